Context: an optimization exercise on an open-source flow, tuned for small area, a short achievable clock period and few clock cycles per item. The choices shown serve that exercise and are no tape-out recipe. At most, simulation tests tie the RTL to the original design; equivalence was not proved. The runs stand in the order in which they began. Some may have run side by side, so a run need not build on the results above it, and the first need not be the original design. The series may have gaps, and a smaller design here may also do less where the tests do not look. Function not checked in runs 2 to 8, 10, 14 to 16, 18 and 19: the RTL went through the layout flow alone.

### design/flow/run.sh
#!/bin/bash
# synth_recipe.tcl (not shown) runs the flow's synth.tcl, then flattens the netlist and writes it again
# the make line also repeats each setting of config.mk as NAME=value (left out here)
make -C /OpenROAD-flow-scripts/flow DESIGN_CONFIG=/design/flow/config.mk WORK_HOME=/design/flow/orfs CLKGATE_MAP_FILE= SYNTH_SCRIPT=/design/flow/synth_recipe.tcl finish
### design/flow/config.mk
export PLATFORM = sky130hd
export DESIGN_NAME = binary_op_pipe
export DESIGN_NICKNAME = binary_op_pipe
export VERILOG_FILES = /design/flow/design.v
export SDC_FILE = /design/flow/constraint.sdc
export NUM_CORES = 4
export LEC_CHECK = 0
export CAP_MARGIN = 20
export CORE_MARGIN = 2
export CORE_UTILIZATION = 40
export SLEW_MARGIN = 20
### design/flow/constraint.sdc
create_clock -name core_clock -period 12.0 [get_ports {clk}]
set_input_delay 2.4000 -clock core_clock [delete_from_list [all_inputs] [get_ports {clk}]]
set_output_delay 2.4000 -clock core_clock [all_outputs]
set_load 0.01 [all_outputs]
### design/flow/design.v
package hdbe_op_pkg;
  typedef enum logic [3:0] {
    ADD  = 4'd0,
    SUB  = 4'd1,
    MUL  = 4'd2,
    SHL  = 4'd3,
    LSHR = 4'd4,
    ASHR = 4'd5,
    AND  = 4'd6,
    OR   = 4'd7,
    XOR  = 4'd8
  } op_e;
  localparam logic [3:0] OpLastLegal = 4'd8;
  typedef struct packed {
    logic ovf;
    logic zero;
    logic illegal;
  } op_flags_t;
  function automatic logic op_is_legal(input logic [3:0] op);
    op_is_legal = (op <= OpLastLegal);
  endfunction
endpackage
module binary_op_alu (
  input  logic [3:0]  op,
  input  logic [31:0] lhs,
  input  logic [31:0] rhs,
  output logic [31:0] result,
  output logic        ovf
);
  logic        sub_s;
  logic [31:0] rhs_x_s;
  logic [31:0] sum_s;
  logic        is_shl_s;
  logic        fill_s;
  logic        amt_big_s;
  logic [31:0] src_s;
  logic [31:0] shr_s;
  logic [31:0] sh_s;
  assign sub_s   = (op == hdbe_op_pkg::SUB);
  assign rhs_x_s = rhs ^ {32{sub_s}};
  assign sum_s   = lhs + rhs_x_s + {31'd0, sub_s};
  assign is_shl_s  = (op == hdbe_op_pkg::SHL);
  assign fill_s    = (op == hdbe_op_pkg::ASHR) && lhs[31];
  assign amt_big_s = |rhs[31:5];
  always_comb begin
    for (int i = 0; i < 32; i++) src_s[i] = is_shl_s ? lhs[31-i] : lhs[i];
  end
  assign shr_s = 32'($signed({fill_s, src_s}) >>> rhs[4:0]);
  always_comb begin
    for (int i = 0; i < 32; i++) sh_s[i] = amt_big_s ? fill_s : (is_shl_s ? shr_s[31-i] : shr_s[i]);
  end
  always_comb begin
    result = '0;
    ovf    = 1'b0;
    case (op)
      hdbe_op_pkg::ADD,
      hdbe_op_pkg::SUB: begin
        result = sum_s;
        ovf    = (lhs[31] == rhs_x_s[31]) && (sum_s[31] != lhs[31]);
      end
      hdbe_op_pkg::SHL,
      hdbe_op_pkg::LSHR,
      hdbe_op_pkg::ASHR: result = sh_s;
      hdbe_op_pkg::AND:  result = lhs & rhs;
      hdbe_op_pkg::OR:   result = lhs | rhs;
      hdbe_op_pkg::XOR:  result = lhs ^ rhs;
      default:           result = '0;
    endcase
  end
endmodule
module binary_op_mulstep #(
  parameter int G = 4
) (
  input  logic [31:0]       a,
  input  logic [31:0]       h,
  input  logic [2*G:0]      y,
  output logic [32+2*G-1:0] t
);
  localparam int TW = 32 + 2 * G;
  logic [TW-1:0] rows_s [G];
  logic [TW-1:0] negs_s;
  always_comb begin
    negs_s = '0;
    for (int i = 0; i < G; i++) begin
      logic       neg, one, two;
      logic [32:0] mag;
      neg = y[2*i+2];
      one = y[2*i+1] ^ y[2*i];
      two = (y[2*i+2] & ~y[2*i+1] & ~y[2*i]) | (~y[2*i+2] & y[2*i+1] & y[2*i]);
      mag = ({33{one}} & {a[31], a}) | ({33{two}} & {a, 1'b0});
      mag = mag ^ {33{neg}};
      rows_s[i] = TW'($signed(mag)) << (2 * i);
      negs_s[2*i] = neg;
    end
  end
  always_comb begin
    t = TW'($signed(h)) + negs_s;
    for (int i = 0; i < G; i++) t = t + rows_s[i];
  end
endmodule
module binary_op_pipe
#(
  parameter int ParamBitWidth = 32,
  parameter int ParamLatency  = 2,
  parameter int ParamTagWidth = 8
) (
  input  logic                     clk,
  input  logic                     reset,
  input  logic                     in_valid,
  output logic                     in_ready,
  input  logic [3:0]               in_op,
  input  logic [ParamBitWidth-1:0] in_lhs,
  input  logic [ParamBitWidth-1:0] in_rhs,
  input  logic [ParamTagWidth-1:0] in_tag,
  output logic                     out_valid,
  input  logic                     out_ready,
  output logic [ParamBitWidth-1:0] out_result,
  output logic [ParamTagWidth-1:0] out_tag,
  output logic                     out_ovf,
  output logic                     out_zero,
  output logic                     out_illegal
);
  localparam int G  = 4;                
  localparam int K  = (16 + G - 1) / G;  
  localparam int BW = 2 * G * K;         
  localparam int CW = 4;                 
  logic          valid_r;
  logic          busy_r;
  logic [CW-1:0] cnt_r;
  logic [BW-1:0] res_r;
  logic [31:0]   a_r;
  logic [31:0]   h_r;
  logic          bprev_r;
  logic [7:0]    tag_r;
  logic          ovf_r;
  logic          ill_r;
  logic          mul_r;
  logic          take_s;
  logic          in_mul_s;
  logic [31:0]   alu_result_s;
  logic          alu_ovf_s;
  logic [32+2*G-1:0] step_s;
  logic [BW-32:0] hi_low_s;
  binary_op_alu u_alu (
    .op     (in_op),
    .lhs    (in_lhs),
    .rhs    (in_rhs),
    .result (alu_result_s),
    .ovf    (alu_ovf_s)
  );
  binary_op_mulstep #(
    .G(G)
  ) u_mulstep (
    .a (a_r),
    .h (h_r),
    .y ({res_r[2*G-1:0], bprev_r}),
    .t (step_s)
  );
  assign in_ready = !busy_r && (!valid_r || out_ready);
  assign take_s   = in_valid && in_ready;
  assign in_mul_s = (in_op == hdbe_op_pkg::MUL);
  always_ff @(posedge clk or posedge reset) begin
    if (reset) begin
      valid_r <= 1'b0;
      busy_r  <= 1'b0;
      cnt_r   <= '0;
    end else if (take_s) begin
      valid_r <= !in_mul_s;
      busy_r  <= in_mul_s;
      cnt_r   <= CW'(K - 1);
    end else if (busy_r) begin
      cnt_r <= cnt_r - 1'b1;
      if (cnt_r == '0) begin
        busy_r  <= 1'b0;
        valid_r <= 1'b1;
      end
    end else if (out_ready) begin
      valid_r <= 1'b0;
    end
  end
  always_ff @(posedge clk) begin
    if (take_s) begin
      tag_r   <= in_tag;
      ill_r   <= !hdbe_op_pkg::op_is_legal(in_op);
      mul_r   <= in_mul_s;
      ovf_r   <= alu_ovf_s;
      a_r     <= in_lhs;
      h_r     <= '0;
      bprev_r <= 1'b0;
      res_r   <= in_mul_s ? BW'($signed(in_rhs)) : BW'(alu_result_s);
    end else if (busy_r) begin
      h_r     <= step_s[32+2*G-1:2*G];
      res_r   <= {step_s[2*G-1:0], res_r[BW-1:2*G]};
      bprev_r <= res_r[2*G-1];
    end
  end
  assign hi_low_s    = res_r[BW-1:31];
  assign out_valid   = valid_r;
  assign out_result  = res_r[31:0];
  assign out_tag     = tag_r;
  assign out_ovf     = ovf_r || (mul_r && !((&{h_r, hi_low_s}) || !(|{h_r, hi_low_s})));
  assign out_zero    = (res_r[31:0] == 32'd0);
  assign out_illegal = ill_r;
endmodule
==> results of run 1 <==
## registers in the layout (all words and copies together) (netlist names)
signal	cells
cnt_r	4
res_r	32
busy_r	1
bprev_r	1
ill_r	1
tag_r	8
ovf_r	1
valid_r	1
a_r	32
h_r	32
mul_r	1
## cells by family (layout without fill, tap and decap cells)
group,after synthesis,count (layout)
AO/OA/AOI/OAI,928,928
XOR/XNOR,102,102
adder cells (fa/ha/maj),361,361
buffers and inverters,534,462
flip-flops,114,114
multiplexers,95,95
other,0,1
AND/OR/NAND/NOR,646,646
## per-layer routing
layer | track usage | share of wire | vias up
met5 | 0 | 0.00015 | -
met4 | 0.129 | 0.044 | 2
met3 | 0.0500 | 0.085 | 147
met2 | 0.454 | 0.44 | 1040
met1 | 0.409 | 0.43 | 10688
li1 | - | - | 9954
## worst reg2reg max path: cells and delay by family, from the launching register on
kind	cells	cell delay, ns
flops	1	0.44
compound gates	10	3.27
simple gates	1	0.19
buf+inv	4	1.42
fa+ha+maj	5	1.92
## placed cells by master (no fill, tap or decap), types with 18 or more instances in the layout
master           instances
nand2_1                210
nand3_1                 41
mux4_2                  39
a21o_1                  36
o211ai_1                28
mux2i_1                 30
a211oi_1                20
a221oi_1                59
o31ai_1                 87
nor2_1                 157
nor2b_1                 93
a31oi_1                 18
a22oi_1                 29
a21oi_1                309
ha_1                   167
dfxtp_1                 32
xor2_1                  35
inv_1                  257
fa_1                   106
o21ai_0                104
edfxtp_1                75
nor4_1                  20
maj3_1                  88
clkdlybuf4s50_1        123
and3_1                  24
nor3_1                  24
o22ai_1                135
xnor2_1                 66
buf_4                   41
## how the worst max path moves through the flow
stage | start | to | slack (ns)
2_1_floorplan | in_op[0] | res_r[30]$_DFFE_PP_ | 5.57
3_3_place_gp | in_rhs[1] | res_r[30]$_DFFE_PP_ | 4.24
3_5_place_dp | in_rhs[1] | res_r[30]$_DFFE_PP_ | 4.22
4_1_cts | in_rhs[1] | res_r[30]$_DFFE_PP_ | 4.73
5_1_grt | res_r[5]$_DFFE_PP_ | h_r[31]$_SDFFE_PP0P_ | 4.38
6_report | res_r[1]$_DFFE_PP_ | h_r[31]$_SDFFE_PP0P_ | 4.67
## synthesized netlist by cell type (all sizes together), types with 36 or more instances
cell      n  area, µm²
o31ai    87        653
maj3     88        881
nand3    41        205
nor2    161        604
ha      167       2090
a21oi   309       1550
buf      59        323
xnor2    67        606
o21ai   108        541
clkbuf  209        885
nand2   212        801
fa      106       2120
o22ai   135        845
a221oi   59        517
edfxtp   75       2250
inv     261        980
nor2b    93        582
a21o     36        270
mux4     52       1220
## per-stage QoR
step,worst slack [ns],std cells,hold slack [ns],utilization
after floorplan,5.57,2780,0.464,-
after global placement,4.24,3372,0.490,0.429
after detailed placement,4.22,3372,0.513,0.429
after CTS,4.73,3404,0.523,0.441
after global routing,4.38,3404,0.556,0.441
final,4.67,3405,0.530,0.441
## final cells by class
type / instances / area (µm²) / share of cell area
multi-input combinational: 2132 / 16700 / 0.701
sequential: 114 / 3070 / 0.129
timing repair buffer: 166 / 1560 / 0.0656
inverter: 264 / 991 / 0.0415
tap: 696 / 871 / 0.0365
clock buffer: 17 / 425 / 0.0178
clock inverter: 15 / 205 / 0.00860
antenna: 1 / 2.50 / 0.000105
==> run notes, run 1 <==
- Worst-Skew Late Latency: approximately 0.46 ns
- GR Util All Layers: 0.296
- Max-slew headroom: 0.277
- Initial DRC Count: 2,422
- Adder-cell share of the synthesized area: 0.232
- Hold depth: 1
- Max-Cap Viols: 0
- # setup viols final: 0
- Seq/Total Area, Yosys: 0.139
- Most frequent cell on the critical path: fa_1
- Simple-gate share of the synthesized area: 0.140
- Routed vias: 21,831
- Post-route DRC: 0
- Die area: between 50,000 and 60,000 µm²
- Max Fclk: about 140 MHz
- Crit Path Category: reg2reg
- Largest net degree at the start of global routing: 183
- Share of cells above drive strength 1: 0.0576
- Syn avg cell area: around 7.9 µm²
- Synth Register Bits: between 100 and 150
- Reg2Reg Setup Slack: 4.67 ns
- Largest family of logic cells by synthesized area: compound AO/OA/AOI/OAI gates
- Worst path arrival time: around 7.7 ns
- Total gr overflow: 0
- Area delta synth->final: 8.52%
- Clock transition at the registers of the reported paths: 0.06 ns
- R2R depth: 20
- Mapped Cells: approximately 2,800
- Number of global-route vias before repair: 20,394
- Worst Setup End Kind: flop
- Startpoint Class: flop
- Slowest CP cell: buf_4
- Hold Crit Class: reg2reg
- Cts bufs inserted: 17
- TritonCTS clock tree: built
- Root Buffer Master: clkbuf_16
- Xor/xnor cell area share of the yosys netlist: 0.0415
- Initial Utilization: 0.406
- Crit path buffers/inverters: 4
- Delay of the slowest cell on the worst path: about 0.63 ns
- Post-route ant nets: 0
- Critical R2R Launch: res_r[1]$_DFFE_PP_
- RSZ-0062 raised after global routing: no
- Dpl cell area: between 20,000 and 25,000 µm²
- Critical Path RT: around 12 ns
- Tmin final: ~7.3 ns
- Hpwl dp: roughly 60,000 µm
- Initial antenna violation count: 3
- Core region area: ~54,000 µm²
- First-pass GRT wire length: 128,000 µm
- TNS Setup: 0 ns
- Hold Vio Cnt, Final: 0
- Warnings, synthesis: 4
- Die W: around 240 µm
- Setup repair bufs after CTS: 0
- H-Tree Depth: 4
- Slew Viols, Final: 0
- Compound-Gate Fraction of Synth Area: 0.270
- Drt total wl: 84,400 µm
- Final Cycle Share: 0.611
- Worst Max-Slew Pin Slew: 1.08 ns
- Cells along the critical path: buf_4 > buf_4 > maj3_1 > o22ai_1 > a21oi_1 > fa_1 > inv_1 > fa_1 > inv_1 > fa_1 > ha_1 > nor2b_1 > o31ai_1 > a21oi_1 > a32o_1 > a31oi_1 > o21ai_1 > a31oi_1 > a211oi_1 > a221o_1
- Startpoint of the worst hold path: cnt_r[0]$_DFFE_PP0P_
- Critical path depth: 20
- Row count: 85
- Number of hold buffers added after CTS: 0
- Port bufs: about 120
- Delay-heaviest family, CP: compound AO/OA/AOI/OAI gates
- WL/cell: 24.8 µm
- TritonCTS Sinks: around 110
- Design area: roughly 24,000 µm²
- Mux contribution to synthesized area: 0.0763
- Max clock buf depth: 2
- DR pass1 iterations: 6
- Synth Net Count: between 3,000 and 4,000
- Async S/R FF share, synth: 0.0526
- Netlist cell types: a little under 90
- Synth Cell Area: between 20,000 and 25,000 µm²
- # IOs: 125
- Largest fanout on the critical path: 72
- Ys flop type: edfxtp_1
- Final GP Congestion: approximately 1.0
- Cts repair resizes: 0
- Reg2reg end: h_r[31]$_SDFFE_PP0P_
- Clk_skew: roughly 0.014 ns
- Outcome: no timing/DRC/antenna violations
- Post-synth EDFFs: 75
- Die height: roughly 240 µm
- Nets: 3,048
- Hold Path End: cnt_r[0]$_DFFE_PP0P_
- Vias per cell: 6.41
- FILL cells: 5,437
Testbench counts, summed over its fixed seeds: cycles 11,260, items 8,000.
Power of run 1 is not shown: default switching activity piles up to over one toggle a cycle in this logic, so the estimate is an artifact.
==> run 2, diff against run 1 <==
--- a/design/flow/design.v
+++ b/design/flow/design.v
@@ -71,32 +71,53 @@
 module binary_op_mulstep #(
   parameter int G = 4
 ) (
-  input  logic [31:0]       a,
-  input  logic [31:0]       h,
-  input  logic [2*G:0]      y,
-  output logic [32+2*G-1:0] t
+  input  logic [31:0]  a,
+  input  logic [32:0]  hs,
+  input  logic [32:0]  hc,
+  input  logic         cin,
+  input  logic [2*G:0] y,
+  output logic [32:0]  hs_o,
+  output logic [32:0]  hc_o,
+  output logic         cout,
+  output logic [2*G-1:0] low
 );
-  localparam int TW = 32 + 2 * G;
-  logic [TW-1:0] rows_s [G];
-  logic [TW-1:0] negs_s;
-  always_comb begin
-    negs_s = '0;
+  localparam int TW = 33 + 2 * G;
+  localparam int NR = G + 3;    
+  logic [TW-1:0] terms_s [NR];
+  logic [TW-1:0] s_s;
+  logic [TW-1:0] c_s;
+  always_comb begin
+    logic [TW-1:0] negs;
+    negs = '0;
     for (int i = 0; i < G; i++) begin
-      logic       neg, one, two;
+      logic        neg, one, two;
       logic [32:0] mag;
       neg = y[2*i+2];
       one = y[2*i+1] ^ y[2*i];
       two = (y[2*i+2] & ~y[2*i+1] & ~y[2*i]) | (~y[2*i+2] & y[2*i+1] & y[2*i]);
       mag = ({33{one}} & {a[31], a}) | ({33{two}} & {a, 1'b0});
       mag = mag ^ {33{neg}};
-      rows_s[i] = TW'($signed(mag)) << (2 * i);
-      negs_s[2*i] = neg;
-    end
-  end
-  always_comb begin
-    t = TW'($signed(h)) + negs_s;
-    for (int i = 0; i < G; i++) t = t + rows_s[i];
-  end
+      terms_s[i] = TW'({~mag[32], mag[31:0]}) << (2 * i);
+      negs[2*i] = neg;
+    end
+    terms_s[G]   = negs;
+    terms_s[G+1] = TW'(hs);
+    terms_s[G+2] = TW'(hc);
+  end
+  logic [TW-1:0] s1a_s, c1a_s, s1b_s, c1b_s, s2_s, c2_s, s3_s, c3_s;
+  assign s1a_s = terms_s[0] ^ terms_s[1] ^ terms_s[2];
+  assign c1a_s = ((terms_s[0] & terms_s[1]) | (terms_s[0] & terms_s[2]) | (terms_s[1] & terms_s[2])) << 1;
+  assign s1b_s = terms_s[3] ^ terms_s[5] ^ terms_s[6];
+  assign c1b_s = ((terms_s[3] & terms_s[5]) | (terms_s[3] & terms_s[6]) | (terms_s[5] & terms_s[6])) << 1;
+  assign s2_s  = s1a_s ^ c1a_s ^ s1b_s;
+  assign c2_s  = ((s1a_s & c1a_s) | (s1a_s & s1b_s) | (c1a_s & s1b_s)) << 1;
+  assign s3_s  = s2_s ^ c2_s ^ c1b_s;
+  assign c3_s  = ((s2_s & c2_s) | (s2_s & c1b_s) | (c2_s & c1b_s)) << 1;
+  assign s_s   = s3_s ^ c3_s ^ terms_s[4];
+  assign c_s   = ((s3_s & c3_s) | (s3_s & terms_s[4]) | (c3_s & terms_s[4])) << 1;
+  assign {cout, low} = {1'b0, s_s[2*G-1:0]} + {1'b0, c_s[2*G-1:0]} + {{2*G{1'b0}}, cin};
+  assign hs_o = s_s[TW-1:2*G];
+  assign hc_o = c_s[TW-1:2*G];
 endmodule
 module binary_op_pipe
 #(
@@ -129,7 +150,9 @@
   logic [CW-1:0] cnt_r;
   logic [BW-1:0] res_r;
   logic [31:0]   a_r;
-  logic [31:0]   h_r;
+  logic [32:0]   hs_r;
+  logic [32:0]   hc_r;
+  logic          cin_r;
   logic          bprev_r;
   logic [7:0]    tag_r;
   logic          ovf_r;
@@ -139,8 +162,13 @@
   logic          in_mul_s;
   logic [31:0]   alu_result_s;
   logic          alu_ovf_s;
-  logic [32+2*G-1:0] step_s;
-  logic [BW-32:0] hi_low_s;
+  logic [32:0]   step_hs_s;
+  logic [32:0]   step_hc_s;
+  logic          step_cout_s;
+  logic [2*G-1:0] step_low_s;
+  logic [31:0]   hi_k_s;
+  logic [31:0]   hi_r_s;
+  logic          hi_eq_s;
   binary_op_alu u_alu (
     .op     (in_op),
     .lhs    (in_lhs),
@@ -151,10 +179,15 @@
   binary_op_mulstep #(
     .G(G)
   ) u_mulstep (
-    .a (a_r),
-    .h (h_r),
-    .y ({res_r[2*G-1:0], bprev_r}),
-    .t (step_s)
+    .a    (a_r),
+    .hs   (hs_r),
+    .hc   (hc_r),
+    .cin  (cin_r),
+    .y    ({res_r[2*G-1:0], bprev_r}),
+    .hs_o (step_hs_s),
+    .hc_o (step_hc_s),
+    .cout (step_cout_s),
+    .low  (step_low_s)
   );
   assign in_ready = !busy_r && (!valid_r || out_ready);
   assign take_s   = in_valid && in_ready;
@@ -185,20 +218,32 @@
       mul_r   <= in_mul_s;
       ovf_r   <= alu_ovf_s;
       a_r     <= in_lhs;
-      h_r     <= '0;
+      hs_r    <= '0;
+      hc_r    <= '0;
+      cin_r   <= 1'b0;
       bprev_r <= 1'b0;
       res_r   <= in_mul_s ? BW'($signed(in_rhs)) : BW'(alu_result_s);
     end else if (busy_r) begin
-      h_r     <= step_s[32+2*G-1:2*G];
-      res_r   <= {step_s[2*G-1:0], res_r[BW-1:2*G]};
+      hs_r    <= step_hs_s;
+      hc_r    <= step_hc_s;
+      cin_r   <= step_cout_s;
+      res_r   <= {step_low_s, res_r[BW-1:2*G]};
       bprev_r <= res_r[2*G-1];
     end
   end
-  assign hi_low_s    = res_r[BW-1:31];
+  assign hi_k_s = res_r[31] ? 32'h5555_5554 : 32'h5555_5555;
+  assign hi_r_s = hs_r[31:0] ^ hc_r[31:0] ^ hi_k_s;
+  always_comb begin
+    hi_eq_s = (hi_r_s[0] == cin_r);
+    for (int i = 0; i < 31; i++) begin
+      hi_eq_s = hi_eq_s &&
+                (((hs_r[i] & hc_r[i]) | (hs_r[i] & hi_r_s[i]) | (hc_r[i] & hi_r_s[i])) == hi_r_s[i+1]);
+    end
+  end
   assign out_valid   = valid_r;
   assign out_result  = res_r[31:0];
   assign out_tag     = tag_r;
-  assign out_ovf     = ovf_r || (mul_r && !((&{h_r, hi_low_s}) || !(|{h_r, hi_low_s})));
+  assign out_ovf     = ovf_r || (mul_r && !hi_eq_s);
   assign out_zero    = (res_r[31:0] == 32'd0);
   assign out_illegal = ill_r;
 endmodule
--- a/design/flow/config.mk
+++ b/design/flow/config.mk
@@ -8,4 +8,5 @@
 export CAP_MARGIN = 20
 export CORE_MARGIN = 2
 export CORE_UTILIZATION = 40
+export SETUP_SLACK_MARGIN = 5
 export SLEW_MARGIN = 20
==> run 2 against run 1 <==
  * Maximum frequency is 8.1% higher
  * Core utilization increased by 0.43 points
  * Count of clock-buffer cells in the layout is 9 higher
  * Non-clock buffer count is 5 higher
  * Critical path type is now in2reg
  * Still clean
  * Synthesized cell count decreased by 0.97%
  * Synthesized area is 1.7% higher
  * Sequential cell count up 32
  * Largest cell class unchanged
  * Register-to-register slack improved by 1.1 ns
  * Final area up 3.0%
==> run notes, run 2 <==
- Most frequent cell on the critical path: mux4_2
- Post-synth top cells: inv_1 (280), nor2_1 (259), a21oi_1 (221)
- Seq/Total Area, Yosys: 0.166 (+0.0262)
- Reg2Reg Setup Slack: 5.77 ns (+1.10 ns)
- Async S/R FF share, synth: 0.0411 (-0.0115)
- Synth Register Bits: 146 (+28%)
- GR Util All Layers: 0.291 (-0.00440)
- Largest regs: a_r: 32 flops, hc_r: 32 flops, res_r: 32 flops
- Largest family of logic cells by synthesized area: adder cells
- Vias per cell: 6.31 (-1.6%)
- Root Buffer Master: clkbuf_16
- Max-slew headroom: 0.245 (-0.0321)
- Worst Max-Slew Pin Slew: 1.13 ns (+0.0506 ns)
- Worst path arrival time: 7.00 ns (-0.68 ns)
- Core region area: 55,200 µm² (+2.0%)
- Netlist cell types: 80 (-10%)
- Routed vias: 21,661 (-0.78%)
- Most frequent cells in the layout: inv_1 (279), nor2_1 (257), a21oi_1 (221)
- Non-Filler Instances: 3,434 (+0.85%)
- Clk_skew: 0.0159 ns (+0.00141 ns)
- Max Fclk: 147 MHz (+8.1%)
- Worst Setup End Kind: flop
- Top cell type's share of synthesized area: 0.112 (+0.00943)
- Crit Path Category: in2reg
- Most common cell after layout, fill and taps aside: inv_1
- Port bufs: 124 (unchanged)
- Register area: 3710 µm² (+21%)
- Die area: 57,800 µm² (+1.7%)
- Leading area contributor after synthesis: fa_1
- First-pass GRT wire length: 128,000 µm (-0.32%)
- Critical R2R Launch: res_r[3]$_DFFE_PP_
- Largest net degree at the start of global routing: 97 (-47%)
- Synth area leaders: fa_1 (11%), ha_1 (10%), edfxtp_1 (10%), dfxtp_1 (5.8%), mux2i_1 (5.1%)
- # IOs: 125 (unchanged)
- Initial antenna violation count: 7 (+4)
- Multi-input gate area: 16,600 µm² (-0.79%)
- Die W: 240 µm (+0.86%)
- Cts bufs inserted: 17 (unchanged)
- Setup ws final: 5.22 ns (+0.551 ns)
- Mux contribution to synthesized area: 0.0949 (+0.0186)
- Simple-gate share of the synthesized area: 0.125 (-0.0151)
- Area delta synth->final: 9.81%
- Clock transition at the registers of the reported paths: 0.07 ns (about the same)
- Most instantiated library cell after synthesis: inv_1
- RSZ-0062 raised after global routing: no
- Synth Net Count: 3,145 (+0.38%)
- Delay of the slowest cell on the worst path: 0.66 ns (+0.03 ns)
- Nets: 3,066 (+0.59%)
- Syn avg cell area: 8.13 µm² (+2.7%)
- Tmin final: 6.78 ns (-0.551 ns)
- H-Tree Depth: 4 (unchanged)
- FILL cells: 5,427 (-0.18%)
- Placed insts: 3,402 (+0.89%)
- Drt total wl: 84,200 µm (-0.21%)
- # diodes: 0 (-1)
- Critical Path RT: 12.22 ns (-0.13 ns)
- DR pass1 iterations: 7 (+1)
- Dpl ws: 4.70 ns (+0.481 ns)
- Compound-Gate Fraction of Synth Area: 0.236 (-0.0349)
- Hold Crit Class: reg2reg
- Final GP Congestion: 0.985 (-2.0%)
- Max clock buf depth: 2 (unchanged)
- Max-Cap Viols: 0 (unchanged)
- TritonCTS Sinks: 146 (+28%)
- Post-route DRC: 0 (unchanged)
- Die height: 240 µm (+0.86%)
- Total gr overflow: 0 (unchanged)
- Slew Viols, Final: 0 (unchanged)
- Setup crit end: res_r[16]$_DFFE_PP_
- Cells along the critical path: clkdlybuf4s50_1 > and4bb_2 > buf_4 > mux4_2 > mux4_2 > mux2_4 > mux2i_4 > nor2_2 > o31ai_1 > o211ai_1 > a221o_1
- Worst-Skew Late Latency: 0.47 ns (about the same)
- Ys flop type: edfxtp_1
- Initial Utilization: 0.405 (-0.000894)
- TNS Setup: 0 ns (unchanged)
- Share of cells above drive strength 1: 0.0544 (-0.00325)
- Row count: 86 (+1.2%)
- Warnings, synthesis: 4 (unchanged)
- Reg2reg end: res_r[31]$_DFFE_PP_
- Adder-cell share of the synthesized area: 0.244 (+0.0126)
- Number of global-route vias before repair: 20,242 (-0.75%)
- Hpwl dp: 60,400 µm (-2.3%)
- # setup viols final: 0 (unchanged)
- R2R depth: 19 (-5.0%)
- TritonCTS clock tree: built
- Xor/xnor cell area share of the yosys netlist: 0.0411 (-0.000377)
- Slowest CP cell: buf_4
- Initial DRC Count: 2,740 (+13%)
- Post-synth EDFFs: 75 (unchanged)
- Startpoint Class: input port
- Synth Cell Area: 22,400 µm² (+1.7%)
- WL/cell: 24.5 µm (-1.0%)
- Mapped Cells: 2,753 (-0.97%)
- CP startpoint: in_op[3]
- Final Cycle Share: 0.565 (-0.0459)
- Outcome: no timing/DRC/antenna violations
- Post-route ant nets: 0 (unchanged)
- Largest fanout on the critical path: 63 (-13%)
- Hold Vio Cnt, Final: 0 (unchanged)
## run 2: what timing repair did
| action | CTS | global route |
|---|---|---|
| setup buffers | 0 | 0 |
| endpoints found under the setup margin | 0 | 2 |
| gates resized for setup | 0 | 2 |
| hold buffers | 0 | 0 |
| endpoints found under the hold margin | 0 | 0 |
## run 2: kinds of logic after synthesis
group	Yosys count
mux	163
flops	146
buf+inv	553
simple gates	612
fa+ha+maj	374
xor+xnor	105
compound gates	800
## run 2: cell type report
type                            instances  share of cell area
Timing Repair Buffer                  171              0.0658
Sequential cell                       146               0.151
Clock buffer                           26              0.0234
Tap cell                              748              0.0381
Multi-Input combinational cell       2054               0.676
Inverter                              284              0.0435
Clock inverter                          5             0.00229
## run 2: worst min-delay path by stage
| stage | start | to | slack, ns | cells past startpoint |
|---|---|---|---|---|
| 3_3_place_gp | hc_r[25]$_SDFFE_PP0P_ | hc_r[25]$_SDFFE_PP0P_ | 0.48 | 2 |
| 4_1_cts | hs_r[9]$_SDFFE_PP0P_ | hs_r[9]$_SDFFE_PP0P_ | 0.50 | 2 |
| 3_5_place_dp | hs_r[9]$_SDFFE_PP0P_ | hs_r[9]$_SDFFE_PP0P_ | 0.49 | 2 |
| 6_report | hc_r[15]$_SDFFE_PP0P_ | hc_r[15]$_SDFFE_PP0P_ | 0.50 | 2 |
| 2_1_floorplan | hc_r[11]$_SDFFE_PP0P_ | hc_r[11]$_SDFFE_PP0P_ | 0.46 | 2 |
| 5_1_grt | hc_r[25]$_SDFFE_PP0P_ | hc_r[25]$_SDFFE_PP0P_ | 0.52 | 2 |
## run 2: worst max-delay path, delay by kind of cell
kind                   cells  cell delay [ns]
and+or+nand+nor            2             0.44
buffers and inverters      2             1.30
AOI/OAI and AO/OA          3             1.18
muxes                      4             1.63
## run 2: layer usage
layer  track usage  up-vias  share of wire
li1              -     9702              -
met4        0.0986        4          0.032
met3        0.0497      175          0.092
met1         0.422    10595           0.44
met2         0.435     1185           0.44
met5             0        -        0.00030
## run 2: stage by stage
step	area, µm²	utilization	hold WS (ns)
6_report	24600	0.445	0.499
5_1_grt	24600	0.445	0.516
4_1_cts	24500	0.444	0.500
3_5_place_dp	23900	0.433	0.485
3_3_place_gp	23900	0.433	0.478
2_1_floorplan	22400	-	0.460
Power of run 2 is left out for the same reason.
==> run 3, diff against run 2 <==
==> design/flow/flow/run.sh (new file) <==
#!/bin/bash
set -euo pipefail
MARGIN=$(cat flow/margin.txt)
bash standard.sh SETUP_SLACK_MARGIN=$MARGIN finish > flow_make.log 2>&1
==> design/flow/flow/margin.txt (new file) <==
6.5
==> design/flow/standard.sh (new file) <==
#!/bin/bash
# synth_recipe.tcl (not shown) runs the flow's synth.tcl, then flattens the netlist and writes it again
# the make line also repeats each setting of config.mk as NAME=value (left out here)
make -C /OpenROAD-flow-scripts/flow DESIGN_CONFIG=/design/flow/config.mk WORK_HOME=/design/flow/orfs CLKGATE_MAP_FILE= SYNTH_SCRIPT=/design/flow/synth_recipe.tcl "${@:-finish}"
--- a/design/flow/config.mk
+++ b/design/flow/config.mk
@@ -8,5 +8,4 @@
 export CAP_MARGIN = 20
 export CORE_MARGIN = 2
 export CORE_UTILIZATION = 40
-export SETUP_SLACK_MARGIN = 5
 export SLEW_MARGIN = 20
removed: design/flow/run.sh
==> run 3 against run 2 <==
  * Maximum frequency is 21% higher
  * Largest cell class unchanged
  * Wire length grew 4.3%
  * Critical endpoint is now res_r[23]$_DFFE_PP_
  * Sequential cell count did not move
  * Sequential share of layout area is 0.61 points lower
  * Final area grew 4.2%
  * Non-clock buffer count increased by 49
  * Still clean on timing, DRC and antenna
  * Highest routed layer unchanged
  * Via count rose by 2.4%
  * Setup slack improved by 1.2 ns
  * Synthesized cell count did not move
  * Synthesized area stayed put
  * Hold slack lost 0.0033 ns
==> run notes, run 3 <==
- Clk_skew: 0.0173 ns (+0.00141 ns)
- Post-synth top cells: inv_1 (280), nor2_1 (259), a21oi_1 (221)
- Core region area: 55,200 µm² (unchanged)
- Max clock buf depth: 2 (unchanged)
- Clock transition at the registers of the reported paths: 0.07 ns (about the same)
- Synth area leaders: fa_1 (11%), ha_1 (10%), edfxtp_1 (10%), dfxtp_1 (5.8%), mux2i_1 (5.1%)
- Netlist cell types: 80 (unchanged)
- Max Fclk: 179 MHz (+21%)
- TritonCTS clock tree: built
- # IOs: 125 (unchanged)
- WL/cell: 25.2 µm (+2.8%)
- Mapped Cells: 2,753 (unchanged)
- Ys flop type: edfxtp_1
- Reg2Reg Setup Slack: 6.67 ns (+0.90 ns)
- Worst Setup End Kind: flop
- Synth Cell Area: 22,400 µm² (unchanged)
- Worst-Skew Late Latency: 0.47 ns (about the same)
- Port bufs: 124 (unchanged)
- DR pass1 iterations: 5 (-2)
- Warnings, synthesis: 4 (unchanged)
- Number of global-route vias before repair: 20,413 (+0.84%)
- Final Cycle Share: 0.466 (-0.0990)
- Die W: 240 µm (unchanged)
- TNS Setup: 0 ns (unchanged)
- Crit Path Category: in2reg
- Vias per cell: 6.37 (+0.94%)
- Die height: 240 µm (unchanged)
- Dpl cell area: 24,000 µm² (+0.26%)
- Register area: 3710 µm² (unchanged)
- Total gr overflow: 0 (unchanged)
- # diodes: 0 (unchanged)
- Async S/R FF share, synth: 0.0411 (unchanged)
- Area delta synth->final: 14.5%
- R2R depth: 17 (-2)
- Drt total wl: 87,900 µm (+4.3%)
- Startpoint Class: input port
- Largest regs: a_r: 32 flops, hc_r: 32 flops, res_r: 32 flops
- RSZ-0062 raised after global routing: yes
- Slew Viols, Final: 0 (unchanged)
- Largest fanout on the critical path: 18 (-71%)
- Leading area contributor after synthesis: fa_1
- Routed vias: 22,189 (+2.4%)
- Hold Vio Cnt, Final: 0 (unchanged)
- Outcome: no timing/DRC/antenna violations
- First-pass GRT wire length: 130,000 µm (+1.5%)
- Post-route ant nets: 0 (unchanged)
- Max-Cap Viols: 0 (unchanged)
- Die area: 57,800 µm² (unchanged)
- Root Buffer Master: clkbuf_16
- Critical Path RT: 12.23 ns (about the same)
- Hold depth: 2 (unchanged)
- Most instantiated library cell after synthesis: inv_1
- Initial antenna violation count: 3 (-4)
- Syn avg cell area: 8.13 µm² (unchanged)
- Design area: 25,600 µm² (+4.2%)
- Worst path arrival time: 5.82 ns (-1.18 ns)
- Post-route DRC: 0 (unchanged)
- Multi-input gate area: 17,000 µm² (+2.4%)
- Synth Register Bits: 146 (unchanged)
- Most frequent cells in the layout: inv_1 (277), nor2_1 (253), a21oi_1 (211)
- Nets: 3,116 (+1.6%)
- # setup viols final: 0 (unchanged)
- H-Tree Depth: 4 (unchanged)
- Post-synth EDFFs: 75 (unchanged)
- GR Util All Layers: 0.297 (+0.00534)
- Most common cell after layout, fill and taps aside: inv_1
- Seq/Total Area, Yosys: 0.166 (unchanged)
- Max-slew headroom: 0.295 (+0.0507)
- Number of hold buffers added after CTS: 0 (unchanged)
- Cts bufs inserted: 17 (unchanged)
- Initial DRC Count: 2,523 (-7.9%)
- FILL cells: 5,400 (-0.50%)
- Share of cells above drive strength 1: 0.0954 (+0.0410)
- Initial Utilization: 0.405 (unchanged)
- Worst Max-Slew Pin Slew: 1.06 ns (-0.0719 ns)
- TritonCTS Sinks: 146 (unchanged)
- Hpwl dp: 62,000 µm (+2.7%)
- Largest net degree at the start of global routing: 97 (unchanged)
- Synth Net Count: 3,145 (unchanged)
- Row count: 86 (unchanged)
- Top cell type's share of synthesized area: 0.112 (unchanged)
- Tmin final: 5.59 ns (-1.19 ns)
- Final GP Congestion: 1.01 (+2.5%)
- Hold Crit Class: reg2reg
## run 3: cell counts after synthesis
No cell type changed its count.
## run 3: metal layers
metal,share of wire,vias up,global-route usage
li1,-,9794,-
met2,0.43,1295,0.440
met3,0.096,216,0.0561
met4,0.035,6,0.106
met5,0.00051,-,0
met1,0.44,10878,0.427
## run 3: logic make-up (layout without fill, tap and decap cells)
family | count (synthesis) | in the layout | synth area share
xor+xnor | 105 | 105 | 0.0411
buf+inv | 553 | 536 | 0.0940
mux | 163 | 163 | 0.0949
flops | 146 | 146 | 0.166
fa+ha+maj | 374 | 374 | 0.244
compound gates | 800 | 800 | 0.236
simple gates | 612 | 613 | 0.125
## run 3: worst paths after layout
| check | from | end |
|---|---|---|
| min in group asynchronous | reset | busy_r$_DFF_PP0_ |
| max reg2reg | res_r[3]$_DFFE_PP_ | res_r[31]$_DFFE_PP_ |
| max in group asynchronous | reset | busy_r$_DFF_PP0_ |
| min reg2reg | hs_r[27]$_SDFFE_PP0P_ | hs_r[27]$_SDFFE_PP0P_ |
| max | in_rhs[25] | res_r[23]$_DFFE_PP_ |
| min | hs_r[27]$_SDFFE_PP0P_ | hs_r[27]$_SDFFE_PP0P_ |
## run 3: area by class of cell
cell class	instances	share of cell area
multi-input combinational	2055	0.664
clock inverter	10	0.00318
timing repair buffer	220	0.0889
tap	748	0.0366
inverter	284	0.0421
clock buffer	22	0.0207
sequential	146	0.145
## run 3: metrics by stage
| stage | instances | worst slack (ns) | hold slack [ns] | utilization |
|---|---|---|---|---|
| finish | 3485 | 6.41 | 0.495 | 0.464 |
| global route | 3485 | 6.39 | 0.535 | 0.464 |
| CTS | 3450 | 6.45 | 0.501 | 0.452 |
| detailed placement | 3403 | 4.82 | 0.485 | 0.434 |
| global placement | 3403 | 4.75 | 0.477 | 0.434 |
| floorplan | 2753 | 6.43 | 0.460 | - |
## run 3: worst max-delay path, stage by stage
cell             delay, ns
clkdlybuf4s50_1       0.50
nor4_1                0.62
nand3_1               0.39
or2_2                 0.59
nor2_1                0.35
o21ai_0               0.15
o211ai_1              0.31
o211ai_1              0.18
a221o_1               0.32
## run 3: repair_timing
| item | 4_1_cts | 5_1_grt |
|---|---|---|
| gates resized for setup | 72 | 79 |
| setup endpoints to repair | 37 | 31 |
| setup buffers | 11 | 31 |
| endpoints found under the hold margin | 0 | 0 |
| cloned | 4 | 4 |
| pin swaps | 9 | 33 |
Power of run 3 is left out for the same reason.
==> run 4, diff against run 3 <==
--- a/design/flow/config.mk
+++ b/design/flow/config.mk
@@ -5,6 +5,7 @@
 export SDC_FILE = /design/flow/constraint.sdc
 export NUM_CORES = 4
 export LEC_CHECK = 0
+export ABC_AREA = 1
 export CAP_MARGIN = 20
 export CORE_MARGIN = 2
 export CORE_UTILIZATION = 40
==> run 4 against run 3 <==
  * Highest routed layer is now met4
  * Count of clock-buffer cells in the layout shrank 3
  * Critical endpoint is now res_r[17]$_DFFE_PP_
  * Clock skew shrank 0.0016 ns
  * Setup slack gained 0.14 ns
  * Final area shrank 12%
==> run notes, run 4 <==
- Core region area: 48,700 µm² (-12%)
- Total gr overflow: 0 (unchanged)
- TritonCTS Sinks: 146 (unchanged)
- Most frequent cells in the layout: nand2_1 (475), inv_1 (443), nand3_1 (432)
- Vias per cell: 5.69 (-11%)
- Clk_skew: 0.0157 ns (-0.00159 ns)
- Async S/R FF share, synth: 0.0411 (unchanged)
- Ys flop type: edfxtp_1
- Initial antenna violation count: 1 (-2)
- Hold slack: 0.542 ns (+0.0463 ns)
- Mapped Cells: 2,720 (-1.2%)
- WL/cell: 22.1 µm (-13%)
- Row count: 81 (-5.8%)
- Final Cycle Share: 0.455 (-0.0115)
- H-Tree Depth: 4 (unchanged)
- Synth area leaders: fa_1 (13%), ha_1 (12%), edfxtp_1 (11%), nand3_1 (11%), nand2_1 (9.1%)
- Clock transition at the registers of the reported paths: 0.07 ns (about the same)
- Seq/Total Area, Yosys: 0.188 (+0.0225)
- GR Util All Layers: 0.298 (+0.00177)
- Cts bufs inserted: 17 (unchanged)
- DR pass1 iterations: 7 (+2)
- R2R depth: 21 (+4)
- Synth Register Bits: 146 (unchanged)
- Number of global-route vias before repair: 18,683 (-8.5%)
- Worst path arrival time: 5.68 ns (-0.14 ns)
- Share of cells above drive strength 1: 0.0527 (-0.0427)
- Synth Cell Area: 19,700 µm² (-12%)
- # setup viols final: 0 (unchanged)
- Setup crit end: res_r[17]$_DFFE_PP_
- Routed vias: 19,654 (-11%)
- Die W: 226 µm (-6.1%)
- Post-synth EDFFs: 75 (unchanged)
- Initial Utilization: 0.404 (-0.00131)
- Worst Max-Slew Pin Slew: 1.03 ns (-0.0263 ns)
- Area delta synth->final: 14.8%
- Max clock buf depth: 2 (unchanged)
- Initial DRC Count: 2,074 (-18%)
- Largest fanout on the critical path: 16 (-2)
- TNS Setup: 0 ns (unchanged)
- CP startpoint: in_op[0]
- Netlist cell types: 49 (-39%)
- Max-Cap Viols: 0 (unchanged)
- TritonCTS clock tree: built
- Leading area contributor after synthesis: fa_1
- Critical R2R Launch: res_r[1]$_DFFE_PP_
- Nets: 3,169 (+1.7%)
- First-pass GRT wire length: 114,000 µm (-12%)
- Number of hold buffers added after CTS: 0 (unchanged)
- Startpoint Class: input port
- # IOs: 125 (unchanged)
- Crit Path Category: in2reg
- Max-slew headroom: 0.312 (+0.0168)
- Most common cell after layout, fill and taps aside: nand2_1
- Synth Net Count: 3,112 (-1.0%)
- Hold Vio Cnt, Final: 0 (unchanged)
- Critical Path RT: 12.22 ns (about the same)
- Worst Setup End Kind: flop
- Reg2reg end: res_r[31]$_DFFE_PP_
- Slew Viols, Final: 0 (unchanged)
- Hold Crit Class: reg2reg
- Post-route ant nets: 0 (unchanged)
- RSZ-0062 raised after global routing: no
- Largest net degree at the start of global routing: 73 (-25%)
- Worst-Skew Late Latency: 0.47 ns (about the same)
- Most instantiated library cell after synthesis: nand2_1
- Post-synth top cells: nand2_1 (479), inv_1 (445), nand3_1 (432)
- Die area: 51,000 µm² (-12%)
- Reg2Reg Setup Slack: 6.64 ns (-0.03 ns)
- Post-route DRC: 0 (unchanged)
- Final GP Congestion: 0.976 (-3.3%)
- Warnings, synthesis: 4 (unchanged)
- Drt total wl: 76,200 µm (-13%)
- Tmin final: 5.45 ns (-0.138 ns)
- Max Fclk: 183 MHz (+2.5%)
- Die height: 226 µm (-6.1%)
- Port bufs: 124 (unchanged)
- Startpoint of the worst hold path: cnt_r[1]$_DFFE_PP0P_
- Outcome: no timing/DRC/antenna violations
- Hpwl dp: 57,900 µm (-6.6%)
- Largest regs: a_r: 32 flops, hc_r: 32 flops, res_r: 32 flops
- Top cell type's share of synthesized area: 0.127 (+0.0152)
- Syn avg cell area: 7.24 µm² (-11%)
- Root Buffer Master: clkbuf_16
-- run 4: cell types whose count changed in the layout (fill, tap and decap cells not counted), sizes merged, moves of 69 or more --
| cell | previous run | this run |
|---|---|---|
| nor2 | 260 | 94 |
| inv | 286 | 452 |
| xor2 | 51 | 190 |
| a21oi | 221 | 71 |
| nand3 | 22 | 433 |
| nand2 | 151 | 493 |
| nor2b | 69 | 0 |
| mux2i | 116 | 0 |
-- run 4: cells by family after synthesis --
| family | count (synthesis) | synth area share |
|---|---|---|
| simple gates | 1071 | 0.241 |
| buf+inv | 595 | 0.117 |
| compound gates | 405 | 0.123 |
| fa+ha+maj | 312 | 0.246 |
| xor+xnor | 191 | 0.0850 |
| flops | 146 | 0.188 |
-- run 4: worst min-delay path by stage --
stage                     slack [ns]                   end  cells after the start
after floorplan                 0.48  cnt_r[1]$_DFFE_PP0P_                      2
after global routing            0.57  cnt_r[1]$_DFFE_PP0P_                      2
after detailed placement        0.51  cnt_r[1]$_DFFE_PP0P_                      2
after global placement          0.50  cnt_r[1]$_DFFE_PP0P_                      2
final                           0.54  cnt_r[1]$_DFFE_PP0P_                      2
after CTS                       0.53  cnt_r[1]$_DFFE_PP0P_                      2
-- run 4: layout make-up --
cell class,instances,area (µm²)
antenna,1,2.50
clock buffer,19,433
clock inverter,13,153
fill,4938,26100
inverter,451,1720
multi-input combinational,1982,14000
sequential,146,3710
tap,664,831
timing repair buffer,179,1800
-- run 4: repair_timing --
item	4_1_cts	5_1_grt
resized for setup	38	37
pin swaps	5	5
setup buffers	4	11
endpoints found under the setup margin	33	31
gates cloned	2	3
-- run 4: critical path, cell delays in order --
cell	delay (ns)
clkdlybuf4s50_1	0.51
inv_1	0.09
nor2_4	0.10
buf_12	0.14
buf_12	0.11
nand2_8	0.13
xor2_1	0.18
ha_1	0.38
nand2_1	0.15
o21ai_0	0.43
a21oi_1	0.14
nand2_1	0.20
nand2_1	0.08
nand2_1	0.09
a21oi_1	0.06
o21ai_1	0.19
nand3_1	0.13
nand2_1	0.08
nand2_1	0.06
-- run 4: metrics by stage --
step	setup slack, ns	instances	area (µm²)	utilization
3_3_place_gp	5.02	3400	21500	0.440
2_1_floorplan	6.90	2720	19700	-
5_1_grt	6.49	3454	22600	0.464
4_1_cts	6.48	3440	22300	0.457
6_report	6.55	3455	22600	0.464
3_5_place_dp	5.08	3402	21500	0.441
-- run 4: layer usage --
layer,part of all wire,vias to the layer above,track usage
met5,0,-,0
met4,0.044,0,0.132
met3,0.072,160,0.0403
met2,0.47,882,0.487
met1,0.42,9487,0.393
li1,-,9125,-
Power of run 4 is left out for the same reason.
==> run 5, diff against run 4 <==
==> design/flow/design.v (replaced) <==
package hdbe_op_pkg;
  typedef enum logic [3:0] {
    ADD  = 4'd0,
    SUB  = 4'd1,
    MUL  = 4'd2,
    SHL  = 4'd3,
    LSHR = 4'd4,
    ASHR = 4'd5,
    AND  = 4'd6,
    OR   = 4'd7,
    XOR  = 4'd8
  } op_e;
  localparam logic [3:0] OpLastLegal = 4'd8;
  typedef struct packed {
    logic ovf;
    logic zero;
    logic illegal;
  } op_flags_t;
  function automatic logic op_is_legal(input logic [3:0] op);
    op_is_legal = (op <= OpLastLegal);
  endfunction
endpackage
module binary_op_alu (
  input  logic [3:0]  op,
  input  logic [31:0] lhs,
  input  logic [31:0] rhs,
  output logic [31:0] result,
  output logic        ovf
);
  logic        sub_s;
  logic [31:0] rhs_x_s;
  logic [31:0] sum_s;
  logic        is_shl_s;
  logic        fill_s;
  logic        amt_big_s;
  logic [31:0] src_s;
  logic [31:0] shr_s;
  logic [31:0] sh_s;
  assign sub_s   = (op == hdbe_op_pkg::SUB);
  assign rhs_x_s = rhs ^ {32{sub_s}};
  assign sum_s   = lhs + rhs_x_s + {31'd0, sub_s};
  assign is_shl_s  = (op == hdbe_op_pkg::SHL);
  assign fill_s    = (op == hdbe_op_pkg::ASHR) && lhs[31];
  assign amt_big_s = |rhs[31:5];
  always_comb begin
    for (int i = 0; i < 32; i++) src_s[i] = is_shl_s ? lhs[31-i] : lhs[i];
  end
  assign shr_s = 32'($signed({fill_s, src_s}) >>> rhs[4:0]);
  always_comb begin
    for (int i = 0; i < 32; i++) sh_s[i] = amt_big_s ? fill_s : (is_shl_s ? shr_s[31-i] : shr_s[i]);
  end
  always_comb begin
    result = '0;
    ovf    = 1'b0;
    case (op)
      hdbe_op_pkg::ADD,
      hdbe_op_pkg::SUB: begin
        result = sum_s;
        ovf    = (lhs[31] == rhs_x_s[31]) && (sum_s[31] != lhs[31]);
      end
      hdbe_op_pkg::SHL,
      hdbe_op_pkg::LSHR,
      hdbe_op_pkg::ASHR: result = sh_s;
      hdbe_op_pkg::AND:  result = lhs & rhs;
      hdbe_op_pkg::OR:   result = lhs | rhs;
      hdbe_op_pkg::XOR:  result = lhs ^ rhs;
      default:           result = '0;
    endcase
  end
endmodule
module binary_op_mulstep #(
  parameter int G = 4
) (
  input  logic [31:0]       a,
  input  logic [31:0]       h,
  input  logic [2*G:0]      y,
  output logic [32+2*G-1:0] t
);
  localparam int TW = 32 + 2 * G;
  logic [TW-1:0] rows_s [G];
  logic [TW-1:0] negs_s;
  always_comb begin
    negs_s = '0;
    for (int i = 0; i < G; i++) begin
      logic       neg, one, two;
      logic [32:0] mag;
      neg = y[2*i+2];
      one = y[2*i+1] ^ y[2*i];
      two = (y[2*i+2] & ~y[2*i+1] & ~y[2*i]) | (~y[2*i+2] & y[2*i+1] & y[2*i]);
      mag = ({33{one}} & {a[31], a}) | ({33{two}} & {a, 1'b0});
      mag = mag ^ {33{neg}};
      rows_s[i] = TW'($signed(mag)) << (2 * i);
      negs_s[2*i] = neg;
    end
  end
  always_comb begin
    t = TW'($signed(h)) + negs_s;
    for (int i = 0; i < G; i++) t = t + rows_s[i];
  end
endmodule
module binary_op_pipe
#(
  parameter int ParamBitWidth = 32,
  parameter int ParamLatency  = 2,
  parameter int ParamTagWidth = 8
) (
  input  logic                     clk,
  input  logic                     reset,
  input  logic                     in_valid,
  output logic                     in_ready,
  input  logic [3:0]               in_op,
  input  logic [ParamBitWidth-1:0] in_lhs,
  input  logic [ParamBitWidth-1:0] in_rhs,
  input  logic [ParamTagWidth-1:0] in_tag,
  output logic                     out_valid,
  input  logic                     out_ready,
  output logic [ParamBitWidth-1:0] out_result,
  output logic [ParamTagWidth-1:0] out_tag,
  output logic                     out_ovf,
  output logic                     out_zero,
  output logic                     out_illegal
);
  logic          valid_r;
  logic          busy_r;
  logic [1:0]    cnt_r;      
  logic [1:0]    len_r;      
  logic [31:0]   res_r;
  logic [31:0]   a_r;
  logic [31:0]   h_r;
  logic          bprev_r;
  logic [7:0]    tag_r;
  logic          ovf_r;
  logic          ill_r;
  logic          mul_r;
  logic          take_s;
  logic          in_mul_s;
  logic [31:0]   alu_result_s;
  logic          alu_ovf_s;
  logic [39:0]   step_s;
  logic [1:0]    lhs_len_s;
  logic [1:0]    rhs_len_s;
  logic          swap_s;
  logic [1:0]    sel_s;
  logic [31:0]   shifted_s;
  logic [31:0]   hi_mask_s;
  binary_op_alu u_alu (
    .op     (in_op),
    .lhs    (in_lhs),
    .rhs    (in_rhs),
    .result (alu_result_s),
    .ovf    (alu_ovf_s)
  );
  binary_op_mulstep #(
    .G(4)
  ) u_mulstep (
    .a (a_r),
    .h (h_r),
    .y ({res_r[7:0], bprev_r}),
    .t (step_s)
  );
  function automatic logic [1:0] mul_len(input logic [31:0] v);
    if (v[31:7] == {25{v[31]}}) mul_len = 2'd0;
    else if (v[31:15] == {17{v[31]}}) mul_len = 2'd1;
    else if (v[31:23] == {9{v[31]}}) mul_len = 2'd2;
    else mul_len = 2'd3;
  endfunction
  assign lhs_len_s = mul_len(in_lhs);
  assign rhs_len_s = mul_len(in_rhs);
  assign swap_s    = (lhs_len_s < rhs_len_s);
  assign in_ready = !busy_r && (!valid_r || out_ready);
  assign take_s   = in_valid && in_ready;
  assign in_mul_s = (in_op == hdbe_op_pkg::MUL);
  always_ff @(posedge clk or posedge reset) begin
    if (reset) begin
      valid_r <= 1'b0;
      busy_r  <= 1'b0;
      cnt_r   <= '0;
    end else if (take_s) begin
      valid_r <= !in_mul_s;
      busy_r  <= in_mul_s;
      cnt_r   <= swap_s ? lhs_len_s : rhs_len_s;
    end else if (busy_r) begin
      cnt_r <= cnt_r - 1'b1;
      if (cnt_r == 2'd0) begin
        busy_r  <= 1'b0;
        valid_r <= 1'b1;
      end
    end else if (out_ready) begin
      valid_r <= 1'b0;
    end
  end
  assign sel_s = (cnt_r == 2'd0) ? len_r : 2'd3;
  always_comb begin
    case (sel_s)
      2'd0:    shifted_s = {step_s[31:0]};
      2'd1:    shifted_s = {step_s[23:0], res_r[31:24]};
      2'd2:    shifted_s = {step_s[15:0], res_r[31:16]};
      default: shifted_s = {step_s[7:0], res_r[31:8]};
    endcase
  end
  always_ff @(posedge clk) begin
    if (take_s) begin
      tag_r   <= in_tag;
      ill_r   <= !hdbe_op_pkg::op_is_legal(in_op);
      mul_r   <= in_mul_s;
      ovf_r   <= alu_ovf_s;
      len_r   <= swap_s ? lhs_len_s : rhs_len_s;
      a_r     <= swap_s ? in_rhs : in_lhs;
      h_r     <= '0;
      bprev_r <= 1'b0;
      res_r   <= !in_mul_s ? alu_result_s : (swap_s ? in_lhs : in_rhs);
    end else if (busy_r) begin
      h_r     <= step_s[39:8];
      res_r   <= shifted_s;
      bprev_r <= res_r[7];
    end
  end
  always_comb begin
    case (len_r)
      2'd0:    hi_mask_s = 32'hFF00_0000;
      2'd1:    hi_mask_s = 32'hFFFF_0000;
      2'd2:    hi_mask_s = 32'hFFFF_FF00;
      default: hi_mask_s = 32'hFFFF_FFFF;
    endcase
  end
  assign out_valid   = valid_r;
  assign out_result  = res_r;
  assign out_tag     = tag_r;
  assign out_ovf     = ovf_r || (mul_r && (|((h_r ^ {32{res_r[31]}}) & hi_mask_s)));
  assign out_zero    = (res_r == 32'd0);
  assign out_illegal = ill_r;
endmodule
==> design/flow/flow/run.sh (replaced) <==
#!/bin/bash
set -euo pipefail
args=()
while IFS= read -r line; do
  [[ -z "$line" || "$line" == \#* ]] && continue
  args+=("$line")
done < flow/params.txt
printf '%s\n' "${args[@]}" > flow_params.log
bash standard.sh "${args[@]}" finish > flow_make.log 2>&1
==> design/flow/flow/params.txt (new file) <==
SETUP_SLACK_MARGIN=7
BUFFER_PORTS_ARGS=-buffer_cell sky130_fd_sc_hd__buf_2
removed: design/flow/flow/margin.txt
==> run 5 against run 4 <==
  * Synthesized area increased by 6.7%
  * Cell count increased by 18%
  * Final area increased by 19%
  * Sequential share of layout area decreased by 5.0 points
  * Critical endpoint is now res_r[26]$_DFFE_PP_
  * Count of clock-buffer cells in the layout increased by 4
  * Synthesized cell count increased by 18%
  * Register-to-register slack improved by 0.14 ns
  * Via count increased by 27%
  * Hold slack got worse by 0.014 ns
  * Core utilization increased by 5.1 points
==> run notes, run 5 <==
- Outcome: no timing/DRC/antenna violations
- Final design utilization: 0.515 (+0.0513)
- Hold Crit Class: reg2reg
- Nets: 3,716 (+17%)
- Syn avg cell area: 6.55 µm² (-9.5%)
- Design area: 26,900 µm² (+19%)
- Top cell type's share of synthesized area: 0.123 (-0.00395)
- Cts bufs inserted: 17 (unchanged)
- Clock transition at the registers of the reported paths: 0.06 ns (about the same)
- Ys flop type: edfxtp_1
- Core region area: 52,200 µm² (+7.2%)
- Post-route DRC: 0 (unchanged)
- Worst Max-Slew Pin Slew: 0.979 ns (-0.0516 ns)
- Number of global-route vias before repair: 22,339 (+20%)
- Dpl ws: 5.50 ns (+0.419 ns)
- # setup viols final: 0 (unchanged)
- Critical R2R Launch: res_r[3]$_DFFE_PP_
- WL/cell: 25.0 µm (+13%)
- Critical Path RT: 12.20 ns (-0.02 ns)
- Register area: 3070 µm² (-17%)
- Slew Viols, Final: 0 (unchanged)
- Row count: 84 (+3.7%)
- Most frequent cells in the layout: nand2_1 (576), nand3_1 (495), inv_1 (421)
- Share of cells above drive strength 1: 0.211 (+0.158)
- Port bufs: 124 (unchanged)
- Synth area leaders: nand3_1 (12%), nand2_1 (12%), edfxtp_1 (11%), fa_1 (10%), ha_1 (10%)
- Mapped Cells: 3,207 (+18%)
- Largest net degree at the start of global routing: 55 (-25%)
- TNS Setup: 0 ns (unchanged)
- RSZ-0062 raised after global routing: yes
- Synth Net Count: 3,562 (+14%)
- FILL cells: 5,080 (+2.9%)
- Most instantiated library cell after synthesis: nand2_1
- Multi-input gate area: 18,100 µm² (+30%)
- # IOs: 125 (unchanged)
- Final Cycle Share: 0.435 (-0.0197)
- Final GP Congestion: 1.01 (+3.4%)
- DR pass1 iterations: 6 (-1)
- Root Buffer Master: clkbuf_16
- Post-route ant nets: 0 (unchanged)
- Startpoint Class: flop
- GR Util All Layers: 0.350 (+0.0520)
- TritonCTS Sinks: 114 (-22%)
- Reg2reg end: res_r[26]$_DFFE_PP_
- Initial DRC Count: 3,180 (+53%)
- Synth Register Bits: 114 (-22%)
- Async S/R FF share, synth: 0.0351 (-0.00601)
- Seq/Total Area, Yosys: 0.146 (-0.0418)
- Drt total wl: 101,000 µm (+33%)
- Tmin final: 5.22 ns (-0.236 ns)
- First-pass GRT wire length: 142,000 µm (+25%)
- Largest regs: a_r: 32 flops, h_r: 32 flops, res_r: 32 flops
- R2R depth: 26 (+24%)
- Max Fclk: 192 MHz (+4.5%)
- Die W: 233 µm (+3.2%)
- Hold depth: 2 (unchanged)
- Max-Cap Viols: 0 (unchanged)
- Startpoint of the worst hold path: bprev_r$_SDFFE_PP0P_
- Hold Path End: bprev_r$_SDFFE_PP0P_
- Worst Setup End Kind: flop
- Clk_skew: 0.0141 ns (-0.00159 ns)
- Synth Cell Area: 21,000 µm² (+6.7%)
- Vias per cell: 6.14 (+7.9%)
- Most common cell after layout, fill and taps aside: nand2_1
- Die area: 54,400 µm² (+6.6%)
- Max clock buf depth: 2 (unchanged)
- Crit Path Category: reg2reg
- Die height: 233 µm (+3.2%)
- Netlist cell types: 56 (+14%)
- Largest fanout on the critical path: 8 (-8)
- Hpwl dp: 71,800 µm (+24%)
- Reg2Reg Setup Slack: 6.78 ns (+0.14 ns)
- H-Tree Depth: 4 (unchanged)
- TritonCTS clock tree: built
- Area delta synth->final: 28.0%
- Setup ws final: 6.78 ns (+0.236 ns)
- Post-synth EDFFs: 77 (+2.7%)
- Post-synth top cells: nand2_1 (657), nand3_1 (517), inv_1 (448)
- Worst path arrival time: 5.42 ns (-0.26 ns)
- Routed vias: 24,938 (+27%)
- Total gr overflow: 0 (unchanged)
- Hold Vio Cnt, Final: 0 (unchanged)
- Initial Utilization: 0.402 (-0.00165)
- Worst-Skew Late Latency: 0.44 ns (-0.03 ns)
- Max-slew headroom: 0.347 (+0.0344)
- Leading area contributor after synthesis: nand3_1
- Warnings, synthesis: 4 (unchanged)
- Dpl cell area: 22,100 µm² (+3.0%)
- Initial antenna violation count: 2 (+1)
==> run 5: changes by cell type after synthesis, sizes merged, moves of 11 or more <==
cell	delta
nand4	+21
nand2	+173
o21ai	+27
fa	-19
a31oi	+19
nor2	+108
nand3	+84
a21oi	+59
ha	-18
o21bai	+14
dfxtp	-32
buf	+11
xor2	-14
a22oi	-20
==> run 5: cells by family (layout without fill, tap and decap cells) <==
logic type	after synthesis	after routing	synth area share
AND/OR/NAND/NOR	1474	1479	0.307
buffers and inverters	615	777	0.113
AO/OA/AOI/OAI	548	548	0.157
adder cells (fa/ha/maj)	275	275	0.202
XOR/XNOR	181	181	0.0754
flip-flops	114	114	0.146
other	0	1	0
==> run 5: how the worst max path moves through the flow <==
| stage | startpoint | end | slack (ns) | depth (start not counted) |
|---|---|---|---|---|
| 2_1_floorplan | out_ready | in_ready | 7.00 | 2 |
| 3_3_place_gp | res_r[3]$_DFFE_PP_ | res_r[28]$_DFFE_PP_ | 5.55 | 26 |
| 3_5_place_dp | res_r[3]$_DFFE_PP_ | res_r[28]$_DFFE_PP_ | 5.50 | 26 |
| 4_1_cts | out_ready | in_ready | 6.81 | 4 |
| 5_1_grt | res_r[6]$_DFFE_PP_ | res_r[28]$_DFFE_PP_ | 6.65 | 27 |
| 6_report | res_r[3]$_DFFE_PP_ | res_r[26]$_DFFE_PP_ | 6.78 | 26 |
==> run 5: worst max-delay path, cell delays in order (launching register included) <==
cell       delay [ns]
edfxtp_1         0.42
buf_12           0.17
nor2_4           0.14
inv_2            0.09
nand2_8          0.13
clkbuf_16        0.16
buf_4            0.11
o22ai_2          0.08
xor2_2           0.22
fa_2             0.55
fa_1             0.42
fa_1             0.52
ha_4             0.37
inv_2            0.07
o21bai_4         0.18
a21oi_4          0.09
nand2_2          0.15
nand2_2          0.11
nand3_4          0.11
nand2_1          0.08
nand2_2          0.10
xor2_4           0.26
nor2_1           0.07
o21bai_1         0.21
nand2_1          0.07
inv_1            0.06
nand2_1          0.04
==> run 5: repair_timing <==
action / in CTS / in global routing
hold buffers: 0 / 0
cloned: 17 / 6
resized for setup: 239 / 330
pin swaps: 40 / 128
setup buffers: 45 / 66
endpoints found under the setup margin: 101 / 59
==> run 5: per-stage QoR <==
step | instances | hold WS [ns]
global route | 4062 | 0.559
global placement | 3896 | 0.499
CTS | 3990 | 0.515
floorplan | 3207 | 0.457
finish | 4063 | 0.528
detailed placement | 3896 | 0.493
==> run 5: layout make-up <==
| class | count | area share |
|---|---|---|
| inverter | 459 | 0.0653 |
| sequential | 114 | 0.114 |
| timing repair buffer | 284 | 0.0918 |
| tap | 688 | 0.0320 |
| clock buffer | 23 | 0.0174 |
| antenna | 1 | 0.0000930 |
| multi-input combinational | 2483 | 0.672 |
| clock inverter | 9 | 0.00665 |
| timing repair inverter | 2 | 0.000372 |
==> run 5: routing by layer <==
| layer | share of wire | wire, µm | GRT usage |
|---|---|---|---|
| met2 | 0.43 | 43900 | 0.543 |
| met3 | 0.092 | 9360 | 0.0558 |
| met5 | 0.00013 | 13 | 0 |
| met1 | 0.39 | 39700 | 0.452 |
| met4 | 0.083 | 8380 | 0.225 |
Power of run 5 is left out for the same reason.
==> run 6, diff against run 5 <==
--- a/design/flow/design.v
+++ b/design/flow/design.v
@@ -77,25 +77,32 @@
   output logic [32+2*G-1:0] t
 );
   localparam int TW = 32 + 2 * G;
-  logic [TW-1:0] rows_s [G];
+  function automatic logic [TW-1:0] bias();
+    logic [TW-1:0] b;
+    b = -(TW'(1) << 31);
+    for (int i = 0; i < G; i++) b = b - (TW'(1) << (32 + 2 * i));
+    bias = b;
+  endfunction
+  localparam logic [TW-1:0] Bias = bias();
+  logic [32:0]   rows_s [G];
   logic [TW-1:0] negs_s;
   always_comb begin
     negs_s = '0;
     for (int i = 0; i < G; i++) begin
-      logic       neg, one, two;
+      logic        neg, one, two;
       logic [32:0] mag;
       neg = y[2*i+2];
       one = y[2*i+1] ^ y[2*i];
       two = (y[2*i+2] & ~y[2*i+1] & ~y[2*i]) | (~y[2*i+2] & y[2*i+1] & y[2*i]);
       mag = ({33{one}} & {a[31], a}) | ({33{two}} & {a, 1'b0});
       mag = mag ^ {33{neg}};
-      rows_s[i] = TW'($signed(mag)) << (2 * i);
+      rows_s[i] = {~mag[32], mag[31:0]};
       negs_s[2*i] = neg;
     end
   end
   always_comb begin
-    t = TW'($signed(h)) + negs_s;
-    for (int i = 0; i < G; i++) t = t + rows_s[i];
+    t = TW'({~h[31], h[30:0]}) + negs_s + Bias;
+    for (int i = 0; i < G; i++) t = t + (TW'(rows_s[i]) << (2 * i));
   end
 endmodule
 module binary_op_pipe
==> design/flow/flow/params.txt (replaced) <==
SETUP_SLACK_MARGIN=6.8
BUFFER_PORTS_ARGS=-buffer_cell sky130_fd_sc_hd__buf_2
==> run 6 against run 5 <==
  * Largest cell class unchanged
  * Synthesized area increased by 2.3%
  * Still clean
  * Die area rose by 2.2%
  * Maximum frequency decreased by 12%
  * Final area is 0.75% higher
  * Synthesized cell count increased by 1.6%
  * Critical path depth grew 4
==> run notes, run 6 <==
- Met2 wire length: 47,100 µm (+7.2%)
- Largest fanout on the critical path: 5 (-3)
- Delay of the slowest cell on the worst path: 0.49 ns (-0.06 ns)
- TritonCTS Sinks: 114 (unchanged)
- Met3 Routed Length: 9730 µm (+3.9%)
- Root Buffer Master: clkbuf_16
- Syn avg cell area: 6.60 µm² (+0.68%)
- Cts bufs inserted: 17 (unchanged)
- Initial antenna violation count: 1 (-1)
- Area delta synth->final: 26.1%
- # setup viols final: 0 (unchanged)
- # IOs: 125 (unchanged)
- Routed vias: 25,337 (+1.6%)
- Warnings, synthesis: 4 (unchanged)
- Most frequent cell on the critical path: nand2_1
- Ys flop type: edfxtp_1
- Max clock buf depth: 2 (unchanged)
- Slowest CP cell: fa_1
- Die height: 236 µm (+1.1%)
- Number of hold buffers added after CTS: 0 (unchanged)
- Port bufs: 124 (unchanged)
- Max Fclk: 169 MHz (-12%)
- TNS Setup: 0 ns (unchanged)
- Die area: 55,600 µm² (+2.2%)
- Synth area leaders: nand3_1 (12%), nand2_1 (11%), ha_1 (11%), edfxtp_1 (11%), fa_1 (8.6%)
- Reg2reg end: res_r[28]$_DFFE_PP_
- Slew Viols, Final: 0 (unchanged)
- WL/cell: 25.4 µm (+2.0%)
- Max Used Layer: met5
- Synth Net Count: 3,616 (+1.5%)
- Worst path arrival time: 6.13 ns (+0.71 ns)
- Worst Max-Slew Pin Slew: 1.17 ns (+0.191 ns)
- Largest regs: a_r: 32 flops, h_r: 32 flops, res_r: 32 flops
- Tmin final: 5.91 ns (+0.687 ns)
- Number of global-route vias before repair: 23,676 (+6.0%)
- GR Util All Layers: 0.360 (+0.0101)
- DR pass1 iterations: 6 (unchanged)
- Share of cells above drive strength 1: 0.218 (+0.00743)
- TritonCTS clock tree: built
- Post-route DRC: 0 (unchanged)
- Async S/R FF share, synth: 0.0351 (unchanged)
- Mapped Cells: 3,258 (+1.6%)
- Crit Path Category: reg2reg
- Drt total wl: 105,000 µm (+3.8%)
- Nets: 3,792 (+2.0%)
- Hold depth: 1 (-1)
- Synth Cell Area: 21,500 µm² (+2.3%)
- Post-synth EDFFs: 77 (unchanged)
- Initial DRC Count: 3,153 (-0.85%)
- Initial Utilization: 0.407 (+0.00427)
- Outcome: no timing/DRC/antenna violations
- Most common cell after layout, fill and taps aside: nand2_1
- Max-slew headroom: 0.219 (-0.127)
- Worst Setup End Kind: flop
- Crit path buffers/inverters: 5 (-1)
- Final GP Congestion: 1.04 (+2.8%)
- Vias per cell: 6.13 (-0.17%)
- WL met1: 39,300 µm (-1.0%)
- FILL cells: 5,157 (+1.5%)
- Hold Crit Class: reg2reg
- Core region area: 52,900 µm² (+1.2%)
- Leading area contributor after synthesis: nand3_1
- Total gr overflow: 0 (unchanged)
- Critical path depth: 30 (+15%)
- H-Tree Depth: 4 (unchanged)
- Hold Vio Cnt, Final: 0 (unchanged)
- Hold Path End: cnt_r[0]$_DFFE_PP0P_
- Post-route ant nets: 0 (unchanged)
- Seq/Total Area, Yosys: 0.143 (-0.00326)
- Netlist cell types: 62 (+11%)
- RSZ-0062 raised after global routing: yes
- Worst-Skew Late Latency: 0.48 ns (+0.04 ns)
- Top cell type's share of synthesized area: 0.118 (-0.00484)
- Largest net degree at the start of global routing: 80 (+45%)
- Most instantiated library cell after synthesis: nand2_1
- Max-Cap Viols: 0 (unchanged)
- Critical Path RT: 12.23 ns (+0.03 ns)
- Clk_skew: 0.0196 ns (+0.00548 ns)
- Final Cycle Share: 0.492 (+0.0573)
- Startpoint Class: flop
- Reg2Reg Setup Slack: 6.09 ns (-0.69 ns)
- Most frequent cells in the layout: nand2_1 (570), nand3_1 (474), inv_1 (403)
- Row count: 84 (unchanged)
- R2R depth: 30 (+15%)
- Post-synth top cells: nand2_1 (631), nand3_1 (508), inv_1 (436)
- First-pass GRT wire length: 150,000 µm (+5.8%)
- Hpwl dp: 77,300 µm (+7.7%)
- Die W: 236 µm (+1.1%)
- Delay-heaviest family, CP: adder cells
- Clock transition at the registers of the reported paths: 0.07 ns (about the same)
- Startpoint of the worst hold path: cnt_r[0]$_DFFE_PP0P_
- Synth Register Bits: 114 (unchanged)
- Critical R2R Launch: res_r[3]$_DFFE_PP_
- # diodes: 0 (-1)
[run 6: cell types whose count changed after synthesis, sizes merged, moves of 8 or more]
| cell | previous run | this run |
|---|---|---|
| a21oi | 130 | 121 |
| buf | 66 | 75 |
| fa | 106 | 92 |
| ha | 169 | 186 |
| nand2 | 663 | 643 |
| nand4 | 33 | 42 |
| nor2 | 202 | 210 |
| nor3 | 18 | 27 |
| o21ai | 152 | 185 |
| xor2 | 176 | 198 |
[run 6: cell type report]
cell class | count | area, µm² | area share
clock inverters | 15 | 170 | 0.00628
flip-flops and latches | 114 | 3070 | 0.113
multi-input cells | 2537 | 18400 | 0.678
well taps | 688 | 861 | 0.0318
clock buffers | 17 | 425 | 0.0157
repair buffers | 315 | 2470 | 0.0912
inverters | 449 | 1720 | 0.0634
[run 6: cell families after synthesis]
logic type / share of synthesized area
simple gates: 0.313
buf+inv: 0.113
compound gates: 0.155
fa+ha+maj: 0.194
xor+xnor: 0.0823
flops: 0.143
[run 6: timing repair]
action,4_1_cts,5_1_grt
setup buffers,77,74
pin swaps,69,111
setup endpoints to repair,92,82
gates resized for setup,315,268
gates cloned,5,1
[run 6: worst max-delay path by stage]
stage | slack [ns] | end | from
final | 6.09 | res_r[28]$_DFFE_PP_ | res_r[3]$_DFFE_PP_
after global routing | 5.81 | res_r[28]$_DFFE_PP_ | res_r[3]$_DFFE_PP_
after CTS | 6.22 | res_r[29]$_DFFE_PP_ | res_r[3]$_DFFE_PP_
after detailed placement | 4.94 | res_r[31]$_DFFE_PP_ | res_r[1]$_DFFE_PP_
after global placement | 4.86 | res_r[31]$_DFFE_PP_ | res_r[1]$_DFFE_PP_
after floorplan | 6.73 | res_r[30]$_DFFE_PP_ | res_r[3]$_DFFE_PP_
[run 6: metrics by stage]
| step | utilization | hold WS [ns] | cell area, µm² | worst slack, ns | instances |
|---|---|---|---|---|---|
| final | 0.513 | 0.500 | 27100 | 6.09 | 4135 |
| after global routing | 0.513 | 0.534 | 27100 | 5.81 | 4135 |
| after CTS | 0.480 | 0.499 | 25400 | 6.22 | 4060 |
| after detailed placement | 0.427 | 0.489 | 22600 | 4.94 | 3946 |
| after global placement | 0.427 | 0.499 | 22600 | 4.86 | 3946 |
| after floorplan | - | 0.457 | 21500 | 6.73 | 3258 |
[run 6: worst reg2reg max path: cells and delay by family, from the launching register on]
kind / cells / cell delay (ns)
simple gates: 15 / 1.91
fa+ha+maj: 5 / 1.94
buf+inv: 5 / 0.48
compound gates: 4 / 0.73
xor+xnor: 1 / 0.17
flops: 1 / 0.43
[run 6: per-layer routing]
| layer | global-route usage | vias to the layer above |
|---|---|---|
| li1 | - | 11368 |
| met1 | 0.446 | 11996 |
| met2 | 0.573 | 1572 |
| met3 | 0.0561 | 399 |
| met4 | 0.260 | 2 |
| met5 | 0 | - |
Power of run 6 is left out for the same reason.
==> run 7, diff against run 6 <==
==> design/flow/flow/params.txt (replaced) <==
SETUP_SLACK_MARGIN=6.2
BUFFER_PORTS_ARGS=-buffer_cell sky130_fd_sc_hd__buf_2
==> run 7 against run 6 <==
  * Still clean
  * Die area is the same
  * Sequential share of layout area is 0.93 points higher
  * Synthesized cell count did not move
  * Sequential cell count unchanged
  * Count of clock-buffer cells in the layout is 2 higher
  * Largest cell class unchanged
==> run notes, run 7 <==
- TritonCTS Sinks: 114 (unchanged)
- Met3 Routed Length: 8830 µm (-9.2%)
- Post-route DRC: 0 (unchanged)
- Largest fanout on the critical path: 4 (-1)
- Async S/R FF share, synth: 0.0351 (unchanged)
- Synth Cell Area: 21,500 µm² (unchanged)
- Slew Viols, Final: 0 (unchanged)
- Synth Net Count: 3,616 (unchanged)
- First-pass GRT wire length: 145,000 µm (-3.5%)
- Clock transition at the registers of the reported paths: 0.07 ns (about the same)
- Setup ws final: 6.13 ns (+0.0386 ns)
- Largest net degree at the start of global routing: 77 (-3.8%)
- Post-synth top cells: nand2_1 (631), nand3_1 (508), inv_1 (436)
- Crit Path Category: reg2reg
- TNS Setup: 0 ns (unchanged)
- Netlist cell types: 62 (unchanged)
- Die W: 236 µm (unchanged)
- Total gr overflow: 0 (unchanged)
- Worst Setup End Kind: flop
- Hold slack: 0.501 ns (+0.00116 ns)
- Hold Crit Class: reg2reg
- Reg2reg end: res_r[31]$_DFFE_PP_
- Initial antenna violation count: 1 (unchanged)
- Share of cells above drive strength 1: 0.153 (-0.0654)
- Crit path buffers/inverters: 4 (-1)
- Area delta synth->final: 16.6%
- Seq/Total Area, Yosys: 0.143 (unchanged)
- Cts bufs inserted: 17 (unchanged)
- Max Used Layer: met5
- Hpwl dp: 76,300 µm (-1.2%)
- Hold Vio Cnt, Final: 0 (unchanged)
- Final design utilization: 0.474 (-0.0388)
- Routed vias: 24,342 (-3.9%)
- Setup crit end: res_r[31]$_DFFE_PP_
- Most frequent cells in the layout: nand2_1 (598), nand3_1 (491), inv_1 (425)
- Max-Cap Viols: 0 (unchanged)
- Max-slew headroom: 0.288 (+0.0686)
- Die height: 236 µm (unchanged)
- Port bufs: 124 (unchanged)
- Worst Max-Slew Pin Slew: 1.07 ns (-0.104 ns)
- Dpl ws: 5.37 ns (+0.432 ns)
- Met2 wire length: 44,000 µm (-6.4%)
- Vias per cell: 6.03 (-1.7%)
- Drt total wl: 99,300 µm (-5.7%)
- Leading area contributor after synthesis: nand3_1
- Startpoint Class: flop
- RSZ-0062 raised after global routing: yes
- Number of global-route vias before repair: 22,650 (-4.3%)
- Syn avg cell area: 6.60 µm² (unchanged)
- Delay of the slowest cell on the worst path: 0.51 ns (+0.02 ns)
- Most frequent cell on the critical path: nand2_2
- DR pass1 iterations: 6 (unchanged)
- Initial Utilization: 0.407 (unchanged)
- Synth area leaders: nand3_1 (12%), nand2_1 (11%), ha_1 (11%), edfxtp_1 (11%), fa_1 (8.6%)
- Clk_skew: 0.0173 ns (-0.00229 ns)
- Tmin final: 5.87 ns (-0.0386 ns)
- Critical path depth: 32 (+6.7%)
- FILL cells: 5,459 (+5.9%)
- Delay-heaviest family, CP: adder cells
- Post-route ant nets: 0 (unchanged)
- WL met1: 38,500 µm (-2.1%)
- Largest regs: a_r: 32 flops, h_r: 32 flops, res_r: 32 flops
- Die area: 55,600 µm² (unchanged)
- Most instantiated library cell after synthesis: nand2_1
- Worst path arrival time: 6.11 ns (-0.02 ns)
- Outcome: no timing/DRC/antenna violations
- # IOs: 125 (unchanged)
- Final Cycle Share: 0.489 (-0.00322)
- Reg2Reg Setup Slack: 6.13 ns (+0.04 ns)
- Max clock buf depth: 2 (unchanged)
- Critical Path RT: 12.24 ns (about the same)
- Slowest CP cell: fa_1
- Max Fclk: 170 MHz (+0.66%)
- # setup viols final: 0 (unchanged)
- Top cell type's share of synthesized area: 0.118 (unchanged)
- Post-synth EDFFs: 77 (unchanged)
- TritonCTS clock tree: built
- CP startpoint: res_r[3]$_DFFE_PP_
- H-Tree Depth: 4 (unchanged)
- Most common cell after layout, fill and taps aside: nand2_1
- Final GP Congestion: 1.04 (about the same)
- Synth Register Bits: 114 (unchanged)
- Ys flop type: edfxtp_1
- Mapped Cells: 3,258 (unchanged)
- GR Util All Layers: 0.348 (-0.0120)
- Root Buffer Master: clkbuf_16
- Core region area: 52,900 µm² (unchanged)
- Nets: 3,696 (-2.5%)
- R2R depth: 32 (+6.7%)
- Initial DRC Count: 3,002 (-4.8%)
- Warnings, synthesis: 4 (unchanged)
- Worst-Skew Late Latency: 0.49 ns (about the same)
- Row count: 84 (unchanged)
- WL/cell: 24.6 µm (-3.4%)
- Critical R2R Launch: res_r[3]$_DFFE_PP_
-- run 7: cell counts after synthesis --
Identical to the previous run, type by type.
-- run 7: kinds of logic after synthesis --
family	share of synthesized area
fa+ha+maj	0.194
buf+inv	0.113
simple gates	0.313
flops	0.143
compound gates	0.155
xor+xnor	0.0823
-- run 7: through the flow --
step | cell area, µm² | std cells
CTS | 24100 | 4017
finish | 25100 | 4040
global route | 25100 | 4039
floorplan | 21500 | 3258
detailed placement | 22500 | 3945
global placement | 22500 | 3945
-- run 7: repair_timing --
action	4_1_cts	5_1_grt
hold buffers	0	0
setup buffers	36	21
cloned	4	1
resized for setup	135	151
pin swaps	33	55
setup endpoints to repair	53	46
-- run 7: area by class of cell --
| type | count | area, µm² | share of cell area |
|---|---|---|---|
| repair buffers | 219 | 1550 | 0.0617 |
| diodes | 1 | 2.50 | 0.0000999 |
| clock inverters | 13 | 149 | 0.00594 |
| inverters | 449 | 1700 | 0.0677 |
| repair inverters | 1 | 5.00 | 0.000200 |
| flip-flops and latches | 114 | 3070 | 0.123 |
| multi-input cells | 2536 | 17300 | 0.689 |
| clock buffers | 19 | 453 | 0.0181 |
| well taps | 688 | 861 | 0.0344 |
-- run 7: worst min path at each step --
stage                          from                    to  depth (start not counted)
2_1_floorplan  bprev_r$_SDFFE_PP0P_  bprev_r$_SDFFE_PP0P_                          2
3_3_place_gp   cnt_r[0]$_DFFE_PP0P_  cnt_r[0]$_DFFE_PP0P_                          1
3_5_place_dp   cnt_r[0]$_DFFE_PP0P_  cnt_r[0]$_DFFE_PP0P_                          1
4_1_cts        cnt_r[0]$_DFFE_PP0P_  cnt_r[0]$_DFFE_PP0P_                          1
5_1_grt        cnt_r[0]$_DFFE_PP0P_  cnt_r[0]$_DFFE_PP0P_                          1
6_report       cnt_r[0]$_DFFE_PP0P_  cnt_r[0]$_DFFE_PP0P_                          1
-- run 7: layer usage --
layer  global-route usage  vias to the layer above
met2                0.550                     1450
met4                0.233                        2
met3               0.0530                      317
met5                    0                        -
met1                0.441                    11418
li1                     -                    11155
Power of run 7 is left out for the same reason.
==> run 8, diff against run 7 <==
--- a/design/flow/design.v
+++ b/design/flow/design.v
@@ -36,11 +36,11 @@
   logic [31:0] src_s;
   logic [31:0] shr_s;
   logic [31:0] sh_s;
-  assign sub_s   = (op == hdbe_op_pkg::SUB);
+  assign sub_s   = op[0];
   assign rhs_x_s = rhs ^ {32{sub_s}};
   assign sum_s   = lhs + rhs_x_s + {31'd0, sub_s};
-  assign is_shl_s  = (op == hdbe_op_pkg::SHL);
-  assign fill_s    = (op == hdbe_op_pkg::ASHR) && lhs[31];
+  assign is_shl_s  = !op[2];
+  assign fill_s    = op[2] && op[0] && lhs[31];
   assign amt_big_s = |rhs[31:5];
   always_comb begin
     for (int i = 0; i < 32; i++) src_s[i] = is_shl_s ? lhs[31-i] : lhs[i];
@@ -68,12 +68,30 @@
     endcase
   end
 endmodule
+module binary_op_booth_enc #(
+  parameter int G = 4
+) (
+  input  logic [2*G:0] y,
+  output logic [G-1:0] neg,
+  output logic [G-1:0] one,
+  output logic [G-1:0] two
+);
+  always_comb begin
+    for (int i = 0; i < G; i++) begin
+      neg[i] = y[2*i+2];
+      one[i] = y[2*i+1] ^ y[2*i];
+      two[i] = (y[2*i+2] & ~y[2*i+1] & ~y[2*i]) | (~y[2*i+2] & y[2*i+1] & y[2*i]);
+    end
+  end
+endmodule
 module binary_op_mulstep #(
   parameter int G = 4
 ) (
   input  logic [31:0]       a,
   input  logic [31:0]       h,
-  input  logic [2*G:0]      y,
+  input  logic [G-1:0]      neg,
+  input  logic [G-1:0]      one,
+  input  logic [G-1:0]      two,
   output logic [32+2*G-1:0] t
 );
   localparam int TW = 32 + 2 * G;
@@ -89,15 +107,11 @@
   always_comb begin
     negs_s = '0;
     for (int i = 0; i < G; i++) begin
-      logic        neg, one, two;
       logic [32:0] mag;
-      neg = y[2*i+2];
-      one = y[2*i+1] ^ y[2*i];
-      two = (y[2*i+2] & ~y[2*i+1] & ~y[2*i]) | (~y[2*i+2] & y[2*i+1] & y[2*i]);
-      mag = ({33{one}} & {a[31], a}) | ({33{two}} & {a, 1'b0});
-      mag = mag ^ {33{neg}};
+      mag = ({33{one[i]}} & {a[31], a}) | ({33{two[i]}} & {a, 1'b0});
+      mag = mag ^ {33{neg[i]}};
       rows_s[i] = {~mag[32], mag[31:0]};
-      negs_s[2*i] = neg;
+      negs_s[2*i] = neg[i];
     end
   end
   always_comb begin
@@ -134,7 +148,9 @@
   logic [31:0]   res_r;
   logic [31:0]   a_r;
   logic [31:0]   h_r;
-  logic          bprev_r;
+  logic [3:0]    neg_r;      
+  logic [3:0]    one_r;
+  logic [3:0]    two_r;
   logic [7:0]    tag_r;
   logic          ovf_r;
   logic          ill_r;
@@ -150,6 +166,9 @@
   logic [1:0]    sel_s;
   logic [31:0]   shifted_s;
   logic [31:0]   hi_mask_s;
+  logic [31:0]   mplier_s;
+  logic [3:0]    in_neg_s, in_one_s, in_two_s;
+  logic [3:0]    nx_neg_s, nx_one_s, nx_two_s;
   binary_op_alu u_alu (
     .op     (in_op),
     .lhs    (in_lhs),
@@ -160,10 +179,28 @@
   binary_op_mulstep #(
     .G(4)
   ) u_mulstep (
-    .a (a_r),
-    .h (h_r),
-    .y ({res_r[7:0], bprev_r}),
-    .t (step_s)
+    .a   (a_r),
+    .h   (h_r),
+    .neg (neg_r),
+    .one (one_r),
+    .two (two_r),
+    .t   (step_s)
+  );
+  binary_op_booth_enc #(
+    .G(4)
+  ) u_enc_in (
+    .y   ({mplier_s[7:0], 1'b0}),
+    .neg (in_neg_s),
+    .one (in_one_s),
+    .two (in_two_s)
+  );
+  binary_op_booth_enc #(
+    .G(4)
+  ) u_enc_next (
+    .y   (res_r[15:7]),
+    .neg (nx_neg_s),
+    .one (nx_one_s),
+    .two (nx_two_s)
   );
   function automatic logic [1:0] mul_len(input logic [31:0] v);
     if (v[31:7] == {25{v[31]}}) mul_len = 2'd0;
@@ -174,6 +211,7 @@
   assign lhs_len_s = mul_len(in_lhs);
   assign rhs_len_s = mul_len(in_rhs);
   assign swap_s    = (lhs_len_s < rhs_len_s);
+  assign mplier_s  = swap_s ? in_lhs : in_rhs;
   assign in_ready = !busy_r && (!valid_r || out_ready);
   assign take_s   = in_valid && in_ready;
   assign in_mul_s = (in_op == hdbe_op_pkg::MUL);
@@ -214,12 +252,16 @@
       len_r   <= swap_s ? lhs_len_s : rhs_len_s;
       a_r     <= swap_s ? in_rhs : in_lhs;
       h_r     <= '0;
-      bprev_r <= 1'b0;
-      res_r   <= !in_mul_s ? alu_result_s : (swap_s ? in_lhs : in_rhs);
+      neg_r   <= in_neg_s;
+      one_r   <= in_one_s;
+      two_r   <= in_two_s;
+      res_r   <= !in_mul_s ? alu_result_s : mplier_s;
     end else if (busy_r) begin
       h_r     <= step_s[39:8];
       res_r   <= shifted_s;
-      bprev_r <= res_r[7];
+      neg_r   <= nx_neg_s;
+      one_r   <= nx_one_s;
+      two_r   <= nx_two_s;
     end
   end
   always_comb begin
==> design/flow/flow/params.txt (replaced) <==
SETUP_SLACK_MARGIN=6.5
BUFFER_PORTS_ARGS=-buffer_cell sky130_fd_sc_hd__buf_2
==> run 8 against run 7 <==
  * Final area grew 5.0%
  * Cell count grew 5.8%
  * Wire length grew 1.9%
  * Register-to-register slack gained 0.20 ns
  * Non-clock buffer count grew 15
  * Count of clock-buffer cells in the layout shrank 1
  * Synthesized area grew 3.5%
  * Clock skew shrank 0.0048 ns
  * Critical path depth grew 1
  * Die area grew 3.5%
==> run notes, run 8 <==
- Hold Vio Cnt, Final: 0 (unchanged)
- Design area: 26,300 µm² (+5.0%)
- # setup viols final: 0 (unchanged)
- # IOs: 125 (unchanged)
- Total gr overflow: 0 (unchanged)
- WL/cell: 23.7 µm (-3.7%)
- Max Fclk: 177 MHz (+3.6%)
- Tmin final: 5.66 ns (-0.205 ns)
- Most frequent cells in the layout: nand2_1 (653), nand3_1 (500), inv_1 (449)
- Max-slew headroom: 0.210 (-0.0784)
- Slew Viols, Final: 0 (unchanged)
- Port bufs: 124 (unchanged)
- Most frequent cell on the critical path: nand2_1
- Number of hold buffers added after CTS: 0 (unchanged)
- Die height: 240 µm (+1.7%)
- Synth area leaders: edfxtp_1 (12%), nand3_1 (12%), nand2_1 (12%), ha_1 (10%), fa_1 (8.3%)
- FILL cells: 5,766 (+5.6%)
- Area delta synth->final: 18.2%
- Outcome: no timing/DRC/antenna violations
- RSZ-0062 raised after global routing: yes
- Slowest CP cell: fa_1
- DR pass1 iterations: 9 (+3)
- Hold slack: 0.529 ns (+0.0277 ns)
- Final Cycle Share: 0.472 (-0.0170)
- First-pass GRT wire length: 147,000 µm (+1.3%)
- Clk_skew: 0.0125 ns (-0.00476 ns)
- Hold depth: 2 (+1)
- Delay of the slowest cell on the worst path: 0.51 ns (about the same)
- Netlist cell types: 53 (-15%)
- H-Tree Depth: 4 (unchanged)
- GR Util All Layers: 0.341 (-0.00710)
- Initial DRC Count: 2,682 (-11%)
- Worst-Skew Late Latency: 0.45 ns (-0.04 ns)
- Max clock buf depth: 2 (unchanged)
- Hpwl dp: 76,000 µm (-0.45%)
- Die area: 57,500 µm² (+3.5%)
- Crit Path Category: reg2reg
- Number of global-route vias before repair: 23,593 (+4.2%)
- Worst path arrival time: 5.87 ns (-0.24 ns)
- Synth Net Count: 3,775 (+4.4%)
- Vias per cell: 5.90 (-2.1%)
- Post-route ant nets: 0 (unchanged)
- Mapped Cells: 3,417 (+4.9%)
- Initial antenna violation count: 3 (+2)
- Syn avg cell area: 6.51 µm² (-1.3%)
- Worst Max-Slew Pin Slew: 1.17 ns (+0.109 ns)
- Root Buffer Master: clkbuf_16
- Warnings, synthesis: 5 (+1)
- Drt total wl: 101,000 µm (+1.9%)
- TNS Setup: 0 ns (unchanged)
- Post-route DRC: 0 (unchanged)
- Nets: 3,871 (+4.7%)
- Hold Crit Class: reg2reg
- Max-Cap Viols: 0 (unchanged)
- TritonCTS Sinks: 125 (+9.6%)
- Critical Path RT: 12.21 ns (-0.03 ns)
- Share of cells above drive strength 1: 0.160 (+0.00745)
- Row count: 86 (+2.4%)
- Core region area: 55,100 µm² (+4.2%)
- Startpoint Class: flop
- Largest regs: a_r: 32 flops, h_r: 32 flops, res_r: 32 flops
- Async S/R FF share, synth: 0.0320 (-0.00309)
- Final GP Congestion: 1.05 (+1.6%)
- Clock transition at the registers of the reported paths: 0.07 ns (about the same)
- Top cell type's share of synthesized area: 0.120 (+0.00180)
- Seq/Total Area, Yosys: 0.153 (+0.0104)
- Largest fanout on the critical path: 5 (+1)
- Cts bufs inserted: 17 (unchanged)
- Synth Register Bits: 125 (+9.6%)
- TritonCTS clock tree: built
- Most common cell after layout, fill and taps aside: nand2_1
- Largest net degree at the start of global routing: 110 (+43%)
- Initial Utilization: 0.404 (-0.00260)
- Post-synth top cells: nand2_1 (697), nand3_1 (526), inv_1 (481)
- Routed vias: 25,222 (+3.6%)
- Most instantiated library cell after synthesis: nand2_1
- Die W: 240 µm (+1.7%)
- Post-synth EDFFs: 89 (+16%)
- Worst Setup End Kind: flop
- Synth Cell Area: 22,300 µm² (+3.5%)
- Ys flop type: edfxtp_1
- Dpl cell area: 23,300 µm² (+3.6%)
- Leading area contributor after synthesis: edfxtp_1
- R2R depth: 33 (+3.1%)
[run 8: final timing paths]
check                                       endpoint  slack [ns]           startpoint
worst max-delay path             res_r[30]$_DFFE_PP_        6.34   neg_r[1]$_DFFE_PP_
worst min-delay path             valid_r$_DFFE_PP0P_        0.53  valid_r$_DFFE_PP0P_
worst max register to register   res_r[30]$_DFFE_PP_        6.34   neg_r[1]$_DFFE_PP_
worst min register to register   valid_r$_DFFE_PP0P_        0.53  valid_r$_DFFE_PP0P_
max in group asynchronous       cnt_r[0]$_DFFE_PP0P_       10.04                reset
min in group asynchronous           busy_r$_DFF_PP0_        1.82                reset
[run 8: what timing repair did]
item,in CTS,in global routing
pin swaps,54,90
hold endpoints to repair,0,0
setup buffers,43,35
setup endpoints to repair,50,74
cloned,2,3
gates resized for setup,174,204
[run 8: layer usage]
layer	part of all wire	track usage	vias up	wire [µm]
li1	-	-	11664	-
met1	0.38	0.424	11904	38900
met2	0.44	0.534	1331	44700
met3	0.084	0.0543	321	8500
met4	0.089	0.257	2	8960
met5	0.00013	0	-	13
[run 8: cell families after synthesis]
| logic type | count (synthesis) | share of synthesized area |
|---|---|---|
| simple gates | 1576 | 0.311 |
| flops | 125 | 0.153 |
| compound gates | 570 | 0.152 |
| fa+ha+maj | 278 | 0.187 |
| buf+inv | 661 | 0.115 |
| xor+xnor | 207 | 0.0815 |
[run 8: area by class of cell]
type,count,area (µm²),share of cell area
clock inverters,14,168,0.00637
repair inverters,2,10.0,0.000381
diodes,1,2.50,0.0000951
well taps,748,936,0.0356
inverters,501,1890,0.0718
clock buffers,18,429,0.0163
repair buffers,234,1630,0.0621
flip-flops and latches,125,3410,0.130
multi-input cells,2632,17800,0.678
[run 8: stage by stage]
stage          cells   util  setup WS (ns)
3_5_place_dp    4155  0.424           5.62
6_report        4275  0.477           6.34
4_1_cts         4232  0.455           6.38
5_1_grt         4274  0.477           6.04
3_3_place_gp    4154  0.423           5.51
2_1_floorplan   3417      -           6.86
[run 8: worst max-delay path: cells and delay by family (launching register included)]
kind	cells	cell delay (ns)
AND/OR/NAND/NOR	21	2.15
adder cells (fa/ha/maj)	5	2.08
buffers and inverters	6	0.61
flip-flops	1	0.42
XOR/XNOR	1	0.18
Power of run 8 is left out for the same reason.
==> run 9, diff against run 8 <==
--- a/design/flow/design.v
+++ b/design/flow/design.v
@@ -102,22 +102,35 @@
     bias = b;
   endfunction
   localparam logic [TW-1:0] Bias = bias();
-  logic [32:0]   rows_s [G];
-  logic [TW-1:0] negs_s;
-  always_comb begin
-    negs_s = '0;
+  logic [TW-1:0] rows_s [G];
+  logic [TW-1:0] hrow_s;
+  logic [TW-1:0] krow_s;
+  logic [TW-1:0] s1_s, c1_s, s2_s, c2_s, s3_s, c3_s, s4_s, c4_s;
+  always_comb begin
     for (int i = 0; i < G; i++) begin
       logic [32:0] mag;
       mag = ({33{one[i]}} & {a[31], a}) | ({33{two[i]}} & {a, 1'b0});
       mag = mag ^ {33{neg[i]}};
-      rows_s[i] = {~mag[32], mag[31:0]};
-      negs_s[2*i] = neg[i];
-    end
-  end
-  always_comb begin
-    t = TW'({~h[31], h[30:0]}) + negs_s + Bias;
-    for (int i = 0; i < G; i++) t = t + (TW'(rows_s[i]) << (2 * i));
-  end
+      rows_s[i] = TW'({~mag[32], mag[31:0]}) << (2 * i);
+      if (i > 0) rows_s[i][2*i-2] = neg[i-1];
+    end
+    hrow_s = TW'({~h[31], h[30:0]});
+    krow_s = Bias;
+    krow_s[2*G-2] = neg[G-1];
+  end
+  function automatic logic [TW-1:0] maj(input logic [TW-1:0] x, input logic [TW-1:0] y,
+                                        input logic [TW-1:0] z);
+    maj = (x & y) | (x & z) | (y & z);
+  endfunction
+  assign s1_s = rows_s[0] ^ rows_s[1] ^ rows_s[2];
+  assign c1_s = maj(rows_s[0], rows_s[1], rows_s[2]) << 1;
+  assign s2_s = rows_s[3] ^ hrow_s ^ krow_s;
+  assign c2_s = maj(rows_s[3], hrow_s, krow_s) << 1;
+  assign s3_s = s1_s ^ c1_s ^ s2_s;
+  assign c3_s = maj(s1_s, c1_s, s2_s) << 1;
+  assign s4_s = s3_s ^ c3_s ^ c2_s;
+  assign c4_s = maj(s3_s, c3_s, c2_s) << 1;
+  assign t    = s4_s + c4_s;
 endmodule
 module binary_op_pipe
 #(
@@ -160,7 +173,6 @@
   logic [31:0]   alu_result_s;
   logic          alu_ovf_s;
   logic [39:0]   step_s;
-  logic [1:0]    lhs_len_s;
   logic [1:0]    rhs_len_s;
   logic          swap_s;
   logic [1:0]    sel_s;
@@ -208,9 +220,8 @@
     else if (v[31:23] == {9{v[31]}}) mul_len = 2'd2;
     else mul_len = 2'd3;
   endfunction
-  assign lhs_len_s = mul_len(in_lhs);
   assign rhs_len_s = mul_len(in_rhs);
-  assign swap_s    = (lhs_len_s < rhs_len_s);
+  assign swap_s    = (in_lhs[31:7] == {25{in_lhs[31]}});
   assign mplier_s  = swap_s ? in_lhs : in_rhs;
   assign in_ready = !busy_r && (!valid_r || out_ready);
   assign take_s   = in_valid && in_ready;
@@ -223,7 +234,7 @@
     end else if (take_s) begin
       valid_r <= !in_mul_s;
       busy_r  <= in_mul_s;
-      cnt_r   <= swap_s ? lhs_len_s : rhs_len_s;
+      cnt_r   <= swap_s ? 2'd0 : rhs_len_s;
     end else if (busy_r) begin
       cnt_r <= cnt_r - 1'b1;
       if (cnt_r == 2'd0) begin
@@ -249,7 +260,7 @@
       ill_r   <= !hdbe_op_pkg::op_is_legal(in_op);
       mul_r   <= in_mul_s;
       ovf_r   <= alu_ovf_s;
-      len_r   <= swap_s ? lhs_len_s : rhs_len_s;
+      len_r   <= swap_s ? 2'd0 : rhs_len_s;
       a_r     <= swap_s ? in_rhs : in_lhs;
       h_r     <= '0;
       neg_r   <= in_neg_s;
==> design/flow/flow/params.txt (replaced) <==
SETUP_SLACK_MARGIN=6.6
BUFFER_PORTS_ARGS=-buffer_cell sky130_fd_sc_hd__buf_2
==> run 9 against run 8 <==
  * Critical path depth decreased by 29
  * Sequential share of layout area rose by 1.6 points
  * Wire length is 10% lower
  * Critical path type is now in2out
  * Die area fell by 4.1%
  * Cell count decreased by 6.8%
  * Core utilization fell by 3.4 points
  * Register-to-register slack better by 0.42 ns
==> run notes, run 9 <==
- Outcome: no timing/DRC/antenna violations
- WL met1: 36,300 µm (-6.8%)
- Die height: 235 µm (-2.1%)
- # diodes: 0 (-1)
- Final GP Congestion: 1.03 (-1.9%)
- Hold Vio Cnt, Final: 0 (unchanged)
- Share of cells above drive strength 1: 0.0785 (-0.0817)
- Initial DRC Count: 2,624 (-2.2%)
- TNS Setup: 0 ns (unchanged)
- Routed vias: 23,388 (-7.3%)
- Slew Viols, Final: 0 (unchanged)
- Netlist cell types: 53 (unchanged)
- Clk_skew: 0.0112 ns (-0.00129 ns)
- Max Fclk: 189 MHz (+7.2%)
- Initial antenna violation count: 0 (-3)
- Number of hold buffers added after CTS: 0 (unchanged)
- Total gr overflow: 0 (unchanged)
- Most instantiated library cell after synthesis: nand2_1
- Async S/R FF share, synth: 0.0320 (unchanged)
- Met3 Routed Length: 7130 µm (-16%)
- Post-route ant nets: 0 (unchanged)
- Worst Max-Slew Pin Slew: 1.24 ns (+0.0660 ns)
- Number of global-route vias before repair: 21,543 (-8.7%)
- Most frequent cells in the layout: nand2_1 (683), inv_1 (477), nand3_1 (464)
- Synth Net Count: 3,584 (-5.1%)
- Initial Utilization: 0.405 (+0.000996)
- H-Tree Depth: 4 (unchanged)
- Seq/Total Area, Yosys: 0.160 (+0.00670)
- FILL cells: 5,669 (-1.7%)
- Largest fanout on the critical path: 2 (-3)
- Row count: 84 (-2.3%)
- Core region area: 52,700 µm² (-4.4%)
- Nets: 3,633 (-6.1%)
- Critical Path RT: 9.60 ns (-2.61 ns)
- Final Cycle Share: 0.440 (-0.0317)
- Area delta synth->final: 9.44%
- Post-synth EDFFs: 89 (unchanged)
- R2R depth: 21 (-36%)
- First-pass GRT wire length: 134,000 µm (-9.2%)
- Die area: 55,200 µm² (-4.1%)
- Tmin final: 5.28 ns (-0.380 ns)
- Max-Cap Viols: 0 (unchanged)
- Most common cell after layout, fill and taps aside: nand2_1
- Met2 wire length: 40,900 µm (-8.6%)
- Worst Setup End Kind: output pin
- TritonCTS Sinks: 125 (unchanged)
- Hpwl dp: 69,500 µm (-8.5%)
- Leading area contributor after synthesis: edfxtp_1
- Max clock buf depth: 2 (unchanged)
- Synth Cell Area: 21,300 µm² (-4.2%)
- Vias per cell: 5.87 (-0.55%)
- Syn avg cell area: 6.59 µm² (+1.2%)
- Warnings, synthesis: 5 (unchanged)
- Cts bufs inserted: 17 (unchanged)
- Synth area leaders: edfxtp_1 (13%), nand2_1 (12%), nand3_1 (11%), ha_1 (10%), fa_1 (8.8%)
- # setup viols final: 0 (unchanged)
- Startpoint Class: input port
- Post-route DRC: 0 (unchanged)
- Largest net degree at the start of global routing: 91 (-17%)
- WL/cell: 22.7 µm (-3.9%)
- Mapped Cells: 3,236 (-5.3%)
- Root Buffer Master: clkbuf_16
- Ys flop type: edfxtp_1
- Hold Crit Class: reg2reg
- Largest regs: a_r: 32 flops, h_r: 32 flops, res_r: 32 flops
- Worst path arrival time: 2.88 ns (-2.99 ns)
- DR pass1 iterations: 6 (-3)
- Max-slew headroom: 0.165 (-0.0444)
- Synth Register Bits: 125 (unchanged)
- Die W: 235 µm (-2.1%)
- Port bufs: 124 (unchanged)
- Top cell type's share of synthesized area: 0.125 (+0.00525)
- Post-synth top cells: nand2_1 (684), inv_1 (485), nand3_1 (464)
- TritonCTS clock tree: built
- Hold depth: 2 (unchanged)
- GR Util All Layers: 0.315 (-0.0258)
- Max Used Layer: met4
- Crit Path Category: in2out
- Clock transition at the registers of the reported paths: 0.06 ns (about the same)
- RSZ-0062 raised after global routing: yes
- Drt total wl: 90,700 µm (-10%)
- # IOs: 125 (unchanged)
- Worst-Skew Late Latency: 0.45 ns (about the same)
run 9: cell count changes after synthesis, moves of 24 or more:
cell	delta
o21ai_0	-45
nand3_1	-62
xor2_1	-24
o21ai_1	+39
nor2_1	-54
clkbuf_1	-25
run 9: what timing repair did:
| item | CTS | global route |
|---|---|---|
| setup buffers | 0 | 19 |
| setup endpoints to repair | 25 | 28 |
| gates cloned | 1 | 5 |
| gates resized for setup | 6 | 25 |
run 9: path summary, 6_finish.rpt:
kind | slack, ns | startpoint | end
setup / recovery | 6.72 | out_ready | in_ready
hold / removal | 0.52 | cnt_r[0]$_DFFE_PP0P_ | cnt_r[0]$_DFFE_PP0P_
setup reg to reg | 6.76 | one_r[0]$_DFFE_PP_ | res_r[31]$_DFFE_PP_
hold reg to reg | 0.52 | cnt_r[0]$_DFFE_PP0P_ | cnt_r[0]$_DFFE_PP0P_
max in group asynchronous | 9.96 | reset | cnt_r[1]$_DFFE_PP0P_
min in group asynchronous | 1.88 | reset | valid_r$_DFFE_PP0P_
run 9: per-layer routing:
metal / up-vias / global-route usage
met4: 0 / 0.204
met2: 1211 / 0.499
met5: - / 0
li1: 10994 / -
met3: 247 / 0.0338
met1: 10936 / 0.409
run 9: cells by family after synthesis:
| logic type | share of synthesized area |
|---|---|
| AND/OR/NAND/NOR | 0.295 |
| buffers and inverters | 0.119 |
| AO/OA/AOI/OAI | 0.162 |
| adder cells (fa/ha/maj) | 0.190 |
| XOR/XNOR | 0.0739 |
| flip-flops | 0.160 |
run 9: layout make-up:
| class | count | area (µm²) | area share |
|---|---|---|---|
| Clock buffer | 19 | 443 | 0.0190 |
| Clock inverter | 13 | 90.1 | 0.00386 |
| Inverter | 498 | 1890 | 0.0811 |
| Multi-Input combinational cell | 2465 | 15400 | 0.660 |
| Sequential cell | 125 | 3410 | 0.146 |
| Tap cell | 688 | 861 | 0.0369 |
| Timing Repair Buffer | 172 | 1190 | 0.0510 |
| Timing Repair inverter | 6 | 45.0 | 0.00193 |
run 9: worst max-delay path, cell delays in order:
cell     delay, ns
buf_2         0.09
inv_1         0.03
a21oi_1       0.18
buf_2         0.17
run 9: metrics by stage:
step | std cells | cell area [µm²] | setup WS [ns] | hold slack (ns) | utilization
after floorplan | 3236 | 21300 | 6.94 | 0.480 | -
after global placement | 3923 | 22300 | 6.21 | 0.495 | 0.424
after detailed placement | 3927 | 22400 | 6.29 | 0.505 | 0.426
after CTS | 3960 | 23000 | 6.59 | 0.518 | 0.436
after global routing | 3986 | 23300 | 6.55 | 0.525 | 0.443
final | 3986 | 23300 | 6.72 | 0.521 | 0.443
Testbench counts for the RTL of run 9, summed over its fixed seeds: cycles 9,780, items 8,000.
Power of run 9 is left out for the same reason.
==> run 10, diff against run 9 <==
--- a/design/flow/design.v
+++ b/design/flow/design.v
@@ -168,13 +168,28 @@
   logic          ovf_r;
   logic          ill_r;
   logic          mul_r;
+  logic          sv_r;
+  logic [31:0]   sres_r;
+  logic [7:0]    stag_r;
+  logic          sovf_r;
+  logic          sill_r;
+  logic          smul_r;
+  logic [1:0]    slen_r;
+  logic [3:0]    sneg_r;
+  logic [3:0]    sone_r;
+  logic [3:0]    stwo_r;
   logic          take_s;
+  logic          out_free_s;
+  logic          direct_s;
+  logic          move_s;
   logic          in_mul_s;
   logic [31:0]   alu_result_s;
   logic          alu_ovf_s;
   logic [39:0]   step_s;
   logic [1:0]    rhs_len_s;
   logic          swap_s;
+  logic [1:0]    in_len_s;
+  logic [31:0]   in_res_s;
   logic [1:0]    sel_s;
   logic [31:0]   shifted_s;
   logic [31:0]   hi_mask_s;
@@ -222,21 +237,30 @@
   endfunction
   assign rhs_len_s = mul_len(in_rhs);
   assign swap_s    = (in_lhs[31:7] == {25{in_lhs[31]}});
+  assign in_len_s  = swap_s ? 2'd0 : rhs_len_s;
+  assign in_mul_s  = (in_op == hdbe_op_pkg::MUL);
   assign mplier_s  = swap_s ? in_lhs : in_rhs;
-  assign in_ready = !busy_r && (!valid_r || out_ready);
-  assign take_s   = in_valid && in_ready;
-  assign in_mul_s = (in_op == hdbe_op_pkg::MUL);
+  assign in_res_s  = !in_mul_s ? alu_result_s : mplier_s;
+  assign in_ready   = !busy_r && !sv_r;
+  assign take_s     = in_valid && in_ready;
+  assign out_free_s = !valid_r || out_ready;
+  assign direct_s   = take_s && out_free_s;
+  assign move_s     = sv_r && out_free_s;
   always_ff @(posedge clk or posedge reset) begin
     if (reset) begin
       valid_r <= 1'b0;
       busy_r  <= 1'b0;
-      cnt_r   <= '0;
-    end else if (take_s) begin
+      sv_r    <= 1'b0;
+    end else if (direct_s) begin
       valid_r <= !in_mul_s;
       busy_r  <= in_mul_s;
-      cnt_r   <= swap_s ? 2'd0 : rhs_len_s;
+    end else if (take_s) begin
+      sv_r    <= 1'b1;
+    end else if (move_s) begin
+      valid_r <= !smul_r;
+      busy_r  <= smul_r;
+      sv_r    <= 1'b0;
     end else if (busy_r) begin
-      cnt_r <= cnt_r - 1'b1;
       if (cnt_r == 2'd0) begin
         busy_r  <= 1'b0;
         valid_r <= 1'b1;
@@ -256,18 +280,45 @@
   end
   always_ff @(posedge clk) begin
     if (take_s) begin
+      a_r <= swap_s ? in_rhs : in_lhs;
+    end
+    if (take_s && !out_free_s) begin
+      sres_r <= in_res_s;
+      stag_r <= in_tag;
+      sovf_r <= alu_ovf_s;
+      sill_r <= !hdbe_op_pkg::op_is_legal(in_op);
+      smul_r <= in_mul_s;
+      slen_r <= in_len_s;
+      sneg_r <= in_neg_s;
+      sone_r <= in_one_s;
+      stwo_r <= in_two_s;
+    end
+    if (direct_s) begin
       tag_r   <= in_tag;
       ill_r   <= !hdbe_op_pkg::op_is_legal(in_op);
       mul_r   <= in_mul_s;
       ovf_r   <= alu_ovf_s;
-      len_r   <= swap_s ? 2'd0 : rhs_len_s;
-      a_r     <= swap_s ? in_rhs : in_lhs;
+      len_r   <= in_len_s;
+      cnt_r   <= in_len_s;
       h_r     <= '0;
       neg_r   <= in_neg_s;
       one_r   <= in_one_s;
       two_r   <= in_two_s;
-      res_r   <= !in_mul_s ? alu_result_s : mplier_s;
+      res_r   <= in_res_s;
+    end else if (move_s) begin
+      tag_r   <= stag_r;
+      ill_r   <= sill_r;
+      mul_r   <= smul_r;
+      ovf_r   <= sovf_r;
+      len_r   <= slen_r;
+      cnt_r   <= slen_r;
+      h_r     <= '0;
+      neg_r   <= sneg_r;
+      one_r   <= sone_r;
+      two_r   <= stwo_r;
+      res_r   <= sres_r;
     end else if (busy_r) begin
+      cnt_r   <= cnt_r - 1'b1;
       h_r     <= step_s[39:8];
       res_r   <= shifted_s;
       neg_r   <= nx_neg_s;
==> design/flow/flow/params.txt (replaced) <==
SETUP_SLACK_MARGIN=7.2
BUFFER_PORTS_ARGS=-buffer_cell sky130_fd_sc_hd__buf_2
==> run 10 against run 9 <==
  * Setup slack improved by 0.30 ns
  * Still clean on timing, DRC and antenna
  * Final area increased by 20%
  * Highest routed layer is now met5
  * Largest cell class unchanged
  * First-iteration DRC count increased by 14%
==> run notes, run 10 <==
- Most instantiated library cell after synthesis: nand2_1
- CP startpoint: one_r[0]$_DFFE_PP_
- Row count: 88 (+4.8%)
- Post-route DRC: 0 (unchanged)
- Crit Path Category: reg2reg
- Post-synth top cells: nand2_1 (701), inv_1 (490), nand3_1 (465)
- RSZ-0062 raised after global routing: yes
- TritonCTS clock tree: built
- R2R depth: 21 (unchanged)
- Area delta synth->final: 19.2%
- Final GP Congestion: 0.986 (-4.7%)
- Most frequent cells in the layout: nand2_1 (651), inv_1 (468), nand3_1 (437)
- Critical R2R Launch: one_r[0]$_DFFE_PP_
- Startpoint Class: flop
- Async S/R FF share, synth: 0.0164 (-0.0156)
- Met3 GRT Util: 0.0525 (+0.0187)
- Total gr overflow: 0 (unchanged)
- H-Tree Depth: 4 (unchanged)
- Routed vias: 25,390 (+8.6%)
- # setup viols final: 0 (unchanged)
- Initial DRC Count: 2,991 (+14%)
- FILL cells: 5,853 (+3.2%)
- Worst-Skew Late Latency: 0.48 ns (+0.03 ns)
- Critical Path RT: 12.23 ns (+2.63 ns)
- DR pass1 iterations: 6 (unchanged)
- Clock transition at the registers of the reported paths: 0.08 ns (+0.02 ns)
- Non-Filler Instances: 4,276 (+7.3%)
- Share of cells above drive strength 1: 0.179 (+0.101)
- TritonCTS Sinks: 183 (+46%)
- Initial Utilization: 0.406 (+0.00134)
- Vias per cell: 5.94 (+1.2%)
- Core region area: 58,000 µm² (+10%)
- TNS Setup: 0 ns (unchanged)
- Synth Cell Area: 23,600 µm² (+11%)
- Netlist cell types: 64 (+21%)
- Clk_skew: 0.0163 ns (+0.00510 ns)
- WL/cell: 23.9 µm (+4.9%)
- Slew Viols, Final: 0 (unchanged)
- Reg2Reg Setup Slack: 7.02 ns (+0.26 ns)
- Synth Register Bits: 183 (+46%)
- GR Util All Layers: 0.329 (+0.0133)
- Die W: 247 µm (+5.1%)
- # diodes: 0 (unchanged)
- Met1 Resource Use GR: 0.426 (+0.0173)
- Most used routing layer: met2
- Cts bufs inserted: 17 (unchanged)
- Tmin final: 4.98 ns (-0.302 ns)
- Most common cell after layout, fill and taps aside: nand2_1
- Ys flop type: edfxtp_1
- Hpwl dp: 74,600 µm (+7.3%)
- Reg2reg end: res_r[28]$_DFFE_PP_
- Worst Setup End Kind: flop
- Port bufs: 124 (unchanged)
- Drt total wl: 102,000 µm (+13%)
- Max-slew headroom: 0.236 (+0.0705)
- Max-Cap Viols: 0 (unchanged)
- Die height: 247 µm (+5.1%)
- Post-synth EDFFs: 148 (+66%)
- Synth Net Count: 3,714 (+3.6%)
- Max Fclk: 201 MHz (+6.1%)
- Setup crit end: res_r[28]$_DFFE_PP_
- First-pass GRT wire length: 150,000 µm (+12%)
- Hold Vio Cnt, Final: 0 (unchanged)
- Final Cycle Share: 0.415 (-0.0252)
- Worst Max-Slew Pin Slew: 1.13 ns (-0.106 ns)
- Post-route ant nets: 0 (unchanged)
- Die area: 60,900 µm² (+10%)
- # IOs: 125 (unchanged)
- Final design utilization: 0.484 (+0.0413)
- Top cell type's share of synthesized area: 0.189 (+0.0632)
- Placed insts: 4,125 (+5.0%)
- Initial antenna violation count: 3 (+3)
- Syn avg cell area: 7.00 µm² (+6.3%)
- Synth area leaders: edfxtp_1 (19%), nand2_1 (11%), nand3_1 (9.9%), ha_1 (9.2%), fa_1 (8.0%)
- Leading area contributor after synthesis: edfxtp_1
- Worst path arrival time: 5.21 ns (+2.33 ns)
- Mapped Cells: 3,366 (+4.0%)
- Outcome: no timing/DRC/antenna violations
- Max clock buf depth: 2 (unchanged)
- Number of hold buffers added after CTS: 0 (unchanged)
- Number of global-route vias before repair: 23,667 (+9.9%)
- Warnings, synthesis: 5 (unchanged)
- Largest fanout on the critical path: 13 (+11)
- Seq/Total Area, Yosys: 0.219 (+0.0588)
- Root Buffer Master: clkbuf_16
- Hold Crit Class: reg2reg
- GRT met2 Usage: 0.523 (+0.0239)
- Largest net degree at the start of global routing: 68 (-25%)
- Nets: 3,846 (+5.9%)
-- run 10: cell types whose count changed after synthesis, sizes merged, moves of 7 or more --
cell / previous run / this run
clkbuf: 73 / 93
a22oi: 1 / 11
edfxtp: 89 / 148
a21boi: 3 / 10
a21oi: 140 / 131
nor2: 165 / 181
o211ai: 13 / 24
nand4: 41 / 50
nand2: 685 / 702
o21ai: 197 / 182
inv: 492 / 502
buf: 75 / 63
-- run 10: cell families (layout without fill, tap and decap cells) --
kind of cell,after synthesis,in the layout,synth area share
flops,183,183,0.219
simple gates,1478,1480,0.276
compound gates,586,587,0.152
mux,1,1,0.000425
buf+inv,667,809,0.111
fa+ha+maj,268,268,0.172
xor+xnor,183,183,0.0689
-- run 10: area by class of cell --
cell class / count / area (µm²) / area share
tap: 765 / 957 / 0.0340
clock inverter: 14 / 165 / 0.00588
timing repair inverter: 12 / 90.1 / 0.00320
sequential: 183 / 5160 / 0.184
inverter: 511 / 1980 / 0.0703
multi-input combinational: 2519 / 17400 / 0.620
clock buffer: 18 / 429 / 0.0153
timing repair buffer: 254 / 1900 / 0.0677
-- run 10: how the worst min path moves through the flow --
stage                                     from                   end  slack (ns)  cells after the start
after detailed placement   stag_r[5]$_DFFE_PP_    tag_r[5]$_DFFE_PN_        0.50                      2
after global routing       stag_r[4]$_DFFE_PP_    tag_r[4]$_DFFE_PN_        0.54                      2
final                      stag_r[3]$_DFFE_PP_    tag_r[3]$_DFFE_PN_        0.51                      2
after floorplan           h_r[18]$_SDFFE_PN0P_  h_r[18]$_SDFFE_PN0P_        0.48                      2
after CTS                  stag_r[3]$_DFFE_PP_    tag_r[3]$_DFFE_PN_        0.51                      2
after global placement     stag_r[7]$_DFFE_PP_    tag_r[7]$_DFFE_PN_        0.49                      2
-- run 10: repair_timing --
action,4_1_cts,5_1_grt
setup endpoints to repair,156,78
setup buffers,74,27
pin swaps,43,68
resized for setup,245,180
gates cloned,18,0
-- run 10: per-layer routing --
layer  vias up  part of all wire
li1      11623                 -
met1     12023              0.40
met2      1435              0.45
met3       303             0.087
met4         6             0.064
met5         -           0.00042
-- run 10: critical path, cell delays in order (launching register included) --
cell	delay [ns]
edfxtp_1	0.53
clkinvlp_4	0.16
buf_8	0.17
o22ai_1	0.20
xor2_1	0.22
fa_1	0.45
inv_1	0.09
fa_1	0.42
fa_1	0.51
inv_1	0.07
ha_4	0.33
nand2_4	0.10
nor2_4	0.14
nand4_1	0.23
nor3_2	0.27
nand2_1	0.09
nand3_1	0.08
nand2_1	0.12
nand2_2	0.13
o211ai_1	0.14
a21boi_1	0.20
nand2_1	0.06
-- run 10: through the flow --
| stage | cell area, µm² | hold slack (ns) | setup slack (ns) |
|---|---|---|---|
| 2_1_floorplan | 23600 | 0.480 | 7.22 |
| 5_1_grt | 28100 | 0.540 | 6.80 |
| 4_1_cts | 27100 | 0.514 | 7.12 |
| 3_5_place_dp | 24700 | 0.497 | 5.77 |
| 3_3_place_gp | 24700 | 0.492 | 5.72 |
| 6_report | 28100 | 0.510 | 7.02 |
Power of run 10 is left out for the same reason.
==> run 11, diff against run 10 <==
==> design/flow/design.v: back to that of run 9 <==
==> design/flow/flow/params.txt (replaced) <==
SETUP_SLACK_MARGIN=6.6
BUFFER_PORTS_ARGS=-buffer_cell sky130_fd_sc_hd__buf_1
--- a/design/flow/config.mk
+++ b/design/flow/config.mk
@@ -8,5 +8,6 @@
 export ABC_AREA = 1
 export CAP_MARGIN = 20
 export CORE_MARGIN = 2
-export CORE_UTILIZATION = 40
+export CORE_UTILIZATION = 55
+export CTS_BUF_LIST = sky130_fd_sc_hd__clkbuf_8
 export SLEW_MARGIN = 20
==> run 11 against run 10 <==
  * Register-to-register slack got worse by 0.39 ns
  * Count of clock-buffer cells in the layout decreased by 1
  * Critical path depth decreased by 2
  * Maximum frequency decreased by 7.3%
  * Critical path type unchanged
  * Largest cell class unchanged
  * Highest routed layer unchanged
==> run notes, run 11 <==
- Hold slack: 0.520 ns (+0.0107 ns)
- Vias per cell: 6.39 (+7.5%)
- Initial antenna violation count: 1 (-2)
- Slew Viols, Final: 0 (unchanged)
- Cts bufs inserted: 17 (unchanged)
- Worst path arrival time: 5.65 ns (+0.44 ns)
- Number of global-route vias before repair: 22,789 (-3.7%)
- Max-Cap Viols: 0 (unchanged)
- Seq/Total Area, Yosys: 0.160 (-0.0588)
- Syn avg cell area: 6.59 µm² (-5.9%)
- Max-slew headroom: 0.263 (+0.0274)
- Most frequent cells in the layout: nand2_1 (682), inv_1 (473), nand3_1 (463)
- Row count: 72 (-18%)
- Max Fclk: 186 MHz (-7.3%)
- First-pass GRT wire length: 136,000 µm (-9.6%)
- DR pass1 iterations: 10 (+4)
- Netlist cell types: 53 (-17%)
- # setup viols final: 0 (unchanged)
- Clk_skew: 0.0188 ns (+0.00246 ns)
- Total gr overflow: 0 (unchanged)
- Critical R2R Launch: two_r[0]$_DFFE_PP_
- Largest fanout on the critical path: 14 (+1)
- Largest regs: a_r: 32 flops, h_r: 32 flops, res_r: 32 flops
- Largest family of logic cells by synthesized area: simple AND/OR/NAND/NOR gates
- Synth area leaders: edfxtp_1 (13%), nand2_1 (12%), nand3_1 (11%), ha_1 (10%), fa_1 (8.8%)
- Root Buffer Master: clkbuf_8
- Synth Net Count: 3,584 (-3.5%)
- Largest net degree at the start of global routing: 104 (+53%)
- Initial Utilization: 0.554 (+0.148)
- Die height: 201 µm (-19%)
- Worst Max-Slew Pin Slew: 1.10 ns (-0.0358 ns)
- Simple-gate share of the synthesized area: 0.295 (+0.0189)
- Drt total wl: 92,500 µm (-9.4%)
- Port bufs: 124 (unchanged)
- Xor/xnor cell area share of the yosys netlist: 0.0739 (+0.00499)
- Post-synth top cells: nand2_1 (684), inv_1 (485), nand3_1 (464)
- Number of hold buffers added after CTS: 0 (unchanged)
- Outcome: no timing/DRC/antenna violations
- Post-synth EDFFs: 89 (-40%)
- # IOs: 125 (unchanged)
- Post-route DRC: 0 (unchanged)
- Max clock buf depth: 2 (unchanged)
- Multi-input gate area: 15,500 µm² (-11%)
- Mux contribution to synthesized area: 0 (-0.000425)
- Initial DRC Count: 3,561 (+19%)
- Register area: 3410 µm² (-34%)
- Startpoint Class: flop
- GR Util All Layers: 0.438 (+0.110)
- Final Cycle Share: 0.448 (+0.0329)
- Area delta synth->final: 7.60%
- FILL cells: 3,702 (-37%)
- Hold Crit Class: reg2reg
- Synth Register Bits: 125 (-32%)
- CP startpoint: two_r[0]$_DFFE_PP_
- Most instantiated library cell after synthesis: nand2_1
- Die area: 40,400 µm² (-34%)
- Final GP Congestion: 1.07 (+8.3%)
- Startpoint of the worst hold path: cnt_r[0]$_DFFE_PP0P_
- Warnings, synthesis: 5 (unchanged)
- Leading area contributor after synthesis: edfxtp_1
- Nets: 3,642 (-5.3%)
- Worst-Skew Late Latency: 0.51 ns (+0.03 ns)
- Share of cells above drive strength 1: 0.0478 (-0.131)
- Post-route ant nets: 0 (unchanged)
- Die W: 201 µm (-19%)
- Hold Vio Cnt, Final: 0 (unchanged)
- TNS Setup: 0 ns (unchanged)
- TritonCTS clock tree: built
- Most common cell after layout, fill and taps aside: nand2_1
- RSZ-0062 raised after global routing: yes
- Compound-Gate Fraction of Synth Area: 0.162 (+0.00953)
- Crit Path Category: reg2reg
- Core region area: 38,500 µm² (-34%)
- Hpwl dp: 70,700 µm (-5.2%)
- Tmin final: 5.37 ns (+0.395 ns)
- Clock transition at the registers of the reported paths: 0.09 ns (about the same)
- H-Tree Depth: 4 (unchanged)
- Top cell type's share of synthesized area: 0.125 (-0.0632)
- WL/cell: 24.2 µm (+1.3%)
- Ys flop type: edfxtp_1
- Mapped Cells: 3,236 (-3.9%)
- # diodes: 0 (unchanged)
- Critical Path RT: 12.27 ns (+0.04 ns)
- Routed vias: 24,426 (-3.8%)
- Worst Setup End Kind: flop
- Adder-cell share of the synthesized area: 0.190 (+0.0182)
- Synth Cell Area: 21,300 µm² (-9.6%)
- TritonCTS Sinks: 125 (-32%)
- Async S/R FF share, synth: 0.0320 (+0.0156)
-- run 11: changes by cell type in the layout (fill, tap and decap cells not counted), sizes merged, moves of 10 or more --
cell / previous run / this run
edfxtp: 148 / 89
o211ai: 24 / 13
buf: 247 / 177
a22oi: 11 / 1
o21ai: 182 / 197
nor2: 181 / 165
nand2: 702 / 685
inv: 499 / 487
-- run 11: kinds of logic after synthesis --
group | after synthesis
adders and majority gates | 268
and+or+nand+nor | 1435
AOI/OAI and AO/OA | 582
buffers and inverters | 646
xor gates and xnor gates | 180
DFF | 125
-- run 11: final cells by class --
type | count | area share
clock inverters | 15 | 0.00911
multi-input cells | 2465 | 0.673
well taps | 518 | 0.0282
flip-flops and latches | 125 | 0.149
clock buffers | 17 | 0.0102
repair buffers | 180 | 0.0448
repair inverters | 7 | 0.00229
inverters | 498 | 0.0831
-- run 11: stage by stage --
step                area, µm²  worst slack, ns  utilization  instances
floorplan               21300             6.94            -       3236
global placement        22000             5.69        0.572       3758
detailed placement      22000             6.15        0.572       3758
CTS                     22500             6.60        0.585       3794
global route            22900             6.52        0.596       3825
finish                  22900             6.63        0.596       3825
-- run 11: final timing paths --
path	to	slack, ns	cells past startpoint
max	res_r[28]$_DFFE_PP_	6.63	19
min	cnt_r[0]$_DFFE_PP0P_	0.52	2
max reg2reg	res_r[28]$_DFFE_PP_	6.63	19
min reg2reg	cnt_r[0]$_DFFE_PP0P_	0.52	2
max in group asynchronous	busy_r$_DFF_PP0_	10.11	2
min in group asynchronous	valid_r$_DFFE_PP0P_	1.74	2
-- run 11: repair_timing --
item | 4_1_cts | 5_1_grt
setup buffers | 0 | 25
cloned | 4 | 3
endpoints found under the hold margin | 0 | 0
setup endpoints to repair | 23 | 35
gates resized for setup | 13 | 31
pin swaps | 0 | 0
-- run 11: routing by layer --
layer / global-route usage / vias to the layer above / wire [µm] / share of wire
li1: - / 11006 / - / -
met1: 0.513 / 11115 / 31700 / 0.34
met2: 0.706 / 1818 / 41500 / 0.45
met3: 0.0813 / 485 / 10200 / 0.11
met4: 0.351 / 2 / 9000 / 0.097
met5: 0 / - / 13 / 0.00014
-- run 11: critical path, stage by stage (launching register included) --
cell        delay [ns]
edfxtp_1          0.48
clkinvlp_4        0.34
o22ai_1           0.30
xor2_1            0.24
fa_1              0.45
inv_1             0.08
fa_1              0.43
fa_1              0.50
inv_1             0.04
ha_1              0.42
nand2_1           0.22
inv_1             0.06
nand2_1           0.06
nand3_1           0.22
a21oi_1           0.49
nand4_1           0.22
nand3_1           0.17
nand3_1           0.17
a21oi_1           0.17
nand2_1           0.06
Testbench counts for the RTL of run 11, summed over its fixed seeds: cycles 9,780, items 8,000.
Power of run 11 is left out for the same reason.
==> run 12, diff against run 11 <==
==> design/flow/flow/params.txt (replaced) <==
SETUP_SLACK_MARGIN=6.8
BUFFER_PORTS_ARGS=-buffer_cell sky130_fd_sc_hd__buf_2
TNS_END_PERCENT=10
--- a/design/flow/config.mk
+++ b/design/flow/config.mk
@@ -8,6 +8,5 @@
 export ABC_AREA = 1
 export CAP_MARGIN = 20
 export CORE_MARGIN = 2
-export CORE_UTILIZATION = 55
-export CTS_BUF_LIST = sky130_fd_sc_hd__clkbuf_8
+export CORE_UTILIZATION = 40
 export SLEW_MARGIN = 20
==> run 12 against run 11 <==
  * Maximum frequency is 1.5% higher
  * Count of clock-buffer cells in the layout is 2 higher
  * Sequential cell count stayed put
  * Final area is 2.4% higher
  * Synthesized area stayed put
  * Setup slack better by 0.078 ns
  * Critical path depth is 13 lower
  * Highest routed layer is now met4
  * Sequential share of layout area is 0.35 points lower
==> run notes, run 12 <==
- GR Util All Layers: 0.318 (-0.121)
- Non-Filler Instances: 3,993 (+4.4%)
- Post-synth top cells: nand2_1 (684), inv_1 (485), nand3_1 (464)
- Hold Crit Class: reg2reg
- Number of global-route vias before repair: 21,679 (-4.9%)
- Worst Setup End Kind: output pin
- Syn avg cell area: 6.59 µm² (unchanged)
- Critical Path RT: 9.60 ns (-2.67 ns)
- Async S/R FF share, synth: 0.0320 (unchanged)
- Mapped Cells: 3,236 (unchanged)
- Synth Net Count: 3,584 (unchanged)
- Delay of the slowest cell on the worst path: 1.04 ns (+0.54 ns)
- Most instantiated library cell after synthesis: nand2_1
- # IOs: 125 (unchanged)
- Initial Utilization: 0.405 (-0.149)
- Synth Cell Area: 21,300 µm² (unchanged)
- DR pass1 iterations: 6 (-4)
- Max clock buf depth: 2 (unchanged)
- Cells along the critical path: inv_1 > nand2_1 > nor4_1 > nand3_1 > nor2_1 > buf_2
- Register area: 3410 µm² (unchanged)
- Largest fanout on the critical path: 5 (-9)
- Post-route DRC: 0 (unchanged)
- Hold Vio Cnt, Final: 0 (unchanged)
- Row count: 84 (+17%)
- Outcome: no timing/DRC/antenna violations
- Worst-Skew Late Latency: 0.45 ns (-0.06 ns)
- Die area: 55,200 µm² (+37%)
- Clock transition at the registers of the reported paths: 0.06 ns (-0.03 ns)
- Largest net degree at the start of global routing: 91 (-13%)
- Max Fclk: 189 MHz (+1.5%)
- Slew Viols, Final: 0 (unchanged)
- TritonCTS Sinks: 125 (unchanged)
- WL/cell: 22.8 µm (-5.8%)
- TNS Setup: 0 ns (unchanged)
- Placed insts: 3,927 (+4.5%)
- Startpoint Class: flop
- Cts bufs inserted: 17 (unchanged)
- Netlist cell types: 53 (unchanged)
- Crit Path Category: reg2out
- Final GP Congestion: 1.03 (-3.1%)
- Most frequent cells in the layout: nand2_1 (680), inv_1 (476), nand3_1 (461)
- Seq/Total Area, Yosys: 0.160 (unchanged)
- Largest regs: a_r: 32 flops, h_r: 32 flops, res_r: 32 flops
- Hpwl dp: 69,500 µm (-1.7%)
- Leading area contributor after synthesis: edfxtp_1
- Total gr overflow: 0 (unchanged)
- First-pass GRT wire length: 135,000 µm (-0.77%)
- H-Tree Depth: 4 (unchanged)
- Vias per cell: 5.87 (-8.1%)
- Top cell type's share of synthesized area: 0.125 (unchanged)
- Worst path arrival time: 2.90 ns (-2.75 ns)
- Initial DRC Count: 2,745 (-23%)
- Die height: 235 µm (+17%)
- Clk_skew: 0.0142 ns (-0.00458 ns)
- Drt total wl: 90,900 µm (-1.7%)
- Core region area: 52,700 µm² (+37%)
- TritonCTS clock tree: built
- Final design utilization: 0.446 (-0.150)
- Share of cells above drive strength 1: 0.0875 (+0.0397)
- Synth area leaders: edfxtp_1 (13%), nand2_1 (12%), nand3_1 (11%), ha_1 (10%), fa_1 (8.8%)
- Worst Max-Slew Pin Slew: 1.23 ns (+0.131 ns)
- Warnings, synthesis: 5 (unchanged)
- Most common cell after layout, fill and taps aside: nand2_1
- Tmin final: 5.30 ns (-0.0784 ns)
- Max-Cap Viols: 0 (unchanged)
- Area delta synth->final: 10.2%
- FILL cells: 5,651 (+53%)
- Number of hold buffers added after CTS: 0 (unchanged)
- Post-synth EDFFs: 89 (unchanged)
- Final Cycle Share: 0.441 (-0.00653)
- Post-route ant nets: 0 (unchanged)
- RSZ-0062 raised after global routing: yes
- Max-slew headroom: 0.173 (-0.0903)
- Routed vias: 23,431 (-4.1%)
- Die W: 235 µm (+17%)
- Slowest CP cell: nor4_1
- Ys flop type: edfxtp_1
- # setup viols final: 0 (unchanged)
- Root Buffer Master: clkbuf_16
- Nets: 3,639 (-0.082%)
- Synth Register Bits: 125 (unchanged)
- Initial antenna violation count: 0 (-1)
- Multi-input gate area: 15,500 µm² (+0.39%)
- Port bufs: 124 (unchanged)
## run 12: through the flow
stage               setup slack (ns)  cell area, µm²  hold slack (ns)
CTS                             6.76           23200            0.518
finish                          6.70           23500            0.519
floorplan                       6.94           21300            0.480
global placement                6.21           22300            0.495
global route                    6.67           23500            0.525
detailed placement              6.29           22400            0.505
## run 12: area by class of cell
class	instances	area share
clock buffers	19	0.0188
clock inverters	13	0.00383
inverters	498	0.0806
well taps	688	0.0366
multi-input cells	2465	0.660
flip-flops and latches	125	0.145
diodes	1	0.000106
repair inverters	6	0.00192
repair buffers	178	0.0528
## run 12: worst max-delay path, delay by kind of cell, from the launching register on
family | cells | cell delay [ns]
buffers and inverters | 2 | 0.44
DFF | 1 | 0.58
and+or+nand+nor | 4 | 1.43
## run 12: final timing paths
check,endpoint,start,slack (ns),cells after the start
worst max-delay path,out_zero,res_r[13]$_DFFE_PP_,6.70,6
worst min-delay path,cnt_r[0]$_DFFE_PP0P_,cnt_r[0]$_DFFE_PP0P_,0.52,2
worst max register to register,res_r[31]$_DFFE_PP_,two_r[0]$_DFFE_PP_,6.88,20
worst min register to register,cnt_r[0]$_DFFE_PP0P_,cnt_r[0]$_DFFE_PP0P_,0.52,2
max in group asynchronous,cnt_r[1]$_DFFE_PP0P_,reset,9.95,2
min in group asynchronous,valid_r$_DFFE_PP0P_,reset,1.89,2
## run 12: logic make-up (layout without fill, tap and decap cells)
family	count (synthesis)	count (layout)	synth area share
compound gates	582	582	0.162
simple gates	1435	1435	0.295
flops	125	125	0.160
fa+ha+maj	268	268	0.190
buf+inv	646	714	0.119
other cells	0	1	0
xor+xnor	180	180	0.0739
## run 12: timing repair
action | CTS | global route
endpoints found under the hold margin | 0 | 0
pin swaps | 0 | 7
cloned | 4 | 2
setup endpoints to repair | 34 | 45
setup buffers | 16 | 9
gates resized for setup | 16 | 43
## run 12: layer usage
metal / track usage / wire length (µm)
met5: 0 / 0
met4: 0.210 / 6810
met3: 0.0361 / 7510
met2: 0.501 / 40600
met1: 0.411 / 36000
Power of run 12 is left out for the same reason.
==> run 13, diff against run 12 <==
==> design/flow/flow/params.txt (replaced) <==
SETUP_SLACK_MARGIN=7.0
BUFFER_PORTS_ARGS=-buffer_cell sky130_fd_sc_hd__buf_1
TNS_END_PERCENT=10
--- a/design/flow/config.mk
+++ b/design/flow/config.mk
@@ -9,4 +9,5 @@
 export CAP_MARGIN = 20
 export CORE_MARGIN = 2
 export CORE_UTILIZATION = 40
+export CTS_BUF_LIST = sky130_fd_sc_hd__clkbuf_8
 export SLEW_MARGIN = 20
==> run 13 against run 12 <==
  * Sequential cell count unchanged
  * Via count decreased by 0.64%
  * Highest routed layer unchanged
  * Critical path type is now in2out
  * Still clean on timing, DRC and antenna
  * Hold slack improved by 0.0082 ns
  * Synthesized cell count unchanged
==> run notes, run 13 <==
- Outcome: no timing/DRC/antenna violations
- Clock transition at the registers of the reported paths: 0.08 ns (+0.02 ns)
- Vias per cell: 5.80 (-1.1%)
- Tmin final: 5.18 ns (-0.111 ns)
- TritonCTS Sinks: 125 (unchanged)
- Initial antenna violation count: 1 (+1)
- Die height: 235 µm (unchanged)
- Mux contribution to synthesized area: 0 (unchanged)
- Leading area contributor after synthesis: edfxtp_1
- Final Cycle Share: 0.432 (-0.00927)
- Routed vias: 23,281 (-0.64%)
- Cts bufs inserted: 17 (unchanged)
- Cells along the critical path: buf_8 > inv_2 > a21oi_2 > buf_2
- Hold Crit Class: reg2reg
- # IOs: 125 (unchanged)
- Post-synth top cells: nand2_1 (684), inv_1 (485), nand3_1 (464)
- Synth area leaders: edfxtp_1 (13%), nand2_1 (12%), nand3_1 (11%), ha_1 (10%), fa_1 (8.8%)
- Total gr overflow: 0 (unchanged)
- Syn avg cell area: 6.59 µm² (unchanged)
- Number of hold buffers added after CTS: 0 (unchanged)
- Top cell type's share of synthesized area: 0.125 (unchanged)
- Core region area: 52,700 µm² (unchanged)
- Post-synth EDFFs: 89 (unchanged)
- Ys flop type: edfxtp_1
- Xor/xnor cell area share of the yosys netlist: 0.0739 (unchanged)
- Critical Path RT: 9.60 ns (about the same)
- First-pass GRT wire length: 132,000 µm (-1.8%)
- Initial Utilization: 0.405 (unchanged)
- Netlist cell types: 53 (unchanged)
- Worst Setup End Kind: output pin
- # setup viols final: 0 (unchanged)
- Nets: 3,658 (+0.52%)
- Clk_skew: 0.0308 ns (+0.0166 ns)
- Delay-heaviest family, CP: buffers and inverters
- Startpoint of the worst hold path: cnt_r[0]$_DFFE_PP0P_
- Post-route ant nets: 0 (unchanged)
- GR Util All Layers: 0.311 (-0.00630)
- Die W: 235 µm (unchanged)
- Root Buffer Master: clkbuf_8
- Async S/R FF share, synth: 0.0320 (unchanged)
- TNS Setup: 0 ns (unchanged)
- Largest net degree at the start of global routing: 92 (+1.1%)
- Hold Vio Cnt, Final: 0 (unchanged)
- Final GP Congestion: 1.01 (-2.2%)
- Most frequent cells in the layout: nand2_1 (679), inv_1 (475), nand3_1 (461)
- Max clock buf depth: 2 (unchanged)
- Drt total wl: 89,300 µm (-1.8%)
- Row count: 84 (unchanged)
- Synth Net Count: 3,584 (unchanged)
- Max Fclk: 193 MHz (+2.1%)
- Hold depth: 2 (unchanged)
- Max-slew headroom: 0.284 (+0.111)
- TritonCTS clock tree: built
- WL/cell: 22.3 µm (-2.2%)
- Number of global-route vias before repair: 21,494 (-0.85%)
- Slew Viols, Final: 0 (unchanged)
- Reg2reg end: res_r[26]$_DFFE_PP_
- Critical R2R Launch: two_r[0]$_DFFE_PP_
- Startpoint Class: input port
- R2R depth: 23 (+15%)
- Synth Cell Area: 21,300 µm² (unchanged)
- Largest family of logic cells by synthesized area: simple AND/OR/NAND/NOR gates
- Compound-Gate Fraction of Synth Area: 0.162 (unchanged)
- Largest fanout on the critical path: 2 (-3)
- Most instantiated library cell after synthesis: nand2_1
- Most common cell after layout, fill and taps aside: nand2_1
- Crit path buffers/inverters: 3 (+1)
- Worst Max-Slew Pin Slew: 1.06 ns (-0.165 ns)
- Initial DRC Count: 2,600 (-5.3%)
- Hpwl dp: 69,800 µm (+0.47%)
- Area delta synth->final: 9.72%
- DR pass1 iterations: 7 (+1)
- Reg2Reg Setup Slack: 7.00 ns (+0.12 ns)
- Largest regs: a_r: 32 flops, h_r: 32 flops, res_r: 32 flops
- Die area: 55,200 µm² (unchanged)
- Synth Register Bits: 125 (unchanged)
- RSZ-0062 raised after global routing: yes
- Share of cells above drive strength 1: 0.0632 (-0.0243)
- Mapped Cells: 3,236 (unchanged)
- Max-Cap Viols: 0 (unchanged)
- Adder-cell share of the synthesized area: 0.190 (unchanged)
- Port bufs: 124 (unchanged)
- Simple-gate share of the synthesized area: 0.295 (unchanged)
- Worst path arrival time: 2.78 ns (-0.12 ns)
- Worst-Skew Late Latency: 0.50 ns (+0.05 ns)
- H-Tree Depth: 4 (unchanged)
- Post-route DRC: 0 (unchanged)
- Warnings, synthesis: 5 (unchanged)
- Hold Path End: cnt_r[0]$_DFFE_PP0P_
- Crit Path Category: in2out
- Delay of the slowest cell on the worst path: 0.15 ns (-0.89 ns)
- Seq/Total Area, Yosys: 0.160 (unchanged)
- Slowest CP cell: buf_2
run 13: cell types whose count changed in the layout (fill, tap and decap cells not counted), moves of 4 or more:
| cell | delta |
|---|---|
| clkbuf_8 | +16 |
| o21ai_0 | -9 |
| clkinv_2 | -4 |
| buf_1 | +119 |
| buf_4 | +29 |
| o21ai_1 | +9 |
| ha_1 | -11 |
| ha_2 | +8 |
| clkbuf_16 | -17 |
| buf_2 | -122 |
| nor2_2 | +4 |
run 13: timing repair:
item / in CTS / in global routing
cloned: 3 / 1
resized for setup: 30 / 70
endpoints found under the hold margin: 0 / 0
setup endpoints to repair: 48 / 58
pin swaps: 1 / 5
setup buffers: 10 / 20
run 13: layout make-up:
class	instances	area (µm²)
Inverter	498	1890
Tap cell	688	861
Sequential cell	125	3410
Timing Repair inverter	3	22.5
Clock buffer	19	262
Fill cell	5709	29300
Antenna cell	1	2.50
Clock inverter	13	130
Multi-Input combinational cell	2465	15600
Timing Repair Buffer	200	1200
run 13: logic make-up (layout without fill, tap and decap cells):
group | after synthesis | after routing
flip-flops | 125 | 125
adder cells (fa/ha/maj) | 268 | 268
AND/OR/NAND/NOR | 1435 | 1435
AO/OA/AOI/OAI | 582 | 582
other | 0 | 1
XOR/XNOR | 180 | 180
buffers and inverters | 646 | 733
run 13: how the worst max path moves through the flow:
| stage | start | to | slack [ns] | cells past startpoint |
|---|---|---|---|---|
| 2_1_floorplan | out_ready | in_ready | 7.00 | 2 |
| 3_3_place_gp | in_op[2] | res_r[29]$_DFFE_PP_ | 6.37 | 17 |
| 3_5_place_dp | in_op[2] | res_r[29]$_DFFE_PP_ | 6.43 | 17 |
| 4_1_cts | out_ready | in_ready | 6.84 | 4 |
| 5_1_grt | out_ready | in_ready | 6.79 | 4 |
| 6_report | out_ready | in_ready | 6.82 | 4 |
run 13: per-layer routing:
metal	GRT usage	wire length [µm]	vias up
met1	0.401	35800	10840
li1	-	-	11047
met3	0.0322	6440	221
met5	0	0	-
met4	0.197	6400	0
met2	0.500	40600	1173
run 13: metrics by stage:
step / worst slack (ns) / cells / utilization / area (µm²) / hold WS, ns
2_1_floorplan: 7.00 / 3236 / - / 21300 / 0.480
6_report: 6.82 / 4012 / 0.444 / 23400 / 0.527
5_1_grt: 6.79 / 4011 / 0.444 / 23400 / 0.567
3_3_place_gp: 6.37 / 3944 / 0.424 / 22300 / 0.504
4_1_cts: 6.84 / 3990 / 0.436 / 23000 / 0.528
3_5_place_dp: 6.43 / 3945 / 0.425 / 22400 / 0.510
run 13: worst reg2reg max path: cells and delay by family, from the launching register on:
| family | cells | cell delay, ns |
|---|---|---|
| xor+xnor | 1 | 0.11 |
| compound gates | 3 | 0.58 |
| fa+ha+maj | 4 | 1.77 |
| flops | 1 | 0.42 |
| simple gates | 9 | 1.20 |
| buf+inv | 6 | 0.72 |
Power of run 13 is left out for the same reason.
==> run 14, diff against run 13 <==
--- a/design/flow/design.v
+++ b/design/flow/design.v
@@ -64,6 +64,7 @@
       hdbe_op_pkg::AND:  result = lhs & rhs;
       hdbe_op_pkg::OR:   result = lhs | rhs;
       hdbe_op_pkg::XOR:  result = lhs ^ rhs;
+      hdbe_op_pkg::MUL:  result = rhs;
       default:           result = '0;
     endcase
   end
@@ -178,7 +179,7 @@
   logic [1:0]    sel_s;
   logic [31:0]   shifted_s;
   logic [31:0]   hi_mask_s;
-  logic [31:0]   mplier_s;
+  logic [7:0]    mplier_s;
   logic [3:0]    in_neg_s, in_one_s, in_two_s;
   logic [3:0]    nx_neg_s, nx_one_s, nx_two_s;
   binary_op_alu u_alu (
@@ -201,7 +202,7 @@
   binary_op_booth_enc #(
     .G(4)
   ) u_enc_in (
-    .y   ({mplier_s[7:0], 1'b0}),
+    .y   ({mplier_s, 1'b0}),
     .neg (in_neg_s),
     .one (in_one_s),
     .two (in_two_s)
@@ -222,7 +223,7 @@
   endfunction
   assign rhs_len_s = mul_len(in_rhs);
   assign swap_s    = (in_lhs[31:7] == {25{in_lhs[31]}});
-  assign mplier_s  = swap_s ? in_lhs : in_rhs;
+  assign mplier_s  = swap_s ? in_lhs[7:0] : in_rhs[7:0];
   assign in_ready = !busy_r && (!valid_r || out_ready);
   assign take_s   = in_valid && in_ready;
   assign in_mul_s = (in_op == hdbe_op_pkg::MUL);
@@ -266,7 +267,7 @@
       neg_r   <= in_neg_s;
       one_r   <= in_one_s;
       two_r   <= in_two_s;
-      res_r   <= !in_mul_s ? alu_result_s : mplier_s;
+      res_r   <= alu_result_s;
     end else if (busy_r) begin
       h_r     <= step_s[39:8];
       res_r   <= shifted_s;
==> design/flow/flow/params.txt (replaced) <==
SETUP_SLACK_MARGIN=6.8
BUFFER_PORTS_ARGS=-buffer_cell sky130_fd_sc_hd__buf_1
TNS_END_PERCENT=10
==> run 14 against run 13 <==
  * Synthesized area is 0.82% lower
  * Hold slack better by 0.0034 ns
  * Maximum frequency decreased by 0.96%
  * Non-clock buffer count decreased by 11
  * Global-route usage rose by 2.0 points
  * Largest cell class unchanged
  * Sequential share of layout area grew 0.28 points
  * Still clean on timing, DRC and antenna
  * First-iteration DRC count is 2.2% higher
  * Final area decreased by 1.9%
  * Core utilization down 0.67 points
  * Count of clock-buffer cells in the layout fell by 2
==> run notes, run 14 <==
- Outcome: no timing/DRC/antenna violations
- GR Util All Layers: 0.332 (+0.0203)
- Register area: 3410 µm² (unchanged)
- Initial DRC Count: 2,658 (+2.2%)
- Hold Vio Cnt, Final: 0 (unchanged)
- Met1 Resource Use GR: 0.419 (+0.0180)
- Hold Crit Class: reg2reg
- Mapped Cells: 3,186 (-1.5%)
- Initial Utilization: 0.403 (-0.00172)
- Post-synth top cells: nand2_1 (612), nand3_1 (534), inv_1 (476)
- Drt total wl: 92,500 µm (+3.6%)
- Synth Net Count: 3,534 (-1.4%)
- Post-route DRC: 0 (unchanged)
- Post-synth EDFFs: 89 (unchanged)
- Die W: 234 µm (-0.40%)
- # setup viols final: 0 (unchanged)
- TNS Setup: 0 ns (unchanged)
- Multi-input gate area: 15,300 µm² (-1.7%)
- Core region area: 52,400 µm² (-0.40%)
- FILL cells: 5,627 (-1.4%)
- Port bufs: 124 (unchanged)
- Vias per cell: 5.91 (+1.9%)
- Share of cells above drive strength 1: 0.0485 (-0.0147)
- TritonCTS clock tree: built
- Number of hold buffers added after CTS: 0 (unchanged)
- Most used routing layer: met2
- Number of global-route vias before repair: 21,368 (-0.59%)
- DR pass1 iterations: 6 (-1)
- Tmin final: 5.24 ns (+0.0504 ns)
- Worst Setup End Kind: output pin
- Worst Max-Slew Pin Slew: 1.04 ns (-0.0236 ns)
- Slew Viols, Final: 0 (unchanged)
- Clock transition at the registers of the reported paths: 0.09 ns (about the same)
- GRT met2 Usage: 0.540 (+0.0402)
- Synth Register Bits: 125 (unchanged)
- Nets: 3,594 (-1.7%)
- Critical Path RT: 9.60 ns (about the same)
- Crit Path Category: in2out
- WL/cell: 23.4 µm (+5.3%)
- RSZ-0062 raised after global routing: yes
- Final Cycle Share: 0.436 (+0.00420)
- Most frequent cells in the layout: nand2_1 (609), nand3_1 (534), inv_1 (473)
- Worst-Skew Late Latency: 0.50 ns (about the same)
- Initial antenna violation count: 1 (unchanged)
- Clk_skew: 0.0199 ns (-0.0109 ns)
- Largest net degree at the start of global routing: 79 (-14%)
- Final GP Congestion: 1.07 (+5.6%)
- Seq/Total Area, Yosys: 0.161 (+0.00133)
- Cts bufs inserted: 17 (unchanged)
- Most common cell after layout, fill and taps aside: nand2_1
- Async S/R FF share, synth: 0.0320 (unchanged)
- H-Tree Depth: 4 (unchanged)
- Max-slew headroom: 0.305 (+0.0207)
- Max Fclk: 191 MHz (-0.96%)
- Ys flop type: edfxtp_1
- TritonCTS Sinks: 125 (unchanged)
- Die height: 234 µm (-0.40%)
- # IOs: 125 (unchanged)
- Largest regs: a_r: 32 flops, h_r: 32 flops, res_r: 32 flops
- Synth area leaders: edfxtp_1 (13%), nand3_1 (13%), nand2_1 (11%), ha_1 (10%), fa_1 (8.9%)
- Largest fanout on the critical path: 2 (unchanged)
- Total gr overflow: 0 (unchanged)
- Root Buffer Master: clkbuf_8
- Netlist cell types: 53 (unchanged)
- Die area: 54,700 µm² (-0.81%)
- Routed vias: 23,342 (+0.26%)
- Max-Cap Viols: 0 (unchanged)
- Post-route ant nets: 0 (unchanged)
- Final design utilization: 0.438 (-0.00669)
- First-pass GRT wire length: 135,000 µm (+2.3%)
- Leading area contributor after synthesis: edfxtp_1
- Hpwl dp: 71,300 µm (+2.1%)
- Startpoint Class: input port
- Max clock buf depth: 2 (unchanged)
- Synth Cell Area: 21,100 µm² (-0.82%)
- Syn avg cell area: 6.64 µm² (+0.73%)
- Worst path arrival time: 2.84 ns (+0.06 ns)
- Most instantiated library cell after synthesis: nand2_1
- Area delta synth->final: 8.53%
- Met3 GRT Util: 0.0400 (+0.00782)
- Warnings, synthesis: 5 (unchanged)
- Row count: 84 (unchanged)
- Top cell type's share of synthesized area: 0.126 (+0.00104)
## run 14: cell types whose count changed after synthesis, moves of 19 or more
cell / change
o21ai_0: +46
a21oi_1: -41
nand3_1: +70
nand2_1: -72
o21ai_1: -40
clkbuf_1: +19
## run 14: layout make-up
class,instances,share of cell area
clock inverter,15,0.00731
antenna,1,0.000109
timing repair buffer,189,0.0460
timing repair inverter,2,0.000654
multi-input combinational,2421,0.669
sequential,125,0.149
tap,688,0.0375
clock buffer,17,0.0102
inverter,490,0.0808
## run 14: layer usage
metal  up-vias  share of wire  wire length (µm)
met4         2          0.072              6700
met1     11020           0.39             36300
met3       264          0.077              7120
met2      1174           0.46             42400
li1      10882              -                 -
met5         -        0.00014                13
## run 14: worst max-delay path: stages
cell	delay, ns
buf_1	0.07
nor2_1	0.05
nor2_1	0.14
buf_1	0.17
## run 14: cell families after synthesis
group | after synthesis | share of synthesized area
simple gates | 1429 | 0.300
buf+inv | 640 | 0.117
compound gates | 545 | 0.155
fa+ha+maj | 268 | 0.192
xor+xnor | 179 | 0.0741
flops | 125 | 0.161
## run 14: final timing paths
kind | from | end | slack, ns | depth (start not counted)
min in group asynchronous | reset | cnt_r[0]$_DFFE_PP0P_ | 1.75 | 2
max reg2reg | neg_r[2]$_DFFE_PP_ | res_r[10]$_DFFE_PP_ | 6.90 | 17
max in group asynchronous | reset | busy_r$_DFF_PP0_ | 10.08 | 2
min reg2reg | h_r[8]$_SDFFE_PP0P_ | h_r[8]$_SDFFE_PP0P_ | 0.53 | 2
max | out_ready | in_ready | 6.76 | 4
min | h_r[8]$_SDFFE_PP0P_ | h_r[8]$_SDFFE_PP0P_ | 0.53 | 2
## run 14: per-stage QoR
| stage | setup slack [ns] | cell area, µm² | instances | hold WS, ns |
|---|---|---|---|---|
| CTS | 6.70 | 22700 | 3939 | 0.528 |
| finish | 6.76 | 23000 | 3948 | 0.530 |
| global route | 6.70 | 22900 | 3947 | 0.552 |
| detailed placement | 5.81 | 22300 | 3900 | 0.514 |
| global placement | 5.87 | 22300 | 3900 | 0.513 |
| floorplan | 6.95 | 21100 | 3186 | 0.460 |
## run 14: repair_timing
item | CTS | global route
cloned | 2 | 0
pin swaps | 0 | 1
setup buffers | 5 | 7
resized for setup | 8 | 36
setup endpoints to repair | 34 | 79
Power of run 14 is left out for the same reason.
==> run 15, diff against run 14 <==
==> design/flow/flow/params.txt (replaced) <==
SETUP_SLACK_MARGIN=6.8
BUFFER_PORTS_ARGS=-buffer_cell sky130_fd_sc_hd__buf_1
TNS_END_PERCENT=30
==> run 15 against run 14 <==
  * Wire length about the same
  * Clock skew decreased by 0.00094 ns
  * Non-clock buffer count is the same
  * Critical path depth is the same
  * Count of clock-buffer cells in the layout is the same
  * Maximum frequency is essentially flat
  * Cell count unchanged
  * Sequential cell count is the same
  * Sequential share of layout area hardly changed
  * Critical path type unchanged
==> run notes, run 15 <==
- Die height: 234 µm (unchanged)
- Startpoint Class: input port
- Dpl ws: 5.81 ns (unchanged)
- Delay-heaviest family, CP: buffers and inverters
- # setup viols final: 0 (unchanged)
- Synth area leaders: edfxtp_1 (13%), nand3_1 (13%), nand2_1 (11%), ha_1 (10%), fa_1 (8.9%)
- Worst Max-Slew Pin Slew: 1.07 ns (+0.0268 ns)
- Most instantiated library cell after synthesis: nand2_1
- Largest regs: a_r: 32 flops, h_r: 32 flops, res_r: 32 flops
- Worst path arrival time: 2.83 ns (about the same)
- Vias per cell: 5.91 (-0.11%)
- Ys flop type: edfxtp_1
- Share of cells above drive strength 1: 0.0488 (+0.000307)
- Worst-Skew Late Latency: 0.50 ns (about the same)
- Mapped Cells: 3,186 (unchanged)
- Outcome: no timing/DRC/antenna violations
- TNS Setup: 0 ns (unchanged)
- Hold Crit Class: reg2reg
- Clock transition at the registers of the reported paths: 0.09 ns (about the same)
- GR Util All Layers: 0.332 (unchanged)
- DR pass1 iterations: 6 (unchanged)
- Post-route DRC: 0 (unchanged)
- Largest fanout on the critical path: 2 (unchanged)
- Row count: 84 (unchanged)
- Largest net degree at the start of global routing: 79 (unchanged)
- Max-Cap Viols: 0 (unchanged)
- Seq/Total Area, Yosys: 0.161 (unchanged)
- Tmin final: 5.23 ns (-0.00287 ns)
- Hold slack: 0.529 ns (-0.00101 ns)
- Crit path buffers/inverters: 2 (unchanged)
- Initial Utilization: 0.403 (unchanged)
- Synth Register Bits: 125 (unchanged)
- Netlist cell types: 53 (unchanged)
- Top cell type's share of synthesized area: 0.126 (unchanged)
- Most common cell after layout, fill and taps aside: nand2_1
- WL/cell: 23.4 µm (about the same)
- Die W: 234 µm (unchanged)
- Nets: 3,594 (unchanged)
- TritonCTS Sinks: 125 (unchanged)
- Slowest CP cell: buf_1
- Initial DRC Count: 2,538 (-4.5%)
- First-pass GRT wire length: 135,000 µm (unchanged)
- FILL cells: 5,625 (-0.036%)
- Critical Path RT: 9.60 ns (about the same)
- Core region area: 52,400 µm² (unchanged)
- Drt total wl: 92,500 µm (about the same)
- Clk_skew: 0.0190 ns (-0.000936 ns)
- Crit Path Category: in2out
- Leading area contributor after synthesis: edfxtp_1
- Final Cycle Share: 0.436 (about the same)
- RSZ-0062 raised after global routing: yes
- Area delta synth->final: 8.55% (about the same)
- Post-synth EDFFs: 89 (unchanged)
- Slew Viols, Final: 0 (unchanged)
- Cts bufs inserted: 17 (unchanged)
- Syn avg cell area: 6.64 µm² (unchanged)
- Hold Vio Cnt, Final: 0 (unchanged)
- Synth Net Count: 3,534 (unchanged)
- Setup ws final: 6.77 ns (+0.00287 ns)
- Number of global-route vias before repair: 21,368 (unchanged)
- Most frequent cells in the layout: nand2_1 (609), nand3_1 (534), inv_1 (473)
- Max-slew headroom: 0.288 (-0.0163)
- Warnings, synthesis: 5 (unchanged)
- Total gr overflow: 0 (unchanged)
- Routed vias: 23,317 (-0.11%)
- Post-route ant nets: 0 (unchanged)
- # IOs: 125 (unchanged)
- Delay of the slowest cell on the worst path: 0.17 ns (about the same)
- Cells along the critical path: buf_1 > nor2_1 > nor2_1 > buf_1
- Worst Setup End Kind: output pin
- H-Tree Depth: 4 (unchanged)
- Post-synth top cells: nand2_1 (612), nand3_1 (534), inv_1 (476)
- Port bufs: 124 (unchanged)
- Synth Cell Area: 21,100 µm² (unchanged)
- Root Buffer Master: clkbuf_8
- Final GP Congestion: 1.07 (unchanged)
- Die area: 54,700 µm² (unchanged)
- Initial antenna violation count: 1 (unchanged)
- Hpwl dp: 71,300 µm (unchanged)
- Async S/R FF share, synth: 0.0320 (unchanged)
- Max clock buf depth: 2 (unchanged)
- TritonCTS clock tree: built
- Max Fclk: 191 MHz (about the same)
-- run 15: cell counts after synthesis --
Identical to the previous run, type by type.
-- run 15: cell type report --
| cell class | instances | area (µm²) | share of cell area |
|---|---|---|---|
| Timing Repair Buffer | 189 | 1060 | 0.0461 |
| Clock inverter | 15 | 168 | 0.00730 |
| Inverter | 490 | 1860 | 0.0808 |
| Multi-Input combinational cell | 2421 | 15300 | 0.669 |
| Tap cell | 688 | 861 | 0.0375 |
| Timing Repair inverter | 2 | 15.0 | 0.000654 |
| Clock buffer | 17 | 234 | 0.0102 |
| Antenna cell | 1 | 2.50 | 0.000109 |
| Sequential cell | 125 | 3410 | 0.149 |
-- run 15: metal layers --
| metal | global-route usage | wire length, µm | up-vias |
|---|---|---|---|
| met3 | 0.0400 | 6890 | 268 |
| met4 | 0.205 | 6700 | 2 |
| li1 | - | - | 10867 |
| met2 | 0.540 | 42300 | 1194 |
| met5 | 0 | 13 | - |
| met1 | 0.419 | 36600 | 10986 |
-- run 15: path summary, 6_finish.rpt --
kind	startpoint	endpoint	slack, ns	cells past startpoint
min in group asynchronous	reset	cnt_r[1]$_DFFE_PP0P_	1.75	2
min	h_r[8]$_SDFFE_PP0P_	h_r[8]$_SDFFE_PP0P_	0.53	2
max	out_ready	in_ready	6.77	4
max reg2reg	neg_r[2]$_DFFE_PP_	res_r[10]$_DFFE_PP_	6.92	17
max in group asynchronous	reset	busy_r$_DFF_PP0_	10.07	2
min reg2reg	h_r[8]$_SDFFE_PP0P_	h_r[8]$_SDFFE_PP0P_	0.53	2
-- run 15: tightest hold or removal path, cell delays in order (launching register included) --
cell and delay, ns:
dfxtp_1 0.34, inv_1 0.07, o21ai_0 0.07
-- run 15: cells by family (layout without fill, tap and decap cells) --
| kind of cell | after synthesis | in the layout | synth area share |
|---|---|---|---|
| and+or+nand+nor | 1429 | 1429 | 0.300 |
| buffers and inverters | 640 | 713 | 0.117 |
| AOI/OAI and AO/OA | 545 | 545 | 0.155 |
| adders and majority gates | 268 | 268 | 0.192 |
| xor gates and xnor gates | 179 | 179 | 0.0741 |
| DFF | 125 | 125 | 0.161 |
| other | 0 | 1 | 0 |
-- run 15: through the flow --
step                 util  cell area, µm²  std cells
floorplan               -           21100       3186
global placement    0.424           22300       3900
detailed placement  0.424           22300       3900
CTS                 0.434           22700       3939
global route        0.438           23000       3947
finish              0.438           23000       3948
-- run 15: repair_timing --
item                                    4_1_cts  5_1_grt
endpoints found under the setup margin       34       79
gates resized for setup                       8       39
setup buffers                                 5        7
pin swaps                                     0        1
gates cloned                                  2        0
hold buffers                                  0        0
Power of run 15 is left out for the same reason.
==> run 16, diff against run 15 <==
==> design/flow/flow/params.txt (replaced) <==
SETUP_SLACK_MARGIN=7.0
BUFFER_PORTS_ARGS=-buffer_cell sky130_fd_sc_hd__buf_1
==> run 16 against run 15 <==
  * Still clean on timing, DRC and antenna
  * First-iteration DRC count increased by 10%
  * Sequential cell count is the same
  * Count of clock-buffer cells in the layout stayed put
  * Setup slack lost 0.032 ns
  * Via count grew 0.61%
  * Non-clock buffer count grew 14
  * Synthesized area did not move
  * Hold slack worse by 0.0068 ns
  * Synthesized cell count stayed put
  * Cell count up 0.33%
  * Sequential share of layout area fell by 0.33 points
  * Critical path type unchanged
==> run notes, run 16 <==
- Outcome: no timing/DRC/antenna violations
- R2R depth: 20 (+3)
- Leading area contributor after synthesis: edfxtp_1
- Worst-Skew Late Latency: 0.51 ns (about the same)
- Vias per cell: 5.92 (+0.28%)
- Nets: 3,607 (+0.36%)
- Largest regs: a_r: 32 flops, h_r: 32 flops, res_r: 32 flops
- Root Buffer Master: clkbuf_8
- CP startpoint: out_ready
- Reg2Reg Setup Slack: 7.07 ns (+0.15 ns)
- Share of cells above drive strength 1: 0.0733 (+0.0246)
- Port bufs: 124 (unchanged)
- Die area: 54,700 µm² (unchanged)
- Die W: 234 µm (unchanged)
- First-pass GRT wire length: 134,000 µm (-0.58%)
- Hold Vio Cnt, Final: 0 (unchanged)
- Delay-heaviest family, CP: simple AND/OR/NAND/NOR gates
- Worst Max-Slew Pin Slew: 1.04 ns (-0.0277 ns)
- Async S/R FF share, synth: 0.0320 (unchanged)
- Number of global-route vias before repair: 21,591 (+1.0%)
- Mapped Cells: 3,186 (unchanged)
- Synth Cell Area: 21,100 µm² (unchanged)
- Hold Crit Class: reg2reg
- TritonCTS clock tree: built
- Cts bufs inserted: 17 (unchanged)
- Routed vias: 23,459 (+0.61%)
- Post-synth top cells: nand2_1 (612), nand3_1 (534), inv_1 (476)
- TritonCTS Sinks: 125 (unchanged)
- # setup viols final: 0 (unchanged)
- Worst Setup End Kind: output pin
- Critical R2R Launch: two_r[1]$_DFFE_PP_
- Delay of the slowest cell on the worst path: 0.16 ns (about the same)
- Synth Register Bits: 125 (unchanged)
- Post-route DRC: 0 (unchanged)
- Crit Path Category: in2out
- Total gr overflow: 0 (unchanged)
- Area delta synth->final: 11.0%
- # IOs: 125 (unchanged)
- Initial DRC Count: 2,803 (+10%)
- Die height: 234 µm (unchanged)
- Cells along the critical path: buf_6 > nor2_4 > nor2_4 > buf_6
- Tmin final: 5.26 ns (+0.0318 ns)
- Number of hold buffers added after CTS: 0 (unchanged)
- Netlist cell types: 53 (unchanged)
- Largest fanout on the critical path: 2 (unchanged)
- GR Util All Layers: 0.329 (-0.00259)
- Hpwl dp: 70,700 µm (-0.85%)
- Seq/Total Area, Yosys: 0.161 (unchanged)
- Initial Utilization: 0.403 (unchanged)
- Reg2reg end: res_r[14]$_DFFE_PP_
- Critical Path RT: 9.60 ns (about the same)
- Core region area: 52,400 µm² (unchanged)
- WL/cell: 23.2 µm (-0.79%)
- Warnings, synthesis: 5 (unchanged)
- Clk_skew: 0.0264 ns (+0.00749 ns)
- Setup crit end: in_ready
- Synth area leaders: edfxtp_1 (13%), nand3_1 (13%), nand2_1 (11%), ha_1 (10%), fa_1 (8.9%)
- RSZ-0062 raised after global routing: yes
- Most frequent cells in the layout: nand2_1 (605), nand3_1 (530), inv_1 (470)
- Synth Net Count: 3,534 (unchanged)
- Max-slew headroom: 0.305 (+0.0168)
- DR pass1 iterations: 8 (+2)
- Crit path buffers/inverters: 2 (unchanged)
- Syn avg cell area: 6.64 µm² (unchanged)
- Most common cell after layout, fill and taps aside: nand2_1
- H-Tree Depth: 4 (unchanged)
- Startpoint Class: input port
- Post-route ant nets: 0 (unchanged)
- Most instantiated library cell after synthesis: nand2_1
- Clock transition at the registers of the reported paths: 0.10 ns (about the same)
- Largest net degree at the start of global routing: 70 (-11%)
- Max-Cap Viols: 0 (unchanged)
- Final GP Congestion: 1.03 (-3.8%)
- Top cell type's share of synthesized area: 0.126 (unchanged)
- Slew Viols, Final: 0 (unchanged)
- Critical path depth: 4 (unchanged)
- Worst path arrival time: 2.86 ns (+0.03 ns)
- Drt total wl: 92,100 µm (-0.46%)
- Row count: 84 (unchanged)
- Final Cycle Share: 0.439 (+0.00265)
- Initial antenna violation count: 4 (+3)
- Post-synth EDFFs: 89 (unchanged)
- Slowest CP cell: nor2_4
- Ys flop type: edfxtp_1
- Max Fclk: 190 MHz (-0.60%)
- TNS Setup: 0 ns (unchanged)
- Max clock buf depth: 2 (unchanged)
## run 16: changes by cell type in the layout (fill, tap and decap cells not counted), sizes merged
cell	delta
clkinvlp	+3
clkbuf	+2
clkinv	+1
bufinv	-1
inv	-4
buf	+12
## run 16: how the worst min path moves through the flow
stage                          from              endpoint  slack [ns]  cells after the start
3_5_place_dp   cnt_r[0]$_DFFE_PP0P_  cnt_r[0]$_DFFE_PP0P_        0.51                      2
2_1_floorplan  h_r[23]$_SDFFE_PP0P_  h_r[23]$_SDFFE_PP0P_        0.46                      2
5_1_grt        h_r[17]$_SDFFE_PP0P_  h_r[17]$_SDFFE_PP0P_        0.56                      2
6_report       cnt_r[0]$_DFFE_PP0P_  cnt_r[0]$_DFFE_PP0P_        0.52                      2
4_1_cts        h_r[17]$_SDFFE_PP0P_  h_r[17]$_SDFFE_PP0P_        0.53                      2
3_3_place_gp   cnt_r[0]$_DFFE_PP0P_  cnt_r[0]$_DFFE_PP0P_        0.50                      2
## run 16: metrics by stage
step / area [µm²] / std cells / hold WS, ns / setup slack, ns / util
2_1_floorplan: 21200 / 3186 / 0.460 / 6.99 / -
3_3_place_gp: 22300 / 3907 / 0.500 / 6.22 / 0.425
3_5_place_dp: 22300 / 3907 / 0.509 / 6.20 / 0.425
4_1_cts: 22900 / 3943 / 0.533 / 6.77 / 0.436
5_1_grt: 23500 / 3960 / 0.561 / 6.72 / 0.447
6_report: 23500 / 3961 / 0.522 / 6.74 / 0.447
## run 16: kinds of logic (layout without fill, tap and decap cells)
kind of cell | count (synthesis) | after routing | synth area share
flops | 125 | 125 | 0.161
simple gates | 1429 | 1429 | 0.300
fa+ha+maj | 268 | 268 | 0.192
compound gates | 545 | 545 | 0.155
xor+xnor | 179 | 179 | 0.0741
buf+inv | 640 | 726 | 0.117
other cells | 0 | 1 | 0
## run 16: final cells by class
| type | instances | area (µm²) |
|---|---|---|
| clock buffer | 17 | 234 |
| multi-input combinational | 2421 | 15700 |
| clock inverter | 15 | 149 |
| inverter | 490 | 1870 |
| sequential | 125 | 3410 |
| timing repair buffer | 203 | 1270 |
| antenna | 1 | 2.50 |
| fill | 5656 | 29000 |
| tap | 688 | 861 |
| timing repair inverter | 1 | 7.51 |
## run 16: worst reg2reg max path: stages (launching register included)
cell        delay, ns
edfxtp_1         0.44
clkinvlp_4       0.17
buf_4            0.18
o22ai_1          0.16
xor2_1           0.22
fa_1             0.44
inv_1            0.11
fa_1             0.43
fa_1             0.49
inv_1            0.05
ha_1             0.41
nand2_2          0.13
nor2_1           0.16
nand2_1          0.09
nor2_1           0.19
nor2_2           0.08
xor2_1           0.21
nand2_1          0.10
o211ai_1         0.11
o21ai_0          0.44
nand2_1          0.10
## run 16: repair_timing
item	in CTS	in global routing
gates resized for setup	41	114
gates cloned	0	4
setup buffers	4	12
pin swaps	2	8
endpoints found under the setup margin	43	74
endpoints found under the hold margin	0	0
## run 16: layer usage
metal,vias up,GRT usage,part of all wire
li1,10892,-,-
met1,11022,0.407,0.39
met2,1227,0.532,0.46
met3,314,0.0464,0.078
met4,4,0.224,0.079
met5,-,0,0.00029
Power of run 16 is left out for the same reason.
==> run 17, diff against run 16 <==
--- a/design/flow/design.v
+++ b/design/flow/design.v
@@ -64,7 +64,6 @@
       hdbe_op_pkg::AND:  result = lhs & rhs;
       hdbe_op_pkg::OR:   result = lhs | rhs;
       hdbe_op_pkg::XOR:  result = lhs ^ rhs;
-      hdbe_op_pkg::MUL:  result = rhs;
       default:           result = '0;
     endcase
   end
@@ -179,7 +178,7 @@
   logic [1:0]    sel_s;
   logic [31:0]   shifted_s;
   logic [31:0]   hi_mask_s;
-  logic [7:0]    mplier_s;
+  logic [31:0]   mplier_s;
   logic [3:0]    in_neg_s, in_one_s, in_two_s;
   logic [3:0]    nx_neg_s, nx_one_s, nx_two_s;
   binary_op_alu u_alu (
@@ -202,7 +201,7 @@
   binary_op_booth_enc #(
     .G(4)
   ) u_enc_in (
-    .y   ({mplier_s, 1'b0}),
+    .y   ({mplier_s[7:0], 1'b0}),
     .neg (in_neg_s),
     .one (in_one_s),
     .two (in_two_s)
@@ -223,7 +222,7 @@
   endfunction
   assign rhs_len_s = mul_len(in_rhs);
   assign swap_s    = (in_lhs[31:7] == {25{in_lhs[31]}});
-  assign mplier_s  = swap_s ? in_lhs[7:0] : in_rhs[7:0];
+  assign mplier_s  = swap_s ? in_lhs : in_rhs;
   assign in_ready = !busy_r && (!valid_r || out_ready);
   assign take_s   = in_valid && in_ready;
   assign in_mul_s = (in_op == hdbe_op_pkg::MUL);
@@ -267,7 +266,7 @@
       neg_r   <= in_neg_s;
       one_r   <= in_one_s;
       two_r   <= in_two_s;
-      res_r   <= alu_result_s;
+      res_r   <= !in_mul_s ? alu_result_s : mplier_s;
     end else if (busy_r) begin
       h_r     <= step_s[39:8];
       res_r   <= shifted_s;
==> design/flow/flow/params.txt (replaced) <==
SETUP_SLACK_MARGIN=6.8
BUFFER_PORTS_ARGS=-buffer_cell sky130_fd_sc_hd__buf_1
TNS_END_PERCENT=10
==> run 17 against run 16 <==
  * Count of clock-buffer cells in the layout unchanged
  * Setup slack better by 0.061 ns
  * First-iteration DRC count rose by 1.2%
  * Still clean on timing, DRC and antenna
  * Clock skew fell by 0.0018 ns
  * Global-route usage down 1.1 points
  * Sequential share of layout area grew 0.13 points
  * Synthesized cell count is 1.6% higher
  * Synthesized area rose by 0.83%
  * Final area decreased by 0.90%
  * Core utilization down 0.58 points
  * Non-clock buffer count decreased by 10
==> run notes, run 17 <==
- Outcome: no timing/DRC/antenna violations
- Clk_skew: 0.0247 ns (-0.00177 ns)
- TNS Setup: 0 ns (unchanged)
- DR pass1 iterations: 8 (unchanged)
- Largest regs: a_r: 32 flops, h_r: 32 flops, res_r: 32 flops
- Netlist cell types: 53 (unchanged)
- Hold Vio Cnt, Final: 0 (unchanged)
- Met1 Resource Use GR: 0.410 (+0.00383)
- Max-slew headroom: 0.240 (-0.0654)
- Largest net degree at the start of global routing: 112 (+60%)
- GR Util All Layers: 0.318 (-0.0112)
- Area delta synth->final: 9.08%
- # IOs: 125 (unchanged)
- Die height: 235 µm (+0.41%)
- Row count: 84 (unchanged)
- Setup ws final: 6.80 ns (+0.0613 ns)
- Port bufs: 124 (unchanged)
- Syn avg cell area: 6.59 µm² (-0.73%)
- Worst Setup End Kind: output pin
- Most instantiated library cell after synthesis: nand2_1
- GRT met2 Usage: 0.512 (-0.0201)
- TritonCTS Sinks: 125 (unchanged)
- Mapped Cells: 3,236 (+1.6%)
- Largest fanout on the critical path: 2 (unchanged)
- Die area: 55,200 µm² (+0.81%)
- Crit Path Category: in2out
- Initial Utilization: 0.405 (+0.00172)
- # diodes: 0 (-1)
- H-Tree Depth: 4 (unchanged)
- Nets: 3,656 (+1.4%)
- Hold Crit Class: reg2reg
- Die W: 235 µm (+0.41%)
- Leading area contributor after synthesis: edfxtp_1
- Most common cell after layout, fill and taps aside: nand2_1
- Root Buffer Master: clkbuf_8
- Met3 GRT Util: 0.0377 (-0.00874)
- Seq/Total Area, Yosys: 0.160 (-0.00133)
- Post-route ant nets: 0 (unchanged)
- Drt total wl: 90,900 µm (-1.3%)
- Post-synth top cells: nand2_1 (684), inv_1 (485), nand3_1 (464)
- Core region area: 52,700 µm² (+0.40%)
- Slew Viols, Final: 0 (unchanged)
- Ys flop type: edfxtp_1
- First-pass GRT wire length: 135,000 µm (+0.40%)
- Worst Max-Slew Pin Slew: 1.14 ns (+0.101 ns)
- Startpoint Class: input port
- Synth Register Bits: 125 (unchanged)
- Initial antenna violation count: 1 (-3)
- Post-synth EDFFs: 89 (unchanged)
- Synth Cell Area: 21,300 µm² (+0.83%)
- FILL cells: 5,569 (-1.5%)
- Worst path arrival time: 2.80 ns (-0.06 ns)
- Warnings, synthesis: 5 (unchanged)
- Cts bufs inserted: 17 (unchanged)
- Total gr overflow: 0 (unchanged)
- Max Fclk: 192 MHz (+1.2%)
- Most used routing layer: met2
- TritonCTS clock tree: built
- RSZ-0062 raised after global routing: yes
- Async S/R FF share, synth: 0.0320 (unchanged)
- Max clock buf depth: 2 (unchanged)
- Share of cells above drive strength 1: 0.0575 (-0.0158)
- Dpl ws: 6.32 ns (+0.112 ns)
- Number of hold buffers added after CTS: 0 (unchanged)
- WL/cell: 22.7 µm (-2.5%)
- Routed vias: 23,435 (-0.10%)
- Final GP Congestion: 1.02 (-1.0%)
- Final Cycle Share: 0.434 (-0.00511)
- # setup viols final: 0 (unchanged)
- Worst-Skew Late Latency: 0.49 ns (-0.02 ns)
- Hpwl dp: 69,800 µm (-1.3%)
- Post-route DRC: 0 (unchanged)
- Initial DRC Count: 2,836 (+1.2%)
- Synth Net Count: 3,584 (+1.4%)
- Most frequent cells in the layout: nand2_1 (680), inv_1 (474), nand3_1 (464)
- Clock transition at the registers of the reported paths: 0.10 ns (about the same)
- Synth area leaders: edfxtp_1 (13%), nand2_1 (12%), nand3_1 (11%), ha_1 (10%), fa_1 (8.8%)
- Number of global-route vias before repair: 21,591 (unchanged)
- Top cell type's share of synthesized area: 0.125 (-0.00104)
- Vias per cell: 5.85 (-1.3%)
- Critical Path RT: 9.60 ns (about the same)
- Max-Cap Viols: 0 (unchanged)
- Tmin final: 5.20 ns (-0.0613 ns)
run 17: cell count changes after synthesis, sizes merged, moves of 9 or more:
cell,change
inv,+11
a21oi,+40
o221ai,-9
clkbuf,-19
nand3,-71
buf,+17
nand2,+70
run 17: worst paths after layout:
path | startpoint | endpoint | slack (ns) | cells after the start
max | out_ready | in_ready | 6.80 | 4
min | h_r[2]$_SDFFE_PP0P_ | h_r[2]$_SDFFE_PP0P_ | 0.53 | 2
max reg2reg | one_r[2]$_DFFE_PP_ | res_r[9]$_DFFE_PP_ | 6.92 | 22
min reg2reg | h_r[2]$_SDFFE_PP0P_ | h_r[2]$_SDFFE_PP0P_ | 0.53 | 2
max in group asynchronous | reset | cnt_r[0]$_DFFE_PP0P_ | 9.90 | 2
min in group asynchronous | reset | valid_r$_DFFE_PP0P_ | 1.92 | 2
run 17: metal layers:
metal	vias to the layer above	wire (µm)
met1	10922	36000
met2	1223	41300
li1	11029	-
met4	0	6200
met5	-	0
met3	261	7480
run 17: metrics by stage:
step	area, µm²	utilization	hold WS [ns]	cells
2_1_floorplan	21300	-	0.480	3236
3_3_place_gp	22300	0.424	0.503	3941
3_5_place_dp	22300	0.424	0.507	3941
4_1_cts	22900	0.436	0.529	3989
5_1_grt	23300	0.442	0.541	4009
6_report	23300	0.442	0.533	4009
run 17: logic make-up after synthesis:
family          Yosys count  synth area share
xor+xnor                180            0.0739
fa+ha+maj               268             0.190
buf+inv                 646             0.119
compound gates          582             0.162
flops                   125             0.160
simple gates           1435             0.295
run 17: layout make-up:
type,instances,area [µm²],share of cell area
Inverter,498,1900,0.0817
Sequential cell,125,3410,0.147
Tap cell,688,861,0.0370
Timing Repair Buffer,193,1140,0.0491
Clock buffer,17,234,0.0101
Clock inverter,15,160,0.00689
Timing Repair inverter,8,60.1,0.00258
Multi-Input combinational cell,2465,15500,0.666
run 17: critical path, stage by stage:
cell	delay [ns]
clkbuf_2	0.10
inv_2	0.03
a21oi_2	0.12
buf_2	0.15
run 17: what timing repair did:
action / in CTS / in global routing
cloned: 6 / 2
pin swaps: 1 / 2
setup buffers: 10 / 18
endpoints found under the setup margin: 30 / 32
resized for setup: 18 / 42
Testbench counts for the RTL of run 17, summed over its fixed seeds: cycles 9,780, items 8,000.
Power of run 17 is left out for the same reason.
==> run 18, diff against run 17 <==
--- a/design/flow/design.v
+++ b/design/flow/design.v
@@ -64,6 +64,7 @@
       hdbe_op_pkg::AND:  result = lhs & rhs;
       hdbe_op_pkg::OR:   result = lhs | rhs;
       hdbe_op_pkg::XOR:  result = lhs ^ rhs;
+      hdbe_op_pkg::MUL:  result = rhs;
       default:           result = '0;
     endcase
   end
@@ -161,6 +162,7 @@
   logic [31:0]   res_r;
   logic [31:0]   a_r;
   logic [31:0]   h_r;
+  logic          first_r;    
   logic [3:0]    neg_r;      
   logic [3:0]    one_r;
   logic [3:0]    two_r;
@@ -178,7 +180,7 @@
   logic [1:0]    sel_s;
   logic [31:0]   shifted_s;
   logic [31:0]   hi_mask_s;
-  logic [31:0]   mplier_s;
+  logic [7:0]    mplier_s;
   logic [3:0]    in_neg_s, in_one_s, in_two_s;
   logic [3:0]    nx_neg_s, nx_one_s, nx_two_s;
   binary_op_alu u_alu (
@@ -192,7 +194,7 @@
     .G(4)
   ) u_mulstep (
     .a   (a_r),
-    .h   (h_r),
+    .h   (h_r & {32{!first_r}}),
     .neg (neg_r),
     .one (one_r),
     .two (two_r),
@@ -201,7 +203,7 @@
   binary_op_booth_enc #(
     .G(4)
   ) u_enc_in (
-    .y   ({mplier_s[7:0], 1'b0}),
+    .y   ({mplier_s, 1'b0}),
     .neg (in_neg_s),
     .one (in_one_s),
     .two (in_two_s)
@@ -222,7 +224,7 @@
   endfunction
   assign rhs_len_s = mul_len(in_rhs);
   assign swap_s    = (in_lhs[31:7] == {25{in_lhs[31]}});
-  assign mplier_s  = swap_s ? in_lhs : in_rhs;
+  assign mplier_s  = swap_s ? in_lhs[7:0] : in_rhs[7:0];
   assign in_ready = !busy_r && (!valid_r || out_ready);
   assign take_s   = in_valid && in_ready;
   assign in_mul_s = (in_op == hdbe_op_pkg::MUL);
@@ -262,13 +264,14 @@
       ovf_r   <= alu_ovf_s;
       len_r   <= swap_s ? 2'd0 : rhs_len_s;
       a_r     <= swap_s ? in_rhs : in_lhs;
-      h_r     <= '0;
+      first_r <= 1'b1;
       neg_r   <= in_neg_s;
       one_r   <= in_one_s;
       two_r   <= in_two_s;
-      res_r   <= !in_mul_s ? alu_result_s : mplier_s;
+      res_r   <= alu_result_s;
     end else if (busy_r) begin
       h_r     <= step_s[39:8];
+      first_r <= 1'b0;
       res_r   <= shifted_s;
       neg_r   <= nx_neg_s;
       one_r   <= nx_one_s;
==> run 18 against run 17 <==
  * Core utilization rose by 0.16 points
  * Global-route usage rose by 2.1 points
  * Hold slack improved by 0.058 ns
  * Maximum frequency fell by 0.83%
  * Synthesized cell count fell by 3.8%
  * Critical endpoint unchanged
  * Count of clock-buffer cells in the layout did not move
  * Still clean on timing, DRC and antenna
  * Sequential cell count rose by 1
  * Critical path depth did not move
  * Final area fell by 0.24%
  * Wire length rose by 4.3%
==> run notes, run 18 <==
- TNS Setup: 0 ns (unchanged)
- Routed vias: 23,366 (-0.29%)
- Critical Path RT: 9.60 ns (about the same)
- Startpoint of the worst hold path: cnt_r[1]$_DFFE_PP0P_
- Met1 Resource Use GR: 0.448 (+0.0376)
- Leading area contributor after synthesis: edfxtp_1
- Final Cycle Share: 0.437 (+0.00364)
- Worst Setup End Kind: output pin
- Hold Crit Class: reg2reg
- Critical R2R Launch: neg_r[0]$_DFFE_PP_
- Synth Register Bits: 126 (+0.80%)
- Worst Max-Slew Pin Slew: 1.04 ns (-0.0979 ns)
- Top cell type's share of synthesized area: 0.172 (+0.0468)
- Most instantiated library cell after synthesis: nand2_1
- Max clock buf depth: 2 (unchanged)
- Largest net degree at the start of global routing: 87 (-22%)
- TritonCTS clock tree: built
- DR pass1 iterations: 8 (unchanged)
- Hold Vio Cnt, Final: 0 (unchanged)
- Clk_skew: 0.0245 ns (-0.000209 ns)
- Die height: 234 µm (-0.50%)
- Nets: 3,545 (-3.0%)
- Area delta synth->final: 9.92%
- Total gr overflow: 0 (unchanged)
- Die W: 234 µm (-0.50%)
- Post-synth EDFFs: 121 (+36%)
- TritonCTS Sinks: 126 (+0.80%)
- Most frequent cells in the layout: nand2_1 (621), nand3_1 (482), inv_1 (445)
- Reg2reg end: res_r[30]$_DFFE_PP_
- Synth area leaders: edfxtp_1 (17%), nand3_1 (11%), nand2_1 (11%), ha_1 (10%), fa_1 (8.9%)
- Ys flop type: edfxtp_1
- Netlist cell types: 51 (-3.8%)
- Met3 GRT Util: 0.0520 (+0.0143)
- Initial DRC Count: 2,939 (+3.6%)
- Slew Viols, Final: 0 (unchanged)
- Max-Cap Viols: 0 (unchanged)
- Post-route DRC: 0 (unchanged)
- Reg2Reg Setup Slack: 6.81 ns (-0.11 ns)
- # setup viols final: 0 (unchanged)
- Drt total wl: 94,800 µm (+4.3%)
- Cts bufs inserted: 17 (unchanged)
- Most used routing layer: met2
- Crit Path Category: in2out
- Mapped Cells: 3,113 (-3.8%)
- Startpoint Class: input port
- Hpwl dp: 71,600 µm (+2.7%)
- Initial antenna violation count: 1 (unchanged)
- # diodes: 0 (unchanged)
- Largest regs: a_r: 32 flops, h_r: 32 flops, res_r: 32 flops
- WL/cell: 24.3 µm (+7.3%)
- Vias per cell: 5.99 (+2.5%)
- Final GP Congestion: 1.01 (-0.87%)
- Hold depth: 2 (unchanged)
- Synth Net Count: 3,461 (-3.4%)
- Hold Path End: cnt_r[1]$_DFFE_PP0P_
- Syn avg cell area: 6.78 µm² (+2.9%)
- Worst-Skew Late Latency: 0.51 ns (+0.02 ns)
- First-pass GRT wire length: 138,000 µm (+2.4%)
- Outcome: no timing/DRC/antenna violations
- Largest fanout on the critical path: 2 (unchanged)
- Max Fclk: 191 MHz (-0.83%)
- CP startpoint: out_ready
- Post-route ant nets: 0 (unchanged)
- Tmin final: 5.25 ns (+0.0437 ns)
- GRT met2 Usage: 0.542 (+0.0296)
- H-Tree Depth: 4 (unchanged)
- Most common cell after layout, fill and taps aside: nand2_1
- Row count: 84 (unchanged)
- Root Buffer Master: clkbuf_8
- R2R depth: 20 (-9.1%)
- Warnings, synthesis: 5 (unchanged)
- Port bufs: 124 (unchanged)
- Synth Cell Area: 21,100 µm² (-1.0%)
- GR Util All Layers: 0.339 (+0.0214)
- Die area: 54,600 µm² (-0.99%)
- Max-slew headroom: 0.302 (+0.0628)
- Share of cells above drive strength 1: 0.0623 (+0.00479)
- # IOs: 125 (unchanged)
- Async S/R FF share, synth: 0.0317 (-0.000254)
- Initial Utilization: 0.403 (-0.00165)
- Number of global-route vias before repair: 22,019 (+2.0%)
- Clock transition at the registers of the reported paths: 0.10 ns (about the same)
- Post-synth top cells: nand2_1 (627), nand3_1 (484), inv_1 (456)
- Core region area: 52,300 µm² (-0.60%)
- RSZ-0062 raised after global routing: yes
- Seq/Total Area, Yosys: 0.178 (+0.0177)
- Worst path arrival time: 2.85 ns (+0.05 ns)
-- run 18: critical path, cell delays in order --
cell and delay [ns]:
clkbuf_2 0.10, inv_2 0.05, a21oi_4 0.17, buf_6 0.12
-- run 18: worst max path at each step --
stage | to | slack, ns
after CTS | in_ready | 6.67
after floorplan | in_ready | 6.93
after global routing | res_r[30]$_DFFE_PP_ | 6.67
final | in_ready | 6.75
after detailed placement | res_r[30]$_DFFE_PP_ | 5.98
after global placement | res_r[23]$_DFFE_PP_ | 5.89
-- run 18: what timing repair did --
item                                    4_1_cts  5_1_grt
endpoints found under the setup margin       55       48
gates resized for setup                      22       44
gates cloned                                  7        2
pin swaps                                     1        1
setup buffers                                22       22
hold buffers                                  0        0
-- run 18: final cells by class --
type                       instances  area (µm²)
sequential                       126        3750
inverter                         469        1810
clock buffer                      17         234
timing repair inverter             8        60.1
timing repair buffer             204        1200
clock inverter                    15         144
fill                            5473       29100
tap                              688         861
multi-input combinational       2371       15100
-- run 18: through the flow --
| step | utilization | worst slack [ns] | instance area [µm²] | hold slack, ns | instances |
|---|---|---|---|---|---|
| floorplan | - | 6.93 | 21100 | 0.522 | 3113 |
| global placement | 0.422 | 5.89 | 22100 | 0.542 | 3812 |
| detailed placement | 0.422 | 5.98 | 22100 | 0.566 | 3813 |
| CTS | 0.437 | 6.67 | 22800 | 0.589 | 3874 |
| global route | 0.443 | 6.67 | 23200 | 0.621 | 3898 |
| finish | 0.443 | 6.75 | 23200 | 0.591 | 3898 |
-- run 18: cell families after synthesis --
group,count (synthesis),share of synthesized area
and+or+nand+nor,1376,0.288
buffers and inverters,617,0.114
AOI/OAI and AO/OA,536,0.149
adders and majority gates,268,0.192
xor gates and xnor gates,190,0.0788
DFF,126,0.178
-- run 18: metal layers --
metal / share of wire / routed length (µm) / up-vias
li1: - / - / 10640
met4: 0.056 / 5270 / 2
met1: 0.41 / 38900 / 11091
met2: 0.45 / 42300 / 1371
met5: 0.00014 / 13 / -
met3: 0.089 / 8430 / 262
Power of run 18 is left out for the same reason.
==> run 19, diff against run 18 <==
--- a/design/flow/design.v
+++ b/design/flow/design.v
@@ -162,7 +162,6 @@
   logic [31:0]   res_r;
   logic [31:0]   a_r;
   logic [31:0]   h_r;
-  logic          first_r;    
   logic [3:0]    neg_r;      
   logic [3:0]    one_r;
   logic [3:0]    two_r;
@@ -194,7 +193,7 @@
     .G(4)
   ) u_mulstep (
     .a   (a_r),
-    .h   (h_r & {32{!first_r}}),
+    .h   (h_r),
     .neg (neg_r),
     .one (one_r),
     .two (two_r),
@@ -264,14 +263,13 @@
       ovf_r   <= alu_ovf_s;
       len_r   <= swap_s ? 2'd0 : rhs_len_s;
       a_r     <= swap_s ? in_rhs : in_lhs;
-      first_r <= 1'b1;
+      h_r     <= '0;
       neg_r   <= in_neg_s;
       one_r   <= in_one_s;
       two_r   <= in_two_s;
       res_r   <= alu_result_s;
     end else if (busy_r) begin
       h_r     <= step_s[39:8];
-      first_r <= 1'b0;
       res_r   <= shifted_s;
       neg_r   <= nx_neg_s;
       one_r   <= nx_one_s;
--- a/design/flow/config.mk
+++ b/design/flow/config.mk
@@ -8,6 +8,6 @@
 export ABC_AREA = 1
 export CAP_MARGIN = 20
 export CORE_MARGIN = 2
-export CORE_UTILIZATION = 40
+export CORE_UTILIZATION = 50
 export CTS_BUF_LIST = sky130_fd_sc_hd__clkbuf_8
 export SLEW_MARGIN = 20
==> run 19 against run 18 <==
  * Wire length down 0.76%
  * Still clean on timing, DRC and antenna
  * Non-clock buffer count is 21 higher
  * Core utilization is 12 points higher
  * Highest routed layer unchanged
==> run notes, run 19 <==
- Final GP Congestion: 1.02 (+0.92%)
- Tmin final: 5.31 ns (+0.0623 ns)
- Crit Path Category: in2out
- Critical Path RT: 9.60 ns (about the same)
- Post-synth top cells: nand2_1 (612), nand3_1 (534), inv_1 (476)
- Synth Cell Area: 21,100 µm² (+0.18%)
- RSZ-0062 raised after global routing: yes
- TNS Setup: 0 ns (unchanged)
- Core region area: 41,900 µm² (-20%)
- Share of cells above drive strength 1: 0.0774 (+0.0151)
- TritonCTS Sinks: 125 (-0.79%)
- Worst Setup End Kind: output pin
- Number of hold buffers added after CTS: 0 (unchanged)
- Warnings, synthesis: 5 (unchanged)
- Largest regs: a_r: 32 flops, h_r: 32 flops, res_r: 32 flops
- Most instantiated library cell after synthesis: nand2_1
- Drt total wl: 94,100 µm (-0.76%)
- Row count: 75 (-11%)
- Routed vias: 24,081 (+3.1%)
- Most common cell after layout, fill and taps aside: nand2_1
- Nets: 3,641 (+2.7%)
- GR Util All Layers: 0.421 (+0.0814)
- Synth area leaders: edfxtp_1 (13%), nand3_1 (13%), nand2_1 (11%), ha_1 (10%), fa_1 (8.9%)
- # setup viols final: 0 (unchanged)
- Mapped Cells: 3,186 (+2.3%)
- Initial DRC Count: 3,191 (+8.6%)
- # IOs: 125 (unchanged)
- # diodes: 0 (unchanged)
- Largest net degree at the start of global routing: 89 (+2.3%)
- Initial Utilization: 0.505 (+0.102)
- Clock transition at the registers of the reported paths: 0.08 ns (-0.02 ns)
- Startpoint Class: input port
- Initial antenna violation count: 1 (unchanged)
- Worst Max-Slew Pin Slew: 0.975 ns (-0.0673 ns)
- Area delta synth->final: 11.1%
- Hold Crit Class: reg2reg
- Top cell type's share of synthesized area: 0.126 (-0.0458)
- H-Tree Depth: 4 (unchanged)
- TritonCTS clock tree: built
- Slew Viols, Final: 0 (unchanged)
- Max-Cap Viols: 0 (unchanged)
- WL/cell: 24.5 µm (+0.61%)
- Hold Vio Cnt, Final: 0 (unchanged)
- Clk_skew: 0.0231 ns (-0.00139 ns)
- Largest fanout on the critical path: 2 (unchanged)
- Worst-Skew Late Latency: 0.51 ns (about the same)
- Synth Net Count: 3,534 (+2.1%)
- Netlist cell types: 53 (+3.9%)
- Port bufs: 124 (unchanged)
- Syn avg cell area: 6.64 µm² (-2.1%)
- Post-synth EDFFs: 89 (-26%)
- Number of global-route vias before repair: 22,758 (+3.4%)
- Cts bufs inserted: 17 (unchanged)
- Final Cycle Share: 0.442 (+0.00519)
- Synth Register Bits: 125 (-0.79%)
- Seq/Total Area, Yosys: 0.161 (-0.0164)
- Ys flop type: edfxtp_1
- Die height: 210 µm (-10%)
- Post-route DRC: 0 (unchanged)
- Max-slew headroom: 0.348 (+0.0457)
- Die W: 210 µm (-10%)
- Leading area contributor after synthesis: edfxtp_1
- Outcome: no timing/DRC/antenna violations
- Total gr overflow: 0 (unchanged)
- Hpwl dp: 71,800 µm (+0.25%)
- DR pass1 iterations: 10 (+2)
- Post-route ant nets: 0 (unchanged)
- Die area: 44,000 µm² (-20%)
- Worst path arrival time: 2.91 ns (+0.06 ns)
- First-pass GRT wire length: 139,000 µm (+0.54%)
- Max clock buf depth: 2 (unchanged)
- Max Fclk: 188 MHz (-1.2%)
- Most frequent cells in the layout: nand2_1 (602), nand3_1 (530), inv_1 (468)
- Vias per cell: 6.26 (+4.5%)
- Root Buffer Master: clkbuf_8
- Async S/R FF share, synth: 0.0320 (+0.000254)
[run 19: cell type report]
class,count,area (µm²)
inverter,490,1880
sequential,125,3410
clock inverter,15,208
clock buffer,17,234
tap,539,674
timing repair inverter,13,95.1
fill,4072,18400
timing repair buffer,225,1380
multi-input combinational,2421,15600
[run 19: logic make-up (layout without fill, tap and decap cells)]
logic type | Yosys count | count (layout) | synth area share
xor gates and xnor gates | 179 | 179 | 0.0741
buffers and inverters | 640 | 760 | 0.117
DFF | 125 | 125 | 0.161
AOI/OAI and AO/OA | 545 | 545 | 0.155
adders and majority gates | 268 | 268 | 0.192
and+or+nand+nor | 1429 | 1429 | 0.300
[run 19: worst paths after layout]
kind	start	to	slack, ns	cells past startpoint
max in group asynchronous	reset	valid_r$_DFFE_PP0P_	10.04	2
worst max register to register	neg_r[3]$_DFFE_PP_	h_r[30]$_SDFFE_PP0P_	6.70	18
worst min-delay path	h_r[17]$_SDFFE_PP0P_	h_r[17]$_SDFFE_PP0P_	0.51	2
min in group asynchronous	reset	busy_r$_DFF_PP0_	1.77	2
worst max-delay path	out_ready	in_ready	6.69	4
worst min register to register	h_r[17]$_SDFFE_PP0P_	h_r[17]$_SDFFE_PP0P_	0.51	2
[run 19: metrics by stage]
stage / hold slack [ns] / instances / util / cell area, µm² / setup slack [ns]
2_1_floorplan: 0.460 / 3186 / - / 21100 / 6.95
5_1_grt: 0.545 / 3845 / 0.561 / 23500 / 6.54
3_3_place_gp: 0.488 / 3746 / 0.526 / 22000 / 6.04
3_5_place_dp: 0.493 / 3747 / 0.527 / 22000 / 5.94
4_1_cts: 0.504 / 3823 / 0.549 / 23000 / 6.69
6_report: 0.508 / 3845 / 0.561 / 23500 / 6.69
[run 19: critical path, cell delays in order]
cell and delay [ns]:
buf_1 0.09, nor2_1 0.06, nor2_1 0.18, buf_1 0.17
[run 19: routing by layer]
layer | vias to the layer above | part of all wire | global-route usage
li1 | 10954 | - | -
met1 | 11101 | 0.36 | 0.494
met4 | 2 | 0.11 | 0.376
met3 | 444 | 0.094 | 0.0775
met2 | 1580 | 0.44 | 0.659
met5 | - | 0.00017 | 0
[run 19: what timing repair did]
item / in CTS / in global routing
setup buffers: 32 / 18
gates cloned: 12 / 1
gates resized for setup: 52 / 62
endpoints found under the setup margin: 93 / 86
pin swaps: 2 / 5
Power of run 19 is left out for the same reason.

[port drivers added, routing unchanged]
No port has a modelled driver above. Below, the same layouts with a new extraction and two added sets of constraints.
Step 1 assumes that a clkbuf_16 drives the clock port and a buf_2 every other input.
Step 2 moves the port delays by t, midway between the first and last clock arrival at a register: inputs arrive t later, outputs are due t later. That takes back most of the time a late clock gives input paths.
Three values: no drivers, after step 1, after step 2; two values: the first two.
| run | t (ns) | slack for setup (ns) | cell pins on the clock port's net |
|---|---|---|---|
| run 1 | 0.512 | 4.669 / 4.669 / 4.591 | 1 |
| run 2 | 0.512 | 5.220 / 5.248 / 4.736 | 1 |
| run 3 | 0.520 | 6.407 / 6.440 / 5.919 | 1 |
| run 4 | 0.518 | 6.545 / 6.558 / 6.048 | 1 |
| run 5 | 0.489 | 6.781 / 6.781 / 6.584 | 1 |
| run 6 | 0.525 | 6.094 / 6.094 / 5.734 | 1 |
| run 7 | 0.534 | 6.133 / 6.133 / 5.707 | 1 |
| run 8 | 0.497 | 6.338 / 6.338 / 6.247 | 1 |
| run 9 | 0.498 | 6.718 / 6.665 / 6.436 | 1 |
| run 10 | 0.528 | 7.020 / 7.020 / 6.690 | 1 |
| run 11 | 0.546 | 6.625 / 6.625 / 6.238 | 1 |
| run 12 | 0.496 | 6.704 / 6.647 / 6.637 | 1 |
| run 13 | 0.532 | 6.815 / 6.752 / 6.589 | 1 |
| run 14 | 0.538 | 6.765 / 6.742 / 6.287 | 1 |
| run 15 | 0.538 | 6.768 / 6.745 / 6.306 | 1 |
| run 16 | 0.559 | 6.736 / 6.703 / 6.571 | 1 |
| run 17 | 0.530 | 6.797 / 6.775 / 6.530 | 1 |
| run 18 | 0.548 | 6.753 / 6.725 / 6.236 | 1 |
| run 19 | 0.551 | 6.691 / 6.663 / 6.272 | 1 |
After both steps setup and hold are still met in every run listed. For run 18, which loses most, drivers alone change the setup slack by -0.028 ns; drivers and shift together by -0.517 ns.
